Source: an optimization exercise on an open RTL-to-GDS flow (aim: small area and a short achievable clock period). Production flows keep margins and buffers that such runs may drop.
RTL that was checked went through simulation tests only; none was proved equivalent to the original.
Order is by start time. A run may have started before the one above it ended, and the first run may already hold edits.
Some runs may be left out. An edit can pass the tests and still lose a function that they never use.
Function not checked in runs 4 to 6: the RTL went through the layout flow alone.
No activity file was given, so power comes from the tool's default toggle rates.

[flow/design.v]
package biq_pkg;
    typedef logic [5-1:0]    iid_t;
    typedef logic [6-1:0]   preg_t;
    typedef logic [7-1:0]    opcode_t;
    typedef logic [7-1:0]     funct7_t;
    typedef logic [3-1:0]     funct3_t;
    typedef logic [64-1:0]     xlen_t;
    typedef logic [5-1:0]   pipe_t;
    typedef logic [2-1:0]    biq_ptr_t;
    typedef logic [3-1:0]    biq_cnt_t;
    typedef logic [4-1:0]    entry_mask_t;
    typedef logic [4-1:0] wake_vld_t;
    typedef preg_t [4-1:0] wake_preg_t;    
endpackage
`timescale 1ns/100ps
module biq_entry (
    input  logic                 clk,
    input  logic                 rst_clk,
    input  logic                 global_flush,
    input  logic                 create,
    input  logic                 issue,
    input  biq_pkg::iid_t        in_iid,
    input  biq_pkg::opcode_t     in_opcode,
    input  biq_pkg::funct7_t     in_funct7,
    input  biq_pkg::funct3_t     in_funct3,
    input  biq_pkg::xlen_t       in_pc,
    input  logic                 in_psrc1_vld,
    input  logic                 in_psrc1_ready,
    input  biq_pkg::preg_t       in_psrc1,
    input  logic                 in_psrc2_vld,
    input  logic                 in_psrc2_ready,
    input  biq_pkg::preg_t       in_psrc2,
    input  logic                 in_pdst_vld,
    input  biq_pkg::preg_t       in_pdst,
    input  logic                 in_imm_vld,
    input  biq_pkg::xlen_t       in_imm,
    input  biq_pkg::wake_vld_t   wake_vld,
    input  logic [4*6-1:0] wake_preg,    
    output logic                 vld,
    output logic                 ready,
    output biq_pkg::iid_t        iid,
    output biq_pkg::opcode_t     opcode,
    output biq_pkg::funct7_t     funct7,
    output biq_pkg::funct3_t     funct3,
    output biq_pkg::xlen_t       pc,
    output logic                 psrc1_vld,
    output biq_pkg::preg_t       psrc1,
    output logic                 psrc2_vld,
    output biq_pkg::preg_t       psrc2,
    output logic                 pdst_vld,
    output biq_pkg::preg_t       pdst,
    output logic                 imm_vld,
    output biq_pkg::xlen_t       imm
);
    logic psrc1_rdy;
    logic psrc2_rdy;
    logic wake_hit1;
    logic wake_hit2;
    always_comb
    begin
        wake_hit1 = 1'b0;
        wake_hit2 = 1'b0;
        for (int i = 0; i < 4; i++)
        begin
            if (wake_vld[i] && (wake_preg[i*6 +: 6] == (create ? in_psrc1 : psrc1)))
                wake_hit1 = 1'b1;
            if (wake_vld[i] && (wake_preg[i*6 +: 6] == (create ? in_psrc2 : psrc2)))
                wake_hit2 = 1'b1;
        end
    end
    always_ff @(posedge clk or negedge rst_clk)
    begin
        if (!rst_clk)
        begin
            vld       <= 1'b0;
            psrc1_rdy <= 1'b0;
            psrc2_rdy <= 1'b0;
        end
        else if (global_flush)
        begin
            vld       <= 1'b0;
            psrc1_rdy <= 1'b0;
            psrc2_rdy <= 1'b0;
        end
        else if (create)
        begin
            vld       <= 1'b1;
            psrc1_rdy <= ~in_psrc1_vld | in_psrc1_ready | wake_hit1;    
            psrc2_rdy <= ~in_psrc2_vld | in_psrc2_ready | wake_hit2;
        end
        else if (issue)
            vld <= 1'b0;
        else
        begin
            psrc1_rdy <= psrc1_rdy | wake_hit1;
            psrc2_rdy <= psrc2_rdy | wake_hit2;
        end
    end
    always_ff @(posedge clk)
    begin
        if (create)
        begin
            iid       <= in_iid;
            opcode    <= in_opcode;
            funct7    <= in_funct7;
            funct3    <= in_funct3;
            pc        <= in_pc;
            psrc1_vld <= in_psrc1_vld;
            psrc1     <= in_psrc1;
            psrc2_vld <= in_psrc2_vld;
            psrc2     <= in_psrc2;
            pdst_vld  <= in_pdst_vld;
            pdst      <= in_pdst;
            imm_vld   <= in_imm_vld;
            imm       <= in_imm;
        end
    end
    assign ready = vld & psrc1_rdy & psrc2_rdy;
endmodule
`timescale 1ns/100ps
module biq_ctrl (
    input  logic                 clk,
    input  logic                 rst_clk,
    input  logic                 global_flush,
    input  logic                 in_vld,
    input  biq_pkg::pipe_t       in_pipe,
    input  logic                 dispatch_stall,
    input  biq_pkg::entry_mask_t entry_ready,
    output biq_pkg::entry_mask_t create_sel,
    output biq_pkg::entry_mask_t issue_sel,
    output logic                 biq_vld,
    output logic                 biq_stall
);
    biq_pkg::biq_ptr_t head_ptr;
    biq_pkg::biq_ptr_t tail_ptr;
    biq_pkg::biq_cnt_t cnt;
    logic     create_vld;
    assign create_vld = in_vld & in_pipe[2] & ~dispatch_stall & ~biq_stall;
    assign create_sel = {4{create_vld}} & (biq_pkg::entry_mask_t'(1) << tail_ptr);
    assign issue_sel  = entry_ready & (biq_pkg::entry_mask_t'(1) << head_ptr);    
    assign biq_vld   = |issue_sel;
    assign biq_stall = (cnt == biq_pkg::biq_cnt_t'(4));
    always_ff @(posedge clk or negedge rst_clk)
    begin
        if (!rst_clk)
        begin
            head_ptr <= '0;
            tail_ptr <= '0;
        end
        else if (global_flush)
        begin
            head_ptr <= '0;
            tail_ptr <= '0;
        end
        else
        begin
            if (biq_vld)
                head_ptr <= head_ptr + 1'b1;      
            if (create_vld)
                tail_ptr <= tail_ptr + 1'b1;
        end
    end
    always_ff @(posedge clk or negedge rst_clk)
    begin
        if (!rst_clk)
            cnt <= '0;
        else if (global_flush)
            cnt <= '0;
        else
        begin
            case ({create_vld, biq_vld})
                2'b10:   cnt <= cnt + 1'b1;
                2'b01:   cnt <= cnt - 1'b1;
                default: cnt <= cnt;              
            endcase
        end
    end
endmodule
`timescale 1ns/100ps
module biq_issue_sel (
    input  biq_pkg::entry_mask_t                  issue_sel,
    input  biq_pkg::iid_t    [4-1:0]     entry_iid,
    input  biq_pkg::opcode_t [4-1:0]     entry_opcode,
    input  biq_pkg::funct7_t [4-1:0]     entry_funct7,
    input  biq_pkg::funct3_t [4-1:0]     entry_funct3,
    input  biq_pkg::xlen_t   [4-1:0]     entry_pc,
    input  biq_pkg::entry_mask_t                  entry_psrc1_vld,
    input  biq_pkg::preg_t   [4-1:0]     entry_psrc1,
    input  biq_pkg::entry_mask_t                  entry_psrc2_vld,
    input  biq_pkg::preg_t   [4-1:0]     entry_psrc2,
    input  biq_pkg::entry_mask_t                  entry_pdst_vld,
    input  biq_pkg::preg_t   [4-1:0]     entry_pdst,
    input  biq_pkg::entry_mask_t                  entry_imm_vld,
    input  biq_pkg::xlen_t   [4-1:0]     entry_imm,
    output biq_pkg::iid_t                         biq_iid,
    output biq_pkg::opcode_t                      biq_opcode,
    output biq_pkg::funct7_t                      biq_funct7,
    output biq_pkg::funct3_t                      biq_funct3,
    output biq_pkg::xlen_t                        biq_pc,
    output logic                                  biq_psrc1_vld,
    output biq_pkg::preg_t                        biq_psrc1,
    output logic                                  biq_psrc2_vld,
    output biq_pkg::preg_t                        biq_psrc2,
    output logic                                  biq_pdst_vld,
    output biq_pkg::preg_t                        biq_pdst,
    output logic                                  biq_imm_vld,
    output biq_pkg::xlen_t                        biq_imm
);
    always_comb
    begin
        biq_iid    = '0;
        biq_opcode = '0;
        biq_funct7 = '0;
        biq_funct3 = '0;
        biq_pc     = '0;
        biq_psrc1  = '0;
        biq_psrc2  = '0;
        biq_pdst   = '0;
        biq_imm    = '0;
        for (int i = 0; i < 4; i++)
        begin
            biq_iid    = biq_iid    | (entry_iid[i]    & {5{issue_sel[i]}});
            biq_opcode = biq_opcode | (entry_opcode[i] & {7{issue_sel[i]}});
            biq_funct7 = biq_funct7 | (entry_funct7[i] & {7{issue_sel[i]}});
            biq_funct3 = biq_funct3 | (entry_funct3[i] & {3{issue_sel[i]}});
            biq_pc     = biq_pc     | (entry_pc[i]     & {64{issue_sel[i]}});
            biq_psrc1  = biq_psrc1  | (entry_psrc1[i]  & {6{issue_sel[i]}});
            biq_psrc2  = biq_psrc2  | (entry_psrc2[i]  & {6{issue_sel[i]}});
            biq_pdst   = biq_pdst   | (entry_pdst[i]   & {6{issue_sel[i]}});
            biq_imm    = biq_imm    | (entry_imm[i]    & {64{issue_sel[i]}});
        end
    end
    assign biq_psrc1_vld = |(entry_psrc1_vld & issue_sel);
    assign biq_psrc2_vld = |(entry_psrc2_vld & issue_sel);
    assign biq_pdst_vld  = |(entry_pdst_vld & issue_sel);
    assign biq_imm_vld   = |(entry_imm_vld & issue_sel);
endmodule
`timescale 1ns/100ps
module biq_top (
    input  logic                 clk,
    input  logic                 rst_clk,
    input  logic                 global_flush,
    input  logic                 dispatch_stall,
    input  logic                 in_vld,
    input  biq_pkg::pipe_t       in_pipe,
    input  biq_pkg::iid_t        in_iid,
    input  biq_pkg::opcode_t     in_opcode,
    input  biq_pkg::funct7_t     in_funct7,
    input  biq_pkg::funct3_t     in_funct3,
    input  biq_pkg::xlen_t       in_pc,
    input  logic                 in_psrc1_vld,
    input  logic                 in_psrc1_ready,
    input  biq_pkg::preg_t       in_psrc1,
    input  logic                 in_psrc2_vld,
    input  logic                 in_psrc2_ready,
    input  biq_pkg::preg_t       in_psrc2,
    input  logic                 in_pdst_vld,
    input  biq_pkg::preg_t       in_pdst,
    input  logic                 in_imm_vld,
    input  biq_pkg::xlen_t       in_imm,
    input  biq_pkg::wake_vld_t   wake_vld,
    input  biq_pkg::wake_preg_t  wake_preg,
    output logic                 biq_stall,
    output logic                 biq_vld,
    output biq_pkg::iid_t        biq_iid,
    output biq_pkg::opcode_t     biq_opcode,
    output biq_pkg::funct7_t     biq_funct7,
    output biq_pkg::funct3_t     biq_funct3,
    output biq_pkg::xlen_t       biq_pc,
    output logic                 biq_psrc1_vld,
    output biq_pkg::preg_t       biq_psrc1,
    output logic                 biq_psrc2_vld,
    output biq_pkg::preg_t       biq_psrc2,
    output logic                 biq_pdst_vld,
    output biq_pkg::preg_t       biq_pdst,
    output logic                 biq_imm_vld,
    output biq_pkg::xlen_t       biq_imm
);
    biq_pkg::entry_mask_t                  create_sel;
    biq_pkg::entry_mask_t                  issue_sel;
    biq_pkg::entry_mask_t                  entry_ready;
    biq_pkg::entry_mask_t                  entry_psrc1_vld;
    biq_pkg::entry_mask_t                  entry_psrc2_vld;
    biq_pkg::entry_mask_t                  entry_pdst_vld;
    biq_pkg::entry_mask_t                  entry_imm_vld;
    biq_pkg::iid_t    [4-1:0]     entry_iid;
    biq_pkg::opcode_t [4-1:0]     entry_opcode;
    biq_pkg::funct7_t [4-1:0]     entry_funct7;
    biq_pkg::funct3_t [4-1:0]     entry_funct3;
    biq_pkg::xlen_t   [4-1:0]     entry_pc;
    biq_pkg::preg_t   [4-1:0]     entry_psrc1;
    biq_pkg::preg_t   [4-1:0]     entry_psrc2;
    biq_pkg::preg_t   [4-1:0]     entry_pdst;
    biq_pkg::xlen_t   [4-1:0]     entry_imm;
    biq_ctrl u_ctrl (
        .clk            (clk),
        .rst_clk        (rst_clk),
        .global_flush   (global_flush),
        .in_vld         (in_vld),
        .in_pipe        (in_pipe),
        .dispatch_stall (dispatch_stall),
        .entry_ready    (entry_ready),
        .create_sel     (create_sel),
        .issue_sel      (issue_sel),
        .biq_vld        (biq_vld),
        .biq_stall      (biq_stall)
    );
    biq_entry u_entry0 (
        .create    (create_sel[0]),
        .issue     (issue_sel[0]),
        .vld       (),                     
        .ready     (entry_ready[0]),
        .iid       (entry_iid[0]),
        .opcode    (entry_opcode[0]),
        .funct7    (entry_funct7[0]),
        .funct3    (entry_funct3[0]),
        .pc        (entry_pc[0]),
        .psrc1_vld (entry_psrc1_vld[0]),
        .psrc1     (entry_psrc1[0]),
        .psrc2_vld (entry_psrc2_vld[0]),
        .psrc2     (entry_psrc2[0]),
        .pdst_vld  (entry_pdst_vld[0]),
        .pdst      (entry_pdst[0]),
        .imm_vld   (entry_imm_vld[0]),
        .imm       (entry_imm[0]),
        .clk            (clk),
        .rst_clk        (rst_clk),
        .global_flush   (global_flush),
        .in_iid         (in_iid),
        .in_opcode      (in_opcode),
        .in_funct7      (in_funct7),
        .in_funct3      (in_funct3),
        .in_pc          (in_pc),
        .in_psrc1_vld   (in_psrc1_vld),
        .in_psrc1_ready (in_psrc1_ready),
        .in_psrc1       (in_psrc1),
        .in_psrc2_vld   (in_psrc2_vld),
        .in_psrc2_ready (in_psrc2_ready),
        .in_psrc2       (in_psrc2),
        .in_pdst_vld    (in_pdst_vld),
        .in_pdst        (in_pdst),
        .in_imm_vld     (in_imm_vld),
        .in_imm         (in_imm),
        .wake_vld       (wake_vld),
        .wake_preg      (wake_preg)
    );
    biq_entry u_entry1 (
        .create    (create_sel[1]),
        .issue     (issue_sel[1]),
        .vld       (),
        .ready     (entry_ready[1]),
        .iid       (entry_iid[1]),
        .opcode    (entry_opcode[1]),
        .funct7    (entry_funct7[1]),
        .funct3    (entry_funct3[1]),
        .pc        (entry_pc[1]),
        .psrc1_vld (entry_psrc1_vld[1]),
        .psrc1     (entry_psrc1[1]),
        .psrc2_vld (entry_psrc2_vld[1]),
        .psrc2     (entry_psrc2[1]),
        .pdst_vld  (entry_pdst_vld[1]),
        .pdst      (entry_pdst[1]),
        .imm_vld   (entry_imm_vld[1]),
        .imm       (entry_imm[1]),
        .clk            (clk),
        .rst_clk        (rst_clk),
        .global_flush   (global_flush),
        .in_iid         (in_iid),
        .in_opcode      (in_opcode),
        .in_funct7      (in_funct7),
        .in_funct3      (in_funct3),
        .in_pc          (in_pc),
        .in_psrc1_vld   (in_psrc1_vld),
        .in_psrc1_ready (in_psrc1_ready),
        .in_psrc1       (in_psrc1),
        .in_psrc2_vld   (in_psrc2_vld),
        .in_psrc2_ready (in_psrc2_ready),
        .in_psrc2       (in_psrc2),
        .in_pdst_vld    (in_pdst_vld),
        .in_pdst        (in_pdst),
        .in_imm_vld     (in_imm_vld),
        .in_imm         (in_imm),
        .wake_vld       (wake_vld),
        .wake_preg      (wake_preg)
    );
    biq_entry u_entry2 (
        .create    (create_sel[2]),
        .issue     (issue_sel[2]),
        .vld       (),
        .ready     (entry_ready[2]),
        .iid       (entry_iid[2]),
        .opcode    (entry_opcode[2]),
        .funct7    (entry_funct7[2]),
        .funct3    (entry_funct3[2]),
        .pc        (entry_pc[2]),
        .psrc1_vld (entry_psrc1_vld[2]),
        .psrc1     (entry_psrc1[2]),
        .psrc2_vld (entry_psrc2_vld[2]),
        .psrc2     (entry_psrc2[2]),
        .pdst_vld  (entry_pdst_vld[2]),
        .pdst      (entry_pdst[2]),
        .imm_vld   (entry_imm_vld[2]),
        .imm       (entry_imm[2]),
        .clk            (clk),
        .rst_clk        (rst_clk),
        .global_flush   (global_flush),
        .in_iid         (in_iid),
        .in_opcode      (in_opcode),
        .in_funct7      (in_funct7),
        .in_funct3      (in_funct3),
        .in_pc          (in_pc),
        .in_psrc1_vld   (in_psrc1_vld),
        .in_psrc1_ready (in_psrc1_ready),
        .in_psrc1       (in_psrc1),
        .in_psrc2_vld   (in_psrc2_vld),
        .in_psrc2_ready (in_psrc2_ready),
        .in_psrc2       (in_psrc2),
        .in_pdst_vld    (in_pdst_vld),
        .in_pdst        (in_pdst),
        .in_imm_vld     (in_imm_vld),
        .in_imm         (in_imm),
        .wake_vld       (wake_vld),
        .wake_preg      (wake_preg)
    );
    biq_entry u_entry3 (
        .create    (create_sel[3]),
        .issue     (issue_sel[3]),
        .vld       (),
        .ready     (entry_ready[3]),
        .iid       (entry_iid[3]),
        .opcode    (entry_opcode[3]),
        .funct7    (entry_funct7[3]),
        .funct3    (entry_funct3[3]),
        .pc        (entry_pc[3]),
        .psrc1_vld (entry_psrc1_vld[3]),
        .psrc1     (entry_psrc1[3]),
        .psrc2_vld (entry_psrc2_vld[3]),
        .psrc2     (entry_psrc2[3]),
        .pdst_vld  (entry_pdst_vld[3]),
        .pdst      (entry_pdst[3]),
        .imm_vld   (entry_imm_vld[3]),
        .imm       (entry_imm[3]),
        .clk            (clk),
        .rst_clk        (rst_clk),
        .global_flush   (global_flush),
        .in_iid         (in_iid),
        .in_opcode      (in_opcode),
        .in_funct7      (in_funct7),
        .in_funct3      (in_funct3),
        .in_pc          (in_pc),
        .in_psrc1_vld   (in_psrc1_vld),
        .in_psrc1_ready (in_psrc1_ready),
        .in_psrc1       (in_psrc1),
        .in_psrc2_vld   (in_psrc2_vld),
        .in_psrc2_ready (in_psrc2_ready),
        .in_psrc2       (in_psrc2),
        .in_pdst_vld    (in_pdst_vld),
        .in_pdst        (in_pdst),
        .in_imm_vld     (in_imm_vld),
        .in_imm         (in_imm),
        .wake_vld       (wake_vld),
        .wake_preg      (wake_preg)
    );
    biq_issue_sel u_sel (
        .issue_sel       (issue_sel),
        .entry_iid       (entry_iid),
        .entry_opcode    (entry_opcode),
        .entry_funct7    (entry_funct7),
        .entry_funct3    (entry_funct3),
        .entry_pc        (entry_pc),
        .entry_psrc1_vld (entry_psrc1_vld),
        .entry_psrc1     (entry_psrc1),
        .entry_psrc2_vld (entry_psrc2_vld),
        .entry_psrc2     (entry_psrc2),
        .entry_pdst_vld  (entry_pdst_vld),
        .entry_pdst      (entry_pdst),
        .entry_imm_vld   (entry_imm_vld),
        .entry_imm       (entry_imm),
        .biq_iid         (biq_iid),
        .biq_opcode      (biq_opcode),
        .biq_funct7      (biq_funct7),
        .biq_funct3      (biq_funct3),
        .biq_pc          (biq_pc),
        .biq_psrc1_vld   (biq_psrc1_vld),
        .biq_psrc1       (biq_psrc1),
        .biq_psrc2_vld   (biq_psrc2_vld),
        .biq_psrc2       (biq_psrc2),
        .biq_pdst_vld    (biq_pdst_vld),
        .biq_pdst        (biq_pdst),
        .biq_imm_vld     (biq_imm_vld),
        .biq_imm         (biq_imm)
    );
endmodule
[flow/config.mk]
export PLATFORM = sky130hd
export DESIGN_NAME = biq_top
export DESIGN_NICKNAME = biq_top
export VERILOG_FILES = /design/flow/design.v
export SDC_FILE = /design/flow/constraint.sdc
export NUM_CORES = 4
export LEC_CHECK = 0
export CAP_MARGIN = 20
export CORE_MARGIN = 2
export CORE_UTILIZATION = 40
export SLEW_MARGIN = 20
[flow/constraint.sdc]
create_clock -name core_clock -period 4.0 [get_ports {clk}]
set_input_delay 0.8000 -clock core_clock [delete_from_list [all_inputs] [get_ports {clk}]]
set_output_delay 0.8000 -clock core_clock [all_outputs]
set_load 0.01 [all_outputs]
[flow/run.sh]
#!/bin/bash
# synth_recipe.tcl (not shown) runs the flow's synth.tcl, then flattens the netlist and writes it again
# the make line also repeats each setting of config.mk as NAME=value (left out here)
make -C /OpenROAD-flow-scripts/flow DESIGN_CONFIG=/design/flow/config.mk WORK_HOME=/design/flow/orfs CLKGATE_MAP_FILE= SYNTH_SCRIPT=/design/flow/synth_recipe.tcl finish
==> results of run 1 <==
## path summary, 6_finish.rpt
kind / from / to / slack (ps)
max: u_ctrl.head_ptr[1] / biq_imm[25] / 210
min: u_entry0.vld / u_entry0.vld / 550
max reg2reg: u_ctrl.cnt[2] / u_entry2.psrc2_rdy / 830
min reg2reg: u_entry0.vld / u_entry0.vld / 550
max in group asynchronous: rst_clk / u_entry2.vld / 3150
min in group asynchronous: rst_clk / u_entry1.psrc2_rdy / 580
## where the power goes
part / internal (W) / switching, W
Sequential: 0.00821 / 0.000132
Clock: 0.00396 / 0.00283
Combinational: 0.000506 / 0.000599
Total: 0.0127 / 0.00357
## registers in the layout (all words and copies together) (netlist names), 7 cells and up
signal	cells
u_entry0.funct7	7
u_entry0.imm	64
u_entry0.opcode	7
u_entry0.pc	64
u_entry1.funct7	7
u_entry1.imm	64
u_entry1.opcode	7
u_entry1.pc	64
u_entry2.funct7	7
u_entry2.imm	64
u_entry2.opcode	7
u_entry2.pc	64
u_entry3.funct7	7
u_entry3.imm	64
u_entry3.opcode	7
u_entry3.pc	64
## layer usage
layer  vias to the layer above  share of wire, %
met5                         -              0.14
met4                        20               3.4
met3                       198               8.6
met2                       834                49
met1                      9407                39
li1                       8454                 -
## metrics by stage
step | total power, W | std cells | setup slack (ps)
final | 0.0162 | 3401 | 207
after global routing | 0.0167 | 3400 | 70.0
after CTS | 0.0164 | 3390 | 15.2
after detailed placement | 0.00957 | 3261 | 397
after global placement | 0.00955 | 3261 | 393
after floorplan | 0.00901 | 1969 | 337
## worst max-delay path: cells and delay by family (launching register included)
kind                     cells  cell delay (ps)
buffers and inverters        2              990
AND/OR/NAND/NOR              2              590
flip-flops                   1              400
adder cells (fa/ha/maj)      1              180
AO/OA/AOI/OAI                1              150
## layout make-up
cell class                 instances  area (um2)  share of cell area [%]
antenna                            6        15.0                  0.0409
inverter                          78         325                   0.886
clock buffer                      91        2000                    5.45
multi-input combinational       1050        7340                    20.0
tap                              950        1190                    3.24
timing repair buffer             481        4800                    13.1
clock inverter                    38         384                    1.05
sequential                       707       20700                    56.3
## cells in the final DEF (no fill, tap or decap), types with 32 or more instances in the layout
cell type,Yosys,final
xor2_1,80,80
buf_4,1,81
nand2_1,196,196
o21ai_0,32,32
edfxtp_1,640,640
a21oi_1,33,33
clkbuf_16,0,78
xnor2_1,107,107
a22oi_1,346,346
clkdlybuf4s50_1,0,381
inv_1,71,71
dfxtp_1,48,48
## cell families after synthesis
family                   after synthesis  synth area share, %
AO/OA/AOI/OAI                        492                 12.4
XOR/XNOR                             187                 5.68
adder cells (fa/ha/maj)                9                0.417
buffers and inverters                213                 2.91
flip-flops                           707                 71.7
multiplexers                          33                 1.50
AND/OR/NAND/NOR                      328                 5.39
==> reports/qor.csv, run 1 <==
stage,metric,value,unit
yosys,mapped cell area,28800,um2
global_route,GR peak layer,met2,
floorplan,area of the core,71400,um2
route,Routed Antenna Nets,0,
critical_path,FF-to-FF path depth,10,
clock_tree,CTS resizes,0,
global_route,met3 Use GR,5.72,%
route,drt pass-1 iters,5,
clock_tree,clock sinks,707,
floorplan,Die ar.,74200,um2
sta,final worst path period need,3790,ps
clock_tree,Clock H-tree levels,3,
sta,fin. max-slew vios,0,
clock_tree,Worst-path clk slew,60,ps
clock_tree,CTS tree,done,
global_route,met2 usage,36.4,%
yosys,Synth Flop Type,edfxtp_1,
sta,Fmax,264,MHz
critical_path,Crit Path Max Fanout,64,
clock_tree,clk latency of the worst-skew pair,610,ps
placed_design,hpwl dp,54000,um
route,via count,18913,
yosys,Area contributors post-synth,"edfxtp_1 67%, a22oi_1 9.0%, dfxtp_1 3.3%, xnor2_1 3.3%, nand2_1 2.6%",
clock_tree,CTS max path bufs,3,
sta,Min Hold Slack,545,ps
yosys,syn_nets,2190,
sta,Worst Skew,20.1,ps
critical_path,CP Capture Type,primary output,
floorplan,Die Height,272,um
sta,Worst Max-Slew Pin Slew,980,ps
power,Pwr Density,442,nW/um2
clock_tree,clk root buf,clkbuf_16,
power,LEAKAGE,12.7,nW
layout,Layout area overhead,27.4,%
placed_design,placed cell area,34300,um2
yosys,top-area cell type share of the netlist area,66.7,%
placed_design,Buffers on Ports,381,
flow_run,number of max-cap violations,0,
global_route,overall routing resource usage,22.4,%
sta,setup_tns,0,ps
yosys,post-synthesis sequential area ratio,71.7,%
yosys,Post-synth EDFFs,640,
critical_path,crit path DAT,2990,ps
layout,final core occ,51.4,%
global_route,initial antenna violation count,15,
global_route,number of global-route vias before repair,18727,
yosys,most frequent cells after synthesis,"640 x edfxtp_1, 346 x a22oi_1, 196 x nand2_1",
layout,design area,36700,um2
floorplan,floorplan row count,98,
layout,layout cell share with drive strength beyond 1,9.61,%
critical_path,crit-path max cell delay,630,ps
sta,relative slew slack,34.5,%
layout,# fillers,5970,
global_route,largest net degree at the start of global routing,115,
global_route,met1 global-route usage,28.7,%
route,Initial DRC Count,1733,
sta,count of final hold-check violations,0,
yosys,Avg Synthesized Cell Area,14.6,um2
route,final wirelength,85900,um
hold_path,worst hold path class,flip-flop to flip-flop,
placed_design,placer congestion estimate,1.04,
critical_path,kind of critical path,flip-flop to primary output,
yosys,post-synth cell types,72,
critical_path,crit-path cells,ha_1 > and4_4 > buf_12 > a22oi_1 > nand2_1 > clkdlybuf4s50_1,
yosys,Async SR Flop Fraction,2.69,%
yosys,post-synthesis register bit count,707,
status,status,finished clean,
clock_tree,Hold Buf Count CTS,0,
layout,Final nets,2616,
clock_tree,Setup Buffers After CTS,0,
yosys,instance count of the mapped netlist,1969,
yosys,dominant cell type by area after synthesis,edfxtp_1,
power,Peak supply drop,0.308,mV
critical_path,element type at the critical path start,flip-flop,
sta,final setup fails,0,
sta,unrepaired setup endpoints after global routing,false,
route,drc violations,0,
route,routed vias/inst,5.56,
yosys,top-count cell post-synth,edfxtp_1,
floorplan,Die W,272,um
critical_path,Slowest cell on crit path,clkdlybuf4s50_1,
sta,fin crit share,94.8,%
critical_path,CP Data Required Time,3200,ps
hold_path,WHS Path Cells,2,
floorplan,starting density of the core,40.4,%
route,drt wl/cell,25.2,um
yosys,yosys warns,3,
floorplan,io pins,386,
global_route,grt ovf,0,
global_route,first-pass GRT wire length,124000,um
clock_tree,CTS buffer count,77,
==> inputs of run 2 (changes only) <==
==> flow/design.v (replaced) <==
package biq_pkg;
    typedef logic [5-1:0]    iid_t;
    typedef logic [6-1:0]   preg_t;
    typedef logic [7-1:0]    opcode_t;
    typedef logic [7-1:0]     funct7_t;
    typedef logic [3-1:0]     funct3_t;
    typedef logic [64-1:0]     xlen_t;
    typedef logic [5-1:0]   pipe_t;
    typedef logic [2-1:0]    biq_ptr_t;
    typedef logic [3-1:0]    biq_cnt_t;
    typedef logic [4-1:0]    entry_mask_t;
    typedef logic [4-1:0] wake_vld_t;
    typedef preg_t [4-1:0] wake_preg_t;    
endpackage
`timescale 1ns/100ps
module biq_entry (
    input  logic                          clk,
    input  logic                          wr,
    input  logic [172-1:0]         in_pay,
    input  logic                          in_rdy1,      
    input  logic                          in_rdy2,
    input  biq_pkg::wake_vld_t            wake_vld,
    input  logic [4*6-1:0] wake_preg,    
    output logic [172-1:0]         pay,
    output logic                          rdy1_nxt,     
    output logic                          rdy2_nxt
);
    logic psrc1_rdy;
    logic psrc2_rdy;
    logic wake_hit1;
    logic wake_hit2;
    always_comb
    begin
        wake_hit1 = 1'b0;
        wake_hit2 = 1'b0;
        for (int i = 0; i < 4; i++)
        begin
            if (wake_vld[i] && (wake_preg[i*6 +: 6] == pay[79 +: 6]))
                wake_hit1 = 1'b1;
            if (wake_vld[i] && (wake_preg[i*6 +: 6] == pay[72 +: 6]))
                wake_hit2 = 1'b1;
        end
    end
    assign rdy1_nxt = psrc1_rdy | wake_hit1;
    assign rdy2_nxt = psrc2_rdy | wake_hit2;
    always_ff @(posedge clk)
    begin
        if (wr)
        begin
            pay       <= in_pay;
            psrc1_rdy <= in_rdy1;
            psrc2_rdy <= in_rdy2;
        end
        else
        begin
            psrc1_rdy <= rdy1_nxt;
            psrc2_rdy <= rdy2_nxt;
        end
    end
endmodule
`timescale 1ns/100ps
module biq_ctrl (
    input  logic                     clk,
    input  logic                     rst_clk,
    input  logic                     global_flush,
    input  logic                     in_vld,
    input  biq_pkg::pipe_t           in_pipe,
    input  logic                     dispatch_stall,
    input  logic                     head_rdy1_nxt,    
    input  logic                     head_rdy2_nxt,
    output logic [3-1:0]  buf_wr,           
    output logic                     ld_in,            
    output logic [3-1:0]  ld_buf,           
    output logic                     biq_vld,
    output logic                     biq_stall
);
    logic [4:0]       cnt_oh;
    logic [4:0]       cnt_nxt;
    logic [3-1:0]   bhead_oh;
    logic [3-1:0]   btail_oh;
    logic                      create_vld;
    logic                      issue;
    logic                      empty;
    logic                      full;
    logic                      more;        
    logic                      ld_head;
    logic                      vld_q;
    assign empty = cnt_oh[0];
    assign full  = cnt_oh[4];
    assign more  = ~cnt_oh[0] & ~cnt_oh[1];
    assign create_vld = in_vld & in_pipe[2] & ~dispatch_stall & ~full & ~global_flush;
    assign issue      = vld_q;    
    assign ld_head = issue | empty;
    assign ld_in   = ld_head & ~more;
    assign ld_buf  = {3{ld_head & more}} & bhead_oh;
    assign buf_wr  = btail_oh & {3{~full}};
    always_comb
    begin
        case ({create_vld, issue})
            2'b10:   cnt_nxt = {cnt_oh[4-1:0], 1'b0};
            2'b01:   cnt_nxt = {1'b0, cnt_oh[4:1]};
            default: cnt_nxt = cnt_oh;
        endcase
    end
    always_ff @(posedge clk or negedge rst_clk)
    begin
        if (!rst_clk)
        begin
            cnt_oh   <= 1;
            bhead_oh <= 1;
            btail_oh <= 1;
            vld_q    <= 1'b0;
        end
        else if (global_flush)
        begin
            cnt_oh   <= 1;
            bhead_oh <= 1;
            btail_oh <= 1;
            vld_q    <= 1'b0;
        end
        else
        begin
            cnt_oh <= cnt_nxt;
            if (issue & more)
                bhead_oh <= {bhead_oh[3-2:0], bhead_oh[3-1]};
            if (create_vld & ~empty & ~(issue & ~more))
                btail_oh <= {btail_oh[3-2:0], btail_oh[3-1]};
            vld_q <= ~cnt_nxt[0] & head_rdy1_nxt & head_rdy2_nxt;
        end
    end
    assign biq_vld   = vld_q;
    assign biq_stall = full;
endmodule
`timescale 1ns/100ps
module biq_issue_sel (
    input  logic                          clk,
    input  logic                          ld_in,
    input  logic [3-1:0]       ld_buf,
    input  logic [172-1:0]         in_pay,
    input  logic                          in_rdy1,
    input  logic                          in_rdy2,
    input  logic [3-1:0][172-1:0] buf_pay,
    input  logic [3-1:0]       buf_rdy1_nxt,
    input  logic [3-1:0]       buf_rdy2_nxt,
    input  biq_pkg::wake_vld_t            wake_vld,
    input  logic [4*6-1:0] wake_preg,    
    output logic [172-1:0]         pay,
    output logic                          rdy1,
    output logic                          rdy2,
    output logic                          rdy1_nxt,
    output logic                          rdy2_nxt
);
    logic                  hold;
    logic                  wake_hit1;
    logic                  wake_hit2;
    logic [172-1:0] pay_d;
    assign hold = ~ld_in & ~|ld_buf;
    always_comb
    begin
        wake_hit1 = 1'b0;
        wake_hit2 = 1'b0;
        for (int i = 0; i < 4; i++)
        begin
            if (wake_vld[i] && (wake_preg[i*6 +: 6] == pay[79 +: 6]))
                wake_hit1 = 1'b1;
            if (wake_vld[i] && (wake_preg[i*6 +: 6] == pay[72 +: 6]))
                wake_hit2 = 1'b1;
        end
    end
    always_comb
    begin
        pay_d    = ({172{ld_in}} & in_pay) | ({172{hold}} & pay);
        rdy1_nxt = (ld_in & in_rdy1) | (hold & (rdy1 | wake_hit1));
        rdy2_nxt = (ld_in & in_rdy2) | (hold & (rdy2 | wake_hit2));
        for (int j = 0; j < 3; j++)
        begin
            pay_d    = pay_d | ({172{ld_buf[j]}} & buf_pay[j]);
            rdy1_nxt = rdy1_nxt | (ld_buf[j] & buf_rdy1_nxt[j]);
            rdy2_nxt = rdy2_nxt | (ld_buf[j] & buf_rdy2_nxt[j]);
        end
    end
    always_ff @(posedge clk)
    begin
        pay  <= pay_d;
        rdy1 <= rdy1_nxt;
        rdy2 <= rdy2_nxt;
    end
endmodule
`timescale 1ns/100ps
module biq_top (
    input  logic                 clk,
    input  logic                 rst_clk,
    input  logic                 global_flush,
    input  logic                 dispatch_stall,
    input  logic                 in_vld,
    input  biq_pkg::pipe_t       in_pipe,
    input  biq_pkg::iid_t        in_iid,
    input  biq_pkg::opcode_t     in_opcode,
    input  biq_pkg::funct7_t     in_funct7,
    input  biq_pkg::funct3_t     in_funct3,
    input  biq_pkg::xlen_t       in_pc,
    input  logic                 in_psrc1_vld,
    input  logic                 in_psrc1_ready,
    input  biq_pkg::preg_t       in_psrc1,
    input  logic                 in_psrc2_vld,
    input  logic                 in_psrc2_ready,
    input  biq_pkg::preg_t       in_psrc2,
    input  logic                 in_pdst_vld,
    input  biq_pkg::preg_t       in_pdst,
    input  logic                 in_imm_vld,
    input  biq_pkg::xlen_t       in_imm,
    input  biq_pkg::wake_vld_t   wake_vld,
    input  biq_pkg::wake_preg_t  wake_preg,
    output logic                 biq_stall,
    output logic                 biq_vld,
    output biq_pkg::iid_t        biq_iid,
    output biq_pkg::opcode_t     biq_opcode,
    output biq_pkg::funct7_t     biq_funct7,
    output biq_pkg::funct3_t     biq_funct3,
    output biq_pkg::xlen_t       biq_pc,
    output logic                 biq_psrc1_vld,
    output biq_pkg::preg_t       biq_psrc1,
    output logic                 biq_psrc2_vld,
    output biq_pkg::preg_t       biq_psrc2,
    output logic                 biq_pdst_vld,
    output biq_pkg::preg_t       biq_pdst,
    output logic                 biq_imm_vld,
    output biq_pkg::xlen_t       biq_imm
);
    logic [4*6-1:0]  wake_flat;    
    logic [172-1:0]                 in_pay;
    logic [172-1:0]                 head_pay;
    logic [3-1:0][172-1:0] buf_pay;
    logic [3-1:0]               buf_rdy1_nxt;
    logic [3-1:0]               buf_rdy2_nxt;
    logic [3-1:0]               buf_wr;
    logic [3-1:0]               ld_buf;
    logic                                  ld_in;
    logic                                  head_rdy1;
    logic                                  head_rdy2;
    logic                                  head_rdy1_nxt;
    logic                                  head_rdy2_nxt;
    logic                                  in_hit1;
    logic                                  in_hit2;
    logic                                  in_rdy1;
    logic                                  in_rdy2;
    assign wake_flat = wake_preg;
    assign in_pay = {in_iid, in_opcode, in_funct7, in_funct3, in_pc,
                     in_psrc1_vld, in_psrc1, in_psrc2_vld, in_psrc2,
                     in_pdst_vld, in_pdst, in_imm_vld, in_imm};
    assign {biq_iid, biq_opcode, biq_funct7, biq_funct3, biq_pc,
            biq_psrc1_vld, biq_psrc1, biq_psrc2_vld, biq_psrc2,
            biq_pdst_vld, biq_pdst, biq_imm_vld, biq_imm} = head_pay;
    biq_ctrl u_ctrl (
        .clk            (clk),
        .rst_clk        (rst_clk),
        .global_flush   (global_flush),
        .in_vld         (in_vld),
        .in_pipe        (in_pipe),
        .dispatch_stall (dispatch_stall),
        .head_rdy1_nxt  (head_rdy1_nxt),
        .head_rdy2_nxt  (head_rdy2_nxt),
        .buf_wr         (buf_wr),
        .ld_in          (ld_in),
        .ld_buf         (ld_buf),
        .biq_vld        (biq_vld),
        .biq_stall      (biq_stall)
    );
    always_comb
    begin
        in_hit1 = 1'b0;
        in_hit2 = 1'b0;
        for (int i = 0; i < 4; i++)
        begin
            if (wake_vld[i] && (wake_flat[i*6 +: 6] == in_psrc1))
                in_hit1 = 1'b1;
            if (wake_vld[i] && (wake_flat[i*6 +: 6] == in_psrc2))
                in_hit2 = 1'b1;
        end
    end
    assign in_rdy1 = ~in_psrc1_vld | in_psrc1_ready | in_hit1;    
    assign in_rdy2 = ~in_psrc2_vld | in_psrc2_ready | in_hit2;
    for (genvar e = 0; e < 3; e++)
    begin : g_buf
        biq_entry u_entry (
            .clk       (clk),
            .wr        (buf_wr[e]),
            .in_pay    (in_pay),
            .in_rdy1   (in_rdy1),
            .in_rdy2   (in_rdy2),
            .wake_vld  (wake_vld),
            .wake_preg (wake_flat),
            .pay       (buf_pay[e]),
            .rdy1_nxt  (buf_rdy1_nxt[e]),
            .rdy2_nxt  (buf_rdy2_nxt[e])
        );
    end
    biq_issue_sel u_head (
        .clk          (clk),
        .ld_in        (ld_in),
        .ld_buf       (ld_buf),
        .in_pay       (in_pay),
        .in_rdy1      (in_rdy1),
        .in_rdy2      (in_rdy2),
        .buf_pay      (buf_pay),
        .buf_rdy1_nxt (buf_rdy1_nxt),
        .buf_rdy2_nxt (buf_rdy2_nxt),
        .wake_vld     (wake_vld),
        .wake_preg    (wake_flat),
        .pay          (head_pay),
        .rdy1         (head_rdy1),
        .rdy2         (head_rdy2),
        .rdy1_nxt     (head_rdy1_nxt),
        .rdy2_nxt     (head_rdy2_nxt)
    );
endmodule
==> reports/qor.csv, run 2 <==
stage,metric,value,unit
power,Pwr Density,493,nW/um2
sta,relative slew slack,27.7,%
yosys,mapped cell area,27600,um2
placed_design,placer congestion estimate,0.915,
yosys,post-synthesis register bit count,708,
power,Final Power,0.0169,W
route,drc violations,0,
layout,# fillers,5825,
yosys,Avg Synthesized Cell Area,13.9,um2
critical_path,Crit Path Max Fanout,8,
placed_design,hpwl dp,45000,um
yosys,top-area cell type share of the netlist area,56.2,%
critical_path,crit-path max cell delay,800,ps
critical_path,element type at the critical path start,input port,
hold_path,worst hold path class,flip-flop to flip-flop,
route,drt pass-1 iters,8,
route,via count,17964,
critical_path,crit path to,u_ctrl.vld_q,
layout,"commonest non-fill, non-tap cells in the layout","516 x edfxtp_1, 381 x clkdlybuf4s50_1, 354 x nand2_1, 180 x dfxtp_1, 174 x nand3_1",
critical_path,kind of critical path,input port to flip-flop,
sta,setup_tns,0,ps
floorplan,io pins,386,
layout,Top Registers,"g_buf.u_entry.pay: 516 flops, u_head.pay: 172 flops, u_ctrl.cnt_oh: 5 flops",
route,drt wl/cell,23.6,um
layout,post-route insts no fill,3261,
sta,final setup fails,0,
layout,Multi-input gate area,7150,um2
clock_tree,clk root buf,clkbuf_16,
layout,Layout area overhead,24.7,%
clock_tree,Clock H-tree levels,3,
critical_path,crit-path cells,clkdlybuf4s50_1 > buf_4 > xnor2_1 > nand4_1 > nor4_1 > nor4_1 > o2111ai_2 > and3b_1,
sta,fin crit share,71.4,%
layout,sequential cell area,19400,um2
floorplan,Die ar.,71000,um2
power,Peak supply drop,0.355,mV
route,final wirelength,76900,um
sta,Worst Skew,16.3,ps
critical_path,critical register-to-register path startpoint,u_ctrl.cnt_oh[0],
yosys,Async SR Flop Fraction,1.69,%
floorplan,Die W,267,um
yosys,top-count cell post-synth,edfxtp_1,
global_route,grt ovf,0,
sta,count of final hold-check violations,0,
yosys,Post-synth EDFFs,516,
route,Routed Antenna Nets,0,
critical_path,most frequent cell on the critical path,nor4_1,
clock_tree,CTS max path bufs,3,
clock_tree,clk latency of the worst-skew pair,610,ps
yosys,post-synthesis sequential area ratio,70.4,%
clock_tree,CTS buffer count,75,
layout,max reg flops,516,
layout,Final nets,2529,
floorplan,Die Height,267,um
critical_path,FF-to-FF path depth,7,
global_route,largest net degree at the start of global routing,175,
critical_path,CP startpoint,wake_preg[12],
clock_tree,CTS tree,done,
route,Initial DRC Count,2006,
sta,fin. max-slew vios,0,
layout,layout cell share with drive strength beyond 1,7.88,%
global_route,initial antenna violation count,13,
yosys,yosys warns,4,
yosys,dominant cell type by area after synthesis,edfxtp_1,
placed_design,DP Cell Count,3120,
clock_tree,Setup Buffers After CTS,0,
clock_tree,clock sinks,708,
sta,unrepaired setup endpoints after global routing,false,
floorplan,starting density of the core,40.3,%
yosys,most frequent cells after synthesis,"516 x edfxtp_1, 354 x nand2_1, 180 x dfxtp_1",
yosys,post-synth cell types,50,
sta,final worst path period need,2860,ps
flow_run,number of max-cap violations,0,
floorplan,floorplan row count,96,
sta,Fmax,350,MHz
layout,final core occ,50.2,%
critical_path,Slowest cell on crit path,clkdlybuf4s50_1,
clock_tree,CTS resizes,0,
critical_path,Worst R2R End,u_head.pay[131],
critical_path,CP Data Required Time,4490,ps
critical_path,CP Capture Type,flip-flop,
hold_path,WHS Path Cells,2,
clock_tree,Hold Buf Count CTS,0,
yosys,Synth Flop Type,edfxtp_1,
sta,Worst Max-Slew Pin Slew,1080,ps
layout,design area,34400,um2
route,routed vias/inst,5.51,
layout,"most common cell after layout, fill and taps aside",edfxtp_1,
critical_path,R2R Setup Slk,1360,ps
power,LEAKAGE,12.1,nW
status,status,finished clean,
yosys,Area contributors post-synth,"edfxtp_1 56%, dfxtp_1 13%, a222oi_1 6.2%, nand2_1 4.8%, xnor2_1 3.7%",
global_route,overall routing resource usage,21.0,%
floorplan,area of the core,68500,um2
yosys,syn_nets,2204,
clock_tree,Worst-path clk slew,60,ps
global_route,first-pass GRT wire length,113000,um
placed_design,Buffers on Ports,381,
global_route,number of global-route vias before repair,17773,
critical_path,crit path DAT,3350,ps
placed_design,placed cell area,32000,um2
yosys,instance count of the mapped netlist,1990,
layout,Reg with most FFs,g_buf.u_entry.pay,
run 2: changes by cell type after synthesis, moves of 34 or more:
cell	previous run	this run
a22oi_1	346	3
nand3_1	17	174
clkbuf_1	108	44
dfxtp_1	48	180
xor2_1	80	114
a222oi_1	0	172
inv_1	71	4
buf_2	3	104
nand2_1	196	354
edfxtp_1	640	516
run 2: critical path, delay by kind of cell:
kind,cells,cell delay (ps)
buffers and inverters,2,1150
AND/OR/NAND/NOR,4,1080
AO/OA/AOI/OAI,1,160
XOR/XNOR,1,150
run 2: cells by family after synthesis:
group,count (synthesis),synth area share [%]
flip-flops,708,70.4
AND/OR/NAND/NOR,643,10.6
XOR/XNOR,240,7.90
AO/OA/AOI/OAI,202,7.07
buffers and inverters,189,3.74
multiplexers,6,0.218
adder cells (fa/ha/maj),2,0.0907
run 2: worst min-delay path by stage:
stage,to,startpoint,slack [ps]
global route,u_head.pay[63],g_buf[0].u_entry.pay[63],460
CTS,u_head.pay[68],g_buf[0].u_entry.pay[68],450
floorplan,u_head.pay[0],g_buf[0].u_entry.pay[0],430
detailed placement,u_head.pay[135],g_buf[0].u_entry.pay[135],440
global placement,u_head.pay[17],g_buf[0].u_entry.pay[17],430
finish,u_head.pay[68],g_buf[0].u_entry.pay[68],440
run 2: power breakdown:
group	internal [W]	switching, W
Combinational	0.000912	0.000883
Clock	0.00385	0.00283
Sequential	0.00825	0.000219
run 2: layout make-up:
class                           count  area share [%]
Inverter                            5          0.0873
Multi-Input combinational cell   1093            20.8
Sequential cell                   708            56.4
Timing Repair Buffer              432            12.6
Antenna cell                        5          0.0364
Clock inverter                     39            1.04
Tap cell                          882            3.21
Clock buffer                       97            5.78
run 2: metrics by stage:
| stage | hold WS (ps) | worst slack, ps |
|---|---|---|
| after floorplan | 431 | 358 |
| after global placement | 433 | 517 |
| after detailed placement | 439 | 552 |
| after CTS | 449 | 1200 |
| after global routing | 465 | 1060 |
| final | 444 | 1140 |
run 2: routing by layer:
layer / part of all wire (%) / vias to the layer above / global-route usage [%] / wire (um)
li1: - / 8155 / - / -
met1: 40 / 9000 / 27.0 / 30900
met2: 49 / 666 / 34.0 / 37300
met3: 8.6 / 129 / 6.23 / 6610
met4: 2.5 / 14 / 6.80 / 1910
met5: 0.13 / - / 0 / 101
==> inputs of run 3 (changes only) <==
==> flow/flow/run.sh (new file) <==
#!/bin/bash
set -euo pipefail
export BUFFER_PORTS_ARGS="-buffer_cell sky130_fd_sc_hd__buf_2"
bash standard.sh finish > flow_standard.log 2>&1
==> flow/standard.sh (new file) <==
#!/bin/bash
# synth_recipe.tcl (not shown) runs the flow's synth.tcl, then flattens the netlist and writes it again
# the make line also repeats each setting of config.mk as NAME=value (left out here)
make -C /OpenROAD-flow-scripts/flow DESIGN_CONFIG=/design/flow/config.mk WORK_HOME=/design/flow/orfs CLKGATE_MAP_FILE= SYNTH_SCRIPT=/design/flow/synth_recipe.tcl "${@:-finish}"
removed: flow/run.sh
==> reports/qor.csv, run 3 <==
stage,metric,value,unit
clock_tree,clk root buf,clkbuf_16,
yosys,Area contributors post-synth,"edfxtp_1 56%, dfxtp_1 13%, a222oi_1 6.2%, nand2_1 4.8%, xnor2_1 3.7%",
yosys,most frequent cells after synthesis,"516 x edfxtp_1, 354 x nand2_1, 180 x dfxtp_1",
sta,relative slew slack,30.1,%
critical_path,kind of critical path,flip-flop to flip-flop,
sta,fin. max-slew vios,0,
floorplan,floorplan row count,96,
sta,Fmax,401,MHz
critical_path,element type at the critical path start,flip-flop,
power,Final Power,0.0172,W
yosys,yosys warns,4,
placed_design,hpwl dp,43900,um
yosys,post-synthesis sequential area ratio,70.4,%
floorplan,Die Height,267,um
yosys,Async SR Flop Fraction,1.69,%
global_route,largest net degree at the start of global routing,174,
flow_run,number of max-cap violations,0,
yosys,top-count cell post-synth,edfxtp_1,
critical_path,Worst R2R End,u_head.pay[44],
route,drt pass-1 iters,9,
yosys,Post-synth EDFFs,516,
placed_design,placer congestion estimate,0.910,
critical_path,CP Data Required Time,4550,ps
sta,unrepaired setup endpoints after global routing,false,
clock_tree,Setup Buffers After CTS,0,
layout,Layout area overhead,18.7,%
layout,Top Registers,"g_buf.u_entry.pay: 516 flops, u_head.pay: 172 flops, u_ctrl.cnt_oh: 5 flops",
global_route,number of global-route vias before repair,18135,
layout,layout cell share with drive strength beyond 1,24.0,%
placed_design,Buffers on Ports,381,
yosys,Avg Synthesized Cell Area,13.9,um2
clock_tree,Worst-path clk slew,60,ps
floorplan,io pins,386,
clock_tree,Clock H-tree levels,3,
power,LEAKAGE,12.2,nW
clock_tree,clock sinks,708,
yosys,top-area cell type share of the netlist area,56.2,%
yosys,post-synthesis register bit count,708,
clock_tree,clk latency of the worst-skew pair,630,ps
sta,final setup fails,0,
layout,Final nets,2514,
route,drc violations,0,
clock_tree,CTS tree,done,
hold_path,worst hold path class,input port to asynchronous set/reset pin,
clock_tree,Hold Buf Count CTS,0,
layout,"most common cell after layout, fill and taps aside",edfxtp_1,
layout,"commonest non-fill, non-tap cells in the layout","516 x edfxtp_1, 381 x buf_2, 354 x nand2_1, 180 x dfxtp_1, 174 x nand3_1",
route,Routed Antenna Nets,0,
yosys,post-synth cell types,50,
clock_tree,CTS buffer count,76,
clock_tree,CTS max path bufs,3,
critical_path,critical register-to-register path startpoint,u_ctrl.vld_q,
route,via count,18102,
clock_tree,CTS resizes,0,
sta,count of final hold-check violations,0,
critical_path,CP Capture Type,flip-flop,
global_route,grt ovf,0,
yosys,instance count of the mapped netlist,1990,
global_route,first-pass GRT wire length,110000,um
sta,final worst path period need,2500,ps
floorplan,Die W,267,um
critical_path,Crit Path Max Fanout,165,
critical_path,crit path DAT,3040,ps
route,final wirelength,73600,um
power,Peak supply drop,0.361,mV
floorplan,starting density of the core,40.3,%
yosys,Synth Flop Type,edfxtp_1,
global_route,initial antenna violation count,25,
sta,Worst Skew,39.1,ps
yosys,dominant cell type by area after synthesis,edfxtp_1,
route,Initial DRC Count,1931,
power,Pwr Density,525,nW/um2
route,drt wl/cell,22.6,um
yosys,syn_nets,2204,
floorplan,Die ar.,71000,um2
critical_path,FF-to-FF path depth,6,
global_route,overall routing resource usage,20.2,%
yosys,mapped cell area,27600,um2
layout,Reg with most FFs,g_buf.u_entry.pay,
sta,fin crit share,62.4,%
layout,# fillers,6033,
sta,setup_tns,0,ps
route,routed vias/inst,5.56,
layout,max reg flops,516,
status,status,finished clean,
critical_path,R2R Setup Slk,1500,ps
floorplan,area of the core,68500,um2
sta,Worst Max-Slew Pin Slew,1050,ps
[run 3: cell counts after synthesis]
No cell type changed its count.
[run 3: cell families (layout without fill, tap and decap cells)]
| family | Yosys count | count (layout) | share of synthesized area (%) |
|---|---|---|---|
| multiplexers | 6 | 6 | 0.218 |
| AO/OA/AOI/OAI | 202 | 202 | 7.07 |
| flip-flops | 708 | 708 | 70.4 |
| AND/OR/NAND/NOR | 643 | 643 | 10.6 |
| adder cells (fa/ha/maj) | 2 | 2 | 0.0907 |
| other | 0 | 12 | 0 |
| XOR/XNOR | 240 | 240 | 7.90 |
| buffers and inverters | 189 | 562 | 3.74 |
[run 3: worst max-delay path by stage]
stage	startpoint	endpoint	depth (start not counted)
floorplan	u_ctrl.cnt_oh[4]	g_buf[0].u_entry.pay[0]	2
global placement	wake_preg[1]	u_ctrl.vld_q	8
detailed placement	wake_preg[1]	u_ctrl.vld_q	8
CTS	u_ctrl.cnt_oh[4]	g_buf[0].u_entry.pay[18]	3
global route	u_ctrl.cnt_oh[4]	g_buf[2].u_entry.pay[18]	3
finish	u_ctrl.vld_q	u_head.pay[44]	6
[run 3: critical path, stage by stage (launching register included)]
cell and delay [ps]:
dfrtp_1 460, inv_2 80, nor3_2 350, and2_4 330
buf_12 640, a222oi_1 220, nand3_1 150
[run 3: stage by stage]
stage	cells	cell area, um2	worst slack, ps	hold slack (ps)	util (%)
6_report	3257	32700	1500	58.8	47.8
5_1_grt	3255	32700	1320	41.4	47.8
4_1_cts	3245	32700	1380	26.3	47.7
3_5_place_dp	3104	30000	1230	436	43.9
3_3_place_gp	3104	30000	1230	428	43.9
2_1_floorplan	1990	27600	358	431	-
[run 3: metal layers]
layer  track usage, %  up-vias  wire length (um)
met5                0        -               171
met4             7.97       26              2340
met3             6.29      162              6480
met2             32.5      751             35800
met1             25.3     9037             28800
li1                 -     8126                 -
[run 3: layout make-up]
type	instances	area (um2)	area share [%]
Sequential cell	708	19400	59.3
Multi-Input combinational cell	1093	7150	21.9
Timing Repair Buffer	416	2340	7.17
Clock buffer	98	2080	6.34
Tap cell	882	1100	3.37
Clock inverter	43	579	1.77
Inverter	5	30.0	0.0918
Antenna cell	12	30.0	0.0918
[run 3: power breakdown]
group	switching [W]	internal, W	total [W]
registers	0.000204	0.00825	0.00846
clock network	0.00297	0.00432	0.00729
logic	0.000868	0.000574	0.00144
==> inputs of run 4 (changes only) <==
--- a/flow/design.v
+++ b/flow/design.v
@@ -71,29 +71,30 @@
     output logic [3-1:0]  buf_wr,           
     output logic                     ld_in,            
     output logic [3-1:0]  ld_buf,           
+    output logic                     ld_hold,          
     output logic                     biq_vld,
     output logic                     biq_stall
 );
     logic [4:0]       cnt_oh;
     logic [4:0]       cnt_nxt;
     logic [3-1:0]   bhead_oh;
+    logic [3-1:0]   bhead_nxt;
     logic [3-1:0]   btail_oh;
+    logic [3-1:0]   btail_nxt;
     logic                      create_vld;
     logic                      issue;
     logic                      empty;
     logic                      full;
     logic                      more;        
-    logic                      ld_head;
     logic                      vld_q;
+    logic                      vld_nxt;
+    logic                      ld_head_nxt;
+    logic                      more_nxt;
     assign empty = cnt_oh[0];
     assign full  = cnt_oh[4];
     assign more  = ~cnt_oh[0] & ~cnt_oh[1];
+    assign issue = vld_q;       
     assign create_vld = in_vld & in_pipe[2] & ~dispatch_stall & ~full & ~global_flush;
-    assign issue      = vld_q;    
-    assign ld_head = issue | empty;
-    assign ld_in   = ld_head & ~more;
-    assign ld_buf  = {3{ld_head & more}} & bhead_oh;
-    assign buf_wr  = btail_oh & {3{~full}};
     always_comb
     begin
         case ({create_vld, issue})
@@ -101,7 +102,16 @@
             2'b01:   cnt_nxt = {1'b0, cnt_oh[4:1]};
             default: cnt_nxt = cnt_oh;
         endcase
+        bhead_nxt = bhead_oh;
+        if (issue & more)
+            bhead_nxt = {bhead_oh[3-2:0], bhead_oh[3-1]};
+        btail_nxt = btail_oh;
+        if (create_vld & ~empty & ~(issue & ~more))
+            btail_nxt = {btail_oh[3-2:0], btail_oh[3-1]};
     end
+    assign vld_nxt     = ~cnt_nxt[0] & head_rdy1_nxt & head_rdy2_nxt;
+    assign ld_head_nxt = vld_nxt | cnt_nxt[0];
+    assign more_nxt    = ~cnt_nxt[0] & ~cnt_nxt[1];
     always_ff @(posedge clk or negedge rst_clk)
     begin
         if (!rst_clk)
@@ -110,6 +120,10 @@
             bhead_oh <= 1;
             btail_oh <= 1;
             vld_q    <= 1'b0;
+            ld_in    <= 1'b1;
+            ld_buf   <= '0;
+            ld_hold  <= 1'b0;
+            buf_wr   <= 1;
         end
         else if (global_flush)
         begin
@@ -117,15 +131,21 @@
             bhead_oh <= 1;
             btail_oh <= 1;
             vld_q    <= 1'b0;
+            ld_in    <= 1'b1;
+            ld_buf   <= '0;
+            ld_hold  <= 1'b0;
+            buf_wr   <= 1;
         end
         else
         begin
-            cnt_oh <= cnt_nxt;
-            if (issue & more)
-                bhead_oh <= {bhead_oh[3-2:0], bhead_oh[3-1]};
-            if (create_vld & ~empty & ~(issue & ~more))
-                btail_oh <= {btail_oh[3-2:0], btail_oh[3-1]};
-            vld_q <= ~cnt_nxt[0] & head_rdy1_nxt & head_rdy2_nxt;
+            cnt_oh   <= cnt_nxt;
+            bhead_oh <= bhead_nxt;
+            btail_oh <= btail_nxt;
+            vld_q    <= vld_nxt;
+            ld_in    <= ld_head_nxt & ~more_nxt;
+            ld_buf   <= {3{vld_nxt & more_nxt}} & bhead_nxt;
+            ld_hold  <= ~ld_head_nxt;
+            buf_wr   <= btail_nxt & {3{~cnt_nxt[4]}};
         end
     end
     assign biq_vld   = vld_q;
@@ -136,6 +156,7 @@
     input  logic                          clk,
     input  logic                          ld_in,
     input  logic [3-1:0]       ld_buf,
+    input  logic                          ld_hold,      
     input  logic [172-1:0]         in_pay,
     input  logic                          in_rdy1,
     input  logic                          in_rdy2,
@@ -150,11 +171,9 @@
     output logic                          rdy1_nxt,
     output logic                          rdy2_nxt
 );
-    logic                  hold;
     logic                  wake_hit1;
     logic                  wake_hit2;
     logic [172-1:0] pay_d;
-    assign hold = ~ld_in & ~|ld_buf;
     always_comb
     begin
         wake_hit1 = 1'b0;
@@ -169,9 +188,9 @@
     end
     always_comb
     begin
-        pay_d    = ({172{ld_in}} & in_pay) | ({172{hold}} & pay);
-        rdy1_nxt = (ld_in & in_rdy1) | (hold & (rdy1 | wake_hit1));
-        rdy2_nxt = (ld_in & in_rdy2) | (hold & (rdy2 | wake_hit2));
+        pay_d    = ({172{ld_in}} & in_pay) | ({172{ld_hold}} & pay);
+        rdy1_nxt = (ld_in & in_rdy1) | (ld_hold & (rdy1 | wake_hit1));
+        rdy2_nxt = (ld_in & in_rdy2) | (ld_hold & (rdy2 | wake_hit2));
         for (int j = 0; j < 3; j++)
         begin
             pay_d    = pay_d | ({172{ld_buf[j]}} & buf_pay[j]);
@@ -236,6 +255,7 @@
     logic [3-1:0]               buf_wr;
     logic [3-1:0]               ld_buf;
     logic                                  ld_in;
+    logic                                  ld_hold;
     logic                                  head_rdy1;
     logic                                  head_rdy2;
     logic                                  head_rdy1_nxt;
@@ -263,6 +283,7 @@
         .buf_wr         (buf_wr),
         .ld_in          (ld_in),
         .ld_buf         (ld_buf),
+        .ld_hold        (ld_hold),
         .biq_vld        (biq_vld),
         .biq_stall      (biq_stall)
     );
@@ -299,6 +320,7 @@
         .clk          (clk),
         .ld_in        (ld_in),
         .ld_buf       (ld_buf),
+        .ld_hold      (ld_hold),
         .in_pay       (in_pay),
         .in_rdy1      (in_rdy1),
         .in_rdy2      (in_rdy2),
==> reports/qor.csv, run 4 <==
stage,metric,value,unit
status,status,finished clean,
clock_tree,CTS buffer count,77,
layout,max reg flops,516,
sta,Worst Skew,21.1,ps
yosys,post-synthesis sequential area ratio,71.9,%
sta,fin crit share,61.5,%
yosys,top-area cell type share of the netlist area,56.8,%
yosys,most frequent cells after synthesis,"516 x edfxtp_1, 180 x dfxtp_1, 178 x nand2_1",
yosys,Post-synth EDFFs,516,
critical_path,R2R Setup Slk,1560,ps
critical_path,critical register-to-register path startpoint,g_buf[0].u_entry.pay[76],
global_route,number of global-route vias before repair,17958,
route,Routed Antenna Nets,0,
critical_path,crit-path max cell delay,540,ps
layout,design area,32300,um2
floorplan,area of the core,67400,um2
route,routed vias/inst,5.77,
route,final wirelength,75200,um
clock_tree,Worst-path clk slew,60,ps
route,via count,17787,
sta,count of final hold-check violations,0,
critical_path,Slowest cell on crit path,or4_4,
clock_tree,clock sinks,716,
sta,setup_tns,0,ps
critical_path,CP Capture Type,flip-flop,
flow_run,number of max-cap violations,0,
sta,unrepaired setup endpoints after global routing,false,
global_route,grt ovf,0,
sta,Min Hold Slack,125,ps
yosys,post-synthesis register bit count,716,
placed_design,Buffers on Ports,381,
floorplan,Die W,265,um
power,Final Power,0.0170,W
sta,final setup fails,0,
critical_path,Crit Path Max Fanout,10,
layout,layout cell share with drive strength beyond 1,24.4,%
floorplan,io pins,386,
yosys,top-count cell post-synth,edfxtp_1,
sta,Worst Max-Slew Pin Slew,1050,ps
clock_tree,Hold Buf Count CTS,0,
placed_design,hpwl dp,44500,um
global_route,largest net degree at the start of global routing,101,
floorplan,floorplan row count,95,
sta,Final WS setup,1540,ps
hold_path,worst hold path class,input port to asynchronous set/reset pin,
critical_path,Worst R2R End,u_ctrl.ld_buf[1],
critical_path,FF-to-FF path depth,7,
route,drt wl/cell,24.4,um
clock_tree,CTS max path bufs,3,
critical_path,WP buf/inv,1,
placed_design,placer congestion estimate,0.906,
layout,"commonest non-fill, non-tap cells in the layout","516 x edfxtp_1, 381 x buf_2, 180 x dfxtp_1, 178 x nand2_1, 175 x a22oi_1",
placed_design,placed cell area,29800,um2
yosys,Synth Flop Type,edfxtp_1,
route,drt pass-1 iters,10,
clock_tree,clk root buf,clkbuf_16,
route,drc violations,0,
layout,"most common cell after layout, fill and taps aside",edfxtp_1,
global_route,overall routing resource usage,20.9,%
sta,final worst path period need,2460,ps
critical_path,kind of critical path,input port to flip-flop,
critical_path,crit path DAT,2930,ps
floorplan,Die Height,265,um
yosys,Async SR Flop Fraction,2.79,%
yosys,yosys warns,4,
floorplan,Die ar.,70300,um2
layout,Layout area overhead,18.6,%
sta,Fmax,407,MHz
clock_tree,Clock H-tree levels,3,
route,Initial DRC Count,2230,
yosys,mapped cell area,27300,um2
floorplan,starting density of the core,40.5,%
clock_tree,clk latency of the worst-skew pair,620,ps
placed_design,pre-CTS WS,952,ps
critical_path,CP Data Required Time,4470,ps
critical_path,CP startpoint,wake_preg[1],
global_route,initial antenna violation count,24,
power,LEAKAGE,11.8,nW
critical_path,element type at the critical path start,input port,
yosys,dominant cell type by area after synthesis,edfxtp_1,
clock_tree,CTS resizes,0,
power,Pwr Density,525,nW/um2
clock_tree,CTS tree,done,
yosys,instance count of the mapped netlist,1832,
layout,Final nets,2347,
yosys,Avg Synthesized Cell Area,14.9,um2
power,Peak supply drop,0.419,mV
sta,fin. max-slew vios,0,
critical_path,CP top delay family,compound AO/OA/AOI/OAI gates,
yosys,post-synth cell types,42,
sta,relative slew slack,30.2,%
layout,# fillers,5779,
clock_tree,Setup Buffers After CTS,0,
yosys,syn_nets,2046,
global_route,first-pass GRT wire length,112000,um
critical_path,crit-path cells,buf_2 > xor2_1 > nor2_1 > a41o_1 > or4_4 > a221o_1 > o22ai_2 > nor4_1,
layout,Reg with most FFs,g_buf.u_entry.pay,
yosys,Area contributors post-synth,"edfxtp_1 57%, dfxtp_1 13%, a222oi_1 6.3%, a22oi_1 4.8%, xor2_1 3.8%",
layout,Top Registers,"g_buf.u_entry.pay: 516 flops, u_head.pay: 172 flops, u_ctrl.cnt_oh: 5 flops",
[run 4: changes by cell type after synthesis, sizes merged, moves of 6 or more]
cell | before | now
nand2 | 354 | 178
nor2 | 14 | 23
a22oi | 3 | 175
dfrtp | 9 | 15
nand3 | 174 | 4
buf | 139 | 52
clkbuf | 45 | 133
[run 4: area by class of cell]
| class | count | area, um2 | area share, % |
|---|---|---|---|
| repair buffers | 407 | 2240 | 6.93 |
| multi-input cells | 925 | 6860 | 21.2 |
| clock inverters | 25 | 243 | 0.751 |
| flip-flops and latches | 716 | 19600 | 60.7 |
| inverters | 6 | 22.5 | 0.0696 |
| well taps | 873 | 1090 | 3.38 |
| clock buffers | 118 | 2220 | 6.87 |
| diodes | 12 | 30.0 | 0.0929 |
[run 4: layer usage]
metal	part of all wire [%]	up-vias	global-route usage, %
met5	0.20	-	0
met4	3.1	22	8.03
li1	-	7825	-
met1	40	8940	27.2
met3	9.3	178	5.78
met2	48	822	33.3
[run 4: power breakdown]
group / total [W] / internal, W / switching [W]
Sequential: 0.00857 / 0.00834 / 0.000233
Combinational: 0.00156 / 0.000637 / 0.000920
Clock: 0.00685 / 0.00399 / 0.00286
Total: 0.0170 / 0.0130 / 0.00401
[run 4: per-stage QoR]
step | utilization (%) | cells
2_1_floorplan | - | 1832
3_3_place_gp | 44.3 | 2927
3_5_place_dp | 44.3 | 2927
4_1_cts | 47.9 | 3070
5_1_grt | 48.0 | 3080
6_report | 48.0 | 3082
[run 4: logic make-up (layout without fill, tap and decap cells)]
logic type	after synthesis	in the layout	share of synthesized area, %
compound gates	378	378	12.0
flops	716	716	71.9
xor+xnor	240	240	7.79
buf+inv	191	556	3.00
mux	9	9	0.330
fa+ha+maj	2	2	0.0917
other cells	0	12	0
simple gates	296	296	4.92
[run 4: how the worst max path moves through the flow]
stage                              endpoint  slack, ps  cells past startpoint
detailed placement         u_ctrl.ld_buf[0]        950                      8
CTS                        u_ctrl.ld_buf[1]       1550                      7
global route               u_ctrl.ld_buf[1]       1430                      9
floorplan           g_buf[0].u_entry.pay[0]       1070                      0
global placement           u_ctrl.ld_buf[1]        940                      8
finish                     u_ctrl.ld_buf[1]       1540                      8
==> inputs of run 5 (changes only) <==
--- a/flow/config.mk
+++ b/flow/config.mk
@@ -8,4 +8,5 @@
 export CAP_MARGIN = 20
 export CORE_MARGIN = 2
 export CORE_UTILIZATION = 40
+export SETUP_SLACK_MARGIN = 2.0
 export SLEW_MARGIN = 20
==> reports/qor.csv, run 5 <==
stage,metric,value,unit
status,status,finished clean,
global_route,met3 Use GR,5.63,%
yosys,dominant cell type by area after synthesis,edfxtp_1,
layout,Top Registers,"g_buf.u_entry.pay: 516 flops, u_head.pay: 172 flops, u_ctrl.cnt_oh: 5 flops",
clock_tree,CTS max path bufs,3,
route,drt pass-1 iters,9,
floorplan,floorplan row count,95,
power,Pwr Density,528,nW/um2
layout,Final nets,2364,
placed_design,hpwl dp,44600,um
yosys,instance count of the mapped netlist,1832,
placed_design,placer congestion estimate,0.871,
power,Sw Share,24.1,%
global_route,number of global-route vias before repair,18009,
power,Flop pwr share,49.5,%
route,routed vias/inst,5.78,
yosys,top-area cell type share of the netlist area,56.8,%
critical_path,kind of critical path,flip-flop to flip-flop,
yosys,post-synth cell types,42,
placed_design,pre-CTS WS,928,ps
sta,Worst Skew,22.6,ps
critical_path,CP Capture Type,flip-flop,
yosys,Post-synth EDFFs,516,
global_route,grt ovf,0,
layout,"commonest non-fill, non-tap cells in the layout","516 x edfxtp_1, 359 x buf_2, 178 x nand2_1, 175 x a22oi_1, 172 x a222oi_1",
layout,max reg flops,516,
clock_tree,CTS tree,done,
critical_path,Worst R2R End,u_ctrl.ld_buf[2],
sta,count of final hold-check violations,0,
placed_design,Buffers on Ports,381,
yosys,top-count cell post-synth,edfxtp_1,
global_route,initial antenna violation count,17,
placed_design,DP Cell Count,2927,
power,Clock power frac,41.4,%
sta,Worst Max-Slew Pin Slew,938,ps
clock_tree,CTS buffer count,76,
global_route,GR peak layer,met2,
power,LEAKAGE,12.0,nW
critical_path,R2R Setup Slk,1650,ps
critical_path,FF-to-FF path depth,7,
layout,layout cell share with drive strength beyond 1,26.9,%
power,Peak supply drop,0.339,mV
critical_path,critical register-to-register path startpoint,g_buf[1].u_entry.pay[74],
layout,Layout area overhead,20.6,%
floorplan,starting density of the core,40.5,%
critical_path,element type at the critical path start,flip-flop,
sta,relative slew slack,37.4,%
critical_path,Crit Path Max Fanout,5,
route,via count,17898,
clock_tree,clk root buf,clkbuf_16,
global_route,first-pass GRT wire length,114000,um
yosys,most frequent cells after synthesis,"516 x edfxtp_1, 180 x dfxtp_1, 178 x nand2_1",
yosys,Synth Flop Type,edfxtp_1,
clock_tree,clk latency of the worst-skew pair,620,ps
yosys,syn_nets,2046,
sta,fin. max-slew vios,0,
route,drt wl/cell,24.9,um
global_route,overall routing resource usage,21.2,%
layout,"most common cell after layout, fill and taps aside",edfxtp_1,
clock_tree,clock sinks,716,
layout,post-route insts no fill,3095,
flow_run,number of max-cap violations,0,
sta,fin crit share,58.7,%
global_route,largest net degree at the start of global routing,113,
yosys,post-synthesis register bit count,716,
route,Initial DRC Count,1890,
yosys,Async SR Flop Fraction,2.79,%
floorplan,Die Height,265,um
floorplan,area of the core,67400,um2
sta,unrepaired setup endpoints after global routing,true,
sta,setup_tns,0,ps
yosys,mapped cell area,27300,um2
route,final wirelength,77100,um
route,drc violations,0,
power,Logic pwr share,9.2,%
route,Routed Antenna Nets,0,
power,P_int,0.0132,W
yosys,yosys warns,4,
sta,final setup fails,0,
critical_path,crit path DAT,2820,ps
floorplan,Die ar.,70300,um2
clock_tree,Worst-path clk slew,60,ps
sta,Fmax,426,MHz
clock_tree,Clock H-tree levels,3,
sta,final worst path period need,2350,ps
floorplan,io pins,386,
yosys,post-synthesis sequential area ratio,71.9,%
sta,Final WS setup,1650,ps
layout,Reg with most FFs,g_buf.u_entry.pay,
global_route,met2 usage,34.3,%
power,Final Power,0.0174,W
yosys,Avg Synthesized Cell Area,14.9,um2
global_route,met1 global-route usage,28.0,%
critical_path,CP Data Required Time,4470,ps
yosys,Area contributors post-synth,"edfxtp_1 57%, dfxtp_1 13%, a222oi_1 6.3%, a22oi_1 4.8%, xor2_1 3.8%",
hold_path,worst hold path class,input port to asynchronous set/reset pin,
floorplan,Die W,265,um
power,Net Sw Power,0.00418,W
==> run 5: cell counts after synthesis <==
No cell type changed its count.
==> run 5: power groups by stage <==
stage | Sequential, W | Combinational [W] | Clock [W]
global placement | 0.00873 | 0.00149 | 0
global route | 0.00864 | 0.00172 | 0.00766
floorplan | 0.00876 | 0.000812 | 0
CTS | 0.00859 | 0.00159 | 0.00736
finish | 0.00860 | 0.00159 | 0.00718
detailed placement | 0.00875 | 0.00153 | 0
==> run 5: area by class of cell <==
type	instances	area (um2)
diodes	8	20.0
fillers	5761	34500
clock inverters	50	589
well taps	873	1090
inverters	6	22.5
flip-flops and latches	716	19700
multi-input cells	925	6970
repair buffers	425	2510
clock buffers	92	2010
==> run 5: through the flow <==
stage	instance area (um2)	hold WS [ps]	util (%)
global route	32900	134	48.8
floorplan	27500	431	-
CTS	32800	94.1	48.7
global placement	29900	434	44.4
detailed placement	29900	440	44.4
finish	32900	130	48.8
==> run 5: critical path, cell delays in order (launching register included) <==
cell and delay (ps):
edfxtp_1 540, xor2_1 210, nor3_1 60, a41o_1 220, or4_4 440, a221o_1 390
o22ai_4 260, nor4_1 100
==> run 5: cells by family after synthesis <==
kind of cell	Yosys count	synth area share (%)
adder cells (fa/ha/maj)	2	0.0917
buffers and inverters	191	3.00
XOR/XNOR	240	7.79
AND/OR/NAND/NOR	296	4.92
multiplexers	9	0.330
AO/OA/AOI/OAI	378	12.0
flip-flops	716	71.9
==> run 5: how the worst max path moves through the flow <==
stage                        to                     start  slack, ps
2_1_floorplan  u_ctrl.ld_buf[0]              wake_preg[0]       1500
3_5_place_dp   u_ctrl.ld_buf[2]             wake_preg[10]        930
6_report       u_ctrl.ld_buf[2]  g_buf[1].u_entry.pay[74]       1650
5_1_grt        u_ctrl.ld_buf[1]  g_buf[1].u_entry.pay[77]       1540
4_1_cts        u_ctrl.ld_buf[2]  g_buf[1].u_entry.pay[77]       1650
3_3_place_gp   u_ctrl.ld_buf[2]              wake_preg[9]        930
==> run 5: what timing repair did <==
item	CTS	global route
resized for setup	53	11
setup buffers	13	5
hold buffers	0	0
endpoints found under the setup margin	77	20
endpoints found under the hold margin	0	0
pin swaps	3	2
==> run 5: routing by layer <==
layer / routed length (um) / share of wire [%] / vias up
li1: - / - / 7872
met1: 31200 / 40 / 9083
met2: 37500 / 49 / 807
met3: 6640 / 8.6 / 122
met4: 1750 / 2.3 / 14
met5: 91 / 0.12 / -
==> inputs of run 6 (changes only) <==
--- a/flow/config.mk
+++ b/flow/config.mk
@@ -7,6 +7,6 @@
 export LEC_CHECK = 0
 export CAP_MARGIN = 20
 export CORE_MARGIN = 2
-export CORE_UTILIZATION = 40
+export CORE_UTILIZATION = 60
 export SETUP_SLACK_MARGIN = 2.0
 export SLEW_MARGIN = 20
==> reports/qor.csv, run 6 <==
stage,metric,value,unit
sta,Fmax,431,MHz
global_route,initial antenna violation count,27,
critical_path,kind of critical path,flip-flop to flip-flop,
critical_path,CP Capture Type,flip-flop,
yosys,top-count cell post-synth,edfxtp_1,
clock_tree,clk root buf,clkbuf_16,
yosys,mapped cell area,27300,um2
layout,Final nets,2355,
floorplan,Die W,217,um
global_route,first-pass GRT wire length,106000,um
clock_tree,CTS max path bufs,3,
power,LEAKAGE,11.8,nW
clock_tree,CTS buffer count,72,
route,routed vias/inst,6.35,
route,Routed Antenna Nets,0,
layout,Layout area overhead,18.2,%
yosys,Avg Synthesized Cell Area,14.9,um2
critical_path,element type at the critical path start,flip-flop,
sta,setup_tns,0,ps
route,final wirelength,71900,um
critical_path,CP startpoint,g_buf[0].u_entry.pay[77],
power,Flop pwr share,50.8,%
power,Pwr Density,523,nW/um2
status,status,finished clean,
clock_tree,Worst-path clk slew,60,ps
sta,Worst Skew,19.2,ps
yosys,post-synth cell types,42,
yosys,post-synthesis register bit count,716,
power,Net Sw Power,0.00390,W
global_route,overall routing resource usage,29.9,%
sta,count of final hold-check violations,0,
route,drt pass-1 iters,9,
sta,fin crit share,57.9,%
placed_design,placer congestion estimate,0.877,
floorplan,io pins,386,
power,P_int,0.0130,W
floorplan,Die ar.,47200,um2
critical_path,crit path DAT,2790,ps
global_route,number of global-route vias before repair,17309,
yosys,Area contributors post-synth,"edfxtp_1 57%, dfxtp_1 13%, a222oi_1 6.3%, a22oi_1 4.8%, xor2_1 3.8%",
yosys,dominant cell type by area after synthesis,edfxtp_1,
critical_path,CP Data Required Time,4470,ps
yosys,yosys warns,4,
layout,Top Registers,"g_buf.u_entry.pay: 516 flops, u_head.pay: 172 flops, u_ctrl.cnt_oh: 5 flops",
floorplan,starting density of the core,60.5,%
layout,final core occ,71.5,%
placed_design,hpwl dp,41400,um
yosys,syn_nets,2046,
yosys,post-synthesis sequential area ratio,71.9,%
sta,Worst Max-Slew Pin Slew,1110,ps
clock_tree,CTS tree,done,
route,drc violations,0,
critical_path,critical register-to-register path startpoint,g_buf[0].u_entry.pay[77],
critical_path,R2R Setup Slk,1680,ps
sta,final setup fails,0,
yosys,Async SR Flop Fraction,2.79,%
clock_tree,Hold Buf Count CTS,0,
sta,fin. max-slew vios,0,
yosys,Post-synth EDFFs,516,
yosys,most frequent cells after synthesis,"516 x edfxtp_1, 180 x dfxtp_1, 178 x nand2_1",
sta,relative slew slack,25.8,%
floorplan,floorplan row count,78,
floorplan,Die Height,217,um
route,via count,17869,
hold_path,worst hold path class,input port to asynchronous set/reset pin,
global_route,grt ovf,0,
clock_tree,clock sinks,716,
sta,unrepaired setup endpoints after global routing,true,
power,Clock power frac,39.8,%
clock_tree,Clock H-tree levels,3,
yosys,Synth Flop Type,edfxtp_1,
power,Logic pwr share,9.4,%
power,Sw Share,23.1,%
sta,final worst path period need,2320,ps
power,Peak supply drop,0.621,mV
layout,Reg with most FFs,g_buf.u_entry.pay,
layout,layout cell share with drive strength beyond 1,26.2,%
layout,"most common cell after layout, fill and taps aside",edfxtp_1,
floorplan,area of the core,45100,um2
layout,max reg flops,516,
clock_tree,clk latency of the worst-skew pair,600,ps
route,drt wl/cell,25.6,um
yosys,instance count of the mapped netlist,1832,
route,Initial DRC Count,2455,
layout,"commonest non-fill, non-tap cells in the layout","516 x edfxtp_1, 370 x buf_2, 178 x nand2_1, 175 x a22oi_1, 172 x a222oi_1",
global_route,largest net degree at the start of global routing,173,
critical_path,Crit Path Max Fanout,5,
yosys,top-area cell type share of the netlist area,56.8,%
flow_run,number of max-cap violations,0,
placed_design,Buffers on Ports,381,
## run 6: cell counts after synthesis
No cell type changed its count.
## run 6: per-stage QoR
stage                     cells  total power [W]  setup slack, ps  cell area [um2]  hold WS, ps
after floorplan            1832          0.00957             1500            27500          431
after global placement     2646           0.0102              993            29500          436
after detailed placement   2646           0.0103              960            29500          439
after CTS                  2784           0.0170             1710            32000          126
after global routing       2809           0.0174             1610            32200          155
final                      2813           0.0169             1680            32300          141
## run 6: worst max-delay path, cell delays in order (launching register included)
cell      delay, ps
edfxtp_1        510
buf_4           190
xor2_1          160
nor4_1           70
or4_4           520
a221o_1         380
o22ai_4         260
nor4_1           80
## run 6: path summary, 6_finish.rpt
path | end | cells after the start
worst max-delay path | u_ctrl.ld_buf[2] | 7
worst min-delay path | u_ctrl.buf_wr[1] | 1
worst max register to register | u_ctrl.ld_buf[2] | 7
worst min register to register | u_head.pay[127] | 2
max in group asynchronous | u_ctrl.ld_buf[2] | 1
min in group core_clock | g_buf[0].u_entry.pay[135] | 1
## run 6: cells by family after synthesis
| family | after synthesis | synth area share [%] |
|---|---|---|
| xor+xnor | 240 | 7.79 |
| simple gates | 296 | 4.92 |
| fa+ha+maj | 2 | 0.0917 |
| buf+inv | 191 | 3.00 |
| flops | 716 | 71.9 |
| compound gates | 378 | 12.0 |
| mux | 9 | 0.330 |
## run 6: final cells by class
cell class	instances	area, um2
flip-flops and latches	716	19700
multi-input cells	925	6990
diodes	14	35.0
inverters	6	22.5
repair buffers	420	2380
clock buffers	100	2080
fillers	3034	12800
well taps	600	751
clock inverters	32	314
## run 6: power by group through the flow
stage | Clock [W] | Sequential [W] | Combinational (W)
final | 0.00672 | 0.00857 | 0.00158
after global routing | 0.00709 | 0.00861 | 0.00170
after CTS | 0.00682 | 0.00857 | 0.00156
after detailed placement | 0 | 0.00872 | 0.00154
after global placement | 0 | 0.00869 | 0.00150
after floorplan | 0 | 0.00876 | 0.000812
## run 6: timing repair
item | 4_1_cts | 5_1_grt
endpoints found under the setup margin | 90 | 17
resized for setup | 40 | 14
cloned | 0 | 0
pin swaps | 10 | 12
setup buffers | 6 | 15
## run 6: routing by layer
metal	GRT usage, %	share of wire, %
met1	40.5	39
met2	46.3	48
met3	8.61	9.8
met4	10.7	2.8
met5	0	0.24
==> inputs of run 7 (changes only) <==
--- a/flow/design.v
+++ b/flow/design.v
@@ -88,8 +88,7 @@
     logic                      more;        
     logic                      vld_q;
     logic                      vld_nxt;
-    logic                      ld_head_nxt;
-    logic                      more_nxt;
+    logic                      ld_head;
     assign empty = cnt_oh[0];
     assign full  = cnt_oh[4];
     assign more  = ~cnt_oh[0] & ~cnt_oh[1];
@@ -109,9 +108,11 @@
         if (create_vld & ~empty & ~(issue & ~more))
             btail_nxt = {btail_oh[3-2:0], btail_oh[3-1]};
     end
-    assign vld_nxt     = ~cnt_nxt[0] & head_rdy1_nxt & head_rdy2_nxt;
-    assign ld_head_nxt = vld_nxt | cnt_nxt[0];
-    assign more_nxt    = ~cnt_nxt[0] & ~cnt_nxt[1];
+    assign vld_nxt = ~cnt_nxt[0] & head_rdy1_nxt & head_rdy2_nxt;
+    assign ld_head = issue | empty;
+    assign ld_in   = ld_head & ~more;
+    assign ld_buf  = {3{issue & more}} & bhead_oh;
+    assign ld_hold = ~ld_head;
     always_ff @(posedge clk or negedge rst_clk)
     begin
         if (!rst_clk)
@@ -120,9 +121,6 @@
             bhead_oh <= 1;
             btail_oh <= 1;
             vld_q    <= 1'b0;
-            ld_in    <= 1'b1;
-            ld_buf   <= '0;
-            ld_hold  <= 1'b0;
             buf_wr   <= 1;
         end
         else if (global_flush)
@@ -131,9 +129,6 @@
             bhead_oh <= 1;
             btail_oh <= 1;
             vld_q    <= 1'b0;
-            ld_in    <= 1'b1;
-            ld_buf   <= '0;
-            ld_hold  <= 1'b0;
             buf_wr   <= 1;
         end
         else
@@ -142,9 +137,6 @@
             bhead_oh <= bhead_nxt;
             btail_oh <= btail_nxt;
             vld_q    <= vld_nxt;
-            ld_in    <= ld_head_nxt & ~more_nxt;
-            ld_buf   <= {3{vld_nxt & more_nxt}} & bhead_nxt;
-            ld_hold  <= ~ld_head_nxt;
             buf_wr   <= btail_nxt & {3{~cnt_nxt[4]}};
         end
     end
--- a/flow/config.mk
+++ b/flow/config.mk
@@ -7,6 +7,6 @@
 export LEC_CHECK = 0
 export CAP_MARGIN = 20
 export CORE_MARGIN = 2
-export CORE_UTILIZATION = 60
-export SETUP_SLACK_MARGIN = 2.0
+export CORE_UTILIZATION = 55
+export SETUP_SLACK_MARGIN = 2.4
 export SLEW_MARGIN = 20
==> reports/qor.csv, run 7 <==
stage,metric,value,unit
critical_path,element type at the critical path start,flip-flop,
placed_design,Buffers on Ports,381,
critical_path,crit-path cells,buf_4 > buf_6,
power,Final Power,0.0175,W
power,P_int,0.0134,W
route,drt pass-1 iters,10,
floorplan,starting density of the core,55.7,%
sta,final setup fails,0,
power,Clock power frac,38.7,%
yosys,instance count of the mapped netlist,1820,
power,Net Sw Power,0.00416,W
status,status,finished clean,
floorplan,floorplan row count,81,
yosys,Area contributors post-synth,"edfxtp_1 57%, dfxtp_1 13%, a222oi_1 6.3%, a22oi_1 4.8%, xor2_1 3.8%",
clock_tree,clk root buf,clkbuf_16,
route,drc violations,0,
yosys,Avg Synthesized Cell Area,15.0,um2
layout,final core occ,77.0,%
yosys,post-synthesis register bit count,711,
critical_path,kind of critical path,flip-flop to primary output,
global_route,largest net degree at the start of global routing,66,
sta,fin. max-slew vios,0,
critical_path,CP Capture Type,primary output,
clock_tree,CTS max path bufs,3,
global_route,overall routing resource usage,36.7,%
sta,unrepaired setup endpoints after global routing,true,
clock_tree,CTS tree,done,
layout,Top Registers,"g_buf.u_entry.pay: 516 flops, u_head.pay: 172 flops, u_ctrl.cnt_oh: 5 flops",
route,drt wl/cell,31.0,um
critical_path,Slowest cell on crit path,dfrtp_2,
critical_path,crit path DAT,1290,ps
floorplan,Die W,227,um
yosys,post-synth cell types,44,
power,Logic pwr share,12.4,%
global_route,first-pass GRT wire length,135000,um
critical_path,CP Data Required Time,3200,ps
global_route,GR peak layer,met2,
yosys,mapped cell area,27300,um2
critical_path,Crit Path Max Fanout,3,
yosys,post-synthesis sequential area ratio,71.5,%
yosys,yosys warns,4,
power,Pwr Density,465,nW/um2
sta,Worst Skew,16.7,ps
floorplan,Die ar.,51400,um2
clock_tree,Clock H-tree levels,3,
clock_tree,Worst-path clk slew,60,ps
power,Flop pwr share,48.9,%
route,final wirelength,95700,um
placed_design,hpwl dp,43100,um
critical_path,WP buf/inv,2,
critical_path,R2R Setup Slk,1950,ps
floorplan,io pins,386,
layout,max reg flops,516,
critical_path,CP top delay family,flip-flops,
clock_tree,clock sinks,711,
global_route,number of global-route vias before repair,19674,
floorplan,Die Height,227,um
sta,Fmax,479,MHz
global_route,initial antenna violation count,27,
global_route,met2 usage,58.6,%
layout,Reg with most FFs,g_buf.u_entry.pay,
sta,count of final hold-check violations,0,
critical_path,critical register-to-register path startpoint,u_ctrl.vld_q,
yosys,Post-synth EDFFs,516,
yosys,top-count cell post-synth,edfxtp_1,
layout,"most common cell after layout, fill and taps aside",edfxtp_1,
layout,# fillers,2840,
yosys,syn_nets,2034,
layout,design area,37700,um2
yosys,dominant cell type by area after synthesis,edfxtp_1,
power,LEAKAGE,13.9,nW
placed_design,placer congestion estimate,0.893,
route,Routed Antenna Nets,0,
flow_run,number of max-cap violations,0,
clock_tree,clk latency of the worst-skew pair,620,ps
global_route,met3 Use GR,9.65,%
global_route,met1 global-route usage,47.5,%
layout,Layout area overhead,38.3,%
layout,sequential cell area,19700,um2
sta,final worst path period need,2090,ps
layout,Final nets,2561,
placed_design,placed cell area,29500,um2
sta,fin crit share,52.2,%
route,routed vias/inst,6.47,
sta,Worst Max-Slew Pin Slew,556,ps
power,Sw Share,23.7,%
yosys,most frequent cells after synthesis,"516 x edfxtp_1, 181 x nand2_1, 180 x dfxtp_1",
layout,layout cell share with drive strength beyond 1,44.1,%
clock_tree,CTS buffer count,72,
hold_path,worst hold path class,input port to asynchronous set/reset pin,
yosys,Async SR Flop Fraction,2.11,%
yosys,top-area cell type share of the netlist area,56.8,%
sta,relative slew slack,62.6,%
critical_path,CP startpoint,u_ctrl.vld_q,
floorplan,area of the core,49000,um2
route,via count,19967,
global_route,grt ovf,0,
route,Initial DRC Count,2768,
yosys,Synth Flop Type,edfxtp_1,
clock_tree,Hold Buf Count CTS,0,
power,Peak supply drop,0.434,mV
layout,Multi-input gate area,7850,um2
critical_path,crit-path max cell delay,410,ps
sta,setup_tns,0,ps
layout,"commonest non-fill, non-tap cells in the layout","516 x edfxtp_1, 203 x buf_6, 183 x buf_2, 177 x nand2_1, 172 x a222oi_1",
[run 7: cell types whose count changed after synthesis, sizes merged, moves of 3 or more]
cell,before,now
and2,0,3
buf,52,100
clkbuf,133,85
dfrtp,15,11
inv,6,2
mux2i,9,6
nand2,178,181
nand2b,4,1
[run 7: layout make-up]
cell class,instances,area share (%)
diodes,16,0.106
clock buffers,96,5.24
clock inverters,36,0.976
inverters,2,0.0266
multi-input cells,946,20.8
flip-flops and latches,711,52.4
well taps,664,2.20
repair buffers,614,18.2
[run 7: power by group through the flow]
stage                     registers, W  clock network [W]  logic (W)
after global placement         0.00861                  0    0.00137
after CTS                      0.00855            0.00679    0.00209
after global routing           0.00859            0.00711    0.00228
final                          0.00857            0.00678    0.00218
after detailed placement       0.00862                  0    0.00140
after floorplan                0.00866                  0   0.000730
[run 7: cell families (layout without fill, tap and decap cells)]
kind of cell,Yosys count,after routing,synth area share (%)
muxes,6,6,0.220
adders and majority gates,2,2,0.0918
other,0,16,0
and+or+nand+nor,297,311,5.00
xor gates and xnor gates,240,240,7.85
DFF,711,711,71.5
AOI/OAI and AO/OA,377,387,12.0
buffers and inverters,187,748,3.42
[run 7: what timing repair did]
item,in CTS,in global routing
setup buffers,125,21
gates cloned,79,4
pin swaps,265,124
gates resized for setup,665,70
endpoints found under the setup margin,708,386
[run 7: through the flow]
stage	cells	worst slack, ps	hold WS (ps)
after global routing	3082	1880	116
final	3085	1910	103
after global placement	2708	1040	432
after detailed placement	2708	1030	440
after floorplan	1820	1830	431
after CTS	3044	2010	74.8
[run 7: path summary, 6_finish.rpt]
path | endpoint | cells after the start
worst max-delay path | biq_vld | 2
worst min-delay path | u_ctrl.cnt_oh[2] | 1
worst max register to register | u_head.pay[31] | 11
worst min register to register | u_head.pay[43] | 2
max in group asynchronous | u_ctrl.bhead_oh[0] | 1
min in group core_clock | g_buf[2].u_entry.pay[171] | 1
[run 7: per-layer routing]
| layer | wire [um] | share of wire, % | vias to the layer above |
|---|---|---|---|
| li1 | - | - | 8352 |
| met1 | 34900 | 36 | 10102 |
| met2 | 46500 | 49 | 1238 |
| met3 | 10100 | 11 | 253 |
| met4 | 3980 | 4.2 | 22 |
| met5 | 148 | 0.15 | - |
==> inputs of run 8 (changes only) <==
--- a/flow/config.mk
+++ b/flow/config.mk
@@ -7,6 +7,6 @@
 export LEC_CHECK = 0
 export CAP_MARGIN = 20
 export CORE_MARGIN = 2
-export CORE_UTILIZATION = 55
-export SETUP_SLACK_MARGIN = 2.4
+export CORE_UTILIZATION = 40
+export SETUP_SLACK_MARGIN = 2.0
 export SLEW_MARGIN = 20
==> reports/qor.csv, run 8 <==
stage,metric,value,unit
clock_tree,CTS tree,done,
clock_tree,clock sinks,711,
yosys,Area contributors post-synth,"edfxtp_1 57%, dfxtp_1 13%, a222oi_1 6.3%, a22oi_1 4.8%, xor2_1 3.8%",
global_route,overall routing resource usage,22.1,%
critical_path,crit path DAT,2550,ps
global_route,first-pass GRT wire length,117000,um
global_route,met2 usage,36.0,%
critical_path,Crit Path Max Fanout,10,
clock_tree,Worst-path clk slew,60,ps
layout,# fillers,5817,
global_route,largest net degree at the start of global routing,95,
power,Pwr Density,513,nW/um2
critical_path,element type at the critical path start,input port,
critical_path,WP buf/inv,1,
clock_tree,CTS buffer count,75,
yosys,top-area cell type share of the netlist area,56.8,%
clock_tree,clk latency of the worst-skew pair,630,ps
floorplan,Die Height,265,um
sta,final worst path period need,2040,ps
floorplan,Die W,265,um
power,Peak supply drop,0.374,mV
yosys,post-synthesis register bit count,711,
yosys,most frequent cells after synthesis,"516 x edfxtp_1, 181 x nand2_1, 180 x dfxtp_1",
global_route,met1 global-route usage,28.5,%
clock_tree,Hold Buf Count CTS,0,
clock_tree,clk root buf,clkbuf_16,
flow_run,number of max-cap violations,0,
hold_path,worst hold path class,input port to asynchronous set/reset pin,
yosys,Async SR Flop Fraction,2.11,%
power,LEAKAGE,12.1,nW
yosys,post-synth cell types,44,
layout,Reg with most FFs,g_buf.u_entry.pay,
layout,Top Registers,"g_buf.u_entry.pay: 516 flops, u_head.pay: 172 flops, u_ctrl.cnt_oh: 5 flops",
global_route,grt ovf,0,
yosys,Synth Flop Type,edfxtp_1,
global_route,number of global-route vias before repair,18290,
sta,setup_tns,0,ps
sta,Worst Max-Slew Pin Slew,875,ps
sta,Fmax,489,MHz
sta,final setup fails,0,
status,status,finished clean,
critical_path,CP Data Required Time,4500,ps
power,Sw Share,23.5,%
yosys,top-count cell post-synth,edfxtp_1,
layout,Final nets,2402,
route,routed vias/inst,5.82,
yosys,Avg Synthesized Cell Area,15.0,um2
placed_design,hpwl dp,46300,um
yosys,mapped cell area,27300,um2
layout,max reg flops,516,
sta,Worst Skew,23.0,ps
sta,fin crit share,51.1,%
floorplan,starting density of the core,40.5,%
route,Routed Antenna Nets,0,
route,final wirelength,82200,um
sta,relative slew slack,41.6,%
global_route,met3 Use GR,4.38,%
route,drt pass-1 iters,12,
critical_path,Slowest cell on crit path,buf_2,
sta,Min Hold Slack,89.2,ps
floorplan,io pins,386,
route,via count,18263,
yosys,syn_nets,2034,
power,Net Sw Power,0.00400,W
route,drc violations,0,
critical_path,CP top delay family,compound AO/OA/AOI/OAI gates,
sta,unrepaired setup endpoints after global routing,true,
critical_path,crit-path max cell delay,370,ps
yosys,dominant cell type by area after synthesis,edfxtp_1,
layout,"commonest non-fill, non-tap cells in the layout","516 x edfxtp_1, 364 x buf_2, 181 x nand2_1, 175 x a22oi_1, 172 x a222oi_1",
yosys,instance count of the mapped netlist,1820,
floorplan,Die ar.,70300,um2
critical_path,crit-path cells,buf_2 > xor2_1 > nor2_1 > a41o_1 > nor4_4 > o221ai_1 > a211o_1 > and3b_1,
global_route,GR peak layer,met2,
sta,count of final hold-check violations,0,
global_route,initial antenna violation count,20,
power,Clock power frac,41.4,%
layout,layout cell share with drive strength beyond 1,28.2,%
clock_tree,Clock H-tree levels,3,
clock_tree,CTS max path bufs,3,
power,P_int,0.0130,W
yosys,yosys warns,4,
placed_design,placer congestion estimate,0.886,
critical_path,CP Capture Type,flip-flop,
route,Initial DRC Count,2461,
critical_path,kind of critical path,input port to flip-flop,
floorplan,area of the core,67300,um2
sta,fin. max-slew vios,0,
critical_path,R2R Setup Slk,1980,ps
floorplan,floorplan row count,95,
route,drt wl/cell,26.2,um
power,Logic pwr share,8.9,%
layout,"most common cell after layout, fill and taps aside",edfxtp_1,
power,Flop pwr share,49.7,%
yosys,post-synthesis sequential area ratio,71.5,%
placed_design,Buffers on Ports,381,
yosys,Post-synth EDFFs,516,
layout,Layout area overhead,21.8,%
==> run 8: final cells by class <==
type	instances	area (um2)	share of cell area (%)
multi-input cells	929	7060	21.3
repair buffers	469	2960	8.91
clock inverters	35	427	1.29
clock buffers	104	2090	6.29
flip-flops and latches	711	19500	58.8
well taps	873	1090	3.29
inverters	2	7.51	0.0226
diodes	14	35.0	0.106
==> run 8: through the flow <==
step	cell area [um2]	worst slack, ps	power [W]	instances	util, %
floorplan	27500	1830	0.00938	1820	-
global placement	29900	1140	0.00997	2925	44.4
detailed placement	29900	1140	0.0100	2925	44.4
CTS	32700	1940	0.0171	3084	48.6
global route	33200	1900	0.0176	3136	49.3
finish	33200	1960	0.0170	3137	49.3
==> run 8: power groups by stage <==
| stage | clock network (W) | registers, W | logic, W |
|---|---|---|---|
| 5_1_grt | 0.00746 | 0.00849 | 0.00163 |
| 2_1_floorplan | 0 | 0.00866 | 0.000726 |
| 6_report | 0.00705 | 0.00846 | 0.00152 |
| 3_3_place_gp | 0 | 0.00861 | 0.00137 |
| 3_5_place_dp | 0 | 0.00862 | 0.00141 |
| 4_1_cts | 0.00718 | 0.00845 | 0.00148 |
==> run 8: cell families (layout without fill, tap and decap cells) <==
logic type	count (synthesis)	in the layout	share of synthesized area (%)
DFF	711	711	71.5
AOI/OAI and AO/OA	377	379	12.0
and+or+nand+nor	297	302	5.00
xor gates and xnor gates	240	240	7.85
buffers and inverters	187	610	3.42
muxes	6	6	0.220
adders and majority gates	2	2	0.0918
other	0	14	0
==> run 8: path summary, 6_finish.rpt <==
kind	endpoint	from	cells after the start
max in group asynchronous	u_ctrl.btail_oh[0]	rst_clk	1
worst max-delay path	u_ctrl.vld_q	wake_preg[5]	8
min in group core_clock	g_buf[2].u_entry.pay[154]	in_funct7[1]	1
worst max register to register	u_ctrl.vld_q	g_buf[2].u_entry.pay[81]	7
worst min register to register	u_head.pay[42]	g_buf[1].u_entry.pay[42]	2
worst min-delay path	u_ctrl.buf_wr[2]	rst_clk	1
==> run 8: per-layer routing <==
layer,part of all wire [%],up-vias
met5,0.092,-
met4,3.5,12
met3,7.7,162
met2,49,917
met1,39,9222
li1,-,7950
==> run 8: what timing repair did <==
action                     CTS  global route
setup buffers               14            37
resized for setup           37            28
pin swaps                    6             7
setup endpoints to repair  197           234
cloned                       6             2
==> inputs of run 9 (changes only) <==
==> flow/flow/run.sh (replaced) <==
#!/bin/bash
set -euo pipefail
export BUFFER_PORTS_ARGS="-buffer_cell sky130_fd_sc_hd__buf_2"
export CTS_ARGS="-sink_clustering_enable -repair_clock_nets -dont_use_dummy_load"
bash standard.sh finish > flow_standard.log 2>&1
==> reports/qor.csv, run 9 <==
stage,metric,value,unit
global_route,largest net degree at the start of global routing,95,
clock_tree,Hold Buf Count CTS,0,
yosys,syn_nets,2034,
yosys,most frequent cells after synthesis,"516 x edfxtp_1, 181 x nand2_1, 180 x dfxtp_1",
layout,Layout area overhead,18.5,%
yosys,Area contributors post-synth,"edfxtp_1 57%, dfxtp_1 13%, a222oi_1 6.3%, a22oi_1 4.8%, xor2_1 3.8%",
floorplan,Die ar.,70300,um2
global_route,number of global-route vias before repair,18189,
yosys,largest family of logic cells by synthesized area,compound AO/OA/AOI/OAI gates,
power,Pwr Density,488,nW/um2
sta,fin. max-slew vios,0,
sta,relative slew slack,41.3,%
route,Initial DRC Count,2363,
sta,fin crit share,51.7,%
power,LEAKAGE,11.7,nW
yosys,post-synthesis sequential area ratio,71.5,%
hold_path,worst hold path class,input port to asynchronous set/reset pin,
yosys,Avg Synthesized Cell Area,15.0,um2
placed_design,hpwl dp,46300,um
critical_path,CP Capture Type,flip-flop,
layout,post-route insts no fill,3049,
placed_design,pre-CTS WS,1140,ps
clock_tree,CTS max path bufs,3,
sta,unrepaired setup endpoints after global routing,true,
clock_tree,CTS tree,done,
layout,Final nets,2376,
clock_tree,CTS buffer count,75,
yosys,Synth Flop Type,edfxtp_1,
critical_path,CP Data Required Time,4500,ps
layout,layout cell share with drive strength beyond 1,26.3,%
yosys,top-area cell type share of the netlist area,56.8,%
status,status,finished clean,
layout,"commonest non-fill, non-tap cells in the layout","516 x edfxtp_1, 362 x buf_2, 181 x nand2_1, 175 x a22oi_1, 172 x a222oi_1",
critical_path,element type at the critical path start,flip-flop,
floorplan,floorplan row count,95,
global_route,first-pass GRT wire length,118000,um
global_route,overall routing resource usage,22.3,%
route,routed vias/inst,5.90,
sta,count of final hold-check violations,0,
placed_design,placer congestion estimate,0.886,
placed_design,Buffers on Ports,381,
critical_path,crit path DAT,2570,ps
yosys,simple-gate share of the synthesized area,5.00,%
sta,final setup fails,0,
yosys,instance count of the mapped netlist,1820,
floorplan,Die W,265,um
sta,Fmax,483,MHz
layout,final core occ,48.0,%
placed_design,DP Cell Count,2925,
yosys,yosys warns,4,
clock_tree,clk root buf,clkbuf_16,
layout,Reg with most FFs,g_buf.u_entry.pay,
floorplan,area of the core,67300,um2
sta,Final WS setup,1930,ps
floorplan,Die Height,265,um
clock_tree,Clock H-tree levels,3,
global_route,initial antenna violation count,23,
sta,Worst Max-Slew Pin Slew,881,ps
power,Final Power,0.0158,W
route,final wirelength,81300,um
clock_tree,Worst-path clk slew,60,ps
yosys,Post-synth EDFFs,516,
route,drc violations,0,
flow_run,number of max-cap violations,0,
sta,Worst Skew,75.8,ps
layout,Top Registers,"g_buf.u_entry.pay: 516 flops, u_head.pay: 172 flops, u_ctrl.cnt_oh: 5 flops",
yosys,mux contribution to synthesized area,0.220,%
clock_tree,clock sinks,711,
floorplan,starting density of the core,40.5,%
floorplan,io pins,386,
sta,setup_tns,0,ps
power,Peak supply drop,0.364,mV
layout,max reg flops,516,
layout,"most common cell after layout, fill and taps aside",edfxtp_1,
sta,final worst path period need,2070,ps
yosys,post-synthesis register bit count,711,
critical_path,kind of critical path,flip-flop to flip-flop,
route,Routed Antenna Nets,0,
yosys,dominant cell type by area after synthesis,edfxtp_1,
yosys,Async SR Flop Fraction,2.11,%
yosys,post-synth cell types,44,
route,drt pass-1 iters,11,
yosys,XOR/XNOR Fraction of Synth Area,7.85,%
global_route,grt ovf,0,
route,via count,17983,
clock_tree,clk latency of the worst-skew pair,630,ps
yosys,top-count cell post-synth,edfxtp_1,
yosys,mapped cell area,27300,um2
route,drt wl/cell,26.7,um
yosys,Adder-Cell Fraction of Synth Area,0.0918,%
yosys,compound-cell area share of the yosys netlist,12.0,%
critical_path,Crit Path Max Fanout,4,
==> run 9: cell counts after synthesis <==
No cell type changed its count.
==> run 9: metrics by stage <==
step,hold slack (ps),instance area [um2]
floorplan,431,27500
global placement,433,29900
finish,145,32300
detailed placement,441,29900
global route,127,32300
CTS,101,32100
==> run 9: power by group <==
| group | internal, W | switching, W | total [W] |
|---|---|---|---|
| Sequential | 0.00826 | 0.000215 | 0.00848 |
| Clock | 0.00328 | 0.00253 | 0.00582 |
| Combinational | 0.000609 | 0.000872 | 0.00148 |
==> run 9: kinds of logic after synthesis <==
family / count (synthesis)
flip-flops: 711
AND/OR/NAND/NOR: 297
adder cells (fa/ha/maj): 2
multiplexers: 6
AO/OA/AOI/OAI: 377
XOR/XNOR: 240
buffers and inverters: 187
==> run 9: what timing repair did <==
action / CTS / global route
resized for setup: 40 / 19
setup buffers: 12 / 13
gates cloned: 8 / 0
pin swaps: 4 / 1
setup endpoints to repair: 198 / 178
endpoints found under the hold margin: 0 / 0
==> run 9: layout make-up <==
type | instances | area, um2
Sequential cell | 711 | 19500
Clock buffer | 75 | 1880
Multi-Input combinational cell | 929 | 7000
Timing Repair Buffer | 443 | 2760
Tap cell | 873 | 1090
Fill cell | 5848 | 35000
Antenna cell | 16 | 40.0
Inverter | 2 | 7.51
==> run 9: final timing paths <==
kind	start	endpoint	slack, ps	cells past startpoint
worst max-delay path	g_buf[0].u_entry.pay[77]	u_ctrl.vld_q	1930	7
min in group core_clock	in_pc[62]	g_buf[2].u_entry.pay[148]	390	1
max in group asynchronous	rst_clk	u_ctrl.btail_oh[0]	3540	1
worst max register to register	g_buf[0].u_entry.pay[77]	u_ctrl.vld_q	1930	7
worst min-delay path	rst_clk	u_ctrl.buf_wr[2]	140	1
worst min register to register	g_buf[0].u_entry.pay[108]	u_head.pay[108]	400	2
==> run 9: metal layers <==
metal | up-vias | wire length [um] | track usage, % | share of wire, %
met4 | 14 | 2960 | 9.77 | 3.6
met2 | 906 | 39900 | 36.6 | 49
li1 | 7830 | - | - | -
met3 | 182 | 6610 | 4.36 | 8.1
met5 | - | 88 | 0 | 0.11
met1 | 9051 | 31700 | 28.8 | 39
==> run 9: critical path, cell delays in order (launching register included) <==
cell and delay, ps:
edfxtp_1 460, buf_4 180, xor2_1 150, nor4_1 510, nor4_4 120, o221ai_1 200, a211o_1 180, and3b_1 160
==> inputs of run 10 (changes only) <==
--- a/flow/config.mk
+++ b/flow/config.mk
@@ -7,6 +7,6 @@
 export LEC_CHECK = 0
 export CAP_MARGIN = 20
 export CORE_MARGIN = 2
-export CORE_UTILIZATION = 40
+export CORE_UTILIZATION = 60
 export SETUP_SLACK_MARGIN = 2.0
 export SLEW_MARGIN = 20
==> reports/qor.csv, run 10 <==
stage,metric,value,unit
status,status,finished clean,
layout,Reg with most FFs,g_buf.u_entry.pay,
route,drc violations,0,
yosys,top-count cell post-synth,edfxtp_1,
yosys,Post-synth EDFFs,516,
yosys,Async SR Flop Fraction,2.11,%
sta,Final WS setup,1910,ps
placed_design,Buffers on Ports,381,
sta,count of final hold-check violations,0,
sta,Min Hold Slack,104,ps
yosys,Synth Flop Type,edfxtp_1,
global_route,number of global-route vias before repair,17383,
route,Initial DRC Count,2467,
route,drt wl/cell,26.5,um
floorplan,area of the core,45100,um2
yosys,Avg Synthesized Cell Area,15.0,um2
global_route,initial antenna violation count,22,
critical_path,element type at the critical path start,input port,
floorplan,Die W,217,um
critical_path,CP Capture Type,flip-flop,
yosys,top-area cell type share of the netlist area,56.8,%
placed_design,placer congestion estimate,0.862,
floorplan,Die Height,217,um
yosys,instance count of the mapped netlist,1820,
global_route,largest net degree at the start of global routing,99,
floorplan,Die ar.,47200,um2
yosys,dominant cell type by area after synthesis,edfxtp_1,
critical_path,Worst R2R End,u_ctrl.vld_q,
critical_path,kind of critical path,input port to flip-flop,
critical_path,critical register-to-register path startpoint,g_buf[0].u_entry.pay[73],
layout,layout cell share with drive strength beyond 1,25.9,%
yosys,syn_nets,2034,
layout,max reg flops,516,
placed_design,placed cell area,29400,um2
sta,Worst Max-Slew Pin Slew,957,ps
power,LEAKAGE,11.6,nW
critical_path,CP Data Required Time,4450,ps
global_route,overall routing resource usage,30.4,%
floorplan,floorplan row count,78,
route,Routed Antenna Nets,0,
layout,design area,31700,um2
critical_path,crit path DAT,2540,ps
yosys,post-synthesis sequential area ratio,71.5,%
sta,setup_tns,0,ps
yosys,Area contributors post-synth,"edfxtp_1 57%, dfxtp_1 13%, a222oi_1 6.3%, a22oi_1 4.8%, xor2_1 3.8%",
clock_tree,Worst-path clk slew,60,ps
sta,fin crit share,52.3,%
critical_path,Crit Path Max Fanout,10,
floorplan,starting density of the core,60.5,%
critical_path,R2R Setup Slk,1950,ps
yosys,mapped cell area,27300,um2
clock_tree,clock sinks,711,
hold_path,worst hold path class,input port to asynchronous set/reset pin,
yosys,post-synthesis register bit count,711,
sta,Worst Skew,33.6,ps
critical_path,FF-to-FF path depth,7,
global_route,grt ovf,0,
layout,"most common cell after layout, fill and taps aside",edfxtp_1,
sta,unrepaired setup endpoints after global routing,true,
power,Peak supply drop,0.510,mV
yosys,most frequent cells after synthesis,"516 x edfxtp_1, 181 x nand2_1, 180 x dfxtp_1",
sta,fin. max-slew vios,0,
clock_tree,Clock H-tree levels,3,
layout,Final nets,2360,
clock_tree,clk latency of the worst-skew pair,590,ps
placed_design,pre-CTS WS,1120,ps
route,final wirelength,73100,um
layout,"commonest non-fill, non-tap cells in the layout","516 x edfxtp_1, 361 x buf_2, 181 x nand2_1, 175 x a22oi_1, 172 x a222oi_1",
global_route,met1 global-route usage,41.0,%
route,via count,17678,
global_route,GR peak layer,met2,
layout,Top Registers,"g_buf.u_entry.pay: 516 flops, u_head.pay: 172 flops, u_ctrl.cnt_oh: 5 flops",
clock_tree,CTS max path bufs,3,
sta,relative slew slack,36.2,%
clock_tree,CTS buffer count,71,
layout,# fillers,3081,
route,routed vias/inst,6.41,
power,Pwr Density,488,nW/um2
floorplan,io pins,386,
yosys,post-synth cell types,44,
layout,Layout area overhead,16.4,%
clock_tree,clk root buf,clkbuf_16,
sta,Fmax,478,MHz
global_route,met3 Use GR,8.60,%
clock_tree,CTS tree,done,
global_route,first-pass GRT wire length,107000,um
sta,final worst path period need,2090,ps
global_route,met2 usage,46.5,%
yosys,yosys warns,4,
sta,final setup fails,0,
placed_design,hpwl dp,41500,um
route,drt pass-1 iters,10,
flow_run,number of max-cap violations,0,
-- run 10: routing by layer --
| layer | part of all wire [%] | wire (um) |
|---|---|---|
| met5 | 0.16 | 120 |
| met2 | 47 | 34500 |
| met3 | 10 | 7630 |
| met1 | 39 | 28200 |
| met4 | 3.7 | 2670 |
-- run 10: worst max path at each step --
stage / start / end / slack (ps) / cells past startpoint
2_1_floorplan: wake_preg[12] / u_ctrl.vld_q / 1830 / 8
3_3_place_gp: wake_preg[4] / u_ctrl.vld_q / 1120 / 8
3_5_place_dp: wake_preg[4] / u_ctrl.vld_q / 1120 / 8
4_1_cts: g_buf[1].u_entry.pay[82] / u_ctrl.vld_q / 1850 / 7
5_1_grt: g_buf[1].u_entry.pay[73] / u_ctrl.vld_q / 1860 / 7
6_report: wake_preg[13] / u_ctrl.vld_q / 1910 / 8
-- run 10: kinds of logic (layout without fill, tap and decap cells) --
group / count (synthesis) / in the layout / share of synthesized area, %
xor+xnor: 240 / 240 / 7.85
other cells: 0 / 12 / 0
fa+ha+maj: 2 / 2 / 0.0918
flops: 711 / 711 / 71.5
buf+inv: 187 / 505 / 3.42
compound gates: 377 / 377 / 12.0
mux: 6 / 6 / 0.220
simple gates: 297 / 303 / 5.00
-- run 10: area by class of cell --
type / count / area, um2 / area share, %
Sequential cell: 711 / 19500 / 61.6
Multi-Input combinational cell: 928 / 7030 / 22.2
Timing Repair Buffer: 432 / 2610 / 8.21
Clock buffer: 71 / 1780 / 5.60
Tap cell: 600 / 751 / 2.37
Antenna cell: 12 / 30.0 / 0.0947
Inverter: 2 / 7.51 / 0.0237
-- run 10: timing repair --
action / 4_1_cts / 5_1_grt
pin swaps: 5 / 8
hold endpoints to repair: 0 / 0
setup buffers: 11 / 11
gates resized for setup: 41 / 31
gates cloned: 7 / 1
setup endpoints to repair: 226 / 170
hold buffers: 0 / 0
-- run 10: per-stage QoR --
step           cells  power, W  utilization [%]
2_1_floorplan   1820   0.00938                -
3_3_place_gp    2643   0.00995             65.1
3_5_place_dp    2643    0.0100             65.1
4_1_cts         2732    0.0155             69.7
5_1_grt         2753    0.0160             70.3
6_report        2756    0.0155             70.4
-- run 10: worst max-delay path: stages --
cell	delay (ps)
buf_2	330
xnor2_1	110
nand4_1	120
nor4_1	70
o41ai_2	440
o221ai_2	180
a211o_1	300
and3b_1	190
-- run 10: power breakdown --
part / internal, W / switching [W] / total (W)
sequential: 0.00826 / 0.000221 / 0.00848
clock: 0.00311 / 0.00243 / 0.00555
combinational: 0.000606 / 0.000852 / 0.00146
==> inputs of run 11 (changes only) <==
--- a/flow/config.mk
+++ b/flow/config.mk
@@ -7,6 +7,7 @@
 export LEC_CHECK = 0
 export CAP_MARGIN = 20
 export CORE_MARGIN = 2
-export CORE_UTILIZATION = 60
+export CORE_UTILIZATION = 40
+export CTS_BUF_LIST = sky130_fd_sc_hd__clkbuf_4 sky130_fd_sc_hd__clkbuf_8 sky130_fd_sc_hd__clkbuf_16
 export SETUP_SLACK_MARGIN = 2.0
 export SLEW_MARGIN = 20
==> reports/qor.csv, run 11 <==
stage,metric,value,unit
critical_path,CP Capture Type,flip-flop,
yosys,instance count of the mapped netlist,1820,
sta,fin. max-slew vios,0,
yosys,top-count cell post-synth,edfxtp_1,
yosys,Synth Flop Type,edfxtp_1,
yosys,post-synthesis register bit count,711,
global_route,initial antenna violation count,23,
power,LEAKAGE,11.7,nW
route,routed vias/inst,5.90,
route,drt pass-1 iters,11,
placed_design,placer congestion estimate,0.886,
floorplan,io pins,386,
sta,relative slew slack,41.3,%
sta,count of final hold-check violations,0,
route,via count,17983,
sta,Worst Skew,75.8,ps
clock_tree,CTS buffer count,75,
sta,final worst path period need,2070,ps
yosys,mapped cell area,27300,um2
yosys,dominant cell type by area after synthesis,edfxtp_1,
yosys,yosys warns,4,
floorplan,Die W,265,um
critical_path,FF-to-FF path depth,7,
yosys,most frequent cells after synthesis,"516 x edfxtp_1, 181 x nand2_1, 180 x dfxtp_1",
layout,max reg flops,516,
yosys,post-synthesis sequential area ratio,71.5,%
layout,Top Registers,"g_buf.u_entry.pay: 516 flops, u_head.pay: 172 flops, u_ctrl.cnt_oh: 5 flops",
sta,final setup fails,0,
layout,"most common cell after layout, fill and taps aside",edfxtp_1,
layout,"commonest non-fill, non-tap cells in the layout","516 x edfxtp_1, 362 x buf_2, 181 x nand2_1, 175 x a22oi_1, 172 x a222oi_1",
clock_tree,Hold Buf Count CTS,0,
yosys,post-synth cell types,44,
global_route,first-pass GRT wire length,118000,um
clock_tree,CTS tree,done,
floorplan,floorplan row count,95,
clock_tree,clock sinks,711,
critical_path,Worst R2R End,u_ctrl.vld_q,
yosys,Avg Synthesized Cell Area,15.0,um2
flow_run,number of max-cap violations,0,
global_route,grt ovf,0,
yosys,Area contributors post-synth,"edfxtp_1 57%, dfxtp_1 13%, a222oi_1 6.3%, a22oi_1 4.8%, xor2_1 3.8%",
route,Initial DRC Count,2363,
clock_tree,CTS max path bufs,3,
layout,Reg with most FFs,g_buf.u_entry.pay,
critical_path,critical register-to-register path startpoint,g_buf[0].u_entry.pay[77],
critical_path,Crit Path Max Fanout,4,
critical_path,element type at the critical path start,flip-flop,
power,Peak supply drop,0.364,mV
route,Routed Antenna Nets,0,
global_route,overall routing resource usage,22.3,%
layout,Layout area overhead,18.5,%
floorplan,Die ar.,70300,um2
route,drc violations,0,
critical_path,CP Data Required Time,4500,ps
clock_tree,Clock H-tree levels,3,
power,Pwr Density,488,nW/um2
placed_design,hpwl dp,46300,um
clock_tree,Worst-path clk slew,60,ps
layout,layout cell share with drive strength beyond 1,26.3,%
sta,Worst Max-Slew Pin Slew,881,ps
sta,setup_tns,0,ps
route,drt wl/cell,26.7,um
critical_path,crit path DAT,2570,ps
sta,unrepaired setup endpoints after global routing,true,
layout,Final nets,2376,
floorplan,area of the core,67300,um2
placed_design,Buffers on Ports,381,
status,status,finished clean,
power,Final Power,0.0158,W
hold_path,worst hold path class,input port to asynchronous set/reset pin,
yosys,Async SR Flop Fraction,2.11,%
yosys,top-area cell type share of the netlist area,56.8,%
yosys,syn_nets,2034,
sta,Fmax,483,MHz
global_route,largest net degree at the start of global routing,95,
floorplan,starting density of the core,40.5,%
critical_path,kind of critical path,flip-flop to flip-flop,
sta,fin crit share,51.7,%
critical_path,R2R Setup Slk,1930,ps
route,final wirelength,81300,um
clock_tree,clk root buf,clkbuf_16,
yosys,Post-synth EDFFs,516,
clock_tree,clk latency of the worst-skew pair,630,ps
floorplan,Die Height,265,um
global_route,number of global-route vias before repair,18189,
-- run 11: worst max-delay path by stage --
stage | from | endpoint | depth (start not counted)
final | g_buf[0].u_entry.pay[77] | u_ctrl.vld_q | 7
after global routing | g_buf[0].u_entry.pay[77] | u_ctrl.vld_q | 7
after CTS | g_buf[1].u_entry.pay[72] | u_ctrl.vld_q | 7
after detailed placement | wake_preg[16] | u_ctrl.vld_q | 7
after global placement | wake_preg[7] | u_ctrl.vld_q | 8
after floorplan | wake_preg[12] | u_ctrl.vld_q | 8
-- run 11: metal layers --
metal / track usage (%) / vias up / part of all wire, %
li1: - / 7830 / -
met1: 28.8 / 9051 / 39
met2: 36.6 / 906 / 49
met3: 4.36 / 182 / 8.1
met4: 9.77 / 14 / 3.6
met5: 0 / - / 0.11
-- run 11: power breakdown --
part / leakage, nW / total (W) / switching [W] / internal (W)
logic: 4.13 / 0.00148 / 0.000872 / 0.000609
clock network: 0.924 / 0.00582 / 0.00253 / 0.00328
registers: 6.62 / 0.00848 / 0.000215 / 0.00826
-- run 11: final cells by class --
| cell class | instances | area (um2) |
|---|---|---|
| timing repair buffer | 443 | 2760 |
| sequential | 711 | 19500 |
| fill | 5848 | 35000 |
| tap | 873 | 1090 |
| clock buffer | 75 | 1880 |
| inverter | 2 | 7.51 |
| antenna | 16 | 40.0 |
| multi-input combinational | 929 | 7000 |
-- run 11: worst max-delay path: stages (launching register included) --
cell and delay, ps:
edfxtp_1 460, buf_4 180, xor2_1 150, nor4_1 510, nor4_4 120, o221ai_1 200, a211o_1 180, and3b_1 160
-- run 11: what timing repair did --
item                                    in CTS  in global routing
pin swaps                                    4                  1
cloned                                       8                  0
gates resized for setup                     40                 19
endpoints found under the setup margin     198                178
setup buffers                               12                 13
-- run 11: logic make-up after synthesis --
logic type | Yosys count | share of synthesized area, %
mux | 6 | 0.220
fa+ha+maj | 2 | 0.0918
xor+xnor | 240 | 7.85
compound gates | 377 | 12.0
flops | 711 | 71.5
buf+inv | 187 | 3.42
simple gates | 297 | 5.00
-- run 11: per-stage QoR --
stage          hold slack (ps)  utilization (%)  worst slack, ps  area [um2]  instances
3_3_place_gp               433             44.4             1140       29900       2925
6_report                   145             48.0             1930       32300       3049
5_1_grt                    127             48.0             1810       32300       3048
3_5_place_dp               441             44.4             1140       29900       2925
4_1_cts                    101             47.7             1900       32100       3020
2_1_floorplan              431                -             1830       27500       1820
==> inputs of run 12 (changes only) <==
--- a/flow/config.mk
+++ b/flow/config.mk
@@ -8,6 +8,5 @@
 export CAP_MARGIN = 20
 export CORE_MARGIN = 2
 export CORE_UTILIZATION = 40
-export CTS_BUF_LIST = sky130_fd_sc_hd__clkbuf_4 sky130_fd_sc_hd__clkbuf_8 sky130_fd_sc_hd__clkbuf_16
-export SETUP_SLACK_MARGIN = 2.0
+export SETUP_SLACK_MARGIN = 1.9
 export SLEW_MARGIN = 20
==> reports/qor.csv, run 12 <==
stage,metric,value,unit
status,status,finished clean,
yosys,syn_nets,2034,
floorplan,area of the core,67300,um2
placed_design,placed cell area,29800,um2
power,P_int,0.0121,W
floorplan,Die W,265,um
clock_tree,CTS max path bufs,3,
layout,design area,31900,um2
route,drc violations,0,
layout,"most common cell after layout, fill and taps aside",edfxtp_1,
clock_tree,CTS buffer count,75,
sta,Final WS setup,1750,ps
yosys,most frequent cells after synthesis,"516 x edfxtp_1, 181 x nand2_1, 180 x dfxtp_1",
layout,Multi-input gate area,6930,um2
critical_path,FF-to-FF path depth,7,
floorplan,Die ar.,70300,um2
floorplan,io pins,386,
yosys,Synth Flop Type,edfxtp_1,
sta,setup_tns,0,ps
yosys,top-area cell type share of the netlist area,56.8,%
power,Net Sw Power,0.00354,W
placed_design,pre-CTS WS,1170,ps
sta,Min Hold Slack,142,ps
floorplan,floorplan row count,95,
layout,Final nets,2353,
route,Initial DRC Count,2275,
clock_tree,clock sinks,711,
global_route,met1 global-route usage,28.2,%
critical_path,Crit Path Max Fanout,10,
sta,relative slew slack,41.3,%
placed_design,placer congestion estimate,0.890,
global_route,initial antenna violation count,16,
sta,fin crit share,56.2,%
yosys,Post-synth EDFFs,516,
sta,final worst path period need,2250,ps
layout,sequential cell area,19500,um2
global_route,met3 Use GR,4.54,%
sta,Fmax,445,MHz
yosys,compound-cell area share of the yosys netlist,12.0,%
global_route,grt ovf,0,
power,Flop pwr share,54.1,%
critical_path,crit path DAT,2700,ps
route,drt wl/cell,26.0,um
sta,fin. max-slew vios,0,
yosys,Area contributors post-synth,"edfxtp_1 57%, dfxtp_1 13%, a222oi_1 6.3%, a22oi_1 4.8%, xor2_1 3.8%",
yosys,Adder-Cell Fraction of Synth Area,0.0918,%
sta,Worst Skew,47.6,ps
critical_path,CP Data Required Time,4450,ps
layout,Reg with most FFs,g_buf.u_entry.pay,
critical_path,kind of critical path,input port to flip-flop,
yosys,Async SR Flop Fraction,2.11,%
yosys,top-count cell post-synth,edfxtp_1,
sta,unrepaired setup endpoints after global routing,true,
placed_design,hpwl dp,44900,um
yosys,post-synth cell types,44,
power,LEAKAGE,11.5,nW
route,via count,17634,
global_route,GR peak layer,met2,
clock_tree,Clock H-tree levels,3,
placed_design,Buffers on Ports,381,
yosys,dominant cell type by area after synthesis,edfxtp_1,
flow_run,number of max-cap violations,0,
yosys,XOR/XNOR Fraction of Synth Area,7.85,%
route,Routed Antenna Nets,0,
critical_path,R2R Setup Slk,1880,ps
global_route,largest net degree at the start of global routing,98,
critical_path,CP Capture Type,flip-flop,
yosys,post-synthesis sequential area ratio,71.5,%
clock_tree,clk latency of the worst-skew pair,610,ps
layout,# fillers,5843,
route,drt pass-1 iters,10,
route,routed vias/inst,5.85,
clock_tree,Worst-path clk slew,60,ps
clock_tree,clk root buf,clkbuf_16,
layout,"commonest non-fill, non-tap cells in the layout","516 x edfxtp_1, 379 x buf_2, 181 x nand2_1, 175 x a22oi_1, 172 x a222oi_1",
layout,Top Registers,"g_buf.u_entry.pay: 516 flops, u_head.pay: 172 flops, u_ctrl.cnt_oh: 5 flops",
clock_tree,Hold Buf Count CTS,0,
route,final wirelength,78300,um
sta,count of final hold-check violations,0,
power,Sw Share,22.6,%
global_route,overall routing resource usage,21.3,%
power,Final Power,0.0157,W
sta,final setup fails,0,
global_route,met2 usage,34.8,%
critical_path,element type at the critical path start,input port,
power,Pwr Density,490,nW/um2
layout,layout cell share with drive strength beyond 1,25.1,%
hold_path,worst hold path class,input port to asynchronous set/reset pin,
sta,Worst Max-Slew Pin Slew,881,ps
floorplan,Die Height,265,um
layout,max reg flops,516,
yosys,simple-gate share of the synthesized area,5.00,%
power,Clock power frac,36.9,%
yosys,mux contribution to synthesized area,0.220,%
yosys,post-synthesis register bit count,711,
yosys,mapped cell area,27300,um2
power,Peak supply drop,0.369,mV
clock_tree,CTS tree,done,
global_route,first-pass GRT wire length,113000,um
floorplan,starting density of the core,40.5,%
critical_path,Worst R2R End,u_ctrl.vld_q,
global_route,number of global-route vias before repair,17421,
power,Logic pwr share,9.0,%
yosys,yosys warns,4,
layout,Layout area overhead,17.2,%
yosys,Avg Synthesized Cell Area,15.0,um2
yosys,largest family of logic cells by synthesized area,compound AO/OA/AOI/OAI gates,
yosys,instance count of the mapped netlist,1820,
critical_path,critical register-to-register path startpoint,g_buf[1].u_entry.pay[76],
[run 12: cell counts after synthesis]
Identical to the previous run, type by type.
[run 12: final cells by class]
type / count / area share (%)
sequential: 711 / 61.1
multi-input combinational: 926 / 21.7
timing repair buffer: 423 / 7.90
clock buffer: 75 / 5.87
tap: 873 / 3.42
antenna: 6 / 0.0470
inverter: 2 / 0.0235
[run 12: how the worst max path moves through the flow]
| stage | start | to | slack [ps] | cells after the start |
|---|---|---|---|---|
| floorplan | in_psrc2[0] | u_ctrl.vld_q | 1820 | 8 |
| global placement | wake_preg[7] | u_ctrl.vld_q | 1170 | 8 |
| detailed placement | wake_preg[14] | u_ctrl.vld_q | 1170 | 7 |
| CTS | g_buf[2].u_entry.pay[82] | u_ctrl.vld_q | 1780 | 7 |
| global route | wake_preg[9] | u_ctrl.vld_q | 1730 | 8 |
| finish | wake_preg[22] | u_ctrl.vld_q | 1750 | 8 |
[run 12: power groups by stage]
stage	combinational (W)	sequential [W]	clock, W
after floorplan	0.000718	0.00866	0
after global placement	0.00136	0.00860	0
after detailed placement	0.00140	0.00862	0
after CTS	0.00141	0.00848	0.00594
after global routing	0.00151	0.00851	0.00620
final	0.00141	0.00848	0.00578
[run 12: what timing repair did]
item	CTS	global route
setup buffers	3	7
resized for setup	12	10
endpoints found under the hold margin	0	0
setup endpoints to repair	169	176
pin swaps	3	1
gates cloned	4	3
[run 12: stage by stage]
step	instances	util, %
after floorplan	1820	-
after global placement	2918	44.2
after detailed placement	2918	44.2
after CTS	3000	47.2
after global routing	3015	47.5
final	3016	47.5
[run 12: critical path, stage by stage]
cell and delay [ps]:
buf_2 390, xnor2_1 120, nand4_1 110, nor4_1 60, nor4_2 610, nor2_1 80
a211o_1 340, and3b_1 170
[run 12: cell families after synthesis]
family          after synthesis
mux                           6
fa+ha+maj                     2
flops                       711
simple gates                297
buf+inv                     187
xor+xnor                    240
compound gates              377
[run 12: metal layers]
metal  vias up  share of wire, %
met4        18               3.0
met2       863                49
met1      8838                40
met5         -              0.15
met3       150               8.2
li1       7765                 -
==> inputs of run 13 (changes only) <==
--- a/flow/config.mk
+++ b/flow/config.mk
@@ -7,6 +7,7 @@
 export LEC_CHECK = 0
 export CAP_MARGIN = 20
 export CORE_MARGIN = 2
-export CORE_UTILIZATION = 40
-export SETUP_SLACK_MARGIN = 1.9
+export CORE_UTILIZATION = 60
+export SETUP_SLACK_MARGIN = 2.0
 export SLEW_MARGIN = 20
+export TNS_END_PERCENT = 5
==> reports/qor.csv, run 13 <==
stage,metric,value,unit
layout,layout cell share with drive strength beyond 1,25.6,%
sta,setup_tns,0,ps
route,Routed Antenna Nets,0,
route,routed vias/inst,6.44,
clock_tree,clk latency of the worst-skew pair,610,ps
critical_path,CP Data Required Time,4450,ps
sta,Worst Skew,60.4,ps
yosys,top-count cell post-synth,edfxtp_1,
status,status,finished clean,
layout,"most common cell after layout, fill and taps aside",edfxtp_1,
route,via count,17777,
sta,relative slew slack,50.0,%
yosys,syn_nets,2034,
global_route,largest net degree at the start of global routing,114,
placed_design,placer congestion estimate,0.879,
placed_design,placed cell area,29400,um2
clock_tree,CTS max path bufs,3,
layout,design area,31600,um2
yosys,post-synthesis register bit count,711,
layout,Final nets,2361,
yosys,post-synth cell types,44,
floorplan,area of the core,45100,um2
floorplan,starting density of the core,60.5,%
clock_tree,Worst-path clk slew,60,ps
clock_tree,Clock H-tree levels,3,
clock_tree,clk root buf,clkbuf_16,
critical_path,element type at the critical path start,flip-flop,
critical_path,Crit Path Max Fanout,3,
sta,final worst path period need,2140,ps
placed_design,Buffers on Ports,381,
critical_path,crit-path max cell delay,500,ps
layout,Reg with most FFs,g_buf.u_entry.pay,
yosys,post-synthesis sequential area ratio,71.5,%
route,drc violations,0,
power,Peak supply drop,0.403,mV
power,Flop pwr share,54.8,%
critical_path,kind of critical path,flip-flop to flip-flop,
floorplan,Die W,217,um
floorplan,io pins,386,
floorplan,floorplan row count,78,
route,drt pass-1 iters,9,
power,Net Sw Power,0.00352,W
clock_tree,CTS buffer count,71,
floorplan,Die Height,217,um
yosys,yosys warns,4,
clock_tree,clock sinks,711,
clock_tree,Hold Buf Count CTS,0,
yosys,instance count of the mapped netlist,1820,
sta,final setup fails,0,
yosys,dominant cell type by area after synthesis,edfxtp_1,
critical_path,WP buf/inv,0,
power,Final Power,0.0155,W
layout,Top Registers,"g_buf.u_entry.pay: 516 flops, u_head.pay: 172 flops, u_ctrl.cnt_oh: 5 flops",
critical_path,crit-path cells,xor2_1 > nor3_1 > a41o_1 > nor4_4 > o221ai_1 > a211o_1 > and3b_1,
critical_path,CP top delay family,compound AO/OA/AOI/OAI gates,
route,final wirelength,72600,um
route,Initial DRC Count,2506,
hold_path,worst hold path class,input port to asynchronous set/reset pin,
layout,Layout area overhead,16.1,%
sta,fin crit share,53.5,%
critical_path,crit path DAT,2590,ps
layout,max reg flops,516,
yosys,top-area cell type share of the netlist area,56.8,%
yosys,Synth Flop Type,edfxtp_1,
sta,fin. max-slew vios,0,
yosys,Avg Synthesized Cell Area,15.0,um2
sta,unrepaired setup endpoints after global routing,true,
clock_tree,CTS tree,done,
layout,post-route insts no fill,2760,
yosys,Post-synth EDFFs,516,
placed_design,hpwl dp,40600,um
yosys,Area contributors post-synth,"edfxtp_1 57%, dfxtp_1 13%, a222oi_1 6.3%, a22oi_1 4.8%, xor2_1 3.8%",
placed_design,DP Cell Count,2636,
yosys,Async SR Flop Fraction,2.11,%
sta,Worst Max-Slew Pin Slew,750,ps
power,Clock power frac,35.9,%
layout,final core occ,70.2,%
global_route,overall routing resource usage,29.9,%
sta,count of final hold-check violations,0,
global_route,grt ovf,0,
sta,Fmax,468,MHz
power,P_int,0.0120,W
power,Logic pwr share,9.3,%
yosys,mapped cell area,27300,um2
layout,"commonest non-fill, non-tap cells in the layout","516 x edfxtp_1, 369 x buf_2, 181 x nand2_1, 175 x a22oi_1, 172 x a222oi_1",
route,drt wl/cell,26.3,um
global_route,first-pass GRT wire length,106000,um
critical_path,R2R Setup Slk,1860,ps
global_route,number of global-route vias before repair,17223,
critical_path,Slowest cell on crit path,edfxtp_1,
power,Pwr Density,490,nW/um2
global_route,initial antenna violation count,22,
power,LEAKAGE,11.5,nW
yosys,most frequent cells after synthesis,"516 x edfxtp_1, 181 x nand2_1, 180 x dfxtp_1",
flow_run,number of max-cap violations,0,
critical_path,CP Capture Type,flip-flop,
floorplan,Die ar.,47200,um2
power,Sw Share,22.7,%
[run 13: cell type report]
type	count	area, um2
diodes	15	37.5
clock buffers	71	1780
fillers	3120	13500
inverters	2	7.51
multi-input cells	929	7000
flip-flops and latches	711	19500
well taps	600	751
repair buffers	432	2560
[run 13: timing repair]
action	in CTS	in global routing
resized for setup	31	15
cloned	6	2
setup buffers	6	24
endpoints found under the setup margin	197	178
pin swaps	8	7
[run 13: final timing paths]
check                                    startpoint                 endpoint  cells past startpoint
max in group asynchronous                   rst_clk       u_ctrl.bhead_oh[0]                      1
min                                         rst_clk         u_ctrl.buf_wr[2]                      1
max reg2reg                g_buf[0].u_entry.pay[72]             u_ctrl.vld_q                      7
min in group core_clock                   in_imm[7]  g_buf[0].u_entry.pay[7]                      1
max                        g_buf[0].u_entry.pay[72]             u_ctrl.vld_q                      7
min reg2reg                g_buf[1].u_entry.pay[22]           u_head.pay[22]                      2
[run 13: power groups by stage]
stage                     clock, W  sequential, W  combinational, W
after detailed placement         0        0.00862           0.00138
final                      0.00556        0.00848           0.00144
after floorplan                  0        0.00866          0.000707
after global routing       0.00593        0.00851           0.00155
after CTS                  0.00565        0.00848           0.00141
after global placement           0        0.00860           0.00135
[run 13: per-stage QoR]
step                worst slack (ps)  hold WS (ps)
global placement                 969           432
global route                    1750           133
detailed placement               981           440
CTS                             1870           107
floorplan                       1640           431
finish                          1860           133
[run 13: logic make-up (layout without fill, tap and decap cells)]
logic type,after synthesis,in the layout,share of synthesized area [%]
flip-flops,711,711,71.5
AO/OA/AOI/OAI,377,379,12.0
AND/OR/NAND/NOR,297,302,5.00
XOR/XNOR,240,240,7.85
buffers and inverters,187,505,3.42
multiplexers,6,6,0.220
adder cells (fa/ha/maj),2,2,0.0918
other,0,15,0
[run 13: routing by layer]
metal	global-route usage, %	wire length, um	vias up
met5	0	82	-
met1	40.9	28400	8859
li1	-	-	7804
met3	7.45	7290	153
met4	12.9	2390	14
met2	45.8	34400	947
[run 13: worst register-to-register path, stage by stage, from the launching register on]
cell,delay (ps)
edfxtp_1,500
xor2_1,180
nor3_1,60
a41o_1,250
nor4_4,420
o221ai_1,160
a211o_1,270
and3b_1,180
==> inputs of run 14 (changes only) <==
--- a/flow/config.mk
+++ b/flow/config.mk
@@ -8,6 +8,6 @@
 export CAP_MARGIN = 20
 export CORE_MARGIN = 2
 export CORE_UTILIZATION = 60
+export CTS_BUF_LIST = sky130_fd_sc_hd__clkbuf_8
 export SETUP_SLACK_MARGIN = 2.0
 export SLEW_MARGIN = 20
-export TNS_END_PERCENT = 5
==> reports/qor.csv, run 14 <==
stage,metric,value,unit
status,status,finished clean,
yosys,syn_nets,2034,
route,Initial DRC Count,2467,
placed_design,hpwl dp,41500,um
yosys,post-synth cell types,44,
critical_path,element type at the critical path start,input port,
yosys,simple-gate share of the synthesized area,5.00,%
layout,# fillers,3081,
global_route,initial antenna violation count,22,
yosys,Post-synth EDFFs,516,
critical_path,CP Capture Type,flip-flop,
critical_path,crit path DAT,2540,ps
yosys,yosys warns,4,
sta,Fmax,478,MHz
global_route,overall routing resource usage,30.4,%
floorplan,Die Height,217,um
clock_tree,clk latency of the worst-skew pair,590,ps
critical_path,crit-path cells,buf_2 > xnor2_1 > nand4_1 > nor4_1 > o41ai_2 > o221ai_2 > a211o_1 > and3b_1,
yosys,mux contribution to synthesized area,0.220,%
floorplan,Die ar.,47200,um2
layout,"most common cell after layout, fill and taps aside",edfxtp_1,
yosys,Avg Synthesized Cell Area,15.0,um2
clock_tree,CTS buffer count,71,
global_route,first-pass GRT wire length,107000,um
yosys,top-area cell type share of the netlist area,56.8,%
layout,layout cell share with drive strength beyond 1,25.9,%
yosys,Area contributors post-synth,"edfxtp_1 57%, dfxtp_1 13%, a222oi_1 6.3%, a22oi_1 4.8%, xor2_1 3.8%",
yosys,largest family of logic cells by synthesized area,compound AO/OA/AOI/OAI gates,
sta,count of final hold-check violations,0,
sta,final setup fails,0,
yosys,mapped cell area,27300,um2
layout,final core occ,70.4,%
placed_design,placer congestion estimate,0.862,
power,Pwr Density,488,nW/um2
sta,Worst Skew,33.6,ps
layout,Final nets,2360,
route,final wirelength,73100,um
clock_tree,Worst-path clk slew,60,ps
floorplan,floorplan row count,78,
critical_path,CP Data Required Time,4450,ps
layout,Reg with most FFs,g_buf.u_entry.pay,
sta,setup_tns,0,ps
layout,"commonest non-fill, non-tap cells in the layout","516 x edfxtp_1, 361 x buf_2, 181 x nand2_1, 175 x a22oi_1, 172 x a222oi_1",
floorplan,Die W,217,um
hold_path,worst hold path class,input port to asynchronous set/reset pin,
clock_tree,Clock H-tree levels,3,
yosys,Synth Flop Type,edfxtp_1,
yosys,Adder-Cell Fraction of Synth Area,0.0918,%
route,routed vias/inst,6.41,
route,drt pass-1 iters,10,
layout,Layout area overhead,16.4,%
sta,relative slew slack,36.2,%
yosys,instance count of the mapped netlist,1820,
yosys,top-count cell post-synth,edfxtp_1,
floorplan,starting density of the core,60.5,%
global_route,number of global-route vias before repair,17383,
critical_path,CP top delay family,compound AO/OA/AOI/OAI gates,
critical_path,crit-path max cell delay,440,ps
clock_tree,clk root buf,clkbuf_16,
flow_run,number of max-cap violations,0,
layout,Top Registers,"g_buf.u_entry.pay: 516 flops, u_head.pay: 172 flops, u_ctrl.cnt_oh: 5 flops",
route,drc violations,0,
sta,unrepaired setup endpoints after global routing,true,
clock_tree,clock sinks,711,
route,drt wl/cell,26.5,um
placed_design,Buffers on Ports,381,
yosys,compound-cell area share of the yosys netlist,12.0,%
yosys,post-synthesis register bit count,711,
route,via count,17678,
route,Routed Antenna Nets,0,
sta,final worst path period need,2090,ps
clock_tree,CTS tree,done,
global_route,largest net degree at the start of global routing,99,
floorplan,area of the core,45100,um2
yosys,XOR/XNOR Fraction of Synth Area,7.85,%
critical_path,kind of critical path,input port to flip-flop,
clock_tree,CTS max path bufs,3,
power,Peak supply drop,0.510,mV
critical_path,Slowest cell on crit path,o41ai_2,
sta,fin. max-slew vios,0,
global_route,grt ovf,0,
yosys,dominant cell type by area after synthesis,edfxtp_1,
clock_tree,Hold Buf Count CTS,0,
yosys,Async SR Flop Fraction,2.11,%
critical_path,WP buf/inv,1,
yosys,most frequent cells after synthesis,"516 x edfxtp_1, 181 x nand2_1, 180 x dfxtp_1",
sta,Worst Max-Slew Pin Slew,957,ps
layout,max reg flops,516,
critical_path,Crit Path Max Fanout,10,
power,LEAKAGE,11.6,nW
sta,fin crit share,52.3,%
floorplan,io pins,386,
yosys,post-synthesis sequential area ratio,71.5,%
## run 14: cell counts after synthesis
No cell type changed its count.
## run 14: area by class of cell
type	instances	area [um2]	area share (%)
multi-input cells	928	7030	22.2
diodes	12	30.0	0.0947
inverters	2	7.51	0.0237
flip-flops and latches	711	19500	61.6
repair buffers	432	2610	8.21
well taps	600	751	2.37
clock buffers	71	1780	5.60
## run 14: logic make-up after synthesis
group / after synthesis
multiplexers: 6
XOR/XNOR: 240
flip-flops: 711
AO/OA/AOI/OAI: 377
adder cells (fa/ha/maj): 2
buffers and inverters: 187
AND/OR/NAND/NOR: 297
## run 14: what timing repair did
item / in CTS / in global routing
gates cloned: 7 / 1
pin swaps: 5 / 8
resized for setup: 41 / 31
setup buffers: 11 / 11
setup endpoints to repair: 226 / 170
## run 14: worst paths after layout
path / from / end / slack, ps / cells past startpoint
max: wake_preg[13] / u_ctrl.vld_q / 1910 / 8
min: rst_clk / u_ctrl.buf_wr[1] / 100 / 1
max reg2reg: g_buf[0].u_entry.pay[73] / u_ctrl.vld_q / 1950 / 7
min reg2reg: g_buf[1].u_entry.pay[101] / u_head.pay[101] / 430 / 2
max in group asynchronous: rst_clk / u_ctrl.cnt_oh[0] / 3580 / 1
min in group core_clock: in_pc[28] / g_buf[0].u_entry.pay[114] / 420 / 1
## run 14: through the flow
stage | hold WS [ps] | worst slack [ps] | instance area [um2] | instances | power (W)
2_1_floorplan | 431 | 1830 | 27500 | 1820 | 0.00938
3_3_place_gp | 432 | 1120 | 29400 | 2643 | 0.00995
3_5_place_dp | 442 | 1120 | 29400 | 2643 | 0.0100
4_1_cts | 81.9 | 1850 | 31400 | 2732 | 0.0155
5_1_grt | 109 | 1860 | 31700 | 2753 | 0.0160
6_report | 104 | 1910 | 31700 | 2756 | 0.0155
## run 14: power by group
part / switching [W] / internal (W) / leakage (nW)
Combinational: 0.000852 / 0.000606 / 4.07
Sequential: 0.000221 / 0.00826 / 6.62
Clock: 0.00243 / 0.00311 / 0.875
## run 14: routing by layer
| metal | vias up | wire length [um] | global-route usage [%] |
|---|---|---|---|
| met2 | 917 | 34500 | 46.5 |
| met3 | 154 | 7630 | 8.60 |
| li1 | 7802 | - | - |
| met4 | 20 | 2670 | 13.4 |
| met1 | 8785 | 28200 | 41.0 |
| met5 | - | 120 | 0 |
==> inputs of run 15 (changes only) <==
==> flow/flow/run.sh (replaced) <==
#!/bin/bash
set -euo pipefail
export BUFFER_PORTS_ARGS="-buffer_cell sky130_fd_sc_hd__buf_1"
export POST_GLOBAL_PLACE_TCL="$PWD/flow/port_bufs.tcl"
export CTS_ARGS="-sink_clustering_enable -repair_clock_nets -dont_use_dummy_load"
bash standard.sh finish > flow_standard.log 2>&1
==> flow/flow/port_bufs.tcl (new file) <==
# Input port buffers that drive many loads get a stronger buffer.
set n 0
set block [ord::get_db_block]
foreach bterm [$block getBTerms] {
  if { [$bterm getIoType] != "INPUT" } { continue }
  set net [$bterm getNet]
  if { $net == "NULL" } { continue }
  foreach iterm [$net getITerms] {
    set inst [$iterm getInst]
    if { [[$inst getMaster] getName] != "sky130_fd_sc_hd__buf_1" } { continue }
    set onet [[$inst findITerm X] getNet]
    if { $onet == "NULL" } { continue }
    set fo [expr { [llength [$onet getITerms]] - 1 }]
    if { $fo >= 8 } {
      replace_cell [get_cells [$inst getName]] sky130_fd_sc_hd__buf_4
      incr n
    }
  }
}
puts "port_bufs: resized $n input port buffers"
--- a/flow/config.mk
+++ b/flow/config.mk
@@ -8,6 +8,5 @@
 export CAP_MARGIN = 20
 export CORE_MARGIN = 2
 export CORE_UTILIZATION = 60
-export CTS_BUF_LIST = sky130_fd_sc_hd__clkbuf_8
 export SETUP_SLACK_MARGIN = 2.0
 export SLEW_MARGIN = 20
==> reports/qor.csv, run 15 <==
stage,metric,value,unit
route,drc violations,0,
layout,Top Registers,"g_buf.u_entry.pay: 516 flops, u_head.pay: 172 flops, u_ctrl.cnt_oh: 5 flops",
global_route,first-pass GRT wire length,106000,um
critical_path,element type at the critical path start,input port,
yosys,most frequent cells after synthesis,"516 x edfxtp_1, 181 x nand2_1, 180 x dfxtp_1",
layout,Layout area overhead,15.5,%
route,final wirelength,73100,um
global_route,met3 Use GR,8.18,%
clock_tree,clock sinks,711,
route,Initial DRC Count,2361,
clock_tree,CTS tree,done,
yosys,post-synth cell types,44,
yosys,top-count cell post-synth,edfxtp_1,
status,status,finished clean,
route,via count,17738,
layout,Reg with most FFs,g_buf.u_entry.pay,
sta,count of final hold-check violations,0,
global_route,met1 global-route usage,40.2,%
power,Pwr Density,488,nW/um2
sta,fin crit share,54.4,%
route,Routed Antenna Nets,0,
flow_run,number of max-cap violations,0,
route,routed vias/inst,6.42,
floorplan,starting density of the core,60.5,%
clock_tree,CTS max path bufs,3,
sta,fin. max-slew vios,0,
sta,final setup fails,0,
sta,Worst Max-Slew Pin Slew,883,ps
yosys,top-area cell type share of the netlist area,56.8,%
yosys,yosys warns,4,
route,drt wl/cell,26.4,um
floorplan,area of the core,45100,um2
global_route,GR peak layer,met2,
yosys,Synth Flop Type,edfxtp_1,
placed_design,hpwl dp,41700,um
power,Peak supply drop,0.407,mV
sta,final worst path period need,2170,ps
sta,Min Hold Slack,97.1,ps
floorplan,Die ar.,47200,um2
floorplan,Die Height,217,um
sta,unrepaired setup endpoints after global routing,true,
yosys,post-synthesis sequential area ratio,71.5,%
power,LEAKAGE,10.8,nW
global_route,initial antenna violation count,15,
critical_path,kind of critical path,input port to flip-flop,
clock_tree,clk latency of the worst-skew pair,610,ps
yosys,mapped cell area,27300,um2
layout,max reg flops,516,
sta,Worst Skew,62.4,ps
clock_tree,Hold Buf Count CTS,0,
layout,# fillers,3157,
yosys,Area contributors post-synth,"edfxtp_1 57%, dfxtp_1 13%, a222oi_1 6.3%, a22oi_1 4.8%, xor2_1 3.8%",
yosys,dominant cell type by area after synthesis,edfxtp_1,
layout,"commonest non-fill, non-tap cells in the layout","516 x edfxtp_1, 315 x buf_1, 181 x nand2_1, 175 x a22oi_1, 172 x a222oi_1",
global_route,grt ovf,0,
floorplan,io pins,386,
yosys,Async SR Flop Fraction,2.11,%
hold_path,worst hold path class,input port to asynchronous set/reset pin,
yosys,Post-synth EDFFs,516,
critical_path,CP Data Required Time,4440,ps
sta,setup_tns,0,ps
global_route,largest net degree at the start of global routing,147,
clock_tree,Clock H-tree levels,3,
clock_tree,CTS buffer count,70,
sta,relative slew slack,41.1,%
clock_tree,Worst-path clk slew,50,ps
layout,Final nets,2371,
layout,"most common cell after layout, fill and taps aside",edfxtp_1,
critical_path,Crit Path Max Fanout,6,
yosys,instance count of the mapped netlist,1820,
yosys,syn_nets,2034,
global_route,number of global-route vias before repair,17234,
global_route,overall routing resource usage,30.2,%
placed_design,Buffers on Ports,381,
yosys,post-synthesis register bit count,711,
layout,layout cell share with drive strength beyond 1,11.5,%
floorplan,floorplan row count,78,
global_route,met2 usage,46.8,%
sta,Fmax,460,MHz
clock_tree,clk root buf,clkbuf_16,
critical_path,CP Capture Type,flip-flop,
floorplan,Die W,217,um
yosys,Avg Synthesized Cell Area,15.0,um2
route,drt pass-1 iters,11,
critical_path,crit path DAT,2610,ps
run 15: cell count changes in the layout (fill, tap and decap cells not counted), sizes merged:
cell    delta
buf       +10
clkbuf     +2
diode      -2
and2       -1
bufbuf     +1
nor2       -1
run 15: layout make-up:
class                   count  area (um2)  area share (%)
diodes                     10        25.0          0.0795
clock buffers              70        1750            5.57
inverters                   2        7.51          0.0239
multi-input cells         926        7000            22.2
flip-flops and latches    711       19500            62.1
well taps                 600         751            2.39
repair buffers            446        2410            7.67
run 15: per-layer routing:
| metal | vias to the layer above | wire length, um |
|---|---|---|
| met5 | - | 74 |
| met4 | 10 | 2590 |
| met3 | 153 | 7110 |
| met2 | 884 | 34800 |
| met1 | 8886 | 28500 |
| li1 | 7805 | - |
run 15: path summary, 6_finish.rpt:
path,to,slack (ps),from,cells after the start
worst max-delay path,u_ctrl.vld_q,1830,wake_preg[11],9
worst min-delay path,u_ctrl.buf_wr[2],100,rst_clk,1
worst max register to register,u_ctrl.vld_q,1930,g_buf[2].u_entry.pay[72],7
worst min register to register,u_head.pay[110],420,g_buf[0].u_entry.pay[110],2
max in group asynchronous,u_ctrl.cnt_oh[0],3650,rst_clk,1
min in group core_clock,u_head.pay[110],420,g_buf[0].u_entry.pay[110],2
run 15: logic make-up (layout without fill, tap and decap cells):
group,count (synthesis),count (layout),share of synthesized area (%)
mux,6,6,0.220
buf+inv,187,518,3.42
fa+ha+maj,2,2,0.0918
simple gates,297,301,5.00
xor+xnor,240,240,7.85
compound gates,377,377,12.0
other cells,0,10,0
flops,711,711,71.5
run 15: metrics by stage:
stage	cells	instance area (um2)	setup WS (ps)	utilization, %	power (W)
finish	2765	31500	1830	69.8	0.0154
global route	2762	31500	1810	69.8	0.0158
CTS	2748	31300	1880	69.4	0.0154
detailed placement	2664	29200	912	64.7	0.00995
global placement	2664	29100	917	64.5	0.00989
floorplan	1820	27500	1830	-	0.00938
run 15: critical path, cell delays in order:
cell and delay [ps]:
buf_2 250, buf_4 240, xor2_1 170, nor2_1 60, a41o_1 260, o41ai_1 260, and3_1 210, o221ai_1 140
and3b_1 220
run 15: power by group:
part / switching (W) / internal [W]
clock: 0.00242 / 0.00307
combinational: 0.000840 / 0.000533
sequential: 0.000228 / 0.00826
total: 0.00349 / 0.0119
run 15: repair_timing:
action                     4_1_cts  5_1_grt
setup buffers                    7        6
setup endpoints to repair      211      166
gates cloned                     7        1
pin swaps                        6        0
gates resized for setup         72       28
==> inputs of run 16 (changes only) <==
--- a/flow/design.v
+++ b/flow/design.v
@@ -66,8 +66,9 @@
     input  logic                     in_vld,
     input  biq_pkg::pipe_t           in_pipe,
     input  logic                     dispatch_stall,
-    input  logic                     head_rdy1_nxt,    
-    input  logic                     head_rdy2_nxt,
+    input  logic                     hold_ready_nxt,   
+    input  logic                     in_ready,         
+    input  logic [3-1:0]  buf_ready_nxt,    
     output logic [3-1:0]  buf_wr,           
     output logic                     ld_in,            
     output logic [3-1:0]  ld_buf,           
@@ -108,7 +109,9 @@
         if (create_vld & ~empty & ~(issue & ~more))
             btail_nxt = {btail_oh[3-2:0], btail_oh[3-1]};
     end
-    assign vld_nxt = ~cnt_nxt[0] & head_rdy1_nxt & head_rdy2_nxt;
+    assign vld_nxt = (ld_hold & hold_ready_nxt)
+                   | (ld_in & create_vld & in_ready)
+                   | |(ld_buf & buf_ready_nxt);
     assign ld_head = issue | empty;
     assign ld_in   = ld_head & ~more;
     assign ld_buf  = {3{issue & more}} & bhead_oh;
@@ -161,7 +164,8 @@
     output logic                          rdy1,
     output logic                          rdy2,
     output logic                          rdy1_nxt,
-    output logic                          rdy2_nxt
+    output logic                          rdy2_nxt,
+    output logic                          hold_ready_nxt    
 );
     logic                  wake_hit1;
     logic                  wake_hit2;
@@ -190,6 +194,7 @@
             rdy2_nxt = rdy2_nxt | (ld_buf[j] & buf_rdy2_nxt[j]);
         end
     end
+    assign hold_ready_nxt = (rdy1 | wake_hit1) & (rdy2 | wake_hit2);
     always_ff @(posedge clk)
     begin
         pay  <= pay_d;
@@ -252,6 +257,7 @@
     logic                                  head_rdy2;
     logic                                  head_rdy1_nxt;
     logic                                  head_rdy2_nxt;
+    logic                                  hold_ready_nxt;
     logic                                  in_hit1;
     logic                                  in_hit2;
     logic                                  in_rdy1;
@@ -270,8 +276,9 @@
         .in_vld         (in_vld),
         .in_pipe        (in_pipe),
         .dispatch_stall (dispatch_stall),
-        .head_rdy1_nxt  (head_rdy1_nxt),
-        .head_rdy2_nxt  (head_rdy2_nxt),
+        .hold_ready_nxt (hold_ready_nxt),
+        .in_ready       (in_rdy1 & in_rdy2),
+        .buf_ready_nxt  (buf_rdy1_nxt & buf_rdy2_nxt),
         .buf_wr         (buf_wr),
         .ld_in          (ld_in),
         .ld_buf         (ld_buf),
@@ -325,6 +332,7 @@
         .rdy1         (head_rdy1),
         .rdy2         (head_rdy2),
         .rdy1_nxt     (head_rdy1_nxt),
-        .rdy2_nxt     (head_rdy2_nxt)
+        .rdy2_nxt     (head_rdy2_nxt),
+        .hold_ready_nxt (hold_ready_nxt)
     );
 endmodule
==> flow/flow/run.sh (replaced) <==
#!/bin/bash
set -euo pipefail
export BUFFER_PORTS_ARGS="-buffer_cell sky130_fd_sc_hd__buf_1"
export POST_GLOBAL_PLACE_TCL="$PWD/flow/port_bufs.tcl"
export CTS_ARGS="-sink_clustering_enable -repair_clock_nets -dont_use_dummy_load -buf_list sky130_fd_sc_hd__clkbuf_8"
bash standard.sh finish > flow_standard.log 2>&1
==> reports/qor.csv, run 16 <==
stage,metric,value,unit
yosys,Adder-Cell Fraction of Synth Area,0.0916,%
critical_path,R2R Setup Slk,1960,ps
layout,layout cell share with drive strength beyond 1,26.2,%
clock_tree,CTS buffer count,111,
global_route,number of global-route vias before repair,17918,
yosys,mapped cell area,27300,um2
yosys,post-synthesis register bit count,711,
sta,setup_tns,0,ps
critical_path,CP top delay family,flip-flops,
power,Peak supply drop,0.355,mV
clock_tree,Clock H-tree levels,3,
critical_path,CP Data Required Time,3200,ps
route,via count,18213,
global_route,overall routing resource usage,30.7,%
power,Pwr Density,458,nW/um2
floorplan,Die ar.,47200,um2
hold_path,WHS Path Cells,1,
critical_path,critical register-to-register path startpoint,g_buf[2].u_entry.pay[75],
layout,"commonest non-fill, non-tap cells in the layout","516 x edfxtp_1, 178 x nand2_1, 175 x a22oi_1, 173 x buf_1, 172 x a222oi_1",
yosys,dominant cell type by area after synthesis,edfxtp_1,
route,Routed Antenna Nets,0,
yosys,syn_nets,2036,
yosys,Async SR Flop Fraction,2.11,%
floorplan,floorplan row count,78,
floorplan,io pins,386,
status,status,finished clean,
hold_path,hold path endpoint,g_buf[1].u_entry.pay[135],
yosys,largest family of logic cells by synthesized area,compound AO/OA/AOI/OAI gates,
placed_design,placed cell area,29200,um2
route,met2 WL post-DR,36200,um
route,drt wl/cell,26.7,um
power,LEAKAGE,11.4,nW
route,drt pass-1 iters,14,
yosys,top-count cell post-synth,edfxtp_1,
floorplan,Die Height,217,um
route,Metal-1 WL,28900,um
clock_tree,Worst-path clk slew,70,ps
clock_tree,clk latency of the worst-skew pair,690,ps
sta,Worst Skew,75.4,ps
sta,fin crit share,51.2,%
sta,Fmax,488,MHz
critical_path,kind of critical path,flip-flop to primary output,
critical_path,Worst R2R End,u_ctrl.vld_q,
route,Initial DRC Count,2385,
global_route,first-pass GRT wire length,109000,um
flow_run,number of max-cap violations,0,
sta,fin. max-slew vios,0,
critical_path,crit-path cells,buf_6,
critical_path,Crit Path Max Fanout,4,
hold_path,Worst Min Path Start,in_pc[49],
layout,Reg with most FFs,g_buf.u_entry.pay,
global_route,grt ovf,0,
route,top routing layer in use,met5,
route,drc violations,0,
sta,Worst Max-Slew Pin Slew,831,ps
clock_tree,CTS max path bufs,3,
yosys,top-area cell type share of the netlist area,56.7,%
sta,count of final hold-check violations,0,
yosys,compound-cell area share of the yosys netlist,12.0,%
sta,unrepaired setup endpoints after global routing,true,
layout,Layout area overhead,18.5,%
yosys,instance count of the mapped netlist,1822,
yosys,mux contribution to synthesized area,0.330,%
layout,design area,32400,um2
critical_path,Slowest cell on crit path,dfrtp_2,
placed_design,Buffers on Ports,381,
floorplan,area of the core,45200,um2
critical_path,element type at the critical path start,flip-flop,
yosys,Post-synth EDFFs,516,
sta,relative slew slack,44.6,%
yosys,Avg Synthesized Cell Area,15.0,um2
floorplan,starting density of the core,60.4,%
critical_path,crit-path max cell delay,440,ps
placed_design,hpwl dp,40500,um
clock_tree,CTS tree,done,
critical_path,FF-to-FF path depth,7,
global_route,largest net degree at the start of global routing,173,
critical_path,WP buf/inv,1,
layout,Top Registers,"g_buf.u_entry.pay: 516 flops, u_head.pay: 172 flops, u_ctrl.cnt_oh: 5 flops",
layout,max reg flops,516,
critical_path,crit path DAT,1250,ps
yosys,Area contributors post-synth,"edfxtp_1 57%, dfxtp_1 13%, a222oi_1 6.3%, a22oi_1 4.8%, xor2_1 4.0%",
global_route,initial antenna violation count,14,
clock_tree,clock sinks,711,
yosys,post-synthesis sequential area ratio,71.3,%
yosys,XOR/XNOR Fraction of Synth Area,7.70,%
floorplan,Die W,217,um
sta,final worst path period need,2050,ps
route,final wirelength,75400,um
yosys,Synth Flop Type,edfxtp_1,
layout,Final nets,2434,
clock_tree,clk root buf,clkbuf_8,
layout,final core occ,71.7,%
route,routed vias/inst,6.44,
sta,Min Hold Slack,371,ps
yosys,post-synth cell types,47,
critical_path,CP Capture Type,primary output,
sta,final setup fails,0,
route,WL met3,7560,um
hold_path,worst hold path class,input port to flip-flop,
layout,"most common cell after layout, fill and taps aside",edfxtp_1,
yosys,simple-gate share of the synthesized area,5.01,%
yosys,most frequent cells after synthesis,"516 x edfxtp_1, 180 x dfxtp_1, 179 x nand2_1",
yosys,yosys warns,4,
[run 16: cell count changes after synthesis, sizes merged, moves of 3 or more]
cell,before,now
nor2,21,18
buf,100,113
nor4,35,38
mux2i,6,9
clkbuf,85,71
a21oi,10,6
[run 16: cell type report]
type | count | area [um2]
sequential | 711 | 19700
fill | 3060 | 12800
multi-input combinational | 929 | 7140
timing repair buffer | 464 | 3250
clock buffer | 111 | 1530
tap | 600 | 751
antenna | 8 | 20.0
inverter | 3 | 11.3
[run 16: cell families after synthesis]
group | count (synthesis)
buffers and inverters | 187
adders and majority gates | 2
muxes | 9
xor gates and xnor gates | 240
DFF | 711
AOI/OAI and AO/OA | 377
and+or+nand+nor | 296
[run 16: through the flow]
| stage | cells | total power [W] | worst slack, ps |
|---|---|---|---|
| global route | 2822 | 0.0153 | 1880 |
| detailed placement | 2659 | 0.00978 | 948 |
| CTS | 2805 | 0.0148 | 1910 |
| global placement | 2659 | 0.00973 | 933 |
| finish | 2826 | 0.0148 | 1950 |
| floorplan | 1822 | 0.00925 | 1760 |
[run 16: worst max path at each step]
stage	startpoint	to	slack [ps]	cells past startpoint
5_1_grt	g_buf[2].u_entry.pay[75]	u_ctrl.vld_q	1880	7
3_5_place_dp	wake_preg[11]	u_head.rdy2	950	7
2_1_floorplan	wake_preg[4]	u_ctrl.vld_q	1760	6
4_1_cts	u_ctrl.vld_q	biq_vld	1910	1
6_report	u_ctrl.vld_q	biq_vld	1950	1
3_3_place_gp	wake_preg[4]	u_ctrl.vld_q	930	7
[run 16: metal layers]
metal / track usage [%] / vias up
met5: 0 / -
met1: 39.9 / 9102
li1: - / 7938
met2: 48.2 / 946
met3: 9.78 / 215
met4: 12.1 / 12
[run 16: power by group]
group / switching, W / internal [W] / total (W)
Combinational: 0.000819 / 0.000672 / 0.00149
Sequential: 0.000191 / 0.00826 / 0.00845
Clock: 0.00246 / 0.00243 / 0.00488
[run 16: timing repair]
| item | 4_1_cts | 5_1_grt |
|---|---|---|
| hold buffers | 1 | 0 |
| gates cloned | 5 | 5 |
| resized for setup | 402 | 84 |
| setup endpoints to repair | 342 | 256 |
| hold endpoints to repair | 11 | 0 |
| pin swaps | 10 | 6 |
| setup buffers | 29 | 8 |
==> inputs of run 17 (changes only) <==
==> flow/flow/run.sh (replaced) <==
#!/bin/bash
set -euo pipefail
export BUFFER_PORTS_ARGS="-buffer_cell sky130_fd_sc_hd__buf_1"
export POST_GLOBAL_PLACE_TCL="$PWD/flow/port_bufs.tcl"
export CTS_ARGS="-sink_clustering_enable -repair_clock_nets -dont_use_dummy_load"
bash standard.sh finish > flow_standard.log 2>&1
==> reports/qor.csv, run 17 <==
stage,metric,value,unit
status,status,finished clean,
power,Logic pwr share,8.5,%
yosys,top-area cell type share of the netlist area,56.7,%
route,drt wl/cell,26.6,um
layout,sequential cell area,19500,um2
clock_tree,clk latency of the worst-skew pair,620,ps
yosys,Synth Flop Type,edfxtp_1,
route,via count,17948,
sta,Worst Skew,42.4,ps
layout,max reg flops,516,
critical_path,R2R Setup Slk,1990,ps
flow_run,number of max-cap violations,0,
yosys,Async SR Flop Fraction,2.11,%
route,Metal-1 WL,28400,um
power,P_int,0.0119,W
layout,# fillers,3108,
placed_design,DP Cell Count,2659,
global_route,overall routing resource usage,30.5,%
layout,post-route insts no fill,2781,
yosys,syn_nets,2036,
layout,Final nets,2388,
route,WL met3,7460,um
route,Initial DRC Count,2446,
global_route,number of global-route vias before repair,17557,
critical_path,CP Capture Type,flip-flop,
clock_tree,CTS max path bufs,3,
sta,final setup fails,0,
yosys,dominant cell type by area after synthesis,edfxtp_1,
clock_tree,CTS buffer count,71,
floorplan,floorplan row count,78,
layout,design area,31900,um2
critical_path,FF-to-FF path depth,6,
critical_path,kind of critical path,flip-flop to flip-flop,
yosys,post-synthesis register bit count,711,
clock_tree,Worst-path clk slew,60,ps
clock_tree,Clock H-tree levels,3,
yosys,mapped cell area,27300,um2
power,Clock power frac,36.5,%
layout,Multi-input gate area,7300,um2
placed_design,hpwl dp,40500,um
layout,Reg with most FFs,g_buf.u_entry.pay,
sta,final worst path period need,2010,ps
global_route,first-pass GRT wire length,108000,um
floorplan,io pins,386,
sta,setup_tns,0,ps
clock_tree,CTS tree,done,
layout,"most common cell after layout, fill and taps aside",edfxtp_1,
yosys,most frequent cells after synthesis,"516 x edfxtp_1, 180 x dfxtp_1, 179 x nand2_1",
route,drc violations,0,
placed_design,placed cell area,29200,um2
global_route,largest net degree at the start of global routing,173,
yosys,yosys warns,4,
critical_path,Worst R2R End,u_head.rdy2,
layout,final core occ,70.6,%
critical_path,crit path DAT,2470,ps
layout,layout cell share with drive strength beyond 1,13.5,%
yosys,post-synthesis sequential area ratio,71.3,%
yosys,top-count cell post-synth,edfxtp_1,
yosys,post-synth cell types,47,
route,final wirelength,73900,um
critical_path,element type at the critical path start,flip-flop,
layout,Top Registers,"g_buf.u_entry.pay: 516 flops, u_head.pay: 172 flops, u_ctrl.cnt_oh: 5 flops",
power,Peak supply drop,0.485,mV
critical_path,CP startpoint,g_buf[1].u_entry.pay[74],
sta,fin. max-slew vios,0,
global_route,grt ovf,0,
route,top routing layer in use,met5,
power,Net Sw Power,0.00348,W
critical_path,critical register-to-register path startpoint,g_buf[1].u_entry.pay[74],
floorplan,Die ar.,47200,um2
floorplan,Die W,217,um
clock_tree,clk root buf,clkbuf_16,
critical_path,Crit Path Max Fanout,3,
placed_design,Buffers on Ports,381,
floorplan,starting density of the core,60.4,%
power,Flop pwr share,54.9,%
yosys,Post-synth EDFFs,516,
clock_tree,clock sinks,711,
route,routed vias/inst,6.45,
global_route,initial antenna violation count,14,
power,Pwr Density,481,nW/um2
power,LEAKAGE,10.9,nW
sta,relative slew slack,45.8,%
sta,Fmax,497,MHz
layout,Layout area overhead,16.8,%
yosys,Area contributors post-synth,"edfxtp_1 57%, dfxtp_1 13%, a222oi_1 6.3%, a22oi_1 4.8%, xor2_1 4.0%",
route,drt pass-1 iters,10,
power,Sw Share,22.7,%
route,met2 WL post-DR,35600,um
floorplan,area of the core,45200,um2
hold_path,worst hold path class,input port to asynchronous set/reset pin,
layout,"commonest non-fill, non-tap cells in the layout","516 x edfxtp_1, 313 x buf_1, 178 x nand2_1, 175 x a22oi_1, 172 x a222oi_1",
yosys,instance count of the mapped netlist,1822,
sta,fin crit share,50.3,%
power,Final Power,0.0153,W
critical_path,crit path to,u_head.rdy2,
floorplan,Die Height,217,um
sta,count of final hold-check violations,0,
critical_path,CP Data Required Time,4460,ps
sta,unrepaired setup endpoints after global routing,true,
route,Routed Antenna Nets,0,
sta,Worst Max-Slew Pin Slew,813,ps
yosys,Avg Synthesized Cell Area,15.0,um2
[run 17: changes by cell type in the layout (fill, tap and decap cells not counted), moves of 21 or more]
cell,change
clkbuf_8,-111
buf_4,-21
clkbuf_16,+68
dfxtp_2,-115
buf_1,+140
buf_6,-71
buf_2,-53
dfxtp_1,+116
[run 17: per-layer routing]
metal / track usage (%) / vias to the layer above
met2: 47.5 / 925
met3: 8.57 / 162
li1: - / 7864
met1: 40.6 / 8985
met4: 12.9 / 12
met5: 0 / -
[run 17: final cells by class]
| class | instances | area share (%) |
|---|---|---|
| timing repair buffer | 458 | 7.84 |
| multi-input combinational | 929 | 22.9 |
| sequential | 711 | 61.3 |
| tap | 600 | 2.35 |
| inverter | 3 | 0.0353 |
| clock buffer | 71 | 5.57 |
| antenna | 9 | 0.0706 |
[run 17: power groups by stage]
| stage | Clock, W | Combinational [W] | Sequential (W) |
|---|---|---|---|
| floorplan | 0 | 0.000656 | 0.00860 |
| detailed placement | 0 | 0.00121 | 0.00857 |
| global route | 0.00594 | 0.00141 | 0.00845 |
| CTS | 0.00568 | 0.00126 | 0.00842 |
| finish | 0.00560 | 0.00131 | 0.00843 |
| global placement | 0 | 0.00117 | 0.00856 |
[run 17: what timing repair did]
item | CTS | global route
setup buffers | 22 | 12
pin swaps | 12 | 19
cloned | 6 | 2
setup endpoints to repair | 284 | 121
gates resized for setup | 83 | 44
hold buffers | 0 | 0
[run 17: how the worst min path moves through the flow]
| stage | slack, ps | start | endpoint | cells after the start |
|---|---|---|---|---|
| final | 30 | rst_clk | u_ctrl.buf_wr[2] | 1 |
| after global routing | 40 | rst_clk | u_ctrl.buf_wr[2] | 1 |
| after CTS | 10 | rst_clk | u_ctrl.buf_wr[2] | 1 |
| after detailed placement | 440 | g_buf[1].u_entry.pay[159] | u_head.pay[159] | 2 |
| after global placement | 430 | g_buf[1].u_entry.pay[104] | u_head.pay[104] | 2 |
| after floorplan | 430 | g_buf[1].u_entry.pay[0] | u_head.pay[0] | 2 |
[run 17: critical path, cell delays in order (launching register included)]
cell and delay, ps:
edfxtp_1 430, buf_4 170, xor2_1 270, nor4_4 100, nor4_4 430, o32ai_2 140, or3_1 330
[run 17: cell families after synthesis]
group	synth area share, %
AOI/OAI and AO/OA	12.0
xor gates and xnor gates	7.70
adders and majority gates	0.0916
buffers and inverters	3.52
DFF	71.3
muxes	0.330
and+or+nand+nor	5.01
[run 17: stage by stage]
stage	setup WS, ps	hold WS (ps)
after detailed placement	948	439
final	1990	34.6
after global routing	1920	36.7
after floorplan	1760	431
after global placement	933	433
after CTS	1990	14.0
==> inputs of run 18 (changes only) <==
==> flow/flow/run.sh (replaced) <==
#!/bin/bash
set -euo pipefail
export BUFFER_PORTS_ARGS="-buffer_cell sky130_fd_sc_hd__buf_1"
export POST_GLOBAL_PLACE_TCL="$PWD/flow/port_bufs.tcl"
export CTS_ARGS="-sink_clustering_enable -repair_clock_nets -dont_use_dummy_load -sink_clustering_size 20 -sink_clustering_max_diameter 80"
bash standard.sh finish > flow_standard.log 2>&1
==> reports/qor.csv, run 18 <==
stage,metric,value,unit
route,Routed Antenna Nets,0,
global_route,largest net degree at the start of global routing,173,
critical_path,Crit Path Max Fanout,4,
yosys,syn_nets,2036,
yosys,top-area cell type share of the netlist area,56.7,%
yosys,most frequent cells after synthesis,"516 x edfxtp_1, 180 x dfxtp_1, 179 x nand2_1",
yosys,dominant cell type by area after synthesis,edfxtp_1,
clock_tree,clk latency of the worst-skew pair,580,ps
critical_path,kind of critical path,flip-flop to flip-flop,
layout,# fillers,3206,
clock_tree,Clock H-tree levels,2,
power,LEAKAGE,10.6,nW
yosys,post-synthesis sequential area ratio,71.3,%
critical_path,CP Capture Type,flip-flop,
sta,final setup fails,0,
critical_path,CP Data Required Time,4490,ps
floorplan,Die ar.,47200,um2
global_route,grt ovf,0,
sta,Min Hold Slack,61.2,ps
clock_tree,clk root buf,clkbuf_16,
power,Peak supply drop,0.459,mV
floorplan,starting density of the core,60.4,%
route,via count,17735,
global_route,first-pass GRT wire length,107000,um
route,drc violations,0,
sta,unrepaired setup endpoints after global routing,true,
yosys,instance count of the mapped netlist,1822,
layout,Multi-input gate area,7280,um2
placed_design,Buffers on Ports,381,
yosys,Area contributors post-synth,"edfxtp_1 57%, dfxtp_1 13%, a222oi_1 6.3%, a22oi_1 4.8%, xor2_1 4.0%",
flow_run,number of max-cap violations,0,
sta,fin crit share,50.3,%
clock_tree,Hold Buf Count CTS,0,
yosys,top-count cell post-synth,edfxtp_1,
hold_path,worst hold path class,input port to asynchronous set/reset pin,
floorplan,io pins,386,
sta,Final WS setup,1990,ps
critical_path,crit path DAT,2500,ps
sta,fin. max-slew vios,0,
sta,relative slew slack,44.4,%
layout,layout cell share with drive strength beyond 1,12.5,%
yosys,yosys warns,4,
layout,Final nets,2364,
global_route,number of global-route vias before repair,17242,
layout,"most common cell after layout, fill and taps aside",edfxtp_1,
yosys,post-synth cell types,47,
layout,Reg with most FFs,g_buf.u_entry.pay,
yosys,post-synthesis register bit count,711,
critical_path,critical register-to-register path startpoint,g_buf[2].u_entry.pay[75],
route,drt pass-1 iters,13,
floorplan,Die W,217,um
placed_design,pre-CTS WS,948,ps
floorplan,Die Height,217,um
yosys,Async SR Flop Fraction,2.11,%
sta,count of final hold-check violations,0,
status,status,finished clean,
yosys,Avg Synthesized Cell Area,15.0,um2
clock_tree,CTS buffer count,42,
route,drt wl/cell,26.8,um
clock_tree,Worst-path clk slew,80,ps
sta,Fmax,497,MHz
floorplan,floorplan row count,78,
yosys,mapped cell area,27300,um2
power,Pwr Density,442,nW/um2
clock_tree,CTS max path bufs,3,
clock_tree,clock sinks,711,
critical_path,element type at the critical path start,flip-flop,
layout,Top Registers,"g_buf.u_entry.pay: 516 flops, u_head.pay: 172 flops, u_ctrl.cnt_oh: 5 flops",
floorplan,area of the core,45200,um2
critical_path,CP startpoint,g_buf[2].u_entry.pay[75],
placed_design,hpwl dp,40500,um
yosys,Post-synth EDFFs,516,
route,Initial DRC Count,2451,
layout,Layout area overhead,14.3,%
layout,max reg flops,516,
global_route,overall routing resource usage,30.2,%
sta,Worst Max-Slew Pin Slew,834,ps
route,final wirelength,74000,um
layout,sequential cell area,19500,um2
power,Final Power,0.0138,W
clock_tree,CTS tree,done,
route,routed vias/inst,6.44,
yosys,Synth Flop Type,edfxtp_1,
sta,setup_tns,0,ps
layout,final core occ,69.1,%
global_route,initial antenna violation count,13,
sta,Worst Skew,34.7,ps
layout,"commonest non-fill, non-tap cells in the layout","516 x edfxtp_1, 312 x buf_1, 178 x nand2_1, 175 x a22oi_1, 172 x a222oi_1",
sta,final worst path period need,2010,ps
run 18: cell counts after synthesis:
Identical to the previous run, type by type.
run 18: critical path, stage by stage, from the launching register on:
cell and delay [ps]:
edfxtp_1 500, buf_4 200, xnor2_1 140, nand4_1 130, nor4_2 340, nor4_4 110, or2_2 320, a41oi_2 190
run 18: cell type report:
class                   instances  area share [%]
clock buffers                  42            3.37
well taps                     600            2.41
inverters                       3          0.0361
repair buffers                463            8.21
flip-flops and latches        711            62.6
multi-input cells             929            23.3
diodes                          8          0.0641
run 18: final timing paths:
| check | cells after the start | slack [ps] | to |
|---|---|---|---|
| max | 7 | 1990 | u_ctrl.vld_q |
| min | 1 | 60 | u_ctrl.btail_oh[1] |
| max reg2reg | 7 | 1990 | u_ctrl.vld_q |
| min reg2reg | 2 | 450 | u_head.pay[108] |
| max in group asynchronous | 1 | 3690 | u_ctrl.bhead_oh[0] |
| min in group core_clock | 2 | 450 | u_head.pay[108] |
run 18: layer usage:
metal	GRT usage, %	vias up	part of all wire (%)
met2	48.4	830	48
met1	40.1	8965	39
met4	9.91	10	2.8
li1	-	7799	-
met5	0	-	0.093
met3	8.44	131	9.2
run 18: stage by stage:
stage | cells | instance area [um2]
floorplan | 1822 | 27500
global placement | 2659 | 29200
detailed placement | 2659 | 29200
CTS | 2727 | 30800
global route | 2752 | 31200
finish | 2756 | 31200
run 18: cell families (layout without fill, tap and decap cells):
logic type	after synthesis	in the layout	share of synthesized area [%]
xor+xnor	240	240	7.70
simple gates	296	299	5.01
compound gates	377	379	12.0
mux	9	9	0.330
buf+inv	187	508	3.52
other cells	0	8	0
fa+ha+maj	2	2	0.0916
flops	711	711	71.3
run 18: what timing repair did:
action	in CTS	in global routing
pin swaps	10	18
resized for setup	75	50
hold endpoints to repair	0	0
setup buffers	20	18
gates cloned	6	3
setup endpoints to repair	263	180
run 18: where the power goes:
part	switching (W)	internal (W)
clock network	0.00221	0.00187
logic	0.000801	0.000516
registers	0.000198	0.00821
==> inputs of run 19 (changes only) <==
==> flow/flow/run.sh (replaced) <==
#!/bin/bash
set -euo pipefail
export BUFFER_PORTS_ARGS="-buffer_cell sky130_fd_sc_hd__buf_1"
export POST_GLOBAL_PLACE_TCL="$PWD/flow/port_bufs.tcl"
export CTS_ARGS="-sink_clustering_enable -repair_clock_nets -dont_use_dummy_load -sink_clustering_size 26 -sink_clustering_max_diameter 90"
bash standard.sh finish > flow_standard.log 2>&1
==> reports/qor.csv, run 19 <==
stage,metric,value,unit
global_route,number of global-route vias before repair,17045,
clock_tree,CTS buffer count,34,
hold_path,worst hold path class,input port to asynchronous set/reset pin,
power,Peak supply drop,0.437,mV
critical_path,crit-path max cell delay,520,ps
yosys,Area contributors post-synth,"edfxtp_1 57%, dfxtp_1 13%, a222oi_1 6.3%, a22oi_1 4.8%, xor2_1 4.0%",
global_route,initial antenna violation count,14,
critical_path,crit path DAT,2480,ps
route,via count,17705,
layout,layout cell share with drive strength beyond 1,11.8,%
sta,Fmax,499,MHz
global_route,grt ovf,0,
sta,fin. max-slew vios,0,
layout,Reg with most FFs,g_buf.u_entry.pay,
power,Logic pwr share,9.8,%
route,Initial DRC Count,2547,
yosys,post-synth cell types,47,
critical_path,WP buf/inv,0,
route,final wirelength,73000,um
sta,final worst path period need,2000,ps
yosys,most frequent cells after synthesis,"516 x edfxtp_1, 180 x dfxtp_1, 179 x nand2_1",
yosys,Post-synth EDFFs,516,
route,drt wl/cell,26.6,um
placed_design,placed cell area,29200,um2
layout,"most common cell after layout, fill and taps aside",edfxtp_1,
yosys,post-synthesis register bit count,711,
critical_path,kind of critical path,flip-flop to flip-flop,
sta,relative slew slack,45.3,%
placed_design,Buffers on Ports,381,
yosys,Synth Flop Type,edfxtp_1,
layout,Final nets,2353,
critical_path,crit-path cells,xnor2_1 > nand4_1 > nor4_4 > o41ai_4 > or2_2 > a41oi_2,
yosys,instance count of the mapped netlist,1822,
yosys,top-area cell type share of the netlist area,56.7,%
critical_path,Worst R2R End,u_ctrl.vld_q,
clock_tree,clock sinks,711,
layout,Top Registers,"g_buf.u_entry.pay: 516 flops, u_head.pay: 172 flops, u_ctrl.cnt_oh: 5 flops",
yosys,top-count cell post-synth,edfxtp_1,
layout,max reg flops,516,
sta,final setup fails,0,
placed_design,hpwl dp,40500,um
route,drc violations,0,
layout,Multi-input gate area,7350,um2
critical_path,Crit Path Max Fanout,5,
critical_path,FF-to-FF path depth,6,
power,LEAKAGE,10.5,nW
layout,# fillers,3204,
route,drt pass-1 iters,13,
sta,setup_tns,0,ps
critical_path,critical register-to-register path startpoint,g_buf[2].u_entry.pay[81],
clock_tree,Clock H-tree levels,2,
critical_path,element type at the critical path start,flip-flop,
power,Flop pwr share,62.9,%
critical_path,CP Capture Type,flip-flop,
yosys,yosys warns,4,
yosys,post-synthesis sequential area ratio,71.3,%
clock_tree,Hold Buf Count CTS,0,
global_route,largest net degree at the start of global routing,173,
yosys,dominant cell type by area after synthesis,edfxtp_1,
power,Clock power frac,27.3,%
power,Sw Share,23.3,%
layout,"commonest non-fill, non-tap cells in the layout","516 x edfxtp_1, 321 x buf_1, 178 x nand2_1, 175 x a22oi_1, 172 x a222oi_1",
yosys,mapped cell area,27300,um2
clock_tree,clk root buf,clkbuf_16,
yosys,Avg Synthesized Cell Area,15.0,um2
floorplan,Die W,217,um
critical_path,R2R Setup Slk,2000,ps
power,Pwr Density,430,nW/um2
floorplan,Die ar.,47200,um2
clock_tree,Worst-path clk slew,110,ps
layout,Layout area overhead,13.9,%
route,Routed Antenna Nets,0,
clock_tree,CTS tree,done,
status,status,finished clean,
critical_path,Slowest cell on crit path,edfxtp_1,
global_route,first-pass GRT wire length,105000,um
sta,Worst Max-Slew Pin Slew,820,ps
route,routed vias/inst,6.44,
critical_path,CP Data Required Time,4480,ps
floorplan,floorplan row count,78,
floorplan,Die Height,217,um
floorplan,starting density of the core,60.4,%
sta,unrepaired setup endpoints after global routing,true,
floorplan,io pins,386,
power,P_int,0.0103,W
sta,Worst Skew,62.8,ps
power,Net Sw Power,0.00312,W
clock_tree,CTS max path bufs,3,
global_route,overall routing resource usage,29.6,%
critical_path,CP top delay family,simple AND/OR/NAND/NOR gates,
clock_tree,clk latency of the worst-skew pair,580,ps
floorplan,area of the core,45200,um2
sta,fin crit share,50.1,%
flow_run,number of max-cap violations,0,
sta,count of final hold-check violations,0,
layout,sequential cell area,19500,um2
yosys,Async SR Flop Fraction,2.11,%
yosys,syn_nets,2036,
layout,design area,31100,um2
[run 19: worst reg2reg max path, stage by stage (launching register included)]
cell      delay, ps
edfxtp_1        520
xnor2_1         250
nand4_1         210
nor4_4          330
o41ai_4         140
or2_2           300
a41oi_2         190
[run 19: worst max path at each step]
| stage | depth (start not counted) | end | startpoint |
|---|---|---|---|
| 2_1_floorplan | 6 | u_ctrl.vld_q | wake_preg[4] |
| 3_5_place_dp | 7 | u_head.rdy2 | wake_preg[11] |
| 6_report | 6 | u_ctrl.vld_q | g_buf[2].u_entry.pay[81] |
| 4_1_cts | 4 | u_head.pay[53] | u_ctrl.cnt_oh[0] |
| 5_1_grt | 6 | u_ctrl.vld_q | g_buf[2].u_entry.pay[81] |
| 3_3_place_gp | 7 | u_ctrl.vld_q | wake_preg[4] |
[run 19: cell type report]
type,count,area share (%)
repair buffers,461,8.31
inverters,3,0.0362
clock buffers,34,2.74
diodes,11,0.0885
well taps,600,2.41
flip-flops and latches,711,62.8
multi-input cells,928,23.6
[run 19: repair_timing]
item,CTS,global route
hold endpoints to repair,0,0
endpoints found under the setup margin,207,186
setup buffers,22,15
resized for setup,78,51
gates cloned,5,2
pin swaps,12,15
[run 19: kinds of logic after synthesis]
group           Yosys count  synth area share [%]
compound gates          377                  12.0
flops                   711                  71.3
fa+ha+maj                 2                0.0916
buf+inv                 187                  3.52
xor+xnor                240                  7.70
mux                       9                 0.330
simple gates            296                  5.01
[run 19: stage by stage]
step | power (W) | std cells | utilization [%] | hold WS [ps] | worst slack, ps
2_1_floorplan | 0.00925 | 1822 | - | 431 | 1760
4_1_cts | 0.0134 | 2720 | 67.8 | 34.1 | 1940
6_report | 0.0134 | 2748 | 68.8 | 58.7 | 2000
3_3_place_gp | 0.00973 | 2659 | 64.5 | 433 | 933
5_1_grt | 0.0138 | 2742 | 68.8 | 46.1 | 1900
3_5_place_dp | 0.00978 | 2659 | 64.7 | 439 | 948
[run 19: power by group through the flow]
stage               sequential [W]  combinational [W]  clock [W]
CTS                        0.00841            0.00126    0.00373
detailed placement         0.00857            0.00121          0
floorplan                  0.00860           0.000656          0
global placement           0.00856            0.00117          0
finish                     0.00841            0.00131    0.00366
global route               0.00844            0.00142    0.00396
[run 19: routing by layer]
| layer | up-vias | global-route usage, % | part of all wire [%] |
|---|---|---|---|
| li1 | 7785 | - | - |
| met4 | 6 | 9.75 | 2.7 |
| met3 | 129 | 7.62 | 9.7 |
| met5 | - | 0 | 0.063 |
| met1 | 8952 | 40.2 | 39 |
| met2 | 833 | 46.9 | 48 |

==> afterwards: timing with drivers on the ports <==
The results above use ideal ports. As a check the final layouts listed here were re-extracted and re-timed, cells and wires unchanged.
Step 1 sets driving cells, clkbuf_16 on the clock port and buf_2 on the other inputs (assumed; they add their load-dependent delay and slew).
Step 2 adds t to the input delays and takes it off the output delays; t is the mean of the earliest and latest rising clock arrival at the registers after step 1. Input paths then give back, and output paths get back, about the clock's delay inside the block.
a / b / c = ideal ports / drivers / drivers and shift; a / b = the first two.
run	t, ns	setup WS [ns]	pins driven straight from the clock port
run 1	0.669	0.207 / 0.143 / 0.342	1
run 2	0.668	1.143 / 1.177 / 0.509	1
run 3	0.672	1.505 / 1.505 / 1.193	1
run 4	0.667	1.541 / 1.559 / 0.906	1
run 5	0.667	1.653 / 1.653 / 1.088	1
run 6	0.652	1.682 / 1.679 / 1.027	1
run 7	0.669	1.911 / 1.850 / 1.393	1
run 8	0.677	1.956 / 1.922 / 1.309	1
run 9	0.648	1.930 / 1.930 / 1.320	1
run 10	0.635	1.908 / 1.925 / 1.290	1
run 11	0.648	1.930 / 1.930 / 1.320	1
run 12	0.639	1.753 / 1.790 / 1.150	1
run 13	0.641	1.862 / 1.856 / 1.274	1
run 14	0.635	1.908 / 1.925 / 1.290	1
run 15	0.636	1.826 / 1.863 / 1.229	1
run 16	0.715	1.952 / 1.893 / 1.312	1
run 17	0.655	1.987 / 1.948 / 1.375	1
run 18	0.627	1.989 / 1.965 / 1.401	1
run 19	0.613	1.997 / 1.946 / 1.420	1
After both steps every run listed still meets setup and hold. For run 6, which loses most, drivers alone change the setup slack by -0.003 ns; drivers and shift together by -0.655 ns.
